Source: an optimization exercise on an open RTL-to-GDS flow (aim: small area, a short achievable clock period and few clock cycles per item). Production flows keep margins and buffers that such runs may drop. In this exercise RTL edits were held to simulation tests only and were not proved equivalent to the original. Runs are listed by start time; runs that overlapped did not see each other's results, and the first one shown may already differ from the original design. Not every run is shown, and edits may drop behaviour that the tests do not exercise.

### design/flow/design.v
module fme_halfpel_win #(
  parameter int PIX_W = 8,
  parameter int REF_W = 16,
  parameter int REF_H = 16
) (
  input  logic                         clk,
  input  logic                         rst,
  input  logic                         start,
  input  logic [$clog2(REF_W)-1:0]     cx,
  input  logic [$clog2(REF_H)-1:0]     cy,
  output logic                         rd_en,
  output logic [$clog2(REF_W*REF_H)-1:0] rd_addr,
  input  logic [PIX_W-1:0]             rd_data,
  output logic                         busy,
  output logic                         done,
  output logic [9*PIX_W-1:0]           half
);
  localparam int XW = $clog2(REF_W);
  localparam int YW = $clog2(REF_H);
  localparam int AW = $clog2(REF_W * REF_H);
  localparam int HW = PIX_W + 7;
  localparam int VW = PIX_W + 13;
  localparam logic signed [VW-1:0] RND5  = VW'(16);
  localparam logic signed [VW-1:0] RND10 = VW'(512);
  typedef enum logic [2:0] {
    S_IDLE, S_FETCH, S_FWAIT, S_HFILT, S_VFILT, S_DONE
  } state_t;
  state_t state, state_nx;
  logic                    accept;
  logic                    rd_en_c, busy_c, done_c;
  logic [AW-1:0]           addr_c;
  logic [5:0]              k;
  logic [2:0]              fr, fc;
  logic [XW-1:0]           cx_q;
  logic [YW-1:0]           cy_q;
  logic                    prev_en;
  logic [5:0]              prev_k;
  logic [PIX_W-1:0]        patch [49];
  logic signed [HW-1:0]    hl [7];
  logic signed [HW-1:0]    hr [7];
  logic signed [VW-1:0]    hl_c, hr_c;
  logic [5:0]              rb;
  logic [9*PIX_W-1:0]      res_c;
  logic [9*PIX_W-1:0]      half_q;
  function automatic logic signed [VW-1:0] ext_p(input logic [PIX_W-1:0] p);
    ext_p = {{(VW-PIX_W){1'b0}}, p};
  endfunction
  function automatic logic signed [VW-1:0] tap6(
    input logic signed [VW-1:0] a, b, c, d, e, f
  );
    logic signed [VW-1:0] be, cd;
    be = b + e;
    cd = c + d;
    tap6 = a + f - ((be <<< 2) + be) + ((cd <<< 4) + (cd <<< 2));
  endfunction
  function automatic logic [PIX_W-1:0] sat(input logic signed [VW-1:0] v);
    if (v[VW-1])             sat = '0;
    else if (|v[VW-2:PIX_W]) sat = '1;
    else                     sat = v[PIX_W-1:0];
  endfunction
  assign accept = ((state == S_IDLE) || (state == S_DONE)) && start;
  always_ff @(posedge clk or negedge rst) begin
    if (!rst) state <= S_IDLE;
    else      state <= state_nx;
  end
  always_comb begin
    state_nx = state;
    rd_en_c  = 1'b0;
    busy_c   = 1'b0;
    done_c   = 1'b0;
    case (state)
      S_IDLE:  if (accept) state_nx = S_FETCH;
      S_FETCH: begin
        rd_en_c = 1'b1;
        busy_c  = 1'b1;
        if (k == 6'd48) state_nx = S_FWAIT;
      end
      S_FWAIT: begin
        busy_c   = 1'b1;
        state_nx = S_HFILT;
      end
      S_HFILT: begin
        busy_c = 1'b1;
        if (fr == 3'd6) state_nx = S_VFILT;
      end
      S_VFILT: begin
        busy_c   = 1'b1;
        state_nx = S_DONE;
      end
      S_DONE: begin
        done_c   = 1'b1;
        state_nx = accept ? S_FETCH : S_IDLE;
      end
      default: state_nx = S_IDLE;
    endcase
  end
  always_ff @(posedge clk) begin
    if (accept) begin
      cx_q <= cx;
      cy_q <= cy;
      k    <= '0;
      fr   <= '0;
      fc   <= '0;
    end else if (state == S_FETCH) begin
      k <= k + 6'd1;
      if (fc == 3'd6) begin
        fc <= '0;
        fr <= fr + 3'd1;
      end else begin
        fc <= fc + 3'd1;
      end
    end else if (state == S_FWAIT) begin
      fr <= '0;
    end else if (state == S_HFILT) begin
      fr <= fr + 3'd1;
    end
  end
  always_comb begin
    int xi, yi;
    xi = int'(cx_q) + int'(fc) - 3;
    yi = int'(cy_q) + int'(fr) - 3;
    if (xi < 0)      xi = 0;
    if (xi > REF_W-1) xi = REF_W - 1;
    if (yi < 0)      yi = 0;
    if (yi > REF_H-1) yi = REF_H - 1;
    addr_c = '0;
    if (state == S_FETCH) addr_c = AW'(yi * REF_W + xi);
  end
  always_ff @(posedge clk or negedge rst) begin
    if (!rst) begin
      prev_en <= 1'b0;
      prev_k  <= '0;
    end else begin
      prev_en <= rd_en_c;
      prev_k  <= k;
    end
  end
  always_ff @(posedge clk) begin
    if (prev_en) patch[prev_k] <= rd_data;
  end
  always_comb begin
    rb   = 6'(int'(fr) * 7);
    hl_c = tap6(ext_p(patch[rb]),        ext_p(patch[rb + 6'd1]),
                ext_p(patch[rb + 6'd2]), ext_p(patch[rb + 6'd3]),
                ext_p(patch[rb + 6'd4]), ext_p(patch[rb + 6'd5]));
    hr_c = tap6(ext_p(patch[rb + 6'd1]), ext_p(patch[rb + 6'd2]),
                ext_p(patch[rb + 6'd3]), ext_p(patch[rb + 6'd4]),
                ext_p(patch[rb + 6'd5]), ext_p(patch[rb + 6'd6]));
  end
  always_ff @(posedge clk) begin
    if (state == S_HFILT) begin
      hl[fr] <= HW'(hl_c);
      hr[fr] <= HW'(hr_c);
    end
  end
  always_comb begin
    logic signed [VW-1:0] vl0, vl1, vr0, vr1, vc0, vc1;
    vl0 = tap6(VW'(hl[0]), VW'(hl[1]), VW'(hl[2]), VW'(hl[3]), VW'(hl[4]), VW'(hl[5]));
    vl1 = tap6(VW'(hl[1]), VW'(hl[2]), VW'(hl[3]), VW'(hl[4]), VW'(hl[5]), VW'(hl[6]));
    vr0 = tap6(VW'(hr[0]), VW'(hr[1]), VW'(hr[2]), VW'(hr[3]), VW'(hr[4]), VW'(hr[5]));
    vr1 = tap6(VW'(hr[1]), VW'(hr[2]), VW'(hr[3]), VW'(hr[4]), VW'(hr[5]), VW'(hr[6]));
    vc0 = tap6(ext_p(patch[3]),  ext_p(patch[10]), ext_p(patch[17]),
               ext_p(patch[24]), ext_p(patch[31]), ext_p(patch[38]));
    vc1 = tap6(ext_p(patch[10]), ext_p(patch[17]), ext_p(patch[24]),
               ext_p(patch[31]), ext_p(patch[38]), ext_p(patch[45]));
    res_c = '0;
    res_c[0*PIX_W +: PIX_W] = sat((vl0 + RND10) >>> 10);
    res_c[1*PIX_W +: PIX_W] = sat((vc0 + RND5) >>> 5);
    res_c[2*PIX_W +: PIX_W] = sat((vr0 + RND10) >>> 10);
    res_c[3*PIX_W +: PIX_W] = sat((VW'(hl[3]) + RND5) >>> 5);
    res_c[4*PIX_W +: PIX_W] = patch[24];
    res_c[5*PIX_W +: PIX_W] = sat((VW'(hr[3]) + RND5) >>> 5);
    res_c[6*PIX_W +: PIX_W] = sat((vl1 + RND10) >>> 10);
    res_c[7*PIX_W +: PIX_W] = sat((vc1 + RND5) >>> 5);
    res_c[8*PIX_W +: PIX_W] = sat((vr1 + RND10) >>> 10);
  end
  always_ff @(posedge clk or negedge rst) begin
    if (!rst)                  half_q <= '0;
    else if (state == S_VFILT) half_q <= res_c;
  end
  assign rd_en   = rd_en_c;
  assign rd_addr = addr_c;
  assign busy    = busy_c;
  assign done    = done_c;
  assign half    = half_q;
endmodule
### design/flow/run.sh
#!/bin/bash
# synth_recipe.tcl (not shown) runs the flow's synth.tcl, then flattens the netlist and writes it again
# the make line also repeats each setting of config.mk as NAME=value (left out here)
make -C /OpenROAD-flow-scripts/flow DESIGN_CONFIG=/design/flow/config.mk WORK_HOME=/design/flow/orfs CLKGATE_MAP_FILE= SYNTH_SCRIPT=/design/flow/synth_recipe.tcl finish
### design/flow/config.mk
export PLATFORM = sky130hd
export DESIGN_NAME = fme_halfpel_win
export DESIGN_NICKNAME = fme_halfpel_win
export VERILOG_FILES = /design/flow/design.v
export SDC_FILE = /design/flow/constraint.sdc
export NUM_CORES = 4
export LEC_CHECK = 0
export CAP_MARGIN = 20
export CORE_MARGIN = 2
export CORE_UTILIZATION = 40
export SLEW_MARGIN = 20
### design/flow/constraint.sdc
create_clock -name core_clock -period 9.5 [get_ports {clk}]
set_input_delay 1.9000 -clock core_clock [delete_from_list [all_inputs] [get_ports {clk}]]
set_output_delay 1.9000 -clock core_clock [all_outputs]
set_load 0.01 [all_outputs]
==> summary.txt, run 1 <==
Setup path
  – R2r setup slk: 0.39 ns
  – Slowest stage delay, CP: around 0.6 ns
  – Critical path's slowest cell: fa_2
  – R2r startpoint: fr[0]$_SDFFE_PP0P_
  – Crit start category: flip-flop
  – Setup Crit Path Kind: reg -> reg
  – Critical path fanouts, max: 13
  – R2R cell count: 32
  – Crit. End Element: flip-flop
  – CP most frequent cell: o21ai_0
  – Worst Path Arrival: 9.52 ns
  – Worst path required time: 9.91 ns
  – R2r endpoint: hl[3][14]$_DFFE_PP_

Global route
  – GRT Residual Overflow: 0
  – Vias in the first global route: 41.8k
  – GR Util All Layers: 23.3%
  – Global-route wire length before repair: 270,000 um
  – Antenna violations before repair: 8
  – Largest net degree at the start of global routing: 129

Status
  – Outcome: finished clean

Place
  – Placer Congestion: approximately 1
  – Dpl hpwl: 145,000 um
  – Port buffer count: 101

Clocking
  – # hold bufs at CTS: 0
  – TritonCTS Sinks: between 700 and 800
  – Clock latency (worst-skew pair): 0.73 ns
  – Cts bufs inserted: 89
  – Clock transition at path regs: 0.06 ns
  – Root Buffer: clkbuf_16
  – H-tree levels: 3
  – CTS tree: done
  – Clk buf depth: 3

STA
  – Worst-Margin Slew: 1.18 ns
  – Slew Limit Fails: 0
  – Post-Route Skew: ~0.032 ns
  – Min Tclk post-route: 9.11 ns
  – Setup-failing EPs final: 0
  – Final Cycle Share: 95.9%
  – Fin. Hold Viols: 0
  – Fmax: 0.110 GHz
  – Max-slew headroom: between 20% and 30%

Yosys
  – Yosys cell types: 96
  – Syn_area_per_cell: 12.9 um^2
  – Yosys Warn Count: 1
  – Synthesized Nets: approximately 5.7k
  – Cells after Synth: approximately 4.8k
  – Post-synthesis sequential area ratio: 33.6%
  – Post-synth EDFFs: 610
  – Synthesized flop and latch total: 704
  – FFs w/ async S/R, synth: 11.6%
  – Synth Cell Area: around 0.061 mm^2
  – Most used flip-flop cell after synthesis: edfxtp_1

Cells and area
  – Area growth syn-to-layout: 11.5%
  – Share of layout cells above drive strength 1: 17.9%
  – Final Core Density: between 40% and 50%
  – Final nets: 5,795
  – Leading cell type in the layout, fill and taps excluded: edfxtp_1
  – Commonest non-fill, non-tap cells in the layout: 610 x edfxtp_1, 537 x ha_1, 515 x mux4_2

Floorplanning
  – Core Box Area: 0.152 mm^2
  – I/O Pins: roughly 100
  – Row cnt: approximately 140
  – Initial Util: 40.3%
  – Die Y: 396 um
  – Die width: 396 um
  – Die Footprint: 0.157 mm^2

Drt
  – DR iter-0 viols: 3,979
  – Residual DRC count: 0
  – Post-DRT Antenna Nets: 0
  – DR WL/cell: 26.0 um
  – Vias: 41.3k
  – Vias/cell: approximately 5.9
  – TritonRoute pass-1 iters: 5
  – Routed WL: between 150,000 and 200,000 um

Hold path
  – Hold Path Origin: k[5]$_SDFFE_PP0P_
  – Hold endpoint: prev_k[5]$_DFF_PN0_
  – Hold Crit Depth: 0
  – HP Class: reg -> reg

Flow run
  – Max-Cap Viols: 0
## area by class of cell
class	count	area, um^2
fill	13700	83800
multi-input combinational	3384	38400
sequential	704	20600
tap	2030	2540
clock buffer	118	2470
timing repair buffer	215	1970
inverter	500	1880
clock inverter	50	588
antenna	2	5.00
## critical path, delay by kind of cell (launching register included)
kind            cells  cell delay, ns
mux                 2            0.97
xor+xnor            2            0.43
flops               1            0.38
buf+inv             5            0.65
fa+ha+maj           9            3.63
simple gates        2            0.19
compound gates     12            2.52
## timing repair
item,4_1_cts,5_1_grt
setup buffers,0,7
gates resized for setup,0,19
setup endpoints to repair,0,63
## per-stage QoR
stage / setup WS (ns) / hold WS, ns / setup TNS, ns / cell area, um^2 / cells
after floorplan: 0.509 / 0.350 / 0 / 61400 / 4751
final: 0.393 / 0.381 / 0 / 68500 / 7003
after detailed placement: 0.0998 / 0.378 / 0 / 65200 / 6825
after CTS: 0.00308 / 0.384 / 0 / 68200 / 6993
after global placement: 0.167 / 0.361 / 0 / 65200 / 6823
after global routing: -0.0740 / 0.390 / -0.448 / 68500 / 7001
## how the worst max path moves through the flow
stage / start / end / slack (ns) / cells after the start
global route: fr[0]$_SDFFE_PP0P_ / hl[3][14]$_DFFE_PP_ / -0.07 / 32
global placement: fr[1]$_SDFFE_PP0P_ / hl[0][12]$_DFFE_PP_ / 0.17 / 34
detailed placement: fr[1]$_SDFFE_PP0P_ / hl[0][12]$_DFFE_PP_ / 0.1 / 33
CTS: fr[1]$_SDFFE_PP0P_ / hl[2][12]$_DFFE_PP_ / 0.003 / 33
floorplan: fr[0]$_SDFFE_PP0P_ / hl[0][14]$_DFFE_PP_ / 0.51 / 39
finish: fr[0]$_SDFFE_PP0P_ / hl[3][14]$_DFFE_PP_ / 0.39 / 32
## cells in the mapped netlist (8+ instances only)
library cell,n,area share (%)
a211oi_1,43,0.53
a21boi_0,13,0.16
a21o_1,78,0.95
a21oi_1,270,2.2
a221o_1,17,0.28
a311oi_1,9,0.13
a31o_2,8,0.11
a31oi_1,16,0.16
and2_1,29,0.30
and3_1,25,0.25
buf_1,24,0.15
buf_2,57,0.46
buf_4,22,0.27
clkbuf_1,53,0.32
dfrtp_1,82,3.3
dfxtp_1,12,0.39
edfxtp_1,610,30
fa_1,342,11
ha_1,540,11
inv_1,498,3.0
mux2_2,19,0.35
mux2i_1,86,1.4
mux4_2,515,19
nand2_1,162,0.99
nand2b_1,27,0.27
nand3_1,44,0.36
nand3b_1,9,0.11
nand4_1,9,0.092
nor2_1,264,1.6
nor2b_1,72,0.73
nor3_1,53,0.43
o21a_1,25,0.31
o21ai_0,105,0.86
o21bai_1,76,0.93
o221a_2,8,0.15
o22ai_1,8,0.081
o31a_1,9,0.13
o31ai_1,14,0.17
or2_2,17,0.17
or3_1,16,0.16
xnor2_1,249,3.6
xor2_1,89,1.3
## flip-flops by register name (all words and copies together) (netlist names)
signal   count
k            6
prev_k       6
state        3
fc           3
half_q      72
hr         105
cy_q         4
cx_q         4
fr           3
prev_en      1
patch      392
hl         105
## cell families after synthesis
| family | synth area share, % |
|---|---|
| compound gates | 8.25 |
| xor+xnor | 4.91 |
| fa+ha+maj | 22.1 |
| buf+inv | 4.39 |
| flops | 33.6 |
| mux | 20.8 |
| other cells | 0.00611 |
| simple gates | 5.98 |
## metal layers
layer	track usage (%)	routed length [um]
met1	29.8	72200
met5	0	93
met4	11.1	9790
met2	38.0	86600
met3	4.72	13700
Testbench counts, summed over its fixed seeds: cycles 22,664, items 384.
Power of run 1 is not shown: default switching activity piles up to over one toggle a cycle in this logic, so the estimate is an artifact.
==> inputs of run 2 (changes only) <==
==> design/flow/design.v (replaced) <==
module fme_halfpel_win #(
  parameter int PIX_W = 8,
  parameter int REF_W = 16,
  parameter int REF_H = 16
) (
  input  logic                         clk,
  input  logic                         rst,
  input  logic                         start,
  input  logic [$clog2(REF_W)-1:0]     cx,
  input  logic [$clog2(REF_H)-1:0]     cy,
  output logic                         rd_en,
  output logic [$clog2(REF_W*REF_H)-1:0] rd_addr,
  input  logic [PIX_W-1:0]             rd_data,
  output logic                         busy,
  output logic                         done,
  output logic [9*PIX_W-1:0]           half
);
  localparam int HW = 15;    
  localparam int VW = 20;    
  localparam logic [3:0] W0  = 4'b0_00_0;
  localparam logic [3:0] W1  = 4'b0_01_0;
  localparam logic [3:0] WM4 = 4'b1_00_1;
  localparam logic [3:0] WM5 = 4'b1_01_1;
  localparam logic [3:0] W16 = 4'b0_10_0;
  localparam logic [3:0] W20 = 4'b0_10_1;
  localparam logic [3:0] W36 = 4'b0_11_1;
  function automatic logic [3:0] wt0(input logic [3:0] pos, input logic [3:0] ctr);
    logic [4:0] d;
    d = {1'b0, pos} - {1'b0, ctr};
    if (pos == 4'd0 && ctr == 4'd0)        wt0 = W36;
    else if (pos == 4'd0 && ctr == 4'd1)   wt0 = W16;
    else if (pos == 4'd0 && ctr == 4'd2)   wt0 = WM4;
    else if (pos == 4'd15 && ctr == 4'd15) wt0 = W16;
    else if (pos == 4'd15 && ctr == 4'd14) wt0 = WM4;
    else case (d)
      5'h1d:   wt0 = W1;     
      5'h1e:   wt0 = WM5;    
      5'h1f:   wt0 = W20;    
      5'h00:   wt0 = W20;
      5'h01:   wt0 = WM5;
      5'h02:   wt0 = W1;
      default: wt0 = W0;
    endcase
  endfunction
  function automatic logic [3:0] wt1(input logic [3:0] pos, input logic [3:0] ctr);
    logic [4:0] d;
    d = {1'b0, pos} - {1'b0, ctr};
    if (pos == 4'd0 && ctr == 4'd0)        wt1 = W16;
    else if (pos == 4'd0 && ctr == 4'd1)   wt1 = WM4;
    else if (pos == 4'd15 && ctr == 4'd15) wt1 = W36;
    else if (pos == 4'd15 && ctr == 4'd14) wt1 = W16;
    else if (pos == 4'd15 && ctr == 4'd13) wt1 = WM4;
    else case (d)
      5'h1e:   wt1 = W1;     
      5'h1f:   wt1 = WM5;    
      5'h00:   wt1 = W20;
      5'h01:   wt1 = W20;
      5'h02:   wt1 = WM5;
      5'h03:   wt1 = W1;
      default: wt1 = W0;
    endcase
  endfunction
  function automatic logic [VW-1:0] mac(input logic [VW-1:0] acc, input logic [3:0] w,
                                        input logic [VW-1:0] x);
    logic [VW-1:0] a, b, n;
    n = {VW{w[3]}};
    case (w[2:1])
      2'd0:    a = '0;
      2'd1:    a = x;
      2'd2:    a = x << 4;
      default: a = x << 5;
    endcase
    b = w[0] ? (x << 2) : '0;
    mac = acc + (a ^ n) + (b ^ n) + {w[3], 1'b0};
  endfunction
  function automatic logic [PIX_W-1:0] clip5(input logic [HW-1:0] v);
    if (v[HW-1])      clip5 = '0;
    else if (v[HW-2]) clip5 = '1;
    else              clip5 = v[12:5];
  endfunction
  function automatic logic [PIX_W-1:0] clip10(input logic [VW-1:0] v);
    if (v[VW-1])      clip10 = '0;
    else if (v[VW-2]) clip10 = '1;
    else              clip10 = v[17:10];
  endfunction
  function automatic logic [3:0] lo_of(input logic [3:0] p);
    lo_of = (p < 4'd3) ? 4'd0 : p - 4'd3;
  endfunction
  function automatic logic [3:0] hi_of(input logic [3:0] p);
    hi_of = (p > 4'd12) ? 4'd15 : p + 4'd3;
  endfunction
  function automatic logic [3:0] first_of(input logic [3:0] p);
    first_of = (p == 4'd15) ? 4'd12 : p + 4'd1;
  endfunction
  logic       accept;
  logic [3:0] cx_q, cy_q;
  logic [3:0] rr, cc;
  logic       last_a;
  logic       vb, vc, lb, lc, fin;
  assign accept = start & ~busy;
  assign last_a = (rr == cy_q) && (cc == cx_q);
  always_ff @(posedge clk or negedge rst) begin
    if (!rst) begin
      busy  <= 1'b0;
      rd_en <= 1'b0;
    end else begin
      busy  <= accept | (busy & ~fin);
      rd_en <= accept | (rd_en & ~last_a);
    end
  end
  always_ff @(posedge clk) begin
    if (accept) begin
      cx_q <= cx;
      cy_q <= cy;
      rr   <= first_of(cy);
      cc   <= first_of(cx);
    end else if (rd_en) begin
      if (cc == cx_q) begin
        cc <= first_of(cx_q);
        rr <= (rr == hi_of(cy_q)) ? lo_of(cy_q) : rr + 4'd1;
      end else begin
        cc <= (cc == hi_of(cx_q)) ? lo_of(cx_q) : cc + 4'd1;
      end
    end
  end
  assign rd_addr = {rr, cc};
  logic [3:0] rb, cb, rcq, ccq;
  logic [PIX_W-1:0] pix;
  always_ff @(posedge clk or negedge rst) begin
    if (!rst) begin
      vb   <= 1'b0;
      vc   <= 1'b0;
      fin  <= 1'b0;
      done <= 1'b0;
    end else begin
      vb   <= rd_en;
      vc   <= vb;
      fin  <= vc & lc;
      done <= fin;
    end
  end
  always_ff @(posedge clk) begin
    lb  <= last_a;
    rb  <= rr;
    cb  <= cc;
    lc  <= lb;
    rcq <= rb;
    ccq <= cb;
    if (vb) pix <= rd_data;
  end
  logic          first_c, vflag_c;
  logic [3:0]    a0, a1, b0n, b1n;
  logic [3:0]    cb0, cb1;           
  logic [HW-1:0] h0, h1, v0, v1;
  logic [VW-1:0] hv00, hv10, hv01, hv11;
  logic [VW-1:0] s00, s10, s01, s11;
  logic [VW-1:0] h0x, h1x, px;
  logic [3:0]    ub0, ub1;
  logic          upd;
  assign first_c = (ccq == first_of(cx_q));
  assign vflag_c = (ccq == cx_q);
  assign a0  = vc ? wt0(ccq, cx_q) : W0;
  assign a1  = vc ? wt1(ccq, cx_q) : W0;
  assign b0n = wt0(rcq, cy_q);
  assign b1n = wt1(rcq, cy_q);
  assign px  = VW'(pix);
  assign h0x = {{(VW-HW){h0[HW-1]}}, h0};
  assign h1x = {{(VW-HW){h1[HW-1]}}, h1};
  assign upd = (vc & first_c) | fin;
  assign ub0 = upd ? cb0 : W0;
  assign ub1 = upd ? cb1 : W0;
  assign s00 = mac(hv00, ub0, h0x);
  assign s10 = mac(hv10, ub0, h1x);
  assign s01 = mac(hv01, ub1, h0x);
  assign s11 = mac(hv11, ub1, h1x);
  always_ff @(posedge clk) begin
    logic [HW-1:0] hb0, hb1;
    hb0 = (vc & first_c) ? HW'(16) : h0;
    hb1 = (vc & first_c) ? HW'(16) : h1;
    h0 <= HW'(mac(VW'(hb0), a0, px));
    h1 <= HW'(mac(VW'(hb1), a1, px));
    if (accept) begin
      v0   <= HW'(16);
      v1   <= HW'(16);
      hv00 <= '0;
      hv10 <= '0;
      hv01 <= '0;
      hv11 <= '0;
      cb0  <= W0;
      cb1  <= W0;
    end else begin
      v0   <= HW'(mac(VW'(v0), (vc & vflag_c) ? cb0 : W0, px));
      v1   <= HW'(mac(VW'(v1), (vc & vflag_c) ? cb1 : W0, px));
      hv00 <= s00;
      hv10 <= s10;
      hv01 <= s01;
      hv11 <= s11;
      if (vc & first_c) begin
        cb0 <= b0n;
        cb1 <= b1n;
      end
    end
  end
  always_ff @(posedge clk or negedge rst) begin
    if (!rst) half <= '0;
    else if (fin) begin
      half[0*PIX_W +: PIX_W] <= clip10(s00);
      half[1*PIX_W +: PIX_W] <= clip5(v0);
      half[2*PIX_W +: PIX_W] <= clip10(s10);
      half[3*PIX_W +: PIX_W] <= clip5(h0);
      half[4*PIX_W +: PIX_W] <= pix;
      half[5*PIX_W +: PIX_W] <= clip5(h1);
      half[6*PIX_W +: PIX_W] <= clip10(s01);
      half[7*PIX_W +: PIX_W] <= clip5(v1);
      half[8*PIX_W +: PIX_W] <= clip10(s11);
    end
  end
endmodule
==> summary.txt, run 2 <==
Setup path
  – Crit. End Element: flip-flop
  – Critical path's slowest cell: buf_4
  – Slowest stage delay, CP: 0.64 ns (+0.04 ns)
  – R2r startpoint: cx_q[0]$_DFFE_PP_
  – Setup Crit Path Kind: reg -> reg
  – Crit start category: flip-flop
  – CP most frequent cell: ha_1
  – Worst Path Arrival: 7.40 ns (-2.12 ns)
  – Critical path fanouts, max: 65 (+52)
  – Critical path cell sequence: ha_1 -> nor2b_4 -> a211o_2 -> a31oi_2 -> nor3_2 -> buf_4 -> nor2_4 -> buf_4 -> nor2_1 -> ha_1 -> fa_1 -> ha_1 -> inv_1 -> fa_1 -> nor2b_1 -> nor2_1 -> o21ai_0 -> a31oi_1 -> o31ai_1 -> xor2_1 -> o21ai_0 -> o2bb2ai_1
  – Crit path from: cx_q[0]$_DFFE_PP_
  – Worst path required time: 9.98 ns (+0.07 ns)

Global route
  – Global-route wire length before repair: 105,000 um (-61%)
  – Vias in the first global route: 19.9k (-52%)
  – Antenna violations before repair: 0 (-8)
  – GRT Residual Overflow: 0 (unchanged)
  – GR Util All Layers: 20.3% (-3.0 points)
  – Largest net degree at the start of global routing: 90 (-30%)

Cells and area
  – Final nets: 3,296 (-43%)
  – Area growth syn-to-layout: 11.8%
  – Reg with most FFs: half
  – Max FFs per register: 72 (-82%)
  – # diodes: 0 (-2)
  – Leading cell type in the layout, fill and taps excluded: nor2_1
  – Register area: 0.00601 mm^2 (-71%)
  – Share of layout cells above drive strength 1: 5.96% (-12 points)
  – Multi-input gate area: 0.0176 mm^2 (-54%)
  – Fillers: 5,878 (-57%)
  – Commonest non-fill, non-tap cells in the layout: 353 x nor2_1, 311 x nand2_1, 260 x ha_1

Drt
  – Residual DRC count: 0 (unchanged)
  – Post-DRT Antenna Nets: 0 (unchanged)
  – DR WL/cell: 17.3 um (-34%)
  – Vias/cell: 5.45 (-7.5%)
  – Vias: 20.3k (-51%)
  – DR iter-0 viols: 1,271 (-68%)
  – Routed WL: 64,400 um (-65%)
  – TritonRoute pass-1 iters: 5 (unchanged)

Floorplanning
  – Die Y: 252 um (-36%)
  – Die width: 252 um (-36%)
  – Core Box Area: 0.0614 mm^2 (-60%)
  – Die Footprint: 0.0637 mm^2 (-59%)
  – Row cnt: 91 (-36%)
  – Initial Util: 40.2% (-0.14 points)
  – I/O Pins: 102 (unchanged)

Clocking
  – Clock transition at path regs: 0.06 ns (about the same)
  – Root Buffer: clkbuf_16
  – TritonCTS Sinks: 268 (-62%)
  – Clk buf depth: 3 (unchanged)
  – Cts bufs inserted: 38 (-57%)
  – # hold bufs at CTS: 0 (unchanged)
  – Post-CTS sizing: 0 (unchanged)
  – H-tree levels: 2 (-1)
  – CTS tree: done
  – Setup bufs post-CTS: 0 (unchanged)
  – Clock latency (worst-skew pair): 0.57 ns (-0.16 ns)

STA
  – Setup-failing EPs final: 0 (unchanged)
  – Fmax: 0.145 GHz (+32%)
  – Worst-Margin Slew: 1.04 ns (-0.139 ns)
  – Final Cycle Share: 72.8% (-23 points)
  – RSZ-0062 raised after global routing: false
  – Max-slew headroom: 30.7% (+9.6 points)
  – Post-Route Setup TNS: 0 ns (unchanged)
  – Post-Route Skew: 0.0183 ns (-0.0139 ns)
  – Slew Limit Fails: 0 (unchanged)
  – Fin. Hold Viols: 0 (unchanged)
  – Min Tclk post-route: 6.92 ns (-2.19 ns)

Yosys
  – Post-synthesis sequential area ratio: 24.3% (-9.3 points)
  – Most common cell in the synthesized netlist: nor2_1
  – Synth area leader: dfxtp_1
  – Synth top area cells: dfxtp_1 13%, ha_1 13%, fa_1 8.9%
  – Most frequent cells after synthesis: 353 x nor2_1, 311 x nand2_1, 260 x ha_1
  – Syn_area_per_cell: 8.46 um^2 (-35%)
  – Post-synth EDFFs: 24 (-96%)
  – Top cell type's share of synthesized area: 13.5% (-16 points)
  – Yosys cell types: 95 (-1.0%)
  – Most used flip-flop cell after synthesis: dfxtp_1
  – Synth Cell Area: 0.0247 mm^2 (-60%)
  – Yosys Warn Count: 1 (unchanged)
  – FFs w/ async S/R, synth: 29.1% (+17 points)
  – Synthesized flop and latch total: 268 (-62%)
  – Cells after Synth: 2,918 (-39%)
  – Synthesized Nets: 3,307 (-41%)

Hold path
  – Hold Path Origin: rb[3]$_DFF_P_
  – HP Class: reg -> reg

Place
  – Placer Congestion: 0.881 (-13%)
  – Port buffer count: 101 (unchanged)
  – Dpl hpwl: 46,500 um (-68%)

Flow run
  – Max-Cap Viols: 0 (unchanged)

Status
  – Outcome: finished clean
-- run 2: final timing paths --
kind	to	slack [ns]	depth (start not counted)
max reg2reg	half[66]$_DFFE_PN0P_	2.58	22
min in group asynchronous	half[62]$_DFFE_PN0P_	1.32	1
min reg2reg	rcq[3]$_DFF_P_	0.33	0
max	half[66]$_DFFE_PN0P_	2.58	22
max in group asynchronous	half[55]$_DFFE_PN0P_	7.10	2
min	rcq[3]$_DFF_P_	0.33	0
-- run 2: cells by family (layout without fill, tap and decap cells) --
kind of cell / Yosys count / in the layout / synth area share, %
AOI/OAI and AO/OA: 599 / 599 / 15.7
xor gates and xnor gates: 334 / 334 / 12.0
adders and majority gates: 370 / 370 / 22.1
buffers and inverters: 267 / 285 / 4.24
DFF: 268 / 268 / 24.3
muxes: 72 / 72 / 3.06
and+or+nand+nor: 1008 / 1008 / 18.6
-- run 2: critical path: cells and delay by family, from the launching register on --
| family | cells | cell delay [ns] |
|---|---|---|
| buffers and inverters | 3 | 0.90 |
| flip-flops | 1 | 0.56 |
| XOR/XNOR | 1 | 0.45 |
| AO/OA/AOI/OAI | 7 | 1.86 |
| AND/OR/NAND/NOR | 6 | 1.27 |
| adder cells (fa/ha/maj) | 5 | 1.76 |
-- run 2: metal layers --
layer | GRT usage (%) | share of wire, %
met1 | 27.1 | 46
met3 | 3.07 | 4.9
met2 | 33.8 | 46
met4 | 6.17 | 2.5
met5 | 0 | 0
-- run 2: layout make-up --
type                            count  share of cell area (%)
Clock buffer                       57                    4.34
Tap cell                          790                    3.58
Clock inverter                     12                   0.721
Timing Repair Buffer              132                    4.50
Sequential cell                   268                    21.8
Inverter                           84                    1.15
Multi-Input combinational cell   2383                    63.9
-- run 2: metrics by stage --
stage                     instances  hold WS [ns]  utilization (%)  setup slack (ns)  cell area, um^2
final                          3726         0.325             45.0              2.58            27600
after floorplan                2918         0.310                -              4.08            24700
after global placement         3657         0.313             42.7              2.82            26200
after global routing           3726         0.334             45.0              1.84            27600
after detailed placement       3657         0.312             42.7              2.61            26200
after CTS                      3726         0.326             45.0              2.62            27600
Testbench counts for the RTL of run 2, summed over its fixed seeds: cycles 16,511, items 384.
Power of run 2 is not shown: the default activity estimate is doubtful for this run.
==> inputs of run 3 (changes only) <==
==> design/flow/design.v (replaced) <==
module fme_halfpel_win #(
  parameter int PIX_W = 8,
  parameter int REF_W = 16,
  parameter int REF_H = 16
) (
  input  logic                         clk,
  input  logic                         rst,
  input  logic                         start,
  input  logic [$clog2(REF_W)-1:0]     cx,
  input  logic [$clog2(REF_H)-1:0]     cy,
  output logic                         rd_en,
  output logic [$clog2(REF_W*REF_H)-1:0] rd_addr,
  input  logic [PIX_W-1:0]             rd_data,
  output logic                         busy,
  output logic                         done,
  output logic [9*PIX_W-1:0]           half
);
  localparam int HW = 15;    
  localparam int VW = 20;    
  localparam logic [4:0] W0  = 5'b0_000_0;
  localparam logic [4:0] W1  = 5'b0_001_0;
  localparam logic [4:0] WM4 = 5'b1_000_1;
  localparam logic [4:0] WM5 = 5'b1_001_1;
  localparam logic [4:0] W16 = 5'b0_010_0;
  localparam logic [4:0] W20 = 5'b0_010_1;
  localparam logic [4:0] W36 = 5'b0_100_1;
  function automatic logic [4:0] wt0(input logic [2:0] d, input logic [3:0] ctr);
    if (ctr == 4'd0 && d == 3'd0)       wt0 = W36;
    else if (ctr == 4'd1 && d == 3'd7)  wt0 = W16;
    else if (ctr == 4'd2 && d == 3'd6)  wt0 = WM4;
    else if (ctr == 4'd14 && d == 3'd1) wt0 = WM4;
    else if (ctr == 4'd15 && d == 3'd0) wt0 = W16;
    else case (d)
      3'd5:    wt0 = W1;     
      3'd6:    wt0 = WM5;    
      3'd7:    wt0 = W20;    
      3'd0:    wt0 = W20;
      3'd1:    wt0 = WM5;
      3'd2:    wt0 = W1;
      default: wt0 = W0;
    endcase
  endfunction
  function automatic logic [4:0] wt1(input logic [2:0] d, input logic [3:0] ctr);
    if (ctr == 4'd0 && d == 3'd0)       wt1 = W16;
    else if (ctr == 4'd1 && d == 3'd7)  wt1 = WM4;
    else if (ctr == 4'd13 && d == 3'd2) wt1 = WM4;
    else if (ctr == 4'd14 && d == 3'd1) wt1 = W16;
    else if (ctr == 4'd15 && d == 3'd0) wt1 = W36;
    else case (d)
      3'd6:    wt1 = W1;     
      3'd7:    wt1 = WM5;    
      3'd0:    wt1 = W20;
      3'd1:    wt1 = W20;
      3'd2:    wt1 = WM5;
      3'd3:    wt1 = W1;
      default: wt1 = W0;
    endcase
  endfunction
  function automatic logic [VW-1:0] mac(input logic [VW-1:0] acc, input logic [4:0] w,
                                        input logic [VW-1:0] x);
    logic [VW-1:0] a, b, n;
    n = {VW{w[4]}};
    a = ({VW{w[3]}} & (x << 5)) | ({VW{w[2]}} & (x << 4)) | ({VW{w[1]}} & x);
    b = {VW{w[0]}} & (x << 2);
    mac = acc + (a ^ n) + (b ^ n) + {w[4], 1'b0};
  endfunction
  function automatic logic [PIX_W-1:0] clip5(input logic [HW-1:0] v);
    if (v[HW-1])      clip5 = '0;
    else if (v[HW-2]) clip5 = '1;
    else              clip5 = v[12:5];
  endfunction
  function automatic logic [PIX_W-1:0] clip10(input logic [VW-1:0] v);
    if (v[VW-1])      clip10 = '0;
    else if (v[VW-2]) clip10 = '1;
    else              clip10 = v[17:10];
  endfunction
  function automatic logic [3:0] lo_of(input logic [3:0] p);
    lo_of = (p < 4'd3) ? 4'd0 : p - 4'd3;
  endfunction
  function automatic logic [3:0] hi_of(input logic [3:0] p);
    hi_of = (p > 4'd12) ? 4'd15 : p + 4'd3;
  endfunction
  function automatic logic [3:0] first_of(input logic [3:0] p);
    first_of = (p == 4'd15) ? 4'd12 : p + 4'd1;
  endfunction
  function automatic logic [2:0] dlo_of(input logic [3:0] p);
    dlo_of = (p == 4'd0) ? 3'd0 : (p == 4'd1) ? 3'd7 : (p == 4'd2) ? 3'd6 : 3'd5;
  endfunction
  function automatic logic [2:0] dhi_of(input logic [3:0] p);
    dhi_of = (p == 4'd15) ? 3'd0 : (p == 4'd14) ? 3'd1 : (p == 4'd13) ? 3'd2 : 3'd3;
  endfunction
  function automatic logic [2:0] dfirst_of(input logic [3:0] p);
    dfirst_of = (p == 4'd15) ? 3'd5 : 3'd1;
  endfunction
  logic       accept;
  logic [3:0] cx_q, cy_q;
  logic [3:0] rr, cc;
  logic [2:0] dr, dc;            
  logic       last_a;
  logic       fin;
  assign accept = start & ~busy;
  assign last_a = (dr == 3'd0) && (dc == 3'd0);
  always_ff @(posedge clk or negedge rst) begin
    if (!rst) begin
      busy  <= 1'b0;
      rd_en <= 1'b0;
    end else begin
      busy  <= accept | (busy & ~fin);
      rd_en <= accept | (rd_en & ~last_a);
    end
  end
  always_ff @(posedge clk) begin
    if (!busy) begin
      cx_q <= cx;
      cy_q <= cy;
      rr   <= first_of(cy);
      cc   <= first_of(cx);
      dr   <= dfirst_of(cy);
      dc   <= dfirst_of(cx);
    end else if (rd_en) begin
      if (dc == 3'd0) begin
        cc <= first_of(cx_q);
        dc <= dfirst_of(cx_q);
        if (dr == dhi_of(cy_q)) begin
          rr <= lo_of(cy_q);
          dr <= dlo_of(cy_q);
        end else begin
          rr <= rr + 4'd1;
          dr <= dr + 3'd1;
        end
      end else if (dc == dhi_of(cx_q)) begin
        cc <= lo_of(cx_q);
        dc <= dlo_of(cx_q);
      end else begin
        cc <= cc + 4'd1;
        dc <= dc + 3'd1;
      end
    end
  end
  assign rd_addr = {rr, cc};
  logic       vb, lb;
  logic [2:0] rb, cb;            
  logic [PIX_W-1:0] pix;
  logic       first_b, vflag_b, vnext;
  logic [4:0] a0c, a1c;         
  logic       fstc;             
  logic       vfc;              
  logic       lcc;              
  logic       q1, q2;           
  logic       w1, w2;           
  assign first_b = (cb == dfirst_of(cx_q));
  assign vflag_b = (cb == 3'd0);
  assign vnext   = vb & vflag_b;
  always_ff @(posedge clk or negedge rst) begin
    if (!rst) begin
      vb   <= 1'b0;
      lb   <= 1'b0;
      fstc <= 1'b0;
      vfc  <= 1'b0;
      lcc  <= 1'b0;
      q1   <= 1'b0;
      q2   <= 1'b0;
      fin  <= 1'b0;
      done <= 1'b0;
    end else begin
      vb   <= rd_en;
      lb   <= rd_en & last_a;
      fstc <= vb & first_b;
      vfc  <= vnext;
      lcc  <= lb;
      q1   <= lcc;
      q2   <= q1;
      fin  <= q2;
      done <= fin;
    end
  end
  always_ff @(posedge clk) begin
    rb  <= dr;
    cb  <= dc;
    pix <= rd_data;
    a0c <= vb ? wt0(cb, cx_q) : W0;
    a1c <= vb ? wt1(cb, cx_q) : W0;
    w1  <= vfc;
    w2  <= w1;
  end
  logic [HW-1:0] h0, h1, h0n, h1n, hold0, hold1;
  logic [PIX_W-1:0] pxh;         
  logic [4:0]    hb0, hb1;       
  logic [4:0]    nb0, nb1;
  logic [VW-1:0] px;
  assign px  = VW'(pix);
  assign h0n = HW'(mac(VW'(fstc ? HW'(16) : h0), a0c, px));
  assign h1n = HW'(mac(VW'(fstc ? HW'(16) : h1), a1c, px));
  assign nb0 = wt0(rb, cy_q);
  assign nb1 = wt1(rb, cy_q);
  always_ff @(posedge clk) begin
    h0 <= h0n;
    h1 <= h1n;
    if (vfc) begin
      hold0 <= h0n;
      hold1 <= h1n;
    end
    if (vnext) begin
      pxh <= rd_data;
      hb0 <= nb0;
      hb1 <= nb1;
    end
  end
  logic [1:0]    ph, ph_n;
  logic          updv_n, updh_n, upd_n;
  logic [4:0]    uw0, uw1;       
  logic          xs;             
  logic          zi;             
  logic [VW-1:0] r00, r01, r02, r10, r11, r12;
  logic [VW-1:0] x0, x1, s0, s1, pv, a0i, a1i;
  logic          fresh;          
  function automatic logic [1:0] mod3_span(input logic [3:0] p);   
    case (p)
      4'd1, 4'd14: mod3_span = 2'd2;                  
      4'd2, 4'd13: mod3_span = 2'd0;                  
      default:     mod3_span = 2'd1;                  
    endcase
  endfunction
  function automatic logic [1:0] ph_start(input logic [3:0] x, input logic [3:0] y);
    logic [1:0] mx, my, n3;
    mx = mod3_span(x);
    my = mod3_span(y);
    n3 = (mx == 2'd0 || my == 2'd0) ? 2'd0 :
         (mx == my) ? 2'd1 : 2'd2;                     
    case (n3)                                          
      2'd0:    ph_start = 2'd1;
      2'd1:    ph_start = 2'd0;
      default: ph_start = 2'd2;
    endcase
  endfunction
  assign ph_n   = !busy ? ph_start(cx, cy) : (ph == 2'd2) ? 2'd0 : ph + 2'd1;
  assign updv_n = (ph_n == 2'd2) & (vnext | vfc | w1);
  assign updh_n = (ph_n != 2'd2) & (vfc | w1 | w2);
  assign upd_n  = updv_n | updh_n;
  always_ff @(posedge clk) begin
    ph    <= ph_n;
    xs    <= (ph_n == 2'd2);
    fresh <= !busy | (fresh & ~w2);
    zi    <= fresh & upd_n;
    uw0   <= !upd_n ? W0 : (ph_n == 2'd0) ? hb0 : (ph_n == 2'd1) ? hb1 : vnext ? nb0 : hb0;
    uw1   <= !upd_n ? W0 : (ph_n == 2'd0) ? hb0 : (ph_n == 2'd1) ? hb1 : vnext ? nb1 : hb1;
  end
  assign pv = VW'({pxh, 5'b0});
  assign x0 = xs ? pv : {{(VW-HW){hold0[HW-1]}}, hold0};
  assign x1 = xs ? pv : {{(VW-HW){hold1[HW-1]}}, hold1};
  assign a0i = zi ? (xs ? VW'(512) : '0) : r00;
  assign a1i = zi ? (xs ? VW'(512) : '0) : r10;
  assign s0 = mac(a0i, uw0, x0);
  assign s1 = mac(a1i, uw1, x1);
  always_ff @(posedge clk) begin
    r00 <= r01;
    r01 <= r02;
    r02 <= s0;
    r10 <= r11;
    r11 <= r12;
    r12 <= s1;
  end
  always_ff @(posedge clk or negedge rst) begin
    if (!rst) half <= '0;
    else if (fin) begin
      half[0*PIX_W +: PIX_W] <= clip10(r01);
      half[1*PIX_W +: PIX_W] <= clip10(r00);
      half[2*PIX_W +: PIX_W] <= clip10(r11);
      half[3*PIX_W +: PIX_W] <= clip5(hold0);
      half[4*PIX_W +: PIX_W] <= pxh;
      half[5*PIX_W +: PIX_W] <= clip5(hold1);
      half[6*PIX_W +: PIX_W] <= clip10(r02);
      half[7*PIX_W +: PIX_W] <= clip10(r10);
      half[8*PIX_W +: PIX_W] <= clip10(r12);
    end
  end
endmodule
--- a/design/flow/config.mk
+++ b/design/flow/config.mk
@@ -5,7 +5,9 @@
 export SDC_FILE = /design/flow/constraint.sdc
 export NUM_CORES = 4
 export LEC_CHECK = 0
+export ABC_AREA = 1
 export CAP_MARGIN = 20
 export CORE_MARGIN = 2
 export CORE_UTILIZATION = 40
+export SETUP_SLACK_MARGIN = 5
 export SLEW_MARGIN = 20
==> summary.txt, run 3 <==
Place
  – Placer Congestion: 0.947 (+7.6%)
  – Dpl hpwl: 33,300 um (-28%)
  – Port buffer count: 101 (unchanged)

Global route
  – Antenna violations before repair: 0 (unchanged)
  – Global-route wire length before repair: 71,200 um (-32%)
  – Largest net degree at the start of global routing: 81 (-10%)
  – GR Util All Layers: 17.7% (-2.6 points)
  – Vias in the first global route: 13.8k (-31%)
  – GRT Residual Overflow: 0 (unchanged)

Setup path
  – Worst path required time: 9.94 ns (-0.04 ns)
  – R2r endpoint: r12[12]$_DFF_P_
  – CP most frequent cell: inv_1
  – Crit path from: xs$_DFF_P_
  – Slowest stage delay, CP: 0.50 ns (-0.14 ns)
  – R2r setup slk: 5.46 ns (+2.87 ns)
  – Crit start category: flip-flop
  – Setup Crit Path Kind: reg -> reg
  – R2R cell count: 18 (-18%)
  – CP Buf/Inv Count: 5 (+2)
  – Critical path fanouts, max: 28 (-57%)
  – Critical path cell sequence: clkinvlp_4 -> buf_4 -> nand2_1 -> nor2_1 -> xor2_1 -> ha_1 -> inv_1 -> fa_1 -> inv_1 -> ha_1 -> inv_1 -> fa_1 -> o21ai_1 -> a21boi_0 -> o21ai_1 -> nand3_1 -> nand3_1 -> nand2_1
  – R2r startpoint: xs$_DFF_P_
  – Worst Path Arrival: 4.49 ns (-2.91 ns)
  – Critical path depth in cells: 18 (-18%)
  – Crit. End Element: flip-flop
  – Critical path's slowest cell: dfxtp_2
  – CP top delay family: adder cells
  – Worst setup path end: r12[12]$_DFF_P_

Clocking
  – Clock latency (worst-skew pair): 0.56 ns (about the same)
  – CTS tree: done
  – Clk buf depth: 3 (unchanged)
  – Root Buffer: clkbuf_16
  – Post-CTS sizing: 0 (unchanged)
  – Cts bufs inserted: 38 (unchanged)
  – # hold bufs at CTS: 0 (unchanged)
  – Clock transition at path regs: 0.06 ns (about the same)
  – H-tree levels: 2 (unchanged)
  – Setup bufs post-CTS: 0 (unchanged)
  – TritonCTS Sinks: 344 (+28%)

Yosys
  – Synth area leader: dfxtp_1
  – Top cell type's share of synthesized area: 21.4% (+7.9 points)
  – FFs w/ async S/R, synth: 24.1% (-5.0 points)
  – Synthesized flop and latch total: 344 (+28%)
  – Yosys cell types: 51 (-46%)
  – Synthesized Nets: 2,383 (-28%)
  – Cells after Synth: 2,162 (-26%)
  – Synth top area cells: dfxtp_1 21%, dfrtp_1 11%, ha_1 9.8%
  – Syn_area_per_cell: 8.71 um^2 (+3.1%)
  – Yosys Warn Count: 1 (unchanged)
  – Most frequent cells after synthesis: 420 x nand2_1, 290 x inv_1, 201 x dfxtp_1
  – Post-synth EDFFs: 60 (+150%)
  – Synth Cell Area: 0.0188 mm^2 (-24%)
  – Post-synthesis sequential area ratio: 41.9% (+18 points)
  – Most used flip-flop cell after synthesis: dfxtp_1
  – Most common cell in the synthesized netlist: nand2_1

Cells and area
  – Commonest non-fill, non-tap cells in the layout: 420 x nand2_1, 289 x inv_1, 198 x dfxtp_1
  – Final nets: 2,472 (-25%)
  – Leading cell type in the layout, fill and taps excluded: nand2_1
  – # diodes: 0 (unchanged)
  – Reg with most FFs: half
  – Area growth syn-to-layout: 15.3%
  – Max FFs per register: 72 (unchanged)
  – Fillers: 4,500 (-23%)
  – Share of layout cells above drive strength 1: 5.52% (-0.44 points)
  – Final Core Density: 46.6% (+1.7 points)

STA
  – Post-Route Setup TNS: 0 ns (unchanged)
  – Fin. Hold Viols: 0 (unchanged)
  – Fmax: 0.247 GHz (+71%)
  – Hold slack: 0.323 ns (-0.00160 ns)
  – Setup-failing EPs final: 0 (unchanged)
  – RSZ-0062 raised after global routing: false
  – Max-slew headroom: 40.7% (+10 points)
  – Slew Limit Fails: 0 (unchanged)
  – Post-Route Skew: 0.0165 ns (-0.00180 ns)
  – Final Cycle Share: 42.6% (-30 points)
  – Min Tclk post-route: 4.04 ns (-2.87 ns)
  – Worst-Margin Slew: 0.890 ns (-0.149 ns)

Hold path
  – HP Class: reg -> reg
  – Hold Path Origin: r11[6]$_DFF_P_

Floorplanning
  – I/O Pins: 102 (unchanged)
  – Die width: 221 um (-12%)
  – Die Footprint: 0.0488 mm^2 (-23%)
  – Die Y: 221 um (-12%)
  – Core Box Area: 0.0466 mm^2 (-24%)
  – Row cnt: 79 (-13%)
  – Initial Util: 40.5% (+0.26 points)

Drt
  – Residual DRC count: 0 (unchanged)
  – Post-DRT Antenna Nets: 0 (unchanged)
  – TritonRoute pass-1 iters: 6 (+1)
  – DR iter-0 viols: 981 (-23%)
  – Vias: 14.0k (-31%)
  – Routed WL: 42,900 um (-33%)
  – DR WL/cell: 14.9 um (-14%)
  – Vias/cell: 4.86 (-11%)

Flow run
  – Max-Cap Viols: 0 (unchanged)

Status
  – Outcome: finished clean
-- run 3: cell types whose count changed after synthesis, moves of 98 or more --
cell / previous run / this run
inv_1: 81 / 290
nor2_1: 353 / 185
xnor2_1: 171 / 30
ha_1: 260 / 148
nand2_1: 311 / 420
a21oi_1: 181 / 83
-- run 3: cell families (layout without fill, tap and decap cells) --
| group | Yosys count | in the layout | synth area share [%] |
|---|---|---|---|
| compound gates | 278 | 278 | 8.66 |
| xor+xnor | 181 | 181 | 8.41 |
| fa+ha+maj | 202 | 202 | 15.6 |
| buf+inv | 362 | 481 | 7.42 |
| flops | 344 | 344 | 41.9 |
| mux | 12 | 12 | 0.711 |
| simple gates | 783 | 783 | 17.3 |
-- run 3: worst min-delay path by stage --
| stage | endpoint | slack [ns] | depth (start not counted) |
|---|---|---|---|
| 5_1_grt | r00[1]$_DFF_P_ | 0.33 | 0 |
| 4_1_cts | r10[6]$_DFF_P_ | 0.32 | 0 |
| 3_3_place_gp | r11[6]$_DFF_P_ | 0.31 | 0 |
| 2_1_floorplan | r00[0]$_DFF_P_ | 0.31 | 0 |
| 3_5_place_dp | r10[3]$_DFF_P_ | 0.31 | 0 |
| 6_report | r10[6]$_DFF_P_ | 0.32 | 0 |
-- run 3: final cells by class --
| cell class | instances | area [um^2] | area share [%] |
|---|---|---|---|
| timing repair buffer | 106 | 1050 | 4.82 |
| sequential | 344 | 7910 | 36.4 |
| inverter | 304 | 1150 | 5.30 |
| clock buffer | 49 | 1050 | 4.85 |
| tap | 607 | 759 | 3.50 |
| multi-input combinational | 1456 | 9540 | 43.9 |
| timing repair inverter | 1 | 5.00 | 0.0230 |
| clock inverter | 21 | 255 | 1.18 |
-- run 3: through the flow --
stage               setup WS, ns  instances  area (um^2)
global placement            5.20       2817        20400
global route                5.16       2888        21700
detailed placement          5.14       2817        20400
finish                      5.46       2888        21700
floorplan                   6.05       2162        18800
CTS                         5.11       2887        21700
-- run 3: worst register-to-register path, delay by kind of cell, from the launching register on --
kind                     cells  cell delay (ns)
AO/OA/AOI/OAI                3             0.72
XOR/XNOR                     1             0.15
adder cells (fa/ha/maj)      4             1.28
buffers and inverters        5             0.85
flip-flops                   1             0.50
AND/OR/NAND/NOR              5             0.45
-- run 3: per-layer routing --
metal  vias to the layer above  share of wire (%)  track usage [%]
met5                         -                  0                0
met4                         0                2.9             6.49
met3                        69                4.1             2.43
met2                       339                 45             28.3
met1                      6489                 48             24.4
li1                       7150                  -                -
Testbench counts for the RTL of run 3, summed over its fixed seeds: cycles 17,279, items 384.
Power of run 3 is not shown: default switching activity piles up to over one toggle a cycle in this logic, so the estimate is an artifact.
==> inputs of run 4 (changes only) <==
==> design/flow/flow/run.sh (new file) <==
#!/bin/bash
set -euo pipefail
MARGIN=6.0
bash standard.sh SETUP_SLACK_MARGIN=$MARGIN finish > orfs_make.log 2>&1
==> design/flow/standard.sh (new file) <==
#!/bin/bash
# synth_recipe.tcl (not shown) runs the flow's synth.tcl, then flattens the netlist and writes it again
# the make line also repeats each setting of config.mk as NAME=value (left out here)
make -C /OpenROAD-flow-scripts/flow DESIGN_CONFIG=/design/flow/config.mk WORK_HOME=/design/flow/orfs CLKGATE_MAP_FILE= SYNTH_SCRIPT=/design/flow/synth_recipe.tcl "${@:-finish}"
--- a/design/flow/config.mk
+++ b/design/flow/config.mk
@@ -9,5 +9,4 @@
 export CAP_MARGIN = 20
 export CORE_MARGIN = 2
 export CORE_UTILIZATION = 40
-export SETUP_SLACK_MARGIN = 5
 export SLEW_MARGIN = 20
removed: design/flow/run.sh
==> summary.txt, run 4 <==
Drt
  – Vias: 14.3k (+2.0%)
  – DR WL/cell: 15.0 um (+1.0%)
  – Vias/cell: 4.92 (+1.2%)
  – TritonRoute pass-1 iters: 5 (-1)
  – DR iter-0 viols: 954 (-2.8%)
  – Post-DRT Antenna Nets: 0 (unchanged)
  – Routed WL: 43,700 um (+1.9%)
  – Residual DRC count: 0 (unchanged)

Clocking
  – Clock latency (worst-skew pair): 0.56 ns (about the same)
  – H-tree levels: 2 (unchanged)
  – Root Buffer: clkbuf_16
  – CTS tree: done
  – # hold bufs at CTS: 0 (unchanged)
  – Cts bufs inserted: 38 (unchanged)
  – TritonCTS Sinks: 344 (unchanged)
  – Clock transition at path regs: 0.07 ns (about the same)
  – Clk buf depth: 3 (unchanged)

Hold path
  – HP Class: reg -> reg
  – Hold Crit Depth: 0 (unchanged)
  – Hold Path Origin: r11[6]$_DFF_P_

Floorplanning
  – Die Footprint: 0.0488 mm^2 (unchanged)
  – Die Y: 221 um (unchanged)
  – Initial Util: 40.5% (unchanged)
  – I/O Pins: 102 (unchanged)
  – Core Box Area: 0.0466 mm^2 (unchanged)
  – Row cnt: 79 (unchanged)
  – Die width: 221 um (unchanged)

Setup path
  – R2r endpoint: r02[18]$_DFF_P_
  – Critical path fanouts, max: 2 (-93%)
  – Setup Crit Path Kind: reg -> out
  – CP Buf/Inv Count: 1 (-4)
  – Crit path from: half[43]$_DFFE_PN0P_
  – Crit start category: flip-flop
  – Worst Path Arrival: 1.55 ns (-2.94 ns)
  – Slowest stage delay, CP: 0.64 ns (+0.14 ns)
  – R2R cell count: 14 (-4)
  – Critical path cell sequence: clkdlybuf4s50_1
  – R2r startpoint: zi$_DFF_P_
  – Critical path's slowest cell: clkdlybuf4s50_1
  – Worst setup path end: half[43]
  – Critical path depth in cells: 1 (-17)
  – R2r setup slk: 6.13 ns (+0.67 ns)
  – Worst path required time: 7.60 ns (-2.34 ns)
  – Crit. End Element: output port
  – CP top delay family: buffers and inverters

Global route
  – Vias in the first global route: 13.9k (+0.38%)
  – Largest net degree at the start of global routing: 81 (unchanged)
  – Antenna violations before repair: 0 (unchanged)
  – Global-route wire length before repair: 71,500 um (+0.48%)
  – GR Util All Layers: 17.8% (+0.075 points)
  – GRT Residual Overflow: 0 (unchanged)

Cells and area
  – Multi-input gate area: 0.00993 mm^2 (+4.1%)
  – # diodes: 0 (unchanged)
  – Register area: 0.00795 mm^2 (+0.51%)
  – Final nets: 2,496 (+0.97%)
  – Fillers: 4,419 (-1.8%)
  – Share of layout cells above drive strength 1: 10.5% (+4.9 points)
  – Max FFs per register: 72 (unchanged)
  – Area growth syn-to-layout: 18.9%
  – Reg with most FFs: half
  – Leading cell type in the layout, fill and taps excluded: nand2_1
  – Commonest non-fill, non-tap cells in the layout: 411 x nand2_1, 288 x inv_1, 184 x dfxtp_1

Flow run
  – Max-Cap Viols: 0 (unchanged)

Yosys
  – Synthesized Nets: 2,383 (unchanged)
  – Cells after Synth: 2,162 (unchanged)
  – Synth Cell Area: 0.0188 mm^2 (unchanged)
  – Synth area leader: dfxtp_1
  – Top cell type's share of synthesized area: 21.4% (unchanged)
  – Synthesized flop and latch total: 344 (unchanged)
  – Yosys cell types: 51 (unchanged)
  – Most used flip-flop cell after synthesis: dfxtp_1
  – Most frequent cells after synthesis: 420 x nand2_1, 290 x inv_1, 201 x dfxtp_1
  – Most common cell in the synthesized netlist: nand2_1
  – Syn_area_per_cell: 8.71 um^2 (unchanged)
  – Post-synthesis sequential area ratio: 41.9% (unchanged)
  – Yosys Warn Count: 1 (unchanged)
  – FFs w/ async S/R, synth: 24.1% (unchanged)
  – Synth top area cells: dfxtp_1 21%, dfrtp_1 11%, ha_1 9.8%
  – Post-synth EDFFs: 60 (unchanged)

Place
  – Port buffer count: 101 (unchanged)
  – Placer Congestion: 0.947 (unchanged)
  – Dpl hpwl: 33,300 um (unchanged)

STA
  – Final Cycle Share: 36.3% (-6.3 points)
  – Slew Limit Fails: 0 (unchanged)
  – Setup-failing EPs final: 0 (unchanged)
  – Worst-Margin Slew: 0.890 ns (-0.0000858 ns)
  – Fin. Hold Viols: 0 (unchanged)
  – Post-Route Setup TNS: 0 ns (unchanged)
  – Post-Route Skew: 0.0154 ns (-0.00107 ns)
  – Min Tclk post-route: 3.45 ns (-0.597 ns)
  – RSZ-0062 raised after global routing: true
  – Max-slew headroom: 40.7% (about the same)
  – Fmax: 0.290 GHz (+17%)

Status
  – Outcome: finished clean
==> run 4: cell counts after synthesis <==
No cell type changed its count.
==> run 4: stage by stage <==
| stage | hold WS, ns | instances | util [%] | worst slack (ns) | cell area (um^2) |
|---|---|---|---|---|---|
| floorplan | 0.310 | 2162 | - | 6.05 | 18800 |
| global placement | 0.309 | 2817 | 43.8 | 5.20 | 20400 |
| detailed placement | 0.312 | 2817 | 43.8 | 5.14 | 20400 |
| CTS | 0.323 | 2893 | 46.9 | 5.96 | 21800 |
| global route | 0.327 | 2912 | 48.1 | 5.96 | 22400 |
| finish | 0.324 | 2912 | 48.1 | 6.05 | 22400 |
==> run 4: cells by family (layout without fill, tap and decap cells) <==
| group | after synthesis | after routing | synth area share (%) |
|---|---|---|---|
| and+or+nand+nor | 783 | 783 | 17.3 |
| DFF | 344 | 344 | 41.9 |
| buffers and inverters | 362 | 505 | 7.42 |
| adders and majority gates | 202 | 202 | 15.6 |
| AOI/OAI and AO/OA | 278 | 278 | 8.66 |
| xor gates and xnor gates | 181 | 181 | 8.41 |
| muxes | 12 | 12 | 0.711 |
==> run 4: worst min path at each step <==
stage | to | slack, ns
floorplan | r00[0]$_DFF_P_ | 0.31
finish | r10[6]$_DFF_P_ | 0.32
global route | r00[1]$_DFF_P_ | 0.33
detailed placement | r10[3]$_DFF_P_ | 0.31
CTS | r10[6]$_DFF_P_ | 0.32
global placement | r11[6]$_DFF_P_ | 0.31
==> run 4: layer usage <==
| metal | routed length [um] | vias to the layer above | track usage [%] |
|---|---|---|---|
| met5 | 0 | - | 0 |
| met4 | 1440 | 0 | 6.62 |
| met3 | 1990 | 89 | 2.43 |
| met2 | 19500 | 377 | 28.4 |
| met1 | 20700 | 6661 | 24.5 |
| li1 | - | 7201 | - |
==> run 4: repair_timing <==
| action | in CTS | in global routing |
|---|---|---|
| endpoints found under the setup margin | 77 | 50 |
| pin swaps | 0 | 12 |
| gates resized for setup | 34 | 105 |
| setup buffers | 5 | 19 |
| gates cloned | 1 | 0 |
==> run 4: area by class of cell <==
| type | count | share of cell area, % |
|---|---|---|
| multi-input combinational | 1456 | 44.4 |
| sequential | 344 | 35.5 |
| tap | 607 | 3.39 |
| timing repair buffer | 130 | 5.70 |
| clock inverter | 21 | 1.14 |
| timing repair inverter | 1 | 0.0335 |
| inverter | 304 | 5.19 |
| clock buffer | 49 | 4.70 |
Power of run 4 is left out for the same reason.
==> inputs of run 5 (changes only) <==
--- a/design/flow/design.v
+++ b/design/flow/design.v
@@ -62,7 +62,7 @@
     n = {VW{w[4]}};
     a = ({VW{w[3]}} & (x << 5)) | ({VW{w[2]}} & (x << 4)) | ({VW{w[1]}} & x);
     b = {VW{w[0]}} & (x << 2);
-    mac = acc + (a ^ n) + (b ^ n) + {w[4], 1'b0};
+    mac = acc + (a ^ n) + (b ^ n);
   endfunction
   function automatic logic [PIX_W-1:0] clip5(input logic [HW-1:0] v);
     if (v[HW-1])      clip5 = '0;
@@ -73,6 +73,12 @@
     if (v[VW-1])      clip10 = '0;
     else if (v[VW-2]) clip10 = '1;
     else              clip10 = v[17:10];
+  endfunction
+  function automatic logic neg2_0(input logic [3:0] ctr);
+    neg2_0 = !(ctr == 4'd0 || ctr == 4'd1 || ctr == 4'd15);
+  endfunction
+  function automatic logic neg2_1(input logic [3:0] ctr);
+    neg2_1 = !(ctr == 4'd0 || ctr == 4'd14 || ctr == 4'd15);
   endfunction
   function automatic logic [3:0] lo_of(input logic [3:0] p);
     lo_of = (p < 4'd3) ? 4'd0 : p - 4'd3;
@@ -188,12 +194,17 @@
   logic [4:0]    hb0, hb1;       
   logic [4:0]    nb0, nb1;
   logic [VW-1:0] px;
+  logic          hn0, hn1;       
   assign px  = VW'(pix);
-  assign h0n = HW'(mac(VW'(fstc ? HW'(16) : h0), a0c, px));
-  assign h1n = HW'(mac(VW'(fstc ? HW'(16) : h1), a1c, px));
+  assign h0n = HW'(mac(VW'(fstc ? {10'd0, 2'b10, hn0, ~hn0, 1'b0} : h0), a0c, px));
+  assign h1n = HW'(mac(VW'(fstc ? {10'd0, 2'b10, hn1, ~hn1, 1'b0} : h1), a1c, px));
   assign nb0 = wt0(rb, cy_q);
   assign nb1 = wt1(rb, cy_q);
   always_ff @(posedge clk) begin
+    if (!busy) begin
+      hn0 <= neg2_0(cx);
+      hn1 <= neg2_1(cx);
+    end
     h0 <= h0n;
     h1 <= h1n;
     if (vfc) begin
@@ -211,6 +222,7 @@
   logic [4:0]    uw0, uw1;       
   logic          xs;             
   logic          zi;             
+  logic          zn0, zn1;       
   logic [VW-1:0] r00, r01, r02, r10, r11, r12;
   logic [VW-1:0] x0, x1, s0, s1, pv, a0i, a1i;
   logic          fresh;          
@@ -242,14 +254,16 @@
     xs    <= (ph_n == 2'd2);
     fresh <= !busy | (fresh & ~w2);
     zi    <= fresh & upd_n;
+    zn0   <= (ph_n == 2'd1) ? neg2_1(cy_q) : neg2_0(cy_q);
+    zn1   <= (ph_n == 2'd0) ? neg2_0(cy_q) : neg2_1(cy_q);
     uw0   <= !upd_n ? W0 : (ph_n == 2'd0) ? hb0 : (ph_n == 2'd1) ? hb1 : vnext ? nb0 : hb0;
     uw1   <= !upd_n ? W0 : (ph_n == 2'd0) ? hb0 : (ph_n == 2'd1) ? hb1 : vnext ? nb1 : hb1;
   end
   assign pv = VW'({pxh, 5'b0});
   assign x0 = xs ? pv : {{(VW-HW){hold0[HW-1]}}, hold0};
   assign x1 = xs ? pv : {{(VW-HW){hold1[HW-1]}}, hold1};
-  assign a0i = zi ? (xs ? VW'(512) : '0) : r00;
-  assign a1i = zi ? (xs ? VW'(512) : '0) : r10;
+  assign a0i = zi ? VW'({xs, 6'b0, zn0, ~zn0, 1'b0}) : r00;
+  assign a1i = zi ? VW'({xs, 6'b0, zn1, ~zn1, 1'b0}) : r10;
   assign s0 = mac(a0i, uw0, x0);
   assign s1 = mac(a1i, uw1, x1);
   always_ff @(posedge clk) begin
==> summary.txt, run 5 <==
Cells and area
  – Fillers: 4,503 (+1.9%)
  – Area growth syn-to-layout: 17.1%
  – Final nets: 2,465 (-1.2%)
  – Commonest non-fill, non-tap cells in the layout: 457 x nand2_1, 336 x inv_1, 197 x dfxtp_1
  – Max FFs per register: 72 (unchanged)
  – Leading cell type in the layout, fill and taps excluded: nand2_1
  – Fin area: 0.0218 mm^2 (-2.6%)
  – Fin cells: 2,940 (+0.96%)
  – Share of layout cells above drive strength 1: 7.63% (-2.8 points)
  – Reg with most FFs: half
  – # diodes: 0 (unchanged)

Drt
  – TritonRoute pass-1 iters: 8 (+3)
  – DR WL/cell: 15.5 um (+3.1%)
  – Metal3 WL: 2240 um (+13%)
  – Met2 wire len: 21,100 um (+7.9%)
  – Highest metal used: met4
  – DR iter-0 viols: 1,094 (+15%)
  – WL met1: 21,000 um (+1.1%)
  – Residual DRC count: 0 (unchanged)
  – Vias: 14.4k (+0.24%)
  – Routed WL: 45,500 um (+4.1%)
  – Post-DRT Antenna Nets: 0 (unchanged)
  – Vias/cell: 4.89 (-0.72%)

Floorplanning
  – I/O Pins: 102 (unchanged)
  – Row cnt: 79 (unchanged)
  – Die Footprint: 0.0483 mm^2 (-1.1%)
  – Initial Util: 40.3% (-0.21 points)
  – Core Box Area: 0.0463 mm^2 (-0.64%)
  – Die width: 220 um (-0.57%)
  – Die Y: 220 um (-0.57%)

Clocking
  – # hold bufs at CTS: 0 (unchanged)
  – Clk buf depth: 3 (unchanged)
  – Root Buffer: clkbuf_16
  – Clock latency (worst-skew pair): 0.57 ns (about the same)
  – Cts bufs inserted: 40 (+5.3%)
  – H-tree levels: 2 (unchanged)
  – CTS tree: done
  – Clock transition at path regs: 0.06 ns (about the same)
  – TritonCTS Sinks: 348 (+1.2%)

Global route
  – Antenna violations before repair: 1 (+1)
  – Vias in the first global route: 14.4k (+3.7%)
  – Largest net degree at the start of global routing: 75 (-7.4%)
  – GR Util All Layers: 19.2% (+1.4 points)
  – Global-route wire length before repair: 74,100 um (+3.6%)
  – GRT Residual Overflow: 0 (unchanged)

STA
  – Setup-failing EPs final: 0 (unchanged)
  – RSZ-0062 raised after global routing: false
  – Post-Route Skew: 0.0125 ns (-0.00293 ns)
  – Post-Route Setup TNS: 0 ns (unchanged)
  – Final Cycle Share: 36.4% (+0.12 points)
  – Min Tclk post-route: 3.46 ns (+0.0116 ns)
  – Worst-Margin Slew: 0.872 ns (-0.0174 ns)
  – Fin. Hold Viols: 0 (unchanged)
  – Slew Limit Fails: 0 (unchanged)
  – Max-slew headroom: 41.8% (+1.2 points)
  – Fmax: 0.289 GHz (-0.34%)

Yosys
  – Synthesized Nets: 2,355 (-1.2%)
  – Synth top area cells: dfxtp_1 22%, dfrtp_1 11%, edfxtp_1 10%
  – Top cell type's share of synthesized area: 21.8% (+0.47 points)
  – Synth Cell Area: 0.0186 mm^2 (-1.2%)
  – Yosys cell types: 46 (-9.8%)
  – Most frequent cells after synthesis: 458 x nand2_1, 338 x inv_1, 203 x dfxtp_1
  – Synth area leader: dfxtp_1
  – FFs w/ async S/R, synth: 23.9% (-0.28 points)
  – Most used flip-flop cell after synthesis: dfxtp_1
  – Synthesized flop and latch total: 348 (+1.2%)
  – Most common cell in the synthesized netlist: nand2_1
  – Post-synth EDFFs: 62 (+3.3%)
  – Post-synthesis sequential area ratio: 43.0% (+1.0 points)
  – Syn_area_per_cell: 8.50 um^2 (-2.5%)
  – Cells after Synth: 2,191 (+1.3%)
  – Yosys Warn Count: 1 (unchanged)

Setup path
  – Worst Path Arrival: 1.56 ns (about the same)
  – CP top delay family: buffers and inverters
  – Setup Crit Path Kind: reg -> out
  – Critical path cell sequence: clkdlybuf4s50_1
  – Slowest stage delay, CP: 0.65 ns (about the same)
  – CP Buf/Inv Count: 1 (unchanged)
  – Crit. End Element: output port
  – Critical path's slowest cell: clkdlybuf4s50_1
  – Crit start category: flip-flop
  – Worst path required time: 7.60 ns (about the same)
  – Critical path fanouts, max: 2 (unchanged)

Place
  – Port buffer count: 101 (unchanged)
  – Placer Congestion: 0.902 (-4.8%)
  – DP Cell Count: 2,847 (+1.1%)
  – Cell Area, Placed: 0.0202 mm^2 (-1.1%)
  – Dpl hpwl: 34,500 um (+3.6%)

Hold path
  – HP Class: reg -> reg

Flow run
  – Max-Cap Viols: 0 (unchanged)

Status
  – Outcome: finished clean
run 5: layout make-up:
class	instances	area, um^2	share of cell area, %
repair inverters	1	5.00	0.0229
inverters	352	1350	6.19
multi-input cells	1435	9120	41.8
well taps	607	759	3.48
clock inverters	23	243	1.11
flip-flops and latches	348	8020	36.8
clock buffers	51	1100	5.06
repair buffers	123	1210	5.54
run 5: through the flow:
step / hold slack (ns) / utilization [%] / worst slack, ns
6_report: 0.325 / 47.1 / 6.04
5_1_grt: 0.329 / 47.1 / 6.00
4_1_cts: 0.322 / 46.8 / 5.88
3_5_place_dp: 0.312 / 43.6 / 4.95
3_3_place_gp: 0.310 / 43.6 / 5.09
2_1_floorplan: 0.310 / - / 6.05
run 5: cells by family after synthesis:
kind of cell	count (synthesis)	share of synthesized area, %
DFF	348	43.0
xor gates and xnor gates	183	8.61
buffers and inverters	410	8.56
AOI/OAI and AO/OA	295	9.43
muxes	11	0.665
adders and majority gates	145	11.9
and+or+nand+nor	799	17.8
run 5: worst paths after layout:
check / start / endpoint / slack, ns / depth (start not counted)
setup / recovery: half[26]$_DFFE_PN0P_ / half[26] / 6.04 / 1
hold / removal: r01[6]$_DFF_P_ / r00[6]$_DFF_P_ / 0.33 / 0
setup reg to reg: fstc$_DFF_PN0_ / hold0[11]$_DFFE_PP_ / 6.20 / 9
hold reg to reg: r01[6]$_DFF_P_ / r00[6]$_DFF_P_ / 0.33 / 0
max in group asynchronous: rst / half[43]$_DFFE_PN0P_ / 7.08 / 2
min in group asynchronous: rst / half[31]$_DFFE_PN0P_ / 1.23 / 1
run 5: metal layers:
| metal | vias to the layer above | GRT usage (%) |
|---|---|---|
| met5 | - | 0 |
| met4 | 0 | 6.67 |
| met3 | 68 | 3.02 |
| met2 | 350 | 31.6 |
| met1 | 6731 | 25.6 |
| li1 | 7213 | - |
run 5: timing repair:
action                     4_1_cts  5_1_grt
cloned                           1        2
setup buffers                    7        9
pin swaps                        1        5
resized for setup               21       32
setup endpoints to repair       67       40
Testbench counts for the RTL of run 5, summed over its fixed seeds: cycles 17,279, items 384.
Power of run 5 is left out for the same reason.
==> inputs of run 6 (changes only) <==
--- a/design/flow/config.mk
+++ b/design/flow/config.mk
@@ -9,4 +9,6 @@
 export CAP_MARGIN = 20
 export CORE_MARGIN = 2
 export CORE_UTILIZATION = 40
+export CTS_CLUSTER_DIAMETER = 150
+export CTS_CLUSTER_SIZE = 30
 export SLEW_MARGIN = 20
==> summary.txt, run 6 <==
Status
  – Outcome: finished clean

Setup path
  – CP top delay family: buffers and inverters
  – Slowest stage delay, CP: 0.57 ns (-0.08 ns)
  – Worst Path Arrival: 1.54 ns (-0.02 ns)
  – Setup Crit Path Kind: reg -> out
  – CP Buf/Inv Count: 1 (unchanged)
  – Critical path fanouts, max: 4 (+2)
  – Crit start category: flip-flop
  – Crit. End Element: output port
  – R2r startpoint: fstc$_DFF_PN0_
  – Crit path from: rd_en$_DFF_PN0_
  – Critical path cell sequence: clkdlybuf4s50_1
  – Critical path's slowest cell: clkdlybuf4s50_1
  – Worst path required time: 7.60 ns (about the same)

Yosys
  – Synth top area cells: dfxtp_1 22%, dfrtp_1 11%, edfxtp_1 10%
  – Synthesized flop and latch total: 348 (unchanged)
  – Top cell type's share of synthesized area: 21.8% (unchanged)
  – Post-synthesis sequential area ratio: 43.0% (unchanged)
  – Most common cell in the synthesized netlist: nand2_1
  – Most frequent cells after synthesis: 458 x nand2_1, 338 x inv_1, 203 x dfxtp_1
  – Syn_area_per_cell: 8.50 um^2 (unchanged)
  – Synth Cell Area: 0.0186 mm^2 (unchanged)
  – Yosys cell types: 46 (unchanged)
  – Cells after Synth: 2,191 (unchanged)
  – Post-synth EDFFs: 62 (unchanged)
  – FFs w/ async S/R, synth: 23.9% (unchanged)
  – Yosys Warn Count: 1 (unchanged)
  – Synthesized Nets: 2,355 (unchanged)
  – Synth area leader: dfxtp_1
  – Most used flip-flop cell after synthesis: dfxtp_1

Drt
  – DR iter-0 viols: 1,026 (-6.2%)
  – Post-DRT Antenna Nets: 0 (unchanged)
  – Residual DRC count: 0 (unchanged)
  – Routed WL: 44,500 um (-2.1%)
  – TritonRoute pass-1 iters: 6 (-2)
  – Vias/cell: 4.88 (-0.17%)
  – Vias: 14.1k (-2.0%)
  – DR WL/cell: 15.4 um (-0.26%)

Floorplanning
  – Die Y: 220 um (unchanged)
  – Row cnt: 79 (unchanged)
  – I/O Pins: 102 (unchanged)
  – Initial Util: 40.3% (unchanged)
  – Die Footprint: 0.0483 mm^2 (unchanged)
  – Die width: 220 um (unchanged)
  – Core Box Area: 0.0463 mm^2 (unchanged)

STA
  – Slew Limit Fails: 0 (unchanged)
  – Max-slew headroom: 41.9% (+0.053 points)
  – Min Tclk post-route: 3.44 ns (-0.0172 ns)
  – Post-Route Skew: 0.0198 ns (+0.00731 ns)
  – Fmax: 0.291 GHz (+0.50%)
  – Worst-Margin Slew: 0.872 ns (-0.000801 ns)
  – Setup slack after layout: 6.06 ns (+0.0172 ns)
  – Post-Route Setup TNS: 0 ns (unchanged)
  – RSZ-0062 raised after global routing: false
  – Final Cycle Share: 36.2% (-0.18 points)
  – Setup-failing EPs final: 0 (unchanged)
  – Fin. Hold Viols: 0 (unchanged)

Cells and area
  – Reg with most FFs: half
  – Area growth syn-to-layout: 11.8%
  – # diodes: 0 (unchanged)
  – Max FFs per register: 72 (unchanged)
  – Final nets: 2,435 (-1.2%)
  – Leading cell type in the layout, fill and taps excluded: nand2_1
  – Commonest non-fill, non-tap cells in the layout: 457 x nand2_1, 336 x inv_1, 197 x dfxtp_1
  – Share of layout cells above drive strength 1: 5.31% (-2.3 points)

Place
  – Port buffer count: 101 (unchanged)
  – Place WS: 4.95 ns (unchanged)
  – Dpl hpwl: 34,500 um (unchanged)
  – Placer Congestion: 0.902 (unchanged)

Global route
  – Vias in the first global route: 14.1k (-1.9%)
  – GRT Residual Overflow: 0 (unchanged)
  – GR Util All Layers: 18.7% (-0.48 points)
  – Largest net degree at the start of global routing: 75 (unchanged)
  – Global-route wire length before repair: 73,000 um (-1.5%)
  – Antenna violations before repair: 1 (unchanged)

Clocking
  – Clk buf depth: 3 (unchanged)
  – Cts bufs inserted: 15 (-63%)
  – Clock transition at path regs: 0.12 ns (+0.06 ns)
  – CTS tree: done
  – TritonCTS Sinks: 348 (unchanged)
  – Root Buffer: clkbuf_16
  – H-tree levels: 1 (-1)
  – Clock latency (worst-skew pair): 0.53 ns (-0.04 ns)
  – # hold bufs at CTS: 0 (unchanged)

Hold path
  – Hold Path Origin: r02[9]$_DFF_P_
  – HP Class: reg -> reg

Flow run
  – Max-Cap Viols: 0 (unchanged)
==> run 6: cell counts after synthesis <==
No cell type changed its count.
==> run 6: cell families after synthesis <==
kind of cell,after synthesis,synth area share (%)
buf+inv,410,8.56
compound gates,295,9.43
flops,348,43.0
simple gates,799,17.8
fa+ha+maj,145,11.9
mux,11,0.665
xor+xnor,183,8.61
==> run 6: final timing paths <==
path / to / slack, ns / cells past startpoint
min reg2reg: r01[9]$_DFF_P_ / 0.33 / 0
min: r01[9]$_DFF_P_ / 0.33 / 0
min in group asynchronous: half[31]$_DFFE_PN0P_ / 1.27 / 1
max: rd_en / 6.06 / 1
max reg2reg: hold0[11]$_DFFE_PP_ / 6.22 / 9
max in group asynchronous: half[34]$_DFFE_PN0P_ / 7.04 / 2
==> run 6: through the flow <==
stage / std cells / hold slack [ns] / instance area (um^2) / util [%]
floorplan: 2191 / 0.310 / 18600 / -
global placement: 2847 / 0.310 / 20200 / 43.6
detailed placement: 2847 / 0.312 / 20200 / 43.6
CTS: 2880 / 0.331 / 20700 / 44.8
global route: 2886 / 0.344 / 20800 / 45.0
finish: 2886 / 0.334 / 20800 / 45.0
==> run 6: area by class of cell <==
| type | instances | area (um^2) |
|---|---|---|
| repair inverters | 1 | 5.00 |
| inverters | 352 | 1350 |
| multi-input cells | 1434 | 9100 |
| well taps | 607 | 759 |
| flip-flops and latches | 348 | 8020 |
| fillers | 4588 | 25400 |
| clock buffers | 24 | 409 |
| repair buffers | 119 | 1160 |
| clock inverters | 1 | 16.3 |
==> run 6: per-layer routing <==
| layer | GRT usage [%] | part of all wire [%] | vias to the layer above |
|---|---|---|---|
| met2 | 31.6 | 47 | 314 |
| li1 | - | - | 7124 |
| met3 | 2.13 | 4.0 | 54 |
| met4 | 4.77 | 2.5 | 0 |
| met1 | 25.5 | 47 | 6582 |
| met5 | 0 | 0 | - |
==> run 6: timing repair <==
item / CTS / global route
cloned: 1 / 1
pin swaps: 2 / 2
gates resized for setup: 25 / 23
endpoints found under the setup margin: 75 / 38
setup buffers: 7 / 5
==> run 6: worst register-to-register path: stages (launching register included) <==
cell        delay, ns
dfrtp_2          0.56
clkinvlp_4       0.24
a21boi_0         0.29
fa_1             0.48
fa_1             0.43
o21ai_1          0.28
a21oi_1          0.16
o21ai_0          0.32
a21oi_1          0.13
xor2_1           0.17
Power of run 6 is left out for the same reason.
==> inputs of run 7 (changes only) <==
--- a/design/flow/config.mk
+++ b/design/flow/config.mk
@@ -8,7 +8,6 @@
 export ABC_AREA = 1
 export CAP_MARGIN = 20
 export CORE_MARGIN = 2
-export CORE_UTILIZATION = 40
-export CTS_CLUSTER_DIAMETER = 150
-export CTS_CLUSTER_SIZE = 30
+export CORE_UTILIZATION = 65
+export PLACE_DENSITY = 0.75
 export SLEW_MARGIN = 20
==> summary.txt, run 7 <==
Status
  – Outcome: finished clean

Floorplanning
  – Die width: 173 um (-21%)
  – Core Box Area: 0.0280 mm^2 (-39%)
  – Die Footprint: 0.0300 mm^2 (-38%)
  – Row cnt: 61 (-23%)
  – Initial Util: 66.5% (+26 points)
  – I/O Pins: 102 (unchanged)
  – Die Y: 173 um (-21%)

Drt
  – Vias/cell: 5.44 (+12%)
  – Routed WL: 44,400 um (-0.33%)
  – Vias: 14.7k (+4.2%)
  – Residual DRC count: 0 (unchanged)
  – DR WL/cell: 16.5 um (+6.7%)
  – Post-DRT Antenna Nets: 0 (unchanged)
  – TritonRoute pass-1 iters: 5 (-1)
  – DR iter-0 viols: 1,070 (+4.3%)

Clocking
  – Root Buffer: clkbuf_16
  – H-tree levels: 2 (+1)
  – Cts bufs inserted: 37 (+22)
  – Clock transition at path regs: 0.06 ns (-0.06 ns)
  – Clock latency (worst-skew pair): 0.53 ns (about the same)
  – CTS tree: done
  – Clk buf depth: 3 (unchanged)
  – TritonCTS Sinks: 348 (unchanged)

Yosys
  – Post-synth EDFFs: 62 (unchanged)
  – Synthesized Nets: 2,355 (unchanged)
  – Most frequent cells after synthesis: 458 x nand2_1, 338 x inv_1, 203 x dfxtp_1
  – Synth area leader: dfxtp_1
  – FFs w/ async S/R, synth: 23.9% (unchanged)
  – Synth Cell Area: 0.0186 mm^2 (unchanged)
  – Yosys cell types: 46 (unchanged)
  – Syn_area_per_cell: 8.50 um^2 (unchanged)
  – Yosys Warn Count: 1 (unchanged)
  – Top cell type's share of synthesized area: 21.8% (unchanged)
  – Most used flip-flop cell after synthesis: dfxtp_1
  – Synth top area cells: dfxtp_1 22%, dfrtp_1 11%, edfxtp_1 10%
  – Post-synthesis sequential area ratio: 43.0% (unchanged)
  – Cells after Synth: 2,191 (unchanged)
  – Most common cell in the synthesized netlist: nand2_1
  – Synthesized flop and latch total: 348 (unchanged)

Cells and area
  – Final nets: 2,452 (+0.70%)
  – Fillers: 2,077 (-55%)
  – Final Core Density: 76.4% (+31 points)
  – Area growth syn-to-layout: 14.9%
  – Reg with most FFs: half
  – Share of layout cells above drive strength 1: 6.86% (+1.6 points)
  – # diodes: 0 (unchanged)
  – Commonest non-fill, non-tap cells in the layout: 458 x nand2_1, 336 x inv_1, 197 x dfxtp_1
  – Max FFs per register: 72 (unchanged)
  – Leading cell type in the layout, fill and taps excluded: nand2_1

Setup path
  – CP top delay family: buffers and inverters
  – Worst path required time: 7.60 ns (about the same)
  – Critical path cell sequence: clkdlybuf4s50_1
  – Worst Path Arrival: 1.54 ns (about the same)
  – Crit start category: flip-flop
  – Critical path fanouts, max: 4 (unchanged)
  – Critical path's slowest cell: clkdlybuf4s50_1
  – Slowest stage delay, CP: 0.58 ns (about the same)
  – CP Buf/Inv Count: 1 (unchanged)
  – Crit. End Element: output port
  – Setup Crit Path Kind: reg -> out

Place
  – Port buffer count: 101 (unchanged)
  – Place WS: 5.20 ns (+0.254 ns)
  – Dpl hpwl: 33,000 um (-4.3%)
  – Placer Congestion: 0.925 (+2.5%)

STA
  – Setup-failing EPs final: 0 (unchanged)
  – Post-Route Setup TNS: 0 ns (unchanged)
  – Worst-Margin Slew: 0.996 ns (+0.124 ns)
  – Setup slack after layout: 6.06 ns (+0.00645 ns)
  – Hold slack: 0.325 ns (-0.00821 ns)
  – Max-slew headroom: 32.9% (-9.0 points)
  – Final Cycle Share: 36.2% (-0.068 points)
  – Post-Route Skew: 0.0207 ns (+0.000968 ns)
  – RSZ-0062 raised after global routing: false
  – Min Tclk post-route: 3.44 ns (-0.00645 ns)
  – Slew Limit Fails: 0 (unchanged)
  – Fmax: 0.291 GHz (+0.19%)
  – Fin. Hold Viols: 0 (unchanged)

Global route
  – GRT Residual Overflow: 0 (unchanged)
  – GR Util All Layers: 29.7% (+11 points)
  – Largest net degree at the start of global routing: 68 (-9.3%)
  – Global-route wire length before repair: 72,600 um (-0.60%)
  – Antenna violations before repair: 0 (-1)
  – Vias in the first global route: 14.5k (+2.9%)

Hold path
  – HP Class: reg -> reg

Flow run
  – Max-Cap Viols: 0 (unchanged)
-- run 7: cell counts after synthesis --
No cell type changed its count.
-- run 7: path summary, 6_finish.rpt --
| kind | start | end | slack, ns | cells past startpoint |
|---|---|---|---|---|
| max | rd_en$_DFF_PN0_ | rd_en | 6.06 | 1 |
| min | r02[6]$_DFF_P_ | r01[6]$_DFF_P_ | 0.33 | 0 |
| max reg2reg | fstc$_DFF_PN0_ | hold0[11]$_DFFE_PP_ | 6.23 | 13 |
| min reg2reg | r02[6]$_DFF_P_ | r01[6]$_DFF_P_ | 0.33 | 0 |
| max in group asynchronous | rst | fstc$_DFF_PN0_ | 6.99 | 2 |
| min in group asynchronous | rst | half[49]$_DFFE_PN0P_ | 1.25 | 1 |
-- run 7: cells by family after synthesis --
| family | after synthesis | synth area share, % |
|---|---|---|
| compound gates | 295 | 9.43 |
| simple gates | 799 | 17.8 |
| mux | 11 | 0.665 |
| xor+xnor | 183 | 8.61 |
| flops | 348 | 43.0 |
| fa+ha+maj | 145 | 11.9 |
| buf+inv | 410 | 8.56 |
-- run 7: layer usage --
layer | vias to the layer above | GRT usage, % | wire length, um
met5 | - | 0 | 0
met4 | 0 | 10.2 | 1460
met3 | 103 | 4.01 | 2350
met2 | 484 | 52.2 | 21700
met1 | 6909 | 37.8 | 18800
li1 | 7168 | - | -
-- run 7: cell type report --
type                       instances  area (um^2)  area share (%)
clock buffer                      53         1150            5.38
clock inverter                    15          168           0.784
inverter                         352         1360            6.35
multi-input combinational       1433         9070            42.4
sequential                       348         8020            37.5
tap                              378          473            2.21
timing repair buffer             114         1140            5.32
timing repair inverter             2         12.5          0.0585
-- run 7: worst reg2reg max path, cell delays in order, from the launching register on --
cell,delay (ns)
dfrtp_2,0.51
clkinvlp_4,0.18
buf_4,0.17
nand2_1,0.08
mux2_2,0.26
inv_1,0.06
ha_1,0.18
inv_1,0.08
fa_1,0.47
o21ai_1,0.28
a21oi_1,0.15
o21ai_0,0.29
a21oi_1,0.13
xor2_1,0.18
-- run 7: what timing repair did --
| item | CTS | global route |
|---|---|---|
| hold buffers | 0 | 0 |
| resized for setup | 21 | 20 |
| setup buffers | 6 | 3 |
| cloned | 2 | 0 |
| pin swaps | 1 | 1 |
| endpoints found under the setup margin | 69 | 39 |
-- run 7: stage by stage --
stage / area [um^2] / instances
after floorplan: 18600 / 2191
after global placement: 19900 / 2616
after detailed placement: 19900 / 2616
after CTS: 21300 / 2692
after global routing: 21400 / 2695
final: 21400 / 2695
Power of run 7 is left out for the same reason.
==> inputs of run 8 (changes only) <==
==> design/flow/flow/run.sh (replaced) <==
#!/bin/bash
set -euo pipefail
MARGIN=6.0
bash standard.sh SETUP_SLACK_MARGIN=$MARGIN "BUFFER_PORTS_ARGS=-buffer_cell sky130_fd_sc_hd__buf_2" finish > orfs_make.log 2>&1
--- a/design/flow/config.mk
+++ b/design/flow/config.mk
@@ -8,6 +8,5 @@
 export ABC_AREA = 1
 export CAP_MARGIN = 20
 export CORE_MARGIN = 2
-export CORE_UTILIZATION = 65
-export PLACE_DENSITY = 0.75
+export CORE_UTILIZATION = 40
 export SLEW_MARGIN = 20
==> summary.txt, run 8 <==
Yosys
  – Mux cell area share after synthesis: 0.665% (unchanged)
  – Main combinational cell family by area after synthesis: simple AND/OR/NAND/NOR gates
  – Yosys Warn Count: 1 (unchanged)
  – Post-synth EDFFs: 62 (unchanged)
  – Synth Cell Area: 0.0186 mm^2 (unchanged)
  – Yosys cell types: 46 (unchanged)
  – Most frequent cells after synthesis: 458 x nand2_1, 338 x inv_1, 203 x dfxtp_1
  – Synthesized flop and latch total: 348 (unchanged)
  – Most common cell in the synthesized netlist: nand2_1
  – Synth top area cells: dfxtp_1 22%, dfrtp_1 11%, edfxtp_1 10%
  – Most used flip-flop cell after synthesis: dfxtp_1
  – Syn_area_per_cell: 8.50 um^2 (unchanged)
  – Xor-xnor portion of the synthesized cell area: 8.61% (unchanged)
  – Post-synthesis sequential area ratio: 43.0% (unchanged)
  – Compound-gate portion of the synthesized area: 9.43% (unchanged)
  – Simple-gate portion of the synthesized area: 17.8% (unchanged)
  – Share of synthesized cell area in full adder, half adder and majority cells: 11.9% (unchanged)
  – Synthesized Nets: 2,355 (unchanged)
  – Synth area leader: dfxtp_1
  – FFs w/ async S/R, synth: 23.9% (unchanged)
  – Cells after Synth: 2,191 (unchanged)
  – Top cell type's share of synthesized area: 21.8% (unchanged)

Clocking
  – H-tree levels: 2 (unchanged)
  – Clock latency (worst-skew pair): 0.57 ns (+0.04 ns)
  – # hold bufs at CTS: 0 (unchanged)
  – Clk buf depth: 3 (unchanged)
  – Root Buffer: clkbuf_16
  – CTS tree: done
  – Clock transition at path regs: 0.06 ns (about the same)
  – TritonCTS Sinks: 348 (unchanged)
  – Cts bufs inserted: 40 (+8.1%)

Setup path
  – Worst Path Arrival: 1.46 ns (-0.08 ns)
  – CP top delay family: flip-flops
  – Critical path depth in cells: 1 (unchanged)
  – Critical path fanouts, max: 13 (+9)
  – Critical path cell sequence: buf_2
  – Crit. End Element: output port
  – R2R cell count: 12 (-1)
  – Slowest stage delay, CP: 0.66 ns (+0.08 ns)
  – R2r endpoint: r02[15]$_DFF_P_
  – Critical path's slowest cell: dfrtp_1
  – Setup Crit Path Kind: reg -> out
  – R2r setup slk: 6.21 ns (-0.02 ns)
  – CP Buf/Inv Count: 1 (unchanged)
  – Crit start category: flip-flop
  – Worst path required time: 7.60 ns (about the same)
  – R2r startpoint: uw0[1]$_SDFF_PP0_

Drt
  – Highest metal used: met4
  – Vias: 14.3k (-2.6%)
  – Residual DRC count: 0 (unchanged)
  – WL met1: 20,900 um (+11%)
  – Routed WL: 45,300 um (+2.1%)
  – DR WL/cell: 15.5 um (-5.9%)
  – DR iter-0 viols: 1,015 (-5.1%)
  – Metal3 WL: 2240 um (-4.8%)
  – Met2 wire len: 20,900 um (-3.8%)
  – Vias/cell: 4.88 (-10%)
  – Post-DRT Antenna Nets: 0 (unchanged)
  – TritonRoute pass-1 iters: 5 (unchanged)

Place
  – Place WS: 4.98 ns (-0.224 ns)
  – Placer Congestion: 0.879 (-5.1%)
  – Port buffer count: 101 (unchanged)
  – Dpl hpwl: 34,800 um (+5.3%)

STA
  – Max-slew headroom: 42.3% (+9.5 points)
  – Setup-failing EPs final: 0 (unchanged)
  – Min Tclk post-route: 3.36 ns (-0.0783 ns)
  – Post-Route Skew: 0.0217 ns (+0.000999 ns)
  – Worst-Margin Slew: 0.865 ns (-0.131 ns)
  – Setup slack after layout: 6.14 ns (+0.0783 ns)
  – Fmax: 0.298 GHz (+2.3%)
  – Final Cycle Share: 35.3% (-0.82 points)
  – Post-Route Setup TNS: 0 ns (unchanged)
  – Slew Limit Fails: 0 (unchanged)
  – RSZ-0062 raised after global routing: true
  – Fin. Hold Viols: 0 (unchanged)

Global route
  – Antenna violations before repair: 0 (unchanged)
  – Global-route wire length before repair: 73,900 um (+1.8%)
  – GR Util All Layers: 19.3% (-10 points)
  – Largest net degree at the start of global routing: 74 (+8.8%)
  – Vias in the first global route: 14.2k (-2.1%)
  – GRT Residual Overflow: 0 (unchanged)

Cells and area
  – Final nets: 2,451 (-0.041%)
  – Area growth syn-to-layout: 13.2%
  – Fillers: 4,595 (+120%)
  – # diodes: 0 (unchanged)
  – Share of layout cells above drive strength 1: 11.0% (+4.1 points)
  – Leading cell type in the layout, fill and taps excluded: nand2_1
  – Commonest non-fill, non-tap cells in the layout: 458 x nand2_1, 336 x inv_1, 197 x dfxtp_1
  – Reg with most FFs: half
  – Max FFs per register: 72 (unchanged)
  – Final Core Density: 45.5% (-31 points)

Hold path
  – Hold Path Origin: r02[6]$_DFF_P_
  – HP Class: reg -> reg
  – Hold Crit Depth: 0 (unchanged)
  – Hold endpoint: r01[6]$_DFF_P_

Status
  – Outcome: finished clean

Floorplanning
  – Die width: 220 um (+27%)
  – Row cnt: 79 (+30%)
  – Die Footprint: 0.0483 mm^2 (+61%)
  – Core Box Area: 0.0463 mm^2 (+65%)
  – Die Y: 220 um (+27%)
  – I/O Pins: 102 (unchanged)
  – Initial Util: 40.3% (-26 points)

Flow run
  – Max-Cap Viols: 0 (unchanged)
-- run 8: cell counts after synthesis --
Identical to the previous run, type by type.
-- run 8: what timing repair did --
item	in CTS	in global routing
pin swaps	0	1
setup buffers	1	3
resized for setup	18	16
setup endpoints to repair	51	32
hold endpoints to repair	0	0
gates cloned	1	0
-- run 8: metal layers --
layer,GRT usage [%],vias up
met5,0,-
met2,31.7,356
met4,6.42,0
met1,25.6,6654
li1,-,7179
met3,3.52,91
-- run 8: worst max path at each step --
| stage | end | slack, ns | from |
|---|---|---|---|
| final | busy | 6.14 | busy$_DFF_PN0_ |
| after detailed placement | r12[17]$_DFF_P_ | 4.98 | uw1[4]$_SDFF_PP0_ |
| after global placement | r12[17]$_DFF_P_ | 5.05 | uw1[4]$_SDFF_PP0_ |
| after floorplan | hold1[11]$_DFFE_PP_ | 6.05 | fstc$_DFF_PN0_ |
| after global routing | r02[17]$_DFF_P_ | 5.99 | uw0[1]$_SDFF_PP0_ |
| after CTS | r12[17]$_DFF_P_ | 5.97 | xs$_DFF_P_ |
-- run 8: area by class of cell --
cell class	count	area [um^2]	share of cell area, %
timing repair inverter	1	5.00	0.0238
multi-input combinational	1433	9060	43.0
clock inverter	16	146	0.695
clock buffer	56	1150	5.48
timing repair buffer	111	583	2.77
inverter	352	1350	6.40
tap	607	759	3.60
sequential	348	8020	38.0
-- run 8: logic make-up after synthesis --
kind of cell | count (synthesis)
compound gates | 295
xor+xnor | 183
fa+ha+maj | 145
buf+inv | 410
flops | 348
mux | 11
simple gates | 799
-- run 8: stage by stage --
| step | hold slack (ns) | instances | area (um^2) |
|---|---|---|---|
| 2_1_floorplan | 0.310 | 2191 | 18600 |
| 3_3_place_gp | 0.310 | 2847 | 19700 |
| 3_5_place_dp | 0.312 | 2847 | 19700 |
| 4_1_cts | 0.325 | 2921 | 21000 |
| 5_1_grt | 0.329 | 2924 | 21100 |
| 6_report | 0.325 | 2924 | 21100 |
Power of run 8 is left out for the same reason.
==> inputs of run 9 (changes only) <==
--- a/design/flow/config.mk
+++ b/design/flow/config.mk
@@ -9,4 +9,6 @@
 export CAP_MARGIN = 20
 export CORE_MARGIN = 2
 export CORE_UTILIZATION = 40
+export CTS_CLUSTER_DIAMETER = 150
+export CTS_CLUSTER_SIZE = 30
 export SLEW_MARGIN = 20
==> summary.txt, run 9 <==
Global route
  – Met3 Usage GRT: 2.15% (-1.4 points)
  – GRT met2 Usage: 31.2% (-0.51 points)
  – GRT Residual Overflow: 0 (unchanged)
  – Global-route wire length before repair: 71,900 um (-2.6%)
  – Busiest metal layer after global routing: met2
  – GR Util All Layers: 18.6% (-0.71 points)
  – Largest net degree at the start of global routing: 74 (unchanged)
  – Antenna violations before repair: 0 (unchanged)
  – Vias in the first global route: 13.9k (-2.6%)
  – GR Util met1: 25.4% (-0.19 points)

Yosys
  – Synthesized Nets: 2,355 (unchanged)
  – Yosys cell types: 46 (unchanged)
  – Most frequent cells after synthesis: 458 x nand2_1, 338 x inv_1, 203 x dfxtp_1
  – Top cell type's share of synthesized area: 21.8% (unchanged)
  – Synthesized flop and latch total: 348 (unchanged)
  – Post-synthesis sequential area ratio: 43.0% (unchanged)
  – Syn_area_per_cell: 8.50 um^2 (unchanged)
  – Synth Cell Area: 0.0186 mm^2 (unchanged)
  – Yosys Warn Count: 1 (unchanged)
  – Most used flip-flop cell after synthesis: dfxtp_1
  – Synth top area cells: dfxtp_1 22%, dfrtp_1 11%, edfxtp_1 10%
  – FFs w/ async S/R, synth: 23.9% (unchanged)
  – Cells after Synth: 2,191 (unchanged)
  – Most common cell in the synthesized netlist: nand2_1
  – Synth area leader: dfxtp_1
  – Post-synth EDFFs: 62 (unchanged)

Cells and area
  – Max FFs per register: 72 (unchanged)
  – # diodes: 0 (unchanged)
  – Share of layout cells above drive strength 1: 9.13% (-1.9 points)
  – Leading cell type in the layout, fill and taps excluded: nand2_1
  – Area growth syn-to-layout: 8.34%
  – Final nets: 2,424 (-1.1%)
  – Fin cells: 2,875 (-1.7%)
  – Commonest non-fill, non-tap cells in the layout: 458 x nand2_1, 336 x inv_1, 196 x dfxtp_1
  – Reg with most FFs: half

Floorplanning
  – I/O Pins: 102 (unchanged)
  – Die width: 220 um (unchanged)
  – Row cnt: 79 (unchanged)
  – Die Footprint: 0.0483 mm^2 (unchanged)
  – Core Box Area: 0.0463 mm^2 (unchanged)
  – Initial Util: 40.3% (unchanged)
  – Die Y: 220 um (unchanged)

Place
  – Dpl hpwl: 34,800 um (unchanged)
  – Place WS: 4.98 ns (unchanged)
  – Port buffer count: 101 (unchanged)
  – Placer Congestion: 0.879 (unchanged)
  – DP Cell Count: 2,847 (unchanged)

Setup path
  – CP Buf/Inv Count: 1 (unchanged)
  – CP top delay family: flip-flops
  – Setup Crit Path Kind: reg -> out
  – Critical path's slowest cell: dfrtp_1
  – Crit start category: flip-flop
  – Slowest stage delay, CP: 0.68 ns (+0.02 ns)
  – Critical path cell sequence: buf_2
  – Crit. End Element: output port
  – Worst path required time: 7.60 ns (about the same)
  – Worst Path Arrival: 1.41 ns (-0.05 ns)
  – Critical path fanouts, max: 13 (unchanged)

Status
  – Outcome: finished clean

Clocking
  – Clock transition at path regs: 0.12 ns (+0.06 ns)
  – Root Buffer: clkbuf_16
  – H-tree levels: 1 (-1)
  – Clk buf depth: 3 (unchanged)
  – CTS tree: done
  – Clock latency (worst-skew pair): 0.53 ns (-0.04 ns)
  – # hold bufs at CTS: 0 (unchanged)
  – TritonCTS Sinks: 348 (unchanged)
  – Cts bufs inserted: 15 (-63%)

STA
  – RSZ-0062 raised after global routing: true
  – Post-Route Skew: 0.0285 ns (+0.00677 ns)
  – Worst-Margin Slew: 0.872 ns (+0.00692 ns)
  – Post-Route Setup TNS: 0 ns (unchanged)
  – Setup slack after layout: 6.19 ns (+0.0491 ns)
  – Max-slew headroom: 41.9% (-0.46 points)
  – Min Tclk post-route: 3.31 ns (-0.0491 ns)
  – Slew Limit Fails: 0 (unchanged)
  – Fmax: 0.302 GHz (+1.5%)
  – Final Cycle Share: 34.8% (-0.52 points)
  – Fin. Hold Viols: 0 (unchanged)
  – Setup-failing EPs final: 0 (unchanged)

Drt
  – TritonRoute pass-1 iters: 5 (unchanged)
  – Routed WL: 44,200 um (-2.6%)
  – Vias/cell: 4.89 (about the same)
  – Post-DRT Antenna Nets: 0 (unchanged)
  – Vias: 14.0k (-1.6%)
  – Residual DRC count: 0 (unchanged)
  – DR WL/cell: 15.4 um (-0.93%)
  – DR iter-0 viols: 914 (-10%)

Hold path
  – HP Class: reg -> reg

Flow run
  – Max-Cap Viols: 0 (unchanged)
==> run 9: path summary, 6_finish.rpt <==
path	cells past startpoint	from	slack, ns	to
setup / recovery	1	busy$_DFF_PN0_	6.19	busy
hold / removal	0	r11[4]$_DFF_P_	0.33	r10[4]$_DFF_P_
setup reg to reg	16	xs$_DFF_P_	6.24	r12[17]$_DFF_P_
hold reg to reg	0	r11[4]$_DFF_P_	0.33	r10[4]$_DFF_P_
max in group asynchronous	2	rst	7.06	half[34]$_DFFE_PN0P_
min in group asynchronous	1	rst	1.27	half[31]$_DFFE_PN0P_
==> run 9: cell families (layout without fill, tap and decap cells) <==
family / count (synthesis) / count (layout) / share of synthesized area, %
flops: 348 / 348 / 43.0
buf+inv: 410 / 487 / 8.56
xor+xnor: 183 / 183 / 8.61
fa+ha+maj: 145 / 145 / 11.9
mux: 11 / 11 / 0.665
compound gates: 295 / 295 / 9.43
simple gates: 799 / 799 / 17.8
==> run 9: area by class of cell <==
type / instances / area [um^2]
Inverter: 352 / 1340
Fill cell: 4681 / 26100
Timing Repair inverter: 1 / 5.00
Multi-Input combinational cell: 1433 / 9060
Tap cell: 607 / 759
Sequential cell: 348 / 8020
Timing Repair Buffer: 109 / 568
Clock buffer: 24 / 409
Clock inverter: 1 / 16.3
==> run 9: per-stage QoR <==
step           utilization (%)  cell area [um^2]  hold WS, ns
2_1_floorplan                -             18600        0.310
3_3_place_gp              42.5             19700        0.310
3_5_place_dp              42.5             19700        0.312
4_1_cts                   43.5             20100        0.333
5_1_grt                   43.6             20200        0.335
6_report                  43.6             20200        0.331
==> run 9: timing repair <==
action	in CTS	in global routing
resized for setup	18	17
setup endpoints to repair	56	27
gates cloned	1	0
setup buffers	0	2
==> run 9: per-layer routing <==
metal,up-vias,wire length [um]
met5,-,0
met4,0,1060
met3,66,1970
met2,350,20300
met1,6536,20800
li1,7095,-
Power of run 9 is left out for the same reason.
==> inputs of run 10 (changes only) <==
--- a/design/flow/design.v
+++ b/design/flow/design.v
@@ -153,6 +153,9 @@
   logic       vfc;              
   logic       lcc;              
   logic       q1, q2;           
+  logic [4:0] nb0, nb1;         
+  logic [2:0] tb_d;
+  logic [3:0] tb_c;
   logic       w1, w2;           
   assign first_b = (cb == dfirst_of(cx_q));
   assign vflag_b = (cb == 3'd0);
@@ -184,22 +187,23 @@
     rb  <= dr;
     cb  <= dc;
     pix <= rd_data;
-    a0c <= vb ? wt0(cb, cx_q) : W0;
-    a1c <= vb ? wt1(cb, cx_q) : W0;
+    a0c <= !vb ? W0 : vflag_b ? ((cx_q == 4'd0) ? W36 : (cx_q == 4'd15) ? W16 : W20) : nb0;
+    a1c <= !vb ? W0 : vflag_b ? ((cx_q == 4'd0) ? W16 : (cx_q == 4'd15) ? W36 : W20) : nb1;
     w1  <= vfc;
     w2  <= w1;
   end
   logic [HW-1:0] h0, h1, h0n, h1n, hold0, hold1;
   logic [PIX_W-1:0] pxh;         
   logic [4:0]    hb0, hb1;       
-  logic [4:0]    nb0, nb1;
   logic [VW-1:0] px;
   logic          hn0, hn1;       
   assign px  = VW'(pix);
   assign h0n = HW'(mac(VW'(fstc ? {10'd0, 2'b10, hn0, ~hn0, 1'b0} : h0), a0c, px));
   assign h1n = HW'(mac(VW'(fstc ? {10'd0, 2'b10, hn1, ~hn1, 1'b0} : h1), a1c, px));
-  assign nb0 = wt0(rb, cy_q);
-  assign nb1 = wt1(rb, cy_q);
+  assign tb_d = vflag_b ? rb : cb;
+  assign tb_c = vflag_b ? cy_q : cx_q;
+  assign nb0  = wt0(tb_d, tb_c);
+  assign nb1  = wt1(tb_d, tb_c);
   always_ff @(posedge clk) begin
     if (!busy) begin
       hn0 <= neg2_0(cx);
--- a/design/flow/config.mk
+++ b/design/flow/config.mk
@@ -10,5 +10,5 @@
 export CORE_MARGIN = 2
 export CORE_UTILIZATION = 40
 export CTS_CLUSTER_DIAMETER = 150
-export CTS_CLUSTER_SIZE = 30
+export CTS_CLUSTER_SIZE = 26
 export SLEW_MARGIN = 20
==> summary.txt, run 10 <==
Global route
  – Largest net degree at the start of global routing: 68 (-8.1%)
  – Antenna violations before repair: 0 (unchanged)
  – Global-route wire length before repair: 70,000 um (-2.7%)
  – Vias in the first global route: 13.3k (-3.7%)
  – GR Util All Layers: 18.4% (-0.22 points)
  – GRT Residual Overflow: 0 (unchanged)

Setup path
  – R2r endpoint: r12[17]$_DFF_P_
  – R2R cell count: 15 (-1)
  – R2r setup slk: 6.16 ns (-0.08 ns)
  – Worst path required time: 9.91 ns (+2.31 ns)
  – Worst Path Arrival: 3.75 ns (+2.34 ns)
  – R2r startpoint: xs$_DFF_P_
  – Crit start category: flip-flop
  – Crit. End Element: flip-flop
  – Setup Crit Path Kind: reg -> reg
  – Critical path fanouts, max: 27 (+14)

Flow run
  – Max-Cap Viols: 0 (unchanged)

Cells and area
  – Max FFs per register: 72 (unchanged)
  – Leading cell type in the layout, fill and taps excluded: nand2_1
  – Final nets: 2,332 (-3.8%)
  – # diodes: 0 (unchanged)
  – Commonest non-fill, non-tap cells in the layout: 385 x nand2_1, 316 x inv_1, 193 x dfxtp_1
  – Reg with most FFs: half
  – Area growth syn-to-layout: 9.91%
  – Share of layout cells above drive strength 1: 10.6% (+1.5 points)

Drt
  – Vias/cell: 4.88 (about the same)
  – Post-DRT Antenna Nets: 0 (unchanged)
  – Vias: 13.6k (-3.3%)
  – DR iter-0 viols: 985 (+7.8%)
  – TritonRoute pass-1 iters: 6 (+1)
  – Routed WL: 43,000 um (-2.5%)
  – Residual DRC count: 0 (unchanged)
  – DR WL/cell: 15.5 um (+0.72%)

Clocking
  – Clock transition at path regs: 0.10 ns (-0.02 ns)
  – Root Buffer: clkbuf_16
  – Clk buf depth: 3 (unchanged)
  – TritonCTS Sinks: 348 (unchanged)
  – Cts bufs inserted: 17 (+2)
  – H-tree levels: 1 (unchanged)
  – Clock latency (worst-skew pair): 0.53 ns (about the same)
  – CTS tree: done

Yosys
  – Syn_area_per_cell: 8.71 um^2 (+2.4%)
  – Yosys Warn Count: 1 (unchanged)
  – Synthesized flop and latch total: 348 (unchanged)
  – Most common cell in the synthesized netlist: nand2_1
  – Synth top area cells: dfxtp_1 22%, dfrtp_1 11%, edfxtp_1 10%
  – Top cell type's share of synthesized area: 22.3% (+0.46 points)
  – Post-synth EDFFs: 62 (unchanged)
  – Cells after Synth: 2,095 (-4.4%)
  – Yosys cell types: 50 (+8.7%)
  – Post-synthesis sequential area ratio: 43.9% (+0.90 points)
  – Synth area leader: dfxtp_1
  – Most used flip-flop cell after synthesis: dfxtp_1
  – Synth Cell Area: 0.0182 mm^2 (-2.0%)
  – Synthesized Nets: 2,255 (-4.2%)
  – FFs w/ async S/R, synth: 23.9% (unchanged)
  – Most frequent cells after synthesis: 388 x nand2_1, 317 x inv_1, 203 x dfxtp_1

Floorplanning
  – Die width: 218 um (-1.0%)
  – Initial Util: 40.4% (+0.11 points)
  – I/O Pins: 102 (unchanged)
  – Die Footprint: 0.0473 mm^2 (-2.0%)
  – Row cnt: 78 (-1.3%)
  – Die Y: 218 um (-1.0%)
  – Core Box Area: 0.0452 mm^2 (-2.3%)

STA
  – Fmax: 0.300 GHz (-0.87%)
  – Worst-Margin Slew: 0.906 ns (+0.0340 ns)
  – Setup-failing EPs final: 0 (unchanged)
  – Min Tclk post-route: 3.34 ns (+0.0290 ns)
  – Final Cycle Share: 35.1% (+0.30 points)
  – Post-Route Setup TNS: 0 ns (unchanged)
  – Fin. Hold Viols: 0 (unchanged)
  – RSZ-0062 raised after global routing: true
  – Setup slack after layout: 6.16 ns (-0.0290 ns)
  – Hold slack: 0.333 ns (+0.00194 ns)
  – Post-Route Skew: 0.0270 ns (-0.00151 ns)
  – Slew Limit Fails: 0 (unchanged)
  – Max-slew headroom: 39.6% (-2.3 points)

Place
  – Placer Congestion: 0.894 (+1.7%)
  – Dpl hpwl: 33,100 um (-4.7%)
  – Port buffer count: 101 (unchanged)
  – Place WS: 5.42 ns (+0.443 ns)

Hold path
  – Hold endpoint: r10[6]$_DFF_P_
  – Hold Path Origin: r11[6]$_DFF_P_
  – Hold Crit Depth: 0 (unchanged)
  – HP Class: reg -> reg

Status
  – Outcome: finished clean
run 10: changes by cell type after synthesis, moves of 11 or more:
cell      change
inv_1        -21
nand2_1      -70
nor2_1       -24
a21oi_1      +14
o21ai_0      +14
clkbuf_1     +12
nand3_1      -11
nand2_2      -11
run 10: logic make-up (layout without fill, tap and decap cells):
| group | count (synthesis) | in the layout | share of synthesized area, % |
|---|---|---|---|
| simple gates | 677 | 677 | 15.4 |
| compound gates | 339 | 339 | 11.0 |
| buf+inv | 393 | 480 | 8.16 |
| fa+ha+maj | 141 | 141 | 11.9 |
| mux | 12 | 12 | 0.734 |
| flops | 348 | 348 | 43.9 |
| xor+xnor | 185 | 185 | 8.88 |
run 10: worst max-delay path by stage:
stage                                  from               to  slack (ns)
after floorplan                  xs$_DFF_P_  r02[17]$_DFF_P_        6.03
after global placement           xs$_DFF_P_  r02[17]$_DFF_P_        5.48
after detailed placement  uw1[4]$_SDFF_PP0_  r12[16]$_DFF_P_        5.42
after CTS                        xs$_DFF_P_  r12[16]$_DFF_P_        6.01
after global routing             xs$_DFF_P_  r02[17]$_DFF_P_        5.91
final                            xs$_DFF_P_  r12[17]$_DFF_P_        6.16
run 10: cell type report:
type | instances | area [um^2]
inverters | 334 | 1260
clock inverters | 1 | 16.3
clock buffers | 28 | 467
repair buffers | 117 | 669
well taps | 600 | 751
fillers | 4390 | 25100
multi-input cells | 1354 | 8860
flip-flops and latches | 348 | 8020
run 10: routing by layer:
layer | vias up | part of all wire (%) | track usage [%]
met1 | 6346 | 47 | 25.5
met4 | 0 | 2.0 | 4.82
met3 | 50 | 4.4 | 1.77
li1 | 6881 | - | -
met5 | - | 0 | 0
met2 | 309 | 46 | 30.6
run 10: worst max-delay path: stages, from the launching register on:
cell	delay, ns
dfxtp_4	0.36
clkinvlp_4	0.12
buf_12	0.18
nand2_1	0.14
o21ai_1	0.24
xor2_1	0.13
fa_1	0.56
inv_1	0.05
ha_1	0.34
a21oi_1	0.26
o21ai_2	0.10
a21oi_2	0.20
o21ai_2	0.13
a21oi_2	0.17
o21ai_1	0.08
xor2_1	0.14
run 10: stage by stage:
| stage | instance area (um^2) | cells | util (%) |
|---|---|---|---|
| 2_1_floorplan | 18200 | 2095 | - |
| 6_report | 20000 | 2782 | 44.4 |
| 3_5_place_dp | 19300 | 2745 | 42.8 |
| 3_3_place_gp | 19300 | 2745 | 42.8 |
| 5_1_grt | 20000 | 2782 | 44.4 |
| 4_1_cts | 19900 | 2778 | 44.0 |
run 10: timing repair:
item	4_1_cts	5_1_grt
gates resized for setup	20	39
gates cloned	0	1
setup buffers	4	3
setup endpoints to repair	31	25
pin swaps	1	5
hold buffers	0	0
Testbench counts for the RTL of run 10, summed over its fixed seeds: cycles 17,279, items 384.
Power of run 10 is left out for the same reason.
==> inputs of run 11 (changes only) <==
--- a/design/flow/config.mk
+++ b/design/flow/config.mk
@@ -11,4 +11,5 @@
 export CORE_UTILIZATION = 40
 export CTS_CLUSTER_DIAMETER = 150
 export CTS_CLUSTER_SIZE = 26
+export GPL_TIMING_DRIVEN = 1
 export SLEW_MARGIN = 20
==> summary.txt, run 11 <==
Status
  – Outcome: finished clean

Floorplanning
  – Row cnt: 78 (unchanged)
  – Die width: 218 um (unchanged)
  – Core Box Area: 0.0452 mm^2 (unchanged)
  – Die Y: 218 um (unchanged)
  – Initial Util: 40.4% (unchanged)
  – Die Footprint: 0.0473 mm^2 (unchanged)
  – I/O Pins: 102 (unchanged)

Clocking
  – # hold bufs at CTS: 0 (unchanged)
  – TritonCTS Sinks: 348 (unchanged)
  – Root Buffer: clkbuf_16
  – Cts bufs inserted: 17 (unchanged)
  – Clock transition at path regs: 0.10 ns (about the same)
  – H-tree levels: 1 (unchanged)
  – Clock latency (worst-skew pair): 0.53 ns (about the same)
  – CTS tree: done
  – Clk buf depth: 3 (unchanged)

Global route
  – Busiest metal layer after global routing: met2
  – GRT met2 Usage: 30.6% (unchanged)
  – Met3 Usage GRT: 1.77% (unchanged)
  – GRT Residual Overflow: 0 (unchanged)
  – GR Util met1: 25.5% (unchanged)
  – Vias in the first global route: 13.3k (unchanged)
  – Antenna violations before repair: 0 (unchanged)
  – Largest net degree at the start of global routing: 68 (unchanged)
  – GR Util All Layers: 18.4% (unchanged)
  – Global-route wire length before repair: 70,000 um (unchanged)

Drt
  – DR WL/cell: 15.5 um (unchanged)
  – Vias: 13.6k (unchanged)
  – Post-DRT Antenna Nets: 0 (unchanged)
  – Vias/cell: 4.88 (unchanged)
  – TritonRoute pass-1 iters: 6 (unchanged)
  – Residual DRC count: 0 (unchanged)
  – Routed WL: 43,000 um (unchanged)
  – DR iter-0 viols: 985 (unchanged)

Yosys
  – Syn_area_per_cell: 8.71 um^2 (unchanged)
  – Top cell type's share of synthesized area: 22.3% (unchanged)
  – Synthesized Nets: 2,255 (unchanged)
  – Most used flip-flop cell after synthesis: dfxtp_1
  – Yosys cell types: 50 (unchanged)
  – Most common cell in the synthesized netlist: nand2_1
  – Cells after Synth: 2,095 (unchanged)
  – Synth area leader: dfxtp_1
  – Yosys Warn Count: 1 (unchanged)
  – Synthesized flop and latch total: 348 (unchanged)
  – Most frequent cells after synthesis: 388 x nand2_1, 317 x inv_1, 203 x dfxtp_1
  – Post-synthesis sequential area ratio: 43.9% (unchanged)
  – Synth top area cells: dfxtp_1 22%, dfrtp_1 11%, edfxtp_1 10%
  – Post-synth EDFFs: 62 (unchanged)
  – FFs w/ async S/R, synth: 23.9% (unchanged)
  – Synth Cell Area: 0.0182 mm^2 (unchanged)

Cells and area
  – Final nets: 2,332 (unchanged)
  – Commonest non-fill, non-tap cells in the layout: 385 x nand2_1, 316 x inv_1, 193 x dfxtp_1
  – Area growth syn-to-layout: 9.91% (unchanged)
  – Share of layout cells above drive strength 1: 10.6% (unchanged)
  – Reg with most FFs: half
  – Fillers: 4,390 (unchanged)
  – # diodes: 0 (unchanged)
  – Max FFs per register: 72 (unchanged)
  – Final Core Density: 44.4% (unchanged)
  – Leading cell type in the layout, fill and taps excluded: nand2_1

STA
  – Setup slack after layout: 6.16 ns (unchanged)
  – Post-Route Skew: 0.0270 ns (unchanged)
  – Min Tclk post-route: 3.34 ns (unchanged)
  – Setup-failing EPs final: 0 (unchanged)
  – Fin. Hold Viols: 0 (unchanged)
  – Final Cycle Share: 35.1% (unchanged)
  – Slew Limit Fails: 0 (unchanged)
  – Post-Route Setup TNS: 0 ns (unchanged)
  – Max-slew headroom: 39.6% (unchanged)
  – RSZ-0062 raised after global routing: true
  – Fmax: 0.300 GHz (unchanged)
  – Worst-Margin Slew: 0.906 ns (unchanged)

Setup path
  – R2r setup slk: 6.16 ns (about the same)
  – Crit start category: flip-flop
  – Crit path from: xs$_DFF_P_
  – R2r endpoint: r12[17]$_DFF_P_
  – Setup Crit Path Kind: reg -> reg
  – R2R cell count: 15 (unchanged)
  – Worst path required time: 9.91 ns (about the same)
  – Worst Path Arrival: 3.75 ns (about the same)
  – R2r startpoint: xs$_DFF_P_
  – Critical path fanouts, max: 27 (unchanged)
  – Crit. End Element: flip-flop

Hold path
  – Hold Crit Depth: 0 (unchanged)
  – HP Class: reg -> reg
  – Hold Path Origin: r11[6]$_DFF_P_
  – Hold endpoint: r10[6]$_DFF_P_

Flow run
  – Max-Cap Viols: 0 (unchanged)

Place
  – Dpl hpwl: 33,100 um (unchanged)
  – Placer Congestion: 0.894 (unchanged)
  – Port buffer count: 101 (unchanged)
  – Place WS: 5.42 ns (unchanged)
run 11: cell counts after synthesis:
No cell type changed its count.
run 11: layer usage:
layer	vias to the layer above	part of all wire, %
met5	-	0
met4	0	2.0
met3	50	4.4
met2	309	46
met1	6346	47
li1	6881	-
run 11: worst max-delay path, cell delays in order (launching register included):
cell        delay, ns
dfxtp_4          0.36
clkinvlp_4       0.12
buf_12           0.18
nand2_1          0.14
o21ai_1          0.24
xor2_1           0.13
fa_1             0.56
inv_1            0.05
ha_1             0.34
a21oi_1          0.26
o21ai_2          0.10
a21oi_2          0.20
o21ai_2          0.13
a21oi_2          0.17
o21ai_1          0.08
xor2_1           0.14
run 11: worst max path at each step:
stage                      end  slack [ns]  cells after the start
2_1_floorplan  r02[17]$_DFF_P_        6.03                     18
3_3_place_gp   r02[17]$_DFF_P_        5.48                     17
3_5_place_dp   r12[16]$_DFF_P_        5.42                     13
4_1_cts        r12[16]$_DFF_P_        6.01                     16
5_1_grt        r02[17]$_DFF_P_        5.91                     18
6_report       r12[17]$_DFF_P_        6.16                     15
run 11: repair_timing:
item,CTS,global route
gates cloned,0,1
pin swaps,1,5
endpoints found under the setup margin,31,25
hold endpoints to repair,0,0
setup buffers,4,3
resized for setup,20,39
run 11: final cells by class:
cell class / instances / area [um^2] / area share, %
well taps: 600 / 751 / 3.74
clock inverters: 1 / 16.3 / 0.0811
flip-flops and latches: 348 / 8020 / 40.0
inverters: 334 / 1260 / 6.30
multi-input cells: 1354 / 8860 / 44.2
clock buffers: 28 / 467 / 2.33
repair buffers: 117 / 669 / 3.34
run 11: cells by family (layout without fill, tap and decap cells):
group	Yosys count	in the layout	synth area share (%)
AOI/OAI and AO/OA	339	339	11.0
muxes	12	12	0.734
DFF	348	348	43.9
and+or+nand+nor	677	677	15.4
buffers and inverters	393	480	8.16
xor gates and xnor gates	185	185	8.88
adders and majority gates	141	141	11.9
run 11: metrics by stage:
step | instance area (um^2) | instances | hold WS (ns)
CTS | 19900 | 2778 | 0.336
detailed placement | 19300 | 2745 | 0.312
finish | 20000 | 2782 | 0.333
floorplan | 18200 | 2095 | 0.310
global placement | 19300 | 2745 | 0.310
global route | 20000 | 2782 | 0.339
Power of run 11 is left out for the same reason.
==> inputs of run 12 (changes only) <==
==> design/flow/run.sh (new file) <==
#!/bin/bash
# synth_recipe.tcl (not shown) runs the flow's synth.tcl, then flattens the netlist and writes it again
# the make line also repeats each setting of config.mk as NAME=value (left out here)
make -C /OpenROAD-flow-scripts/flow DESIGN_CONFIG=/design/flow/config.mk WORK_HOME=/design/flow/orfs CLKGATE_MAP_FILE= SYNTH_SCRIPT=/design/flow/synth_recipe.tcl finish
--- a/design/flow/config.mk
+++ b/design/flow/config.mk
@@ -11,5 +11,5 @@
 export CORE_UTILIZATION = 40
 export CTS_CLUSTER_DIAMETER = 150
 export CTS_CLUSTER_SIZE = 26
-export GPL_TIMING_DRIVEN = 1
+export SETUP_SLACK_MARGIN = 5
 export SLEW_MARGIN = 20
removed: design/flow/flow/run.sh
removed: design/flow/standard.sh
==> summary.txt, run 12 <==
Cells and area
  – Commonest non-fill, non-tap cells in the layout: 388 x nand2_1, 317 x inv_1, 203 x dfxtp_1
  – Reg with most FFs: half
  – Final nets: 2,326 (-0.26%)
  – Share of layout cells above drive strength 1: 4.04% (-6.5 points)
  – # diodes: 0 (unchanged)
  – Max FFs per register: 72 (unchanged)
  – Leading cell type in the layout, fill and taps excluded: nand2_1
  – Area growth syn-to-layout: 11.4%

Clocking
  – # hold bufs at CTS: 0 (unchanged)
  – Cts bufs inserted: 17 (unchanged)
  – Root Buffer: clkbuf_16
  – CTS tree: done
  – TritonCTS Sinks: 348 (unchanged)
  – Clock latency (worst-skew pair): 0.53 ns (about the same)
  – Clock transition at path regs: 0.11 ns (about the same)
  – H-tree levels: 1 (unchanged)
  – Clk buf depth: 3 (unchanged)

Setup path
  – Crit. End Element: flip-flop
  – CP most frequent cell: nand2_1
  – Critical path fanouts, max: 28 (+3.7%)
  – Worst Path Arrival: 4.56 ns (+0.81 ns)
  – CP Buf/Inv Count: 3 (unchanged)
  – Slowest stage delay, CP: 0.62 ns (+0.06 ns)
  – CP top delay family: adder cells
  – Crit start category: flip-flop
  – Worst path required time: 9.92 ns (about the same)
  – Critical path cell sequence: clkinvlp_4 -> buf_4 -> nand2_1 -> nand2_1 -> nand2_1 -> nand3_1 -> xor2_1 -> fa_1 -> inv_1 -> ha_1 -> nand2_1 -> nand2_1 -> a31oi_1 -> nand3_1 -> a21boi_0 -> o21ai_0 -> nand2_1 -> nand2_1 -> xor2_1
  – Critical path's slowest cell: dfxtp_1
  – Setup Crit Path Kind: reg -> reg

Floorplanning
  – Core Box Area: 0.0452 mm^2 (unchanged)
  – I/O Pins: 102 (unchanged)
  – Die Footprint: 0.0473 mm^2 (unchanged)
  – Row cnt: 78 (unchanged)
  – Die Y: 218 um (unchanged)
  – Initial Util: 40.4% (unchanged)
  – Die width: 218 um (unchanged)

Drt
  – DR WL/cell: 15.3 um (-1.2%)
  – Post-DRT Antenna Nets: 0 (unchanged)
  – TritonRoute pass-1 iters: 5 (-1)
  – DR iter-0 viols: 938 (-4.8%)
  – Routed WL: 42,500 um (-1.4%)
  – Vias/cell: 4.87 (-0.18%)
  – Residual DRC count: 0 (unchanged)
  – Vias: 13.5k (-0.40%)

Global route
  – GRT Residual Overflow: 0 (unchanged)
  – GR Util All Layers: 18.2% (-0.14 points)
  – Largest net degree at the start of global routing: 65 (-4.4%)
  – Global-route wire length before repair: 69,800 um (-0.26%)
  – Antenna violations before repair: 0 (unchanged)
  – Vias in the first global route: 13.4k (+0.22%)

Place
  – Port buffer count: 101 (unchanged)
  – Dpl hpwl: 33,400 um (+0.63%)
  – Placer Congestion: 0.972 (+8.8%)

Yosys
  – Synth area leader: dfxtp_1
  – Synthesized Nets: 2,255 (unchanged)
  – Most frequent cells after synthesis: 388 x nand2_1, 317 x inv_1, 203 x dfxtp_1
  – Cells after Synth: 2,095 (unchanged)
  – Top cell type's share of synthesized area: 22.3% (unchanged)
  – Most common cell in the synthesized netlist: nand2_1
  – Synth Cell Area: 0.0182 mm^2 (unchanged)
  – Syn_area_per_cell: 8.71 um^2 (unchanged)
  – FFs w/ async S/R, synth: 23.9% (unchanged)
  – Yosys cell types: 50 (unchanged)
  – Post-synth EDFFs: 62 (unchanged)
  – Synthesized flop and latch total: 348 (unchanged)
  – Post-synthesis sequential area ratio: 43.9% (unchanged)
  – Yosys Warn Count: 1 (unchanged)
  – Most used flip-flop cell after synthesis: dfxtp_1
  – Synth top area cells: dfxtp_1 22%, dfrtp_1 11%, edfxtp_1 10%

STA
  – Slew Limit Fails: 0 (unchanged)
  – Min Tclk post-route: 4.14 ns (+0.803 ns)
  – Worst-Margin Slew: 0.854 ns (-0.0514 ns)
  – Final Cycle Share: 43.6% (+8.5 points)
  – Fmax: 0.242 GHz (-19%)
  – Fin. Hold Viols: 0 (unchanged)
  – Setup-failing EPs final: 0 (unchanged)
  – Post-Route Skew: 0.0331 ns (+0.00614 ns)
  – RSZ-0062 raised after global routing: false
  – Max-slew headroom: 43.0% (+3.4 points)
  – Post-Route Setup TNS: 0 ns (unchanged)

Status
  – Outcome: finished clean

Flow run
  – Max-Cap Viols: 0 (unchanged)

Hold path
  – HP Class: reg -> reg
## run 12: cell counts after synthesis
No cell type changed its count.
## run 12: cell families after synthesis
| family | after synthesis | synth area share, % |
|---|---|---|
| AOI/OAI and AO/OA | 339 | 11.0 |
| xor gates and xnor gates | 185 | 8.88 |
| adders and majority gates | 141 | 11.9 |
| buffers and inverters | 393 | 8.16 |
| DFF | 348 | 43.9 |
| muxes | 12 | 0.734 |
| and+or+nand+nor | 677 | 15.4 |
## run 12: through the flow
stage	std cells	utilization (%)	area (um^2)	hold WS (ns)	setup slack (ns)
CTS	2775	45.0	20300	0.331	5.11
finish	2776	45.0	20300	0.327	5.36
floorplan	2095	-	18200	0.310	5.94
detailed placement	2746	43.9	19800	0.313	5.15
global route	2776	45.0	20300	0.336	5.01
global placement	2746	43.9	19800	0.310	5.22
## run 12: cell type report
cell class              instances  area, um^2
multi-input cells            1354        8750
well taps                     600         751
repair inverters                1        5.00
clock inverters                 1        16.3
inverters                     334        1260
clock buffers                  28         467
repair buffers                110        1080
flip-flops and latches        348        8000
fillers                      4381       24900
## run 12: path summary, 6_finish.rpt
path | endpoint | slack (ns) | start | cells after the start
worst max-delay path | r02[17]$_DFF_P_ | 5.36 | xs$_DFF_P_ | 19
worst min-delay path | r01[7]$_DFF_P_ | 0.33 | r02[7]$_DFF_P_ | 0
worst max register to register | r02[17]$_DFF_P_ | 5.36 | xs$_DFF_P_ | 19
worst min register to register | r01[7]$_DFF_P_ | 0.33 | r02[7]$_DFF_P_ | 0
max in group asynchronous | half[43]$_DFFE_PN0P_ | 7.10 | rst | 2
min in group asynchronous | half[29]$_DFFE_PN0P_ | 1.27 | rst | 1
## run 12: routing by layer
metal	wire length (um)	share of wire, %	track usage [%]
met1	20500	48	25.5
met2	19100	45	29.9
met3	1680	4.0	1.74
met4	1200	2.8	5.39
met5	0	0	0
## run 12: repair_timing
item	CTS	global route
setup endpoints to repair	0	7
gates resized for setup	0	1
setup buffers	0	0
Power of run 12 is left out for the same reason.
==> inputs of run 13 (changes only) <==
==> design/flow/flow/run.sh (new file) <==
#!/bin/bash
set -euo pipefail
MARGIN=6.0
bash standard.sh SETUP_SLACK_MARGIN=$MARGIN "BUFFER_PORTS_ARGS=-buffer_cell sky130_fd_sc_hd__buf_2" finish > orfs_make.log 2>&1
==> design/flow/standard.sh (new file) <==
#!/bin/bash
# synth_recipe.tcl (not shown) runs the flow's synth.tcl, then flattens the netlist and writes it again
# the make line also repeats each setting of config.mk as NAME=value (left out here)
make -C /OpenROAD-flow-scripts/flow DESIGN_CONFIG=/design/flow/config.mk WORK_HOME=/design/flow/orfs CLKGATE_MAP_FILE= SYNTH_SCRIPT=/design/flow/synth_recipe.tcl "${@:-finish}"
--- a/design/flow/config.mk
+++ b/design/flow/config.mk
@@ -5,11 +5,9 @@
 export SDC_FILE = /design/flow/constraint.sdc
 export NUM_CORES = 4
 export LEC_CHECK = 0
-export ABC_AREA = 1
 export CAP_MARGIN = 20
 export CORE_MARGIN = 2
 export CORE_UTILIZATION = 40
 export CTS_CLUSTER_DIAMETER = 150
 export CTS_CLUSTER_SIZE = 26
-export SETUP_SLACK_MARGIN = 5
 export SLEW_MARGIN = 20
removed: design/flow/run.sh
==> summary.txt, run 13 <==
Place
  – DP Cell Count: 2,524 (-8.1%)
  – Port buffer count: 101 (unchanged)
  – Placer Congestion: 0.871 (-10%)
  – Dpl hpwl: 31,100 um (-6.6%)

Drt
  – Post-DRT Antenna Nets: 0 (unchanged)
  – DR WL/cell: 16.5 um (+7.6%)
  – DR iter-0 viols: 920 (-1.9%)
  – Routed WL: 42,700 um (+0.62%)
  – Vias: 13.5k (-0.20%)
  – Residual DRC count: 0 (unchanged)
  – TritonRoute pass-1 iters: 10 (+5)
  – Vias/cell: 5.20 (+6.7%)

Global route
  – GRT met2 Usage: 28.9% (-1.0 points)
  – Met3 Usage GRT: 2.24% (+0.50 points)
  – Vias in the first global route: 13.1k (-2.0%)
  – Largest net degree at the start of global routing: 75 (+15%)
  – Busiest metal layer after global routing: met2
  – GR Util All Layers: 17.5% (-0.67 points)
  – GRT Residual Overflow: 0 (unchanged)
  – Antenna violations before repair: 3 (+3)
  – GR Util met1: 24.3% (-1.2 points)
  – Global-route wire length before repair: 68,600 um (-1.8%)

STA
  – Max-slew headroom: 29.9% (-13 points)
  – Post-Route Skew: 0.0236 ns (-0.00955 ns)
  – Post-Route Setup TNS: 0 ns (unchanged)
  – Slew Limit Fails: 0 (unchanged)
  – Worst-Margin Slew: 1.05 ns (+0.197 ns)
  – Min Tclk post-route: 3.41 ns (-0.732 ns)
  – Final Cycle Share: 35.9% (-7.7 points)
  – Fmax: 0.293 GHz (+21%)
  – RSZ-0062 raised after global routing: true
  – Setup-failing EPs final: 0 (unchanged)
  – Fin. Hold Viols: 0 (unchanged)

Setup path
  – Worst Path Arrival: 3.86 ns (-0.70 ns)
  – R2R cell count: 14 (-5)
  – Crit start category: flip-flop
  – Crit. End Element: flip-flop
  – Critical path fanouts, max: 5 (-82%)
  – Worst path required time: 9.95 ns (+0.03 ns)
  – R2r startpoint: xs$_DFF_P_
  – R2r endpoint: r12[13]$_DFF_P_
  – Setup Crit Path Kind: reg -> reg
  – R2r setup slk: 6.09 ns (+0.73 ns)

Clocking
  – Root Buffer: clkbuf_16
  – CTS tree: done
  – TritonCTS Sinks: 348 (unchanged)
  – # hold bufs at CTS: 0 (unchanged)
  – H-tree levels: 1 (unchanged)
  – Clock transition at path regs: 0.10 ns (about the same)
  – Clk buf depth: 3 (unchanged)
  – Clock latency (worst-skew pair): 0.53 ns (about the same)
  – Cts bufs inserted: 17 (unchanged)

Flow run
  – Max-Cap Viols: 0 (unchanged)

Floorplanning
  – Initial Util: 40.3% (-0.044 points)
  – Die Footprint: 0.0485 mm^2 (+2.4%)
  – Die width: 220 um (+1.2%)
  – Core Box Area: 0.0464 mm^2 (+2.6%)
  – Row cnt: 79 (+1.3%)
  – I/O Pins: 102 (unchanged)
  – Die Y: 220 um (+1.2%)

Cells and area
  – Fillers: 4,454 (+1.7%)
  – Reg with most FFs: half
  – Commonest non-fill, non-tap cells in the layout: 205 x nor2_1, 185 x dfxtp_1, 147 x inv_1
  – Max FFs per register: 72 (unchanged)
  – Final nets: 2,138 (-8.1%)
  – Area growth syn-to-layout: 11.7%
  – Share of layout cells above drive strength 1: 17.9% (+14 points)
  – # diodes: 0 (unchanged)
  – Leading cell type in the layout, fill and taps excluded: nor2_1
  – Fin cells: 2,596 (-6.5%)

Yosys
  – Post-synthesis sequential area ratio: 42.8% (-1.1 points)
  – Synthesized Nets: 2,075 (-8.0%)
  – Yosys cell types: 76 (+52%)
  – Synth top area cells: dfxtp_1 22%, dfrtp_1 11%, edfxtp_1 10%
  – Yosys Warn Count: 1 (unchanged)
  – Synth area leader: dfxtp_1
  – FFs w/ async S/R, synth: 23.9% (unchanged)
  – Most used flip-flop cell after synthesis: dfxtp_1
  – Synth Cell Area: 0.0187 mm^2 (+2.5%)
  – Top cell type's share of synthesized area: 21.7% (-0.54 points)
  – Cells after Synth: 1,915 (-8.6%)
  – Synthesized flop and latch total: 348 (unchanged)
  – Most common cell in the synthesized netlist: nor2_1
  – Most frequent cells after synthesis: 205 x nor2_1, 203 x dfxtp_1, 151 x inv_1
  – Post-synth EDFFs: 62 (unchanged)
  – Syn_area_per_cell: 9.76 um^2 (+12%)

Hold path
  – Hold endpoint: r00[0]$_DFF_P_
  – HP Class: reg -> reg
  – Hold Path Origin: r01[0]$_DFF_P_
  – Hold Crit Depth: 0 (unchanged)

Status
  – Outcome: finished clean
==> run 13: changes by cell type after synthesis, sizes merged, moves of 60 or more <==
cell	previous run	this run
nand3	103	37
nand2	395	128
mux2	11	87
o22ai	86	3
inv	332	151
xor2	156	96
==> run 13: cell type report <==
cell class,count,area (um^2),share of cell area [%]
multi-input combinational,1310,10100,48.2
sequential,348,8060,38.6
timing repair buffer,150,938,4.49
tap,607,759,3.64
inverter,151,576,2.76
clock buffer,27,463,2.22
clock inverter,3,28.8,0.138
==> run 13: what timing repair did <==
item / CTS / global route
pin swaps: 6 / 32
endpoints found under the hold margin: 0 / 0
setup buffers: 11 / 30
setup endpoints to repair: 52 / 43
gates cloned: 0 / 1
resized for setup: 37 / 90
==> run 13: how the worst max path moves through the flow <==
stage / start / endpoint / slack (ns) / cells after the start
after global routing: xs$_DFF_P_ / r12[13]$_DFF_P_ / 5.93 / 14
after global placement: cx[1] / uw0[0]$_SDFF_PP0_ / 5.03 / 9
after detailed placement: cx[0] / uw0[0]$_SDFF_PP0_ / 4.93 / 10
after CTS: uw0[0]$_SDFF_PP0_ / r02[19]$_DFF_P_ / 5.81 / 13
final: xs$_DFF_P_ / r12[13]$_DFF_P_ / 6.09 / 14
after floorplan: cx[0] / uw0[1]$_SDFF_PP0_ / 6.00 / 10
==> run 13: cell families (layout without fill, tap and decap cells) <==
group	Yosys count	in the layout	share of synthesized area [%]
simple gates	534	534	13.3
fa+ha+maj	141	141	11.6
mux	107	107	6.38
xor+xnor	181	181	8.48
flops	348	348	42.8
buf+inv	257	331	5.36
compound gates	347	347	12.0
==> run 13: critical path: stages (launching register included) <==
cell      delay [ns]
dfxtp_4         0.41
buf_12          0.15
nor2b_2         0.16
nand2_1         0.08
xor2_1          0.16
fa_1            0.55
inv_1           0.06
fa_2            0.38
a211oi_2        0.33
o21ai_2         0.13
a31o_2          0.25
a21o_1          0.20
a21o_1          0.19
a21oi_2         0.14
xnor2_1         0.12
==> run 13: per-layer routing <==
layer,vias to the layer above,part of all wire (%)
li1,6595,-
met1,6468,47
met2,367,45
met3,69,5.4
met4,6,2.4
met5,-,0.082
==> run 13: stage by stage <==
stage | utilization [%] | instance area, um^2 | hold WS (ns) | setup slack, ns
floorplan | - | 18800 | 0.310 | 6.00
global placement | 42.4 | 19600 | 0.310 | 5.03
detailed placement | 42.4 | 19600 | 0.312 | 4.93
CTS | 43.9 | 20400 | 0.329 | 5.81
global route | 45.0 | 20900 | 0.339 | 5.93
finish | 45.0 | 20900 | 0.327 | 6.09
Power of run 13 is not shown: the default activity estimate is doubtful for this run.
==> inputs of run 14 (changes only) <==
--- a/design/flow/design.v
+++ b/design/flow/design.v
@@ -64,6 +64,16 @@
     b = {VW{w[0]}} & (x << 2);
     mac = acc + (a ^ n) + (b ^ n);
   endfunction
+  function automatic logic [VW-1:0] mac2(input logic [VW-1:0] acc,
+      input logic [4:0] wh, input logic [VW-1:0] xh,
+      input logic [4:0] wv, input logic [VW-1:0] xv);
+    logic [VW-1:0] a, b, n;
+    n = {VW{wh[4] | wv[4]}};
+    a = ({VW{wh[3]}} & (xh << 5)) | ({VW{wh[2]}} & (xh << 4)) | ({VW{wh[1]}} & xh) |
+        ({VW{wv[3]}} & (xv << 5)) | ({VW{wv[2]}} & (xv << 4)) | ({VW{wv[1]}} & xv);
+    b = ({VW{wh[0]}} & (xh << 2)) | ({VW{wv[0]}} & (xv << 2));
+    mac2 = acc + (a ^ n) + (b ^ n);
+  endfunction
   function automatic logic [PIX_W-1:0] clip5(input logic [HW-1:0] v);
     if (v[HW-1])      clip5 = '0;
     else if (v[HW-2]) clip5 = '1;
@@ -223,7 +233,8 @@
   end
   logic [1:0]    ph, ph_n;
   logic          updv_n, updh_n, upd_n;
-  logic [4:0]    uw0, uw1;       
+  logic [4:0]    uh0, uh1;       
+  logic [4:0]    uv0, uv1;       
   logic          xs;             
   logic          zi;             
   logic          zn0, zn1;       
@@ -260,16 +271,18 @@
     zi    <= fresh & upd_n;
     zn0   <= (ph_n == 2'd1) ? neg2_1(cy_q) : neg2_0(cy_q);
     zn1   <= (ph_n == 2'd0) ? neg2_0(cy_q) : neg2_1(cy_q);
-    uw0   <= !upd_n ? W0 : (ph_n == 2'd0) ? hb0 : (ph_n == 2'd1) ? hb1 : vnext ? nb0 : hb0;
-    uw1   <= !upd_n ? W0 : (ph_n == 2'd0) ? hb0 : (ph_n == 2'd1) ? hb1 : vnext ? nb1 : hb1;
+    uh0   <= !updh_n ? W0 : (ph_n == 2'd0) ? hb0 : hb1;
+    uh1   <= !updh_n ? W0 : (ph_n == 2'd0) ? hb0 : hb1;
+    uv0   <= !updv_n ? W0 : vnext ? nb0 : hb0;
+    uv1   <= !updv_n ? W0 : vnext ? nb1 : hb1;
   end
   assign pv = VW'({pxh, 5'b0});
-  assign x0 = xs ? pv : {{(VW-HW){hold0[HW-1]}}, hold0};
-  assign x1 = xs ? pv : {{(VW-HW){hold1[HW-1]}}, hold1};
+  assign x0 = {{(VW-HW){hold0[HW-1]}}, hold0};
+  assign x1 = {{(VW-HW){hold1[HW-1]}}, hold1};
   assign a0i = zi ? VW'({xs, 6'b0, zn0, ~zn0, 1'b0}) : r00;
   assign a1i = zi ? VW'({xs, 6'b0, zn1, ~zn1, 1'b0}) : r10;
-  assign s0 = mac(a0i, uw0, x0);
-  assign s1 = mac(a1i, uw1, x1);
+  assign s0 = mac2(a0i, uh0, x0, uv0, pv);
+  assign s1 = mac2(a1i, uh1, x1, uv1, pv);
   always_ff @(posedge clk) begin
     r00 <= r01;
     r01 <= r02;
--- a/design/flow/config.mk
+++ b/design/flow/config.mk
@@ -5,6 +5,7 @@
 export SDC_FILE = /design/flow/constraint.sdc
 export NUM_CORES = 4
 export LEC_CHECK = 0
+export ABC_AREA = 1
 export CAP_MARGIN = 20
 export CORE_MARGIN = 2
 export CORE_UTILIZATION = 40
==> summary.txt, run 14 <==
Drt
  – DR WL/cell: 16.4 um (-0.10%)
  – Routed WL: 47,400 um (+11%)
  – TritonRoute pass-1 iters: 6 (-4)
  – Vias: 14.5k (+7.5%)
  – Vias/cell: 5.03 (-3.3%)
  – DR iter-0 viols: 1,082 (+18%)
  – Post-DRT Antenna Nets: 0 (unchanged)
  – Residual DRC count: 0 (unchanged)

Setup path
  – R2r startpoint: pxh[6]$_DFFE_PP_
  – Slowest stage delay, CP: 0.71 ns (+0.16 ns)
  – Critical path's slowest cell: dfrtp_1
  – Worst path required time: 7.60 ns (-2.35 ns)
  – CP top delay family: flip-flops
  – Crit start category: flip-flop
  – CP Buf/Inv Count: 1 (-1)
  – Critical path cell sequence: buf_2
  – Crit. End Element: output port
  – R2r setup slk: 6.18 ns (+0.09 ns)
  – R2r endpoint: r12[18]$_DFF_P_
  – Worst Path Arrival: 1.48 ns (-2.38 ns)
  – Critical path fanouts, max: 15 (+10)
  – R2R cell count: 14 (unchanged)
  – Setup Crit Path Kind: reg -> out

Yosys
  – Yosys cell types: 49 (-36%)
  – Simple-gate portion of the synthesized area: 15.7% (+2.4 points)
  – Post-synthesis sequential area ratio: 43.3% (+0.46 points)
  – Synth top area cells: dfxtp_1 22%, dfrtp_1 11%, edfxtp_1 9.9%
  – Most frequent cells after synthesis: 374 x nand2_1, 360 x inv_1, 208 x dfxtp_1
  – Synthesized flop and latch total: 353 (+1.4%)
  – Main combinational cell family by area after synthesis: simple AND/OR/NAND/NOR gates
  – Most used flip-flop cell after synthesis: dfxtp_1
  – Synth area leader: dfxtp_1
  – Share of synthesized cell area in full adder, half adder and majority cells: 11.6% (-0.021 points)
  – FFs w/ async S/R, synth: 23.5% (-0.34 points)
  – Most common cell in the synthesized netlist: nand2_1
  – Synth Cell Area: 0.0187 mm^2 (+0.18%)
  – Syn_area_per_cell: 8.56 um^2 (-12%)
  – Synthesized Nets: 2,348 (+13%)
  – Post-synth EDFFs: 62 (unchanged)
  – Xor-xnor portion of the synthesized cell area: 8.42% (-0.062 points)
  – Yosys Warn Count: 1 (unchanged)
  – Compound-gate portion of the synthesized area: 12.0% (-0.015 points)
  – Top cell type's share of synthesized area: 22.2% (+0.50 points)
  – Cells after Synth: 2,188 (+14%)
  – Mux cell area share after synthesis: 0.241% (-6.1 points)

STA
  – Setup-failing EPs final: 0 (unchanged)
  – RSZ-0062 raised after global routing: true
  – Post-Route Skew: 0.0149 ns (-0.00872 ns)
  – Worst-Margin Slew: 0.862 ns (-0.189 ns)
  – Fin. Hold Viols: 0 (unchanged)
  – Fmax: 0.295 GHz (+0.69%)
  – Final Cycle Share: 35.6% (-0.25 points)
  – Slew Limit Fails: 0 (unchanged)
  – Max-slew headroom: 42.2% (+12 points)
  – Post-Route Setup TNS: 0 ns (unchanged)
  – Min Tclk post-route: 3.38 ns (-0.0234 ns)

Floorplanning
  – Core Box Area: 0.0464 mm^2 (unchanged)
  – Initial Util: 40.4% (+0.073 points)
  – I/O Pins: 102 (unchanged)
  – Die Y: 220 um (about the same)
  – Row cnt: 79 (unchanged)
  – Die width: 220 um (about the same)
  – Die Footprint: 0.0486 mm^2 (+0.18%)

Cells and area
  – Area growth syn-to-layout: 9.35%
  – Reg with most FFs: half
  – Max FFs per register: 72 (unchanged)
  – Leading cell type in the layout, fill and taps excluded: nand2_1
  – # diodes: 0 (unchanged)
  – Final nets: 2,429 (+14%)
  – Commonest non-fill, non-tap cells in the layout: 374 x nand2_1, 357 x inv_1, 204 x dfxtp_1
  – Share of layout cells above drive strength 1: 9.26% (-8.6 points)

Clocking
  – TritonCTS Sinks: 353 (+1.4%)
  – H-tree levels: 1 (unchanged)
  – CTS tree: done
  – Clk buf depth: 3 (unchanged)
  – # hold bufs at CTS: 0 (unchanged)
  – Clock latency (worst-skew pair): 0.53 ns (about the same)
  – Root Buffer: clkbuf_16
  – Cts bufs inserted: 17 (unchanged)
  – Clock transition at path regs: 0.11 ns (about the same)

Place
  – Port buffer count: 101 (unchanged)
  – Dpl hpwl: 37,200 um (+20%)
  – Placer Congestion: 0.926 (+6.4%)

Status
  – Outcome: finished clean

Hold path
  – Hold Path Origin: r11[5]$_DFF_P_
  – HP Class: reg -> reg
  – Hold Crit Depth: 0 (unchanged)
  – Hold endpoint: r10[5]$_DFF_P_

Global route
  – Largest net degree at the start of global routing: 66 (-12%)
  – GRT Residual Overflow: 0 (unchanged)
  – Antenna violations before repair: 0 (-3)
  – GR Util All Layers: 19.8% (+2.2 points)
  – Vias in the first global route: 14.3k (+8.9%)
  – Global-route wire length before repair: 76,400 um (+11%)

Flow run
  – Max-Cap Viols: 0 (unchanged)
-- run 14: worst max path at each step --
| stage | from | depth (start not counted) | to |
|---|---|---|---|
| global placement | uh0[4]$_SDFF_PN0_ | 12 | r12[15]$_DFF_P_ |
| CTS | uh0[4]$_SDFF_PN0_ | 12 | r12[15]$_DFF_P_ |
| detailed placement | uh0[4]$_SDFF_PN0_ | 12 | r12[15]$_DFF_P_ |
| finish | busy$_DFF_PN0_ | 1 | busy |
| floorplan | cy[0] | 11 | uh0[0]$_SDFF_PN0_ |
| global route | fstc$_DFF_PN0_ | 14 | hold0[11]$_DFFE_PP_ |
-- run 14: final cells by class --
| class | instances | area [um^2] |
|---|---|---|
| clock buffer | 27 | 463 |
| clock inverter | 2 | 28.8 |
| fill | 4579 | 25900 |
| inverter | 376 | 1440 |
| multi-input combinational | 1403 | 9030 |
| sequential | 353 | 8120 |
| tap | 607 | 759 |
| timing repair buffer | 118 | 639 |
-- run 14: stage by stage --
step / utilization, % / setup slack [ns] / hold slack [ns] / instance area, um^2 / std cells
2_1_floorplan: - / 6.37 / 0.310 / 18700 / 2188
6_report: 44.2 / 6.12 / 0.330 / 20500 / 2886
4_1_cts: 43.9 / 5.95 / 0.329 / 20300 / 2877
3_3_place_gp: 42.8 / 5.54 / 0.311 / 19800 / 2848
3_5_place_dp: 42.8 / 5.66 / 0.312 / 19800 / 2848
5_1_grt: 44.2 / 5.95 / 0.340 / 20500 / 2886
-- run 14: repair_timing --
action | CTS | global route
endpoints found under the setup margin | 34 | 31
resized for setup | 8 | 30
setup buffers | 0 | 9
-- run 14: cells by family (layout without fill, tap and decap cells) --
logic type      count (synthesis)  count (layout)
compound gates                377             377
xor+xnor                      180             180
fa+ha+maj                     141             141
buf+inv                       432             523
flops                         353             353
mux                             4               4
simple gates                  701             701
-- run 14: worst register-to-register path, cell delays in order (launching register included) --
cell	delay (ns)
edfxtp_1	0.47
inv_1	0.26
o22ai_1	0.14
a21oi_1	0.16
nand3_1	0.14
xor2_1	0.20
fa_1	0.55
inv_1	0.04
ha_1	0.37
nand2_1	0.11
nor3_1	0.24
and2_1	0.21
nand4_1	0.12
nand3_1	0.13
xor2_1	0.14
-- run 14: per-layer routing --
layer / global-route usage [%] / up-vias / wire length [um]
li1: - / 7206 / -
met1: 27.3 / 6790 / 22200
met2: 32.5 / 440 / 21400
met3: 2.30 / 86 / 2470
met4: 6.22 / 0 / 1400
met5: 0 / - / 0
Testbench counts for the RTL of run 14, summed over its fixed seeds: cycles 17,279, items 384.
Power of run 14 is left out: the tool's default activity adds up to more than one toggle a clock period on the data nets, which glitch-free logic cannot reach.
==> inputs of run 15 (changes only) <==
--- a/design/flow/design.v
+++ b/design/flow/design.v
@@ -64,16 +64,6 @@
     b = {VW{w[0]}} & (x << 2);
     mac = acc + (a ^ n) + (b ^ n);
   endfunction
-  function automatic logic [VW-1:0] mac2(input logic [VW-1:0] acc,
-      input logic [4:0] wh, input logic [VW-1:0] xh,
-      input logic [4:0] wv, input logic [VW-1:0] xv);
-    logic [VW-1:0] a, b, n;
-    n = {VW{wh[4] | wv[4]}};
-    a = ({VW{wh[3]}} & (xh << 5)) | ({VW{wh[2]}} & (xh << 4)) | ({VW{wh[1]}} & xh) |
-        ({VW{wv[3]}} & (xv << 5)) | ({VW{wv[2]}} & (xv << 4)) | ({VW{wv[1]}} & xv);
-    b = ({VW{wh[0]}} & (xh << 2)) | ({VW{wv[0]}} & (xv << 2));
-    mac2 = acc + (a ^ n) + (b ^ n);
-  endfunction
   function automatic logic [PIX_W-1:0] clip5(input logic [HW-1:0] v);
     if (v[HW-1])      clip5 = '0;
     else if (v[HW-2]) clip5 = '1;
@@ -179,6 +169,8 @@
       lcc  <= 1'b0;
       q1   <= 1'b0;
       q2   <= 1'b0;
+      w1   <= 1'b0;
+      w2   <= 1'b0;
       fin  <= 1'b0;
       done <= 1'b0;
     end else begin
@@ -189,6 +181,8 @@
       lcc  <= lb;
       q1   <= lcc;
       q2   <= q1;
+      w1   <= vfc;
+      w2   <= w1;
       fin  <= q2;
       done <= fin;
     end
@@ -199,8 +193,6 @@
     pix <= rd_data;
     a0c <= !vb ? W0 : vflag_b ? ((cx_q == 4'd0) ? W36 : (cx_q == 4'd15) ? W16 : W20) : nb0;
     a1c <= !vb ? W0 : vflag_b ? ((cx_q == 4'd0) ? W16 : (cx_q == 4'd15) ? W36 : W20) : nb1;
-    w1  <= vfc;
-    w2  <= w1;
   end
   logic [HW-1:0] h0, h1, h0n, h1n, hold0, hold1;
   logic [PIX_W-1:0] pxh;         
@@ -233,8 +225,7 @@
   end
   logic [1:0]    ph, ph_n;
   logic          updv_n, updh_n, upd_n;
-  logic [4:0]    uh0, uh1;       
-  logic [4:0]    uv0, uv1;       
+  logic [4:0]    uw0, uw1;       
   logic          xs;             
   logic          zi;             
   logic          zn0, zn1;       
@@ -271,18 +262,16 @@
     zi    <= fresh & upd_n;
     zn0   <= (ph_n == 2'd1) ? neg2_1(cy_q) : neg2_0(cy_q);
     zn1   <= (ph_n == 2'd0) ? neg2_0(cy_q) : neg2_1(cy_q);
-    uh0   <= !updh_n ? W0 : (ph_n == 2'd0) ? hb0 : hb1;
-    uh1   <= !updh_n ? W0 : (ph_n == 2'd0) ? hb0 : hb1;
-    uv0   <= !updv_n ? W0 : vnext ? nb0 : hb0;
-    uv1   <= !updv_n ? W0 : vnext ? nb1 : hb1;
+    uw0   <= !upd_n ? W0 : (ph_n == 2'd0) ? hb0 : (ph_n == 2'd1) ? hb1 : vnext ? nb0 : hb0;
+    uw1   <= !upd_n ? W0 : (ph_n == 2'd0) ? hb0 : (ph_n == 2'd1) ? hb1 : vnext ? nb1 : hb1;
   end
   assign pv = VW'({pxh, 5'b0});
-  assign x0 = {{(VW-HW){hold0[HW-1]}}, hold0};
-  assign x1 = {{(VW-HW){hold1[HW-1]}}, hold1};
+  assign x0 = xs ? pv : {{(VW-HW){hold0[HW-1]}}, hold0};
+  assign x1 = xs ? pv : {{(VW-HW){hold1[HW-1]}}, hold1};
   assign a0i = zi ? VW'({xs, 6'b0, zn0, ~zn0, 1'b0}) : r00;
   assign a1i = zi ? VW'({xs, 6'b0, zn1, ~zn1, 1'b0}) : r10;
-  assign s0 = mac2(a0i, uh0, x0, uv0, pv);
-  assign s1 = mac2(a1i, uh1, x1, uv1, pv);
+  assign s0 = mac(a0i, uw0, x0);
+  assign s1 = mac(a1i, uw1, x1);
   always_ff @(posedge clk) begin
     r00 <= r01;
     r01 <= r02;
==> summary.txt, run 15 <==
Hold path
  – HP Class: reg -> reg
  – Hold Crit Depth: 0 (unchanged)

Floorplanning
  – Initial Util: 40.7% (+0.34 points)
  – Die width: 219 um (-0.42%)
  – Row cnt: 78 (-1.3%)
  – Die Y: 219 um (-0.42%)
  – I/O Pins: 102 (unchanged)
  – Die Footprint: 0.0482 mm^2 (-0.83%)
  – Core Box Area: 0.0456 mm^2 (-1.7%)

Drt
  – Post-DRT Antenna Nets: 0 (unchanged)
  – DR iter-0 viols: 841 (-22%)
  – Routed WL: 43,900 um (-7.5%)
  – Vias: 14.0k (-3.9%)
  – Residual DRC count: 0 (unchanged)
  – Met2 wire len: 19,700 um (-7.8%)
  – Vias/cell: 4.90 (-2.6%)
  – DR WL/cell: 15.4 um (-6.2%)
  – Highest metal used: met4
  – TritonRoute pass-1 iters: 5 (-1)
  – Metal3 WL: 1800 um (-27%)
  – WL met1: 21,300 um (-4.1%)

Yosys
  – Yosys cell types: 49 (unchanged)
  – Top cell type's share of synthesized area: 21.7% (-0.56 points)
  – Synth area leader: dfxtp_1
  – Most common cell in the synthesized netlist: nand2_1
  – Post-synthesis sequential area ratio: 43.2% (-0.11 points)
  – Most frequent cells after synthesis: 422 x nand2_1, 324 x inv_1, 201 x dfxtp_1
  – FFs w/ async S/R, synth: 24.4% (+0.91 points)
  – Synthesized Nets: 2,325 (-0.98%)
  – Cells after Synth: 2,165 (-1.1%)
  – Synth top area cells: dfxtp_1 22%, dfrtp_1 11%, edfxtp_1 10%
  – Synthesized flop and latch total: 348 (-1.4%)
  – Post-synth EDFFs: 62 (unchanged)
  – Yosys Warn Count: 1 (unchanged)
  – Most used flip-flop cell after synthesis: dfxtp_1
  – Synth Cell Area: 0.0186 mm^2 (-0.85%)
  – Syn_area_per_cell: 8.58 um^2 (+0.20%)

Setup path
  – CP Buf/Inv Count: 1 (unchanged)
  – Critical path fanouts, max: 4 (-11)
  – Critical path's slowest cell: edfxtp_1
  – Crit start category: flip-flop
  – Worst Path Arrival: 3.74 ns (+2.26 ns)
  – Critical path cell sequence: nand2_1 -> nand2_1 -> a21oi_1 -> xor2_1 -> fa_1 -> inv_1 -> ha_1 -> nand2_1 -> o21ai_1 -> nor2_2 -> o31ai_2 -> a21oi_1 -> xor2_1
  – Slowest stage delay, CP: 0.55 ns (-0.16 ns)
  – CP most frequent cell: nand2_1
  – CP top delay family: compound AO/OA/AOI/OAI gates
  – Critical path depth in cells: 13 (+12)
  – R2R cell count: 13 (-1)
  – Crit. End Element: flip-flop
  – Worst path required time: 9.91 ns (+2.31 ns)
  – Setup Crit Path Kind: reg -> reg

Clocking
  – H-tree levels: 1 (unchanged)
  – # hold bufs at CTS: 0 (unchanged)
  – TritonCTS Sinks: 348 (-1.4%)
  – CTS tree: done
  – Clk buf depth: 3 (unchanged)
  – Clock latency (worst-skew pair): 0.54 ns (about the same)
  – Root Buffer: clkbuf_16
  – Clock transition at path regs: 0.10 ns (about the same)
  – Cts bufs inserted: 17 (unchanged)

Global route
  – Global-route wire length before repair: 72,000 um (-5.8%)
  – Largest net degree at the start of global routing: 59 (-11%)
  – Vias in the first global route: 13.9k (-2.7%)
  – Antenna violations before repair: 1 (+1)
  – GR Util All Layers: 18.5% (-1.3 points)
  – GRT Residual Overflow: 0 (unchanged)

Status
  – Outcome: finished clean

STA
  – Hold slack: 0.332 ns (+0.00169 ns)
  – Setup slack after layout: 6.17 ns (+0.0568 ns)
  – RSZ-0062 raised after global routing: true
  – Final Cycle Share: 35.0% (-0.60 points)
  – Fin. Hold Viols: 0 (unchanged)
  – Setup-failing EPs final: 0 (unchanged)
  – Min Tclk post-route: 3.33 ns (-0.0568 ns)
  – Worst-Margin Slew: 0.740 ns (-0.123 ns)
  – Post-Route Setup TNS: 0 ns (unchanged)
  – Slew Limit Fails: 0 (unchanged)
  – Max-slew headroom: 50.7% (+8.5 points)
  – Post-Route Skew: 0.0272 ns (+0.0123 ns)
  – Fmax: 0.301 GHz (+1.7%)

Place
  – Cell Area, Placed: 0.0196 mm^2 (-0.95%)
  – Placer Congestion: 0.931 (+0.53%)
  – Dpl hpwl: 34,400 um (-7.7%)
  – Place WS: 5.44 ns (-0.225 ns)
  – Port buffer count: 101 (unchanged)

Cells and area
  – Fin area: 0.0203 mm^2 (-1.0%)
  – Reg with most FFs: half
  – Commonest non-fill, non-tap cells in the layout: 421 x nand2_1, 322 x inv_1, 195 x dfxtp_1
  – Max FFs per register: 72 (unchanged)
  – Area growth syn-to-layout: 9.19%
  – Multi-input gate area: 0.00911 mm^2 (+0.90%)
  – Share of layout cells above drive strength 1: 9.61% (+0.35 points)
  – # diodes: 0 (unchanged)
  – Leading cell type in the layout, fill and taps excluded: nand2_1
  – Fillers: 4,504 (-1.6%)
  – Final nets: 2,398 (-1.3%)
  – Register area: 0.00802 mm^2 (-1.1%)

Flow run
  – Max-Cap Viols: 0 (unchanged)
run 15: path summary, 6_finish.rpt:
path,start,to,slack [ns]
hold reg to reg,r02[6]$_DFF_P_,r01[6]$_DFF_P_,0.33
setup / recovery,pxh[0]$_DFFE_PP_,r02[14]$_DFF_P_,6.17
hold / removal,r02[6]$_DFF_P_,r01[6]$_DFF_P_,0.33
max in group asynchronous,rst,half[32]$_DFFE_PN0P_,7.06
min in group asynchronous,rst,lcc$_DFF_PN0_,1.32
setup reg to reg,pxh[0]$_DFFE_PP_,r02[14]$_DFF_P_,6.17
run 15: cell type report:
class                      instances  share of cell area [%]
clock buffer                      28                    2.30
clock inverter                     1                  0.0802
inverter                         334                    6.25
multi-input combinational       1421                    44.9
sequential                       348                    39.6
tap                              600                    3.70
timing repair buffer             116                    3.14
run 15: routing by layer:
layer | global-route usage [%] | vias to the layer above
li1 | - | 7084
met1 | 26.1 | 6532
met2 | 30.2 | 284
met3 | 1.90 | 53
met4 | 5.27 | 0
met5 | 0 | -
run 15: worst register-to-register path, cell delays in order, from the launching register on:
cell,delay (ns)
edfxtp_1,0.55
nand2_1,0.23
nand2_1,0.16
a21oi_1,0.22
xor2_1,0.10
fa_1,0.48
inv_1,0.04
ha_1,0.34
nand2_1,0.11
o21ai_1,0.21
nor2_2,0.09
o31ai_2,0.31
a21oi_1,0.18
xor2_1,0.17
run 15: cells by family after synthesis:
logic type                 Yosys count  share of synthesized area (%)
and+or+nand+nor                    761                           17.3
buffers and inverters              396                           8.23
DFF                                348                           43.2
AOI/OAI and AO/OA                  325                           10.3
xor gates and xnor gates           182                           8.59
adders and majority gates          141                           11.7
muxes                               12                          0.714
run 15: stage by stage:
step | utilization [%] | instances
finish | 44.5 | 2848
global route | 44.5 | 2848
detailed placement | 43.1 | 2816
floorplan | - | 2165
CTS | 44.3 | 2847
global placement | 43.1 | 2815
run 15: what timing repair did:
item                                   CTS  global route
endpoints found under the hold margin    0             0
cloned                                   0             0
setup endpoints to repair               30            33
pin swaps                                0             1
gates resized for setup                 11            35
setup buffers                            2             1
Testbench counts for the RTL of run 15, summed over its fixed seeds: cycles 17,279, items 384.
Power of run 15 is left out for the same reason.
==> inputs of run 16 (changes only) <==
==> design/flow/flow/run.sh (replaced) <==
#!/bin/bash
set -euo pipefail
MARGIN=6.1
bash standard.sh SETUP_SLACK_MARGIN=$MARGIN "BUFFER_PORTS_ARGS=-buffer_cell sky130_fd_sc_hd__buf_2" finish > orfs_make.log 2>&1
==> summary.txt, run 16 <==
Yosys
  – Synth top area cells: dfxtp_1 22%, dfrtp_1 11%, edfxtp_1 10%
  – Most frequent cells after synthesis: 422 x nand2_1, 324 x inv_1, 201 x dfxtp_1
  – Synth Cell Area: 0.0186 mm^2 (unchanged)
  – Synth area leader: dfxtp_1
  – Syn_area_per_cell: 8.58 um^2 (unchanged)
  – Post-synth EDFFs: 62 (unchanged)
  – Post-synthesis sequential area ratio: 43.2% (unchanged)
  – Cells after Synth: 2,165 (unchanged)
  – Yosys Warn Count: 1 (unchanged)
  – Most used flip-flop cell after synthesis: dfxtp_1
  – Synthesized Nets: 2,325 (unchanged)
  – Yosys cell types: 49 (unchanged)
  – FFs w/ async S/R, synth: 24.4% (unchanged)
  – Most common cell in the synthesized netlist: nand2_1
  – Synthesized flop and latch total: 348 (unchanged)
  – Top cell type's share of synthesized area: 21.7% (unchanged)

Cells and area
  – Share of layout cells above drive strength 1: 10.0% (+0.43 points)
  – Max FFs per register: 72 (unchanged)
  – Commonest non-fill, non-tap cells in the layout: 421 x nand2_1, 322 x inv_1, 192 x dfxtp_1
  – Leading cell type in the layout, fill and taps excluded: nand2_1
  – # diodes: 0 (unchanged)
  – Reg with most FFs: half
  – Area growth syn-to-layout: 9.57%
  – Final nets: 2,401 (+0.13%)
  – Fin area: 0.0203 mm^2 (+0.35%)

STA
  – Fmax: 0.307 GHz (+2.3%)
  – Final Cycle Share: 34.2% (-0.78 points)
  – Worst-Margin Slew: 0.738 ns (-0.00120 ns)
  – Fin. Hold Viols: 0 (unchanged)
  – RSZ-0062 raised after global routing: true
  – Max-slew headroom: 50.8% (+0.080 points)
  – Min Tclk post-route: 3.25 ns (-0.0741 ns)
  – Hold slack: 0.332 ns (+0.000417 ns)
  – Post-Route Skew: 0.0267 ns (-0.000548 ns)
  – Setup-failing EPs final: 0 (unchanged)
  – Slew Limit Fails: 0 (unchanged)
  – Post-Route Setup TNS: 0 ns (unchanged)

Setup path
  – Critical path fanouts, max: 4 (unchanged)
  – R2r setup slk: 6.25 ns (+0.07 ns)
  – Setup Crit Path Kind: reg -> reg
  – Slowest stage delay, CP: 0.50 ns (-0.05 ns)
  – R2r startpoint: pxh[0]$_DFFE_PP_
  – R2r endpoint: r02[14]$_DFF_P_
  – CP most frequent cell: nand2_1
  – Crit path from: pxh[0]$_DFFE_PP_
  – Critical path's slowest cell: edfxtp_1
  – Worst Path Arrival: 3.67 ns (-0.07 ns)
  – Critical path cell sequence: nand2_1 -> nand2_1 -> a21oi_1 -> xor2_1 -> fa_1 -> inv_1 -> ha_1 -> nand2_1 -> o21ai_1 -> nor2_2 -> o31ai_2 -> a21oi_1 -> xor2_1
  – Worst setup path end: r02[14]$_DFF_P_
  – R2R cell count: 13 (unchanged)
  – Crit. End Element: flip-flop
  – Worst path required time: 9.91 ns (about the same)
  – Crit start category: flip-flop

Floorplanning
  – Die Footprint: 0.0482 mm^2 (unchanged)
  – Die Y: 219 um (unchanged)
  – Row cnt: 78 (unchanged)
  – Core Box Area: 0.0456 mm^2 (unchanged)
  – I/O Pins: 102 (unchanged)
  – Die width: 219 um (unchanged)
  – Initial Util: 40.7% (unchanged)

Drt
  – Routed WL: 43,900 um (about the same)
  – TritonRoute pass-1 iters: 5 (unchanged)
  – Vias/cell: 4.88 (-0.34%)
  – Vias: 13.9k (-0.24%)
  – DR WL/cell: 15.4 um (-0.12%)
  – Residual DRC count: 0 (unchanged)
  – DR iter-0 viols: 896 (+6.5%)
  – Post-DRT Antenna Nets: 0 (unchanged)

Global route
  – GR Util All Layers: 18.5% (about the same)
  – Global-route wire length before repair: 72,000 um (about the same)
  – GRT Residual Overflow: 0 (unchanged)
  – Vias in the first global route: 13.9k (+0.036%)
  – Antenna violations before repair: 1 (unchanged)
  – Largest net degree at the start of global routing: 59 (unchanged)

Clocking
  – CTS tree: done
  – Clock transition at path regs: 0.10 ns (about the same)
  – H-tree levels: 1 (unchanged)
  – Cts bufs inserted: 17 (unchanged)
  – TritonCTS Sinks: 348 (unchanged)
  – # hold bufs at CTS: 0 (unchanged)
  – Root Buffer: clkbuf_16
  – Clock latency (worst-skew pair): 0.54 ns (about the same)
  – Clk buf depth: 3 (unchanged)

Place
  – Dpl hpwl: 34,400 um (unchanged)
  – Cell Area, Placed: 0.0196 mm^2 (unchanged)
  – Port buffer count: 101 (unchanged)
  – Placer Congestion: 0.931 (unchanged)

Status
  – Outcome: finished clean

Flow run
  – Max-Cap Viols: 0 (unchanged)

Hold path
  – HP Class: reg -> reg
-- run 16: cell counts after synthesis --
Identical to the previous run, type by type.
-- run 16: how the worst min path moves through the flow --
stage / start / endpoint / slack, ns / cells after the start
detailed placement: r01[5]$_DFF_P_ / r00[5]$_DFF_P_ / 0.31 / 0
global placement: r02[8]$_DFF_P_ / r01[8]$_DFF_P_ / 0.31 / 0
global route: r02[5]$_DFF_P_ / r01[5]$_DFF_P_ / 0.34 / 0
floorplan: r01[0]$_DFF_P_ / r00[0]$_DFF_P_ / 0.31 / 0
finish: r02[6]$_DFF_P_ / r01[6]$_DFF_P_ / 0.33 / 0
CTS: r01[1]$_DFF_P_ / r00[1]$_DFF_P_ / 0.34 / 0
-- run 16: final cells by class --
class,count,area (um^2)
Tap cell,600,751
Fill cell,4494,25200
Clock inverter,1,16.3
Multi-Input combinational cell,1421,9140
Timing Repair Buffer,119,672
Sequential cell,348,8030
Clock buffer,28,467
Inverter,334,1270
-- run 16: critical path: cells and delay by family (launching register included) --
kind	cells	cell delay, ns
xor gates and xnor gates	2	0.27
DFF	1	0.50
buffers and inverters	1	0.04
and+or+nand+nor	4	0.57
AOI/OAI and AO/OA	4	0.92
adders and majority gates	2	0.82
-- run 16: stage by stage --
stage               cells  utilization, %  worst slack, ns
global route         2851            44.6             6.05
CTS                  2847            44.3             6.05
finish               2851            44.6             6.25
detailed placement   2816            43.1             5.44
floorplan            2165               -             6.19
global placement     2815            43.1             5.55
-- run 16: timing repair --
item,in CTS,in global routing
resized for setup,16,46
pin swaps,0,3
setup endpoints to repair,37,38
setup buffers,2,4
-- run 16: cell families (layout without fill, tap and decap cells) --
logic type                 count (synthesis)  count (layout)  synth area share (%)
xor gates and xnor gates                 182             182                  8.59
muxes                                     12              12                 0.714
and+or+nand+nor                          761             761                  17.3
AOI/OAI and AO/OA                        325             325                  10.3
DFF                                      348             348                  43.2
adders and majority gates                141             141                  11.7
buffers and inverters                    396             482                  8.23
-- run 16: routing by layer --
layer / global-route usage [%] / wire length (um) / part of all wire (%) / up-vias
met2: 30.2 / 19600 / 45 / 290
met5: 0 / 0 / 0 / -
met3: 1.90 / 2010 / 4.6 / 59
li1: - / - / - / 7093
met1: 26.1 / 21100 / 48 / 6478
met4: 5.27 / 1160 / 2.6 / 0
Power of run 16 is left out for the same reason.
==> inputs of run 17 (changes only) <==
==> design/flow/flow/run.sh (replaced) <==
#!/bin/bash
set -euo pipefail
MARGIN=5.85
bash standard.sh SETUP_SLACK_MARGIN=$MARGIN "BUFFER_PORTS_ARGS=-buffer_cell sky130_fd_sc_hd__buf_2" finish > orfs_make.log 2>&1
==> summary.txt, run 17 <==
Yosys
  – Synth area leader: dfxtp_1
  – Most common cell in the synthesized netlist: nand2_1
  – Yosys Warn Count: 1 (unchanged)
  – Top cell type's share of synthesized area: 21.7% (unchanged)
  – Post-synthesis sequential area ratio: 43.2% (unchanged)
  – Most used flip-flop cell after synthesis: dfxtp_1
  – FFs w/ async S/R, synth: 24.4% (unchanged)
  – Synth top area cells: dfxtp_1 22%, dfrtp_1 11%, edfxtp_1 10%
  – Synthesized Nets: 2,325 (unchanged)
  – Post-synth EDFFs: 62 (unchanged)
  – Synth Cell Area: 0.0186 mm^2 (unchanged)
  – Synthesized flop and latch total: 348 (unchanged)
  – Yosys cell types: 49 (unchanged)
  – Syn_area_per_cell: 8.58 um^2 (unchanged)
  – Most frequent cells after synthesis: 422 x nand2_1, 324 x inv_1, 201 x dfxtp_1
  – Cells after Synth: 2,165 (unchanged)

Status
  – Outcome: finished clean

Clocking
  – Clock transition at path regs: 0.11 ns (about the same)
  – H-tree levels: 1 (unchanged)
  – # hold bufs at CTS: 0 (unchanged)
  – TritonCTS Sinks: 348 (unchanged)
  – Root Buffer: clkbuf_16
  – CTS tree: done
  – Clk buf depth: 3 (unchanged)
  – Clock latency (worst-skew pair): 0.54 ns (about the same)
  – Cts bufs inserted: 17 (unchanged)

Cells and area
  – Final Core Density: 44.3% (-0.31 points)
  – Reg with most FFs: half
  – # diodes: 0 (unchanged)
  – Share of layout cells above drive strength 1: 8.99% (-1.1 points)
  – Area growth syn-to-layout: 8.80%
  – Leading cell type in the layout, fill and taps excluded: nand2_1
  – Max FFs per register: 72 (unchanged)
  – Final nets: 2,397 (-0.17%)
  – Commonest non-fill, non-tap cells in the layout: 422 x nand2_1, 322 x inv_1, 196 x dfxtp_1

Global route
  – Vias in the first global route: 13.9k (-0.19%)
  – Global-route wire length before repair: 71,900 um (-0.15%)
  – Largest net degree at the start of global routing: 59 (unchanged)
  – Antenna violations before repair: 1 (unchanged)
  – GRT Residual Overflow: 0 (unchanged)
  – GR Util All Layers: 18.5% (about the same)

Setup path
  – Critical path cell sequence: clkinv_4 -> buf_8 -> nand2_1 -> o21ai_0 -> xor2_1 -> fa_1 -> inv_1 -> ha_1 -> a21oi_1 -> nand2_1 -> a21oi_2 -> o21ai_0 -> nand3_1 -> nand2_1 -> xor2_1
  – Slowest stage delay, CP: 0.55 ns (+0.05 ns)
  – R2r setup slk: 6.06 ns (-0.18 ns)
  – R2r startpoint: xs$_DFF_P_
  – Worst Path Arrival: 3.86 ns (+0.19 ns)
  – Worst path required time: 9.92 ns (about the same)
  – Critical path fanouts, max: 33 (+29)
  – Setup Crit Path Kind: reg -> reg
  – CP most frequent cell: nand2_1
  – Critical path's slowest cell: fa_1
  – Crit. End Element: flip-flop
  – CP top delay family: adder cells
  – Crit start category: flip-flop
  – CP Buf/Inv Count: 3 (+2)
  – Crit path from: xs$_DFF_P_

Drt
  – TritonRoute pass-1 iters: 5 (unchanged)
  – DR WL/cell: 15.4 um (about the same)
  – Routed WL: 43,900 um (about the same)
  – Residual DRC count: 0 (unchanged)
  – DR iter-0 viols: 857 (-4.4%)
  – Vias/cell: 4.89 (+0.13%)
  – Vias: 13.9k (-0.014%)
  – Post-DRT Antenna Nets: 0 (unchanged)

STA
  – Setup-failing EPs final: 0 (unchanged)
  – Max-slew headroom: 50.7% (-0.12 points)
  – Min Tclk post-route: 3.44 ns (+0.184 ns)
  – Worst-Margin Slew: 0.740 ns (+0.00179 ns)
  – Post-Route Setup TNS: 0 ns (unchanged)
  – Hold slack: 0.331 ns (-0.000505 ns)
  – Fmax: 0.291 GHz (-5.3%)
  – Post-Route Skew: 0.0263 ns (-0.000348 ns)
  – Slew Limit Fails: 0 (unchanged)
  – Final Cycle Share: 36.2% (+1.9 points)
  – RSZ-0062 raised after global routing: false
  – Fin. Hold Viols: 0 (unchanged)

Place
  – Port buffer count: 101 (unchanged)
  – Placer Congestion: 0.931 (unchanged)
  – Dpl hpwl: 34,400 um (unchanged)

Floorplanning
  – Die width: 219 um (unchanged)
  – Initial Util: 40.7% (unchanged)
  – Die Y: 219 um (unchanged)
  – Core Box Area: 0.0456 mm^2 (unchanged)
  – Die Footprint: 0.0482 mm^2 (unchanged)
  – Row cnt: 78 (unchanged)
  – I/O Pins: 102 (unchanged)

Hold path
  – HP Class: reg -> reg
  – Hold Path Origin: r02[6]$_DFF_P_

Flow run
  – Max-Cap Viols: 0 (unchanged)
==> run 17: cell type report <==
class,count,area [um^2]
Clock buffer,28,467
Clock inverter,1,16.3
Fill cell,4510,25400
Inverter,334,1270
Multi-Input combinational cell,1421,9050
Sequential cell,348,8020
Tap cell,600,751
Timing Repair Buffer,115,626
==> run 17: path summary, 6_finish.rpt <==
path                                        end  cells after the start
max reg2reg                     r12[17]$_DFF_P_                     15
min reg2reg                      r01[6]$_DFF_P_                      0
max in group asynchronous  half[32]$_DFFE_PN0P_                      2
min in group asynchronous         lcc$_DFF_PN0_                      1
min                              r01[6]$_DFF_P_                      0
max                             r12[17]$_DFF_P_                     15
==> run 17: repair_timing <==
item                                    in CTS  in global routing
endpoints found under the setup margin      24                 30
resized for setup                            5                 18
setup buffers                                2                  0
==> run 17: stage by stage <==
stage / worst slack, ns / instance area, um^2 / std cells
6_report: 6.06 / 20200 / 2847
5_1_grt: 5.86 / 20200 / 2847
4_1_cts: 5.87 / 20100 / 2847
3_5_place_dp: 5.44 / 19600 / 2816
3_3_place_gp: 5.55 / 19600 / 2815
2_1_floorplan: 6.19 / 18600 / 2165
==> run 17: cells by family (layout without fill, tap and decap cells) <==
group           Yosys count  after routing  synth area share (%)
compound gates          325            325                  10.3
xor+xnor                182            182                  8.59
fa+ha+maj               141            141                  11.7
buf+inv                 396            478                  8.23
flops                   348            348                  43.2
mux                      12             12                 0.714
simple gates            761            761                  17.3
==> run 17: metal layers <==
metal	wire, um	vias up	global-route usage [%]
met5	0	-	0
met4	1110	0	5.27
met3	1890	50	1.90
met2	19600	301	30.1
met1	21300	6486	26.1
li1	-	7081	-
Power of run 17 is left out for the same reason.
==> inputs of run 18 (changes only) <==
==> design/flow/flow/run.sh (replaced) <==
#!/bin/bash
set -euo pipefail
MARGIN=6.2
bash standard.sh SETUP_SLACK_MARGIN=$MARGIN "BUFFER_PORTS_ARGS=-buffer_cell sky130_fd_sc_hd__buf_2" finish > orfs_make.log 2>&1
==> summary.txt, run 18 <==
STA
  – Min Tclk post-route: 3.17 ns (-0.263 ns)
  – Post-Route Setup TNS: 0 ns (unchanged)
  – Worst-Margin Slew: 0.854 ns (+0.114 ns)
  – Slew Limit Fails: 0 (unchanged)
  – RSZ-0062 raised after global routing: true
  – Max-slew headroom: 43.0% (-7.6 points)
  – Setup-failing EPs final: 0 (unchanged)
  – Final Cycle Share: 33.4% (-2.8 points)
  – Fin. Hold Viols: 0 (unchanged)
  – Hold slack: 0.328 ns (-0.00362 ns)
  – Post-Route Skew: 0.0273 ns (+0.000934 ns)
  – Fmax: 0.315 GHz (+8.3%)

Yosys
  – Synthesized flop and latch total: 348 (unchanged)
  – Top cell type's share of synthesized area: 21.7% (unchanged)
  – FFs w/ async S/R, synth: 24.4% (unchanged)
  – Most frequent cells after synthesis: 422 x nand2_1, 324 x inv_1, 201 x dfxtp_1
  – Most common cell in the synthesized netlist: nand2_1
  – Post-synth EDFFs: 62 (unchanged)
  – Synth top area cells: dfxtp_1 22%, dfrtp_1 11%, edfxtp_1 10%
  – Cells after Synth: 2,165 (unchanged)
  – Synthesized Nets: 2,325 (unchanged)
  – Syn_area_per_cell: 8.58 um^2 (unchanged)
  – Synth area leader: dfxtp_1
  – Most used flip-flop cell after synthesis: dfxtp_1
  – Synth Cell Area: 0.0186 mm^2 (unchanged)
  – Yosys Warn Count: 1 (unchanged)
  – Post-synthesis sequential area ratio: 43.2% (unchanged)
  – Yosys cell types: 49 (unchanged)

Clocking
  – Root Buffer: clkbuf_16
  – Clock transition at path regs: 0.10 ns (about the same)
  – CTS tree: done
  – Clock latency (worst-skew pair): 0.54 ns (about the same)
  – Cts bufs inserted: 17 (unchanged)
  – Clk buf depth: 3 (unchanged)
  – TritonCTS Sinks: 348 (unchanged)
  – H-tree levels: 1 (unchanged)

Cells and area
  – Commonest non-fill, non-tap cells in the layout: 416 x nand2_1, 322 x inv_1, 186 x dfxtp_1
  – Leading cell type in the layout, fill and taps excluded: nand2_1
  – Area growth syn-to-layout: 10.7%
  – Multi-input gate area: 0.00923 mm^2 (+1.9%)
  – Final Core Density: 45.1% (+0.77 points)
  – Max FFs per register: 72 (unchanged)
  – Share of layout cells above drive strength 1: 11.4% (+2.4 points)
  – Register area: 0.00805 mm^2 (+0.28%)
  – Reg with most FFs: half
  – Final nets: 2,408 (+0.46%)
  – Fillers: 4,526 (+0.35%)
  – # diodes: 0 (unchanged)

Drt
  – Vias/cell: 4.92 (+0.72%)
  – Vias: 14.1k (+1.1%)
  – DR WL/cell: 15.9 um (+3.4%)
  – DR iter-0 viols: 901 (+5.1%)
  – Routed WL: 45,500 um (+3.8%)
  – Residual DRC count: 0 (unchanged)
  – Post-DRT Antenna Nets: 0 (unchanged)
  – TritonRoute pass-1 iters: 4 (-1)

Setup path
  – CP Buf/Inv Count: 1 (-2)
  – Worst Path Arrival: 1.27 ns (-2.59 ns)
  – Critical path's slowest cell: dfrtp_2
  – Worst path required time: 7.60 ns (-2.32 ns)
  – Critical path fanouts, max: 14 (-58%)
  – Crit start category: flip-flop
  – CP top delay family: flip-flops
  – R2r startpoint: pxh[1]$_DFFE_PP_
  – Slowest stage delay, CP: 0.55 ns (about the same)
  – Setup Crit Path Kind: reg -> out
  – Crit. End Element: output port
  – R2r endpoint: r02[17]$_DFF_P_
  – R2r setup slk: 6.36 ns (+0.30 ns)
  – Critical path cell sequence: buf_2
  – R2R cell count: 14 (-1)

Global route
  – Vias in the first global route: 13.9k (+0.39%)
  – Antenna violations before repair: 0 (-1)
  – Largest net degree at the start of global routing: 64 (+8.5%)
  – Global-route wire length before repair: 73,600 um (+2.5%)
  – GRT Residual Overflow: 0 (unchanged)
  – GR Util All Layers: 19.1% (+0.55 points)

Floorplanning
  – Row cnt: 78 (unchanged)
  – Core Box Area: 0.0456 mm^2 (unchanged)
  – Initial Util: 40.7% (unchanged)
  – I/O Pins: 102 (unchanged)
  – Die Y: 219 um (unchanged)
  – Die width: 219 um (unchanged)
  – Die Footprint: 0.0482 mm^2 (unchanged)

Flow run
  – Max-Cap Viols: 0 (unchanged)

Hold path
  – Hold Path Origin: r11[5]$_DFF_P_
  – HP Class: reg -> reg
  – Hold Crit Depth: 0 (unchanged)
  – Hold endpoint: r10[5]$_DFF_P_

Place
  – Port buffer count: 101 (unchanged)
  – Placer Congestion: 0.907 (-2.6%)
  – Dpl hpwl: 35,200 um (+2.4%)

Status
  – Outcome: finished clean
-- run 18: cell counts after synthesis --
Identical to the previous run, type by type.
-- run 18: repair_timing --
| item | 4_1_cts | 5_1_grt |
|---|---|---|
| cloned | 0 | 2 |
| hold buffers | 0 | 0 |
| endpoints found under the hold margin | 0 | 0 |
| gates resized for setup | 42 | 52 |
| endpoints found under the setup margin | 81 | 36 |
| pin swaps | 3 | 3 |
| setup buffers | 6 | 10 |
-- run 18: kinds of logic (layout without fill, tap and decap cells) --
kind of cell / Yosys count / in the layout / synth area share (%)
buffers and inverters: 396 / 489 / 8.23
multiplexers: 12 / 12 / 0.714
XOR/XNOR: 182 / 182 / 8.59
adder cells (fa/ha/maj): 141 / 141 / 11.7
flip-flops: 348 / 348 / 43.2
AO/OA/AOI/OAI: 325 / 325 / 10.3
AND/OR/NAND/NOR: 761 / 761 / 17.3
-- run 18: layer usage --
| layer | part of all wire [%] | vias up | track usage (%) | wire length (um) |
|---|---|---|---|---|
| li1 | - | 7108 | - | - |
| met1 | 49 | 6619 | 27.0 | 22100 |
| met2 | 45 | 293 | 31.2 | 20600 |
| met3 | 4.3 | 53 | 2.22 | 1940 |
| met4 | 1.9 | 0 | 4.21 | 873 |
| met5 | 0 | - | 0 | 0 |
-- run 18: metrics by stage --
stage / setup slack (ns) / cell area, um^2 / cells
after floorplan: 6.21 / 18600 / 2165
after global placement: 5.45 / 19600 / 2811
after global routing: 6.15 / 20500 / 2858
after detailed placement: 5.36 / 19600 / 2811
after CTS: 6.20 / 20200 / 2846
final: 6.33 / 20500 / 2858
-- run 18: layout make-up --
type                            instances  share of cell area [%]
Multi-Input combinational cell       1421                    44.9
Clock buffer                           27                    2.25
Inverter                              334                    6.22
Clock inverter                          2                  0.0974
Sequential cell                       348                    39.2
Timing Repair Buffer                  126                    3.71
Tap cell                              600                    3.65
-- run 18: how the worst max path moves through the flow --
stage	start	end	cells after the start
6_report	busy$_DFF_PN0_	busy	1
5_1_grt	xs$_DFF_P_	r12[12]$_DFF_P_	17
4_1_cts	xs$_DFF_P_	r12[17]$_DFF_P_	15
3_5_place_dp	xs$_DFF_P_	r12[12]$_DFF_P_	17
3_3_place_gp	xs$_DFF_P_	r02[14]$_DFF_P_	14
2_1_floorplan	fstc$_DFF_PN0_	hold1[10]$_DFFE_PP_	15
Power of run 18 is left out for the same reason.
==> inputs of run 19 (changes only) <==
==> design/flow/flow/run.sh (replaced) <==
#!/bin/bash
set -euo pipefail
MARGIN=6.3
bash standard.sh SETUP_SLACK_MARGIN=$MARGIN "BUFFER_PORTS_ARGS=-buffer_cell sky130_fd_sc_hd__buf_2" finish > orfs_make.log 2>&1
==> summary.txt, run 19 <==
Yosys
  – Cells after Synth: 2,165 (unchanged)
  – Syn_area_per_cell: 8.58 um^2 (unchanged)
  – Most used flip-flop cell after synthesis: dfxtp_1
  – FFs w/ async S/R, synth: 24.4% (unchanged)
  – Most common cell in the synthesized netlist: nand2_1
  – Synthesized Nets: 2,325 (unchanged)
  – Synth area leader: dfxtp_1
  – Post-synth EDFFs: 62 (unchanged)
  – Post-synthesis sequential area ratio: 43.2% (unchanged)
  – Top cell type's share of synthesized area: 21.7% (unchanged)
  – Most frequent cells after synthesis: 422 x nand2_1, 324 x inv_1, 201 x dfxtp_1
  – Synthesized flop and latch total: 348 (unchanged)
  – Yosys Warn Count: 1 (unchanged)
  – Synth top area cells: dfxtp_1 22%, dfrtp_1 11%, edfxtp_1 10%
  – Synth Cell Area: 0.0186 mm^2 (unchanged)
  – Yosys cell types: 49 (unchanged)

Global route
  – Largest net degree at the start of global routing: 65 (+1.6%)
  – Vias in the first global route: 13.8k (-0.65%)
  – GRT Residual Overflow: 0 (unchanged)
  – Met3 Usage GRT: 2.18% (-0.042 points)
  – GR Util met1: 27.2% (+0.15 points)
  – Global-route wire length before repair: 73,700 um (about the same)
  – GR Util All Layers: 19.2% (+0.14 points)
  – GRT met2 Usage: 31.1% (-0.11 points)
  – Antenna violations before repair: 0 (unchanged)
  – Busiest metal layer after global routing: met2

Cells and area
  – Final nets: 2,429 (+0.87%)
  – Final Core Density: 46.5% (+1.4 points)
  – Commonest non-fill, non-tap cells in the layout: 401 x nand2_1, 317 x inv_1, 182 x dfxtp_1
  – Leading cell type in the layout, fill and taps excluded: nand2_1
  – Area growth syn-to-layout: 14.1%
  – Max FFs per register: 72 (unchanged)
  – Reg with most FFs: half
  – # diodes: 0 (unchanged)
  – Share of layout cells above drive strength 1: 15.5% (+4.1 points)

Drt
  – Vias/cell: 4.93 (+0.14%)
  – Routed WL: 46,500 um (+2.1%)
  – Post-DRT Antenna Nets: 0 (unchanged)
  – TritonRoute pass-1 iters: 5 (+1)
  – DR iter-0 viols: 887 (-1.6%)
  – Residual DRC count: 0 (unchanged)
  – DR WL/cell: 16.1 um (+1.3%)
  – Vias: 14.2k (+0.87%)

Status
  – Outcome: finished clean

Place
  – Placer Congestion: 0.928 (+2.3%)
  – Port buffer count: 101 (unchanged)
  – Dpl hpwl: 35,100 um (-0.32%)

STA
  – Post-Route Setup TNS: 0 ns (unchanged)
  – Min Tclk post-route: 3.15 ns (-0.0209 ns)
  – RSZ-0062 raised after global routing: true
  – Fin. Hold Viols: 0 (unchanged)
  – Worst-Margin Slew: 0.857 ns (+0.00294 ns)
  – Post-Route Skew: 0.0210 ns (-0.00628 ns)
  – Slew Limit Fails: 0 (unchanged)
  – Max-slew headroom: 42.8% (-0.20 points)
  – Setup-failing EPs final: 0 (unchanged)
  – Fmax: 0.317 GHz (+0.66%)
  – Final Cycle Share: 33.2% (-0.22 points)

Setup path
  – Crit start category: flip-flop
  – Setup Crit Path Kind: reg -> reg
  – Worst Path Arrival: 3.57 ns (+2.30 ns)
  – Critical path fanouts, max: 33 (+19)
  – Worst path required time: 9.92 ns (+2.32 ns)
  – Crit. End Element: flip-flop

Floorplanning
  – Die width: 219 um (unchanged)
  – Die Footprint: 0.0482 mm^2 (unchanged)
  – Row cnt: 78 (unchanged)
  – I/O Pins: 102 (unchanged)
  – Initial Util: 40.7% (unchanged)
  – Core Box Area: 0.0456 mm^2 (unchanged)
  – Die Y: 219 um (unchanged)

Clocking
  – Cts bufs inserted: 17 (unchanged)
  – Clk buf depth: 3 (unchanged)
  – H-tree levels: 1 (unchanged)
  – CTS tree: done
  – Root Buffer: clkbuf_16
  – Clock latency (worst-skew pair): 0.53 ns (about the same)
  – Clock transition at path regs: 0.11 ns (about the same)
  – TritonCTS Sinks: 348 (unchanged)

Flow run
  – Max-Cap Viols: 0 (unchanged)

Hold path
  – HP Class: reg -> reg
## run 19: cell count changes in the layout (fill, tap and decap cells not counted), sizes merged
cell / previous run / this run
clkbuf: 29 / 28
buf: 124 / 144
bufbuf: 0 / 1
clkinv: 4 / 5
## run 19: stage by stage
step / instances / setup WS (ns) / cell area, um^2 / hold slack [ns]
after floorplan: 2165 / 6.30 / 18600 / 0.310
after global placement: 2813 / 5.49 / 19600 / 0.310
after detailed placement: 2813 / 5.39 / 19600 / 0.312
after CTS: 2859 / 6.28 / 20400 / 0.319
after global routing: 2879 / 6.26 / 21200 / 0.325
final: 2879 / 6.35 / 21200 / 0.317
## run 19: layout make-up
| type | count | area (um^2) |
|---|---|---|
| Fill cell | 4385 | 24400 |
| Multi-Input combinational cell | 1421 | 9650 |
| Sequential cell | 348 | 8060 |
| Inverter | 334 | 1280 |
| Timing Repair Buffer | 146 | 950 |
| Tap cell | 600 | 751 |
| Clock buffer | 27 | 463 |
| Clock inverter | 2 | 22.5 |
| Timing Repair inverter | 1 | 8.76 |
## run 19: cell families (layout without fill, tap and decap cells)
group	Yosys count	after routing	share of synthesized area [%]
and+or+nand+nor	761	761	17.3
muxes	12	12	0.714
xor gates and xnor gates	182	182	8.59
DFF	348	348	43.2
buffers and inverters	396	510	8.23
AOI/OAI and AO/OA	325	325	10.3
adders and majority gates	141	141	11.7
## run 19: final timing paths
| path | from | endpoint | slack [ns] | depth (start not counted) |
|---|---|---|---|---|
| setup / recovery | xs$_DFF_P_ | r02[18]$_DFF_P_ | 6.35 | 14 |
| hold / removal | r11[1]$_DFF_P_ | r10[1]$_DFF_P_ | 0.32 | 0 |
| setup reg to reg | xs$_DFF_P_ | r02[18]$_DFF_P_ | 6.35 | 14 |
| hold reg to reg | r11[1]$_DFF_P_ | r10[1]$_DFF_P_ | 0.32 | 0 |
| max in group asynchronous | rst | half[43]$_DFFE_PN0P_ | 7.04 | 2 |
| min in group asynchronous | rst | lcc$_DFF_PN0_ | 1.29 | 1 |
## run 19: worst max-delay path, cell delays in order (launching register included)
cell and delay [ns]:
dfxtp_4 0.43, clkinv_8 0.09, buf_16 0.17, nand2_1 0.07
nand2_1 0.11, nand2_1 0.10, nand3_1 0.11, xor2_1 0.18
fa_1 0.44, ha_1 0.38, a21oi_1 0.32, o31ai_1 0.17
a21oi_1 0.18, nand3_1 0.13, xor2_1 0.16
## run 19: timing repair
item,4_1_cts,5_1_grt
hold buffers,0,0
resized for setup,53,144
cloned,1,2
setup endpoints to repair,71,51
pin swaps,5,21
setup buffers,16,18
## run 19: per-layer routing
metal / part of all wire [%] / vias up
met5: 0 / -
met4: 2.7 / 0
met3: 4.4 / 58
met2: 45 / 313
met1: 48 / 6682
li1: - / 7143
Power of run 19 is left out for the same reason.
==> inputs of run 20 (changes only) <==
==> design/flow/flow/run.sh (replaced) <==
#!/bin/bash
set -euo pipefail
MARGIN=6.2
bash standard.sh SETUP_SLACK_MARGIN=$MARGIN "BUFFER_PORTS_ARGS=-buffer_cell sky130_fd_sc_hd__buf_2" finish > orfs_make.log 2>&1
--- a/design/flow/config.mk
+++ b/design/flow/config.mk
@@ -9,6 +9,6 @@
 export CAP_MARGIN = 20
 export CORE_MARGIN = 2
 export CORE_UTILIZATION = 40
-export CTS_CLUSTER_DIAMETER = 150
-export CTS_CLUSTER_SIZE = 26
+export CTS_CLUSTER_DIAMETER = 120
+export CTS_CLUSTER_SIZE = 28
 export SLEW_MARGIN = 20
==> summary.txt, run 20 <==
Cells and area
  – Commonest non-fill, non-tap cells in the layout: 417 x nand2_1, 322 x inv_1, 188 x dfxtp_1
  – # diodes: 0 (unchanged)
  – Max FFs per register: 72 (unchanged)
  – Reg with most FFs: half
  – Fillers: 4,541 (+3.6%)
  – Final nets: 2,404 (-1.0%)
  – Area growth syn-to-layout: 10.6%
  – Leading cell type in the layout, fill and taps excluded: nand2_1
  – Share of layout cells above drive strength 1: 11.4% (-4.0 points)

STA
  – Fmax: 0.312 GHz (-1.7%)
  – Post-Route Setup TNS: 0 ns (unchanged)
  – Slew Limit Fails: 0 (unchanged)
  – Post-Route Skew: 0.0214 ns (+0.000398 ns)
  – Fin. Hold Viols: 0 (unchanged)
  – Min Tclk post-route: 3.21 ns (+0.0547 ns)
  – RSZ-0062 raised after global routing: true
  – Worst-Margin Slew: 0.847 ns (-0.0108 ns)
  – Max-slew headroom: 43.6% (+0.72 points)
  – Setup-failing EPs final: 0 (unchanged)
  – Final Cycle Share: 33.8% (+0.58 points)

Setup path
  – Crit. End Element: flip-flop
  – R2R cell count: 14 (unchanged)
  – Critical path's slowest cell: edfxtp_1
  – R2r endpoint: r02[13]$_DFF_P_
  – CP most frequent cell: nand2_1
  – Setup Crit Path Kind: reg -> reg
  – Worst path required time: 9.93 ns (about the same)
  – Crit start category: flip-flop
  – Critical path fanouts, max: 4 (-88%)
  – Critical path cell sequence: nand2_1 -> nand2_1 -> a21oi_1 -> xor2_1 -> fa_1 -> inv_1 -> ha_1 -> a21oi_1 -> o21ai_2 -> nand2_1 -> nand3_1 -> a31oi_2 -> o21ai_0 -> xor2_1
  – Slowest stage delay, CP: 0.52 ns (+0.08 ns)
  – CP Buf/Inv Count: 1 (-1)
  – CP top delay family: compound AO/OA/AOI/OAI gates
  – R2r startpoint: pxh[1]$_DFFE_PP_
  – Worst Path Arrival: 3.64 ns (+0.07 ns)
  – R2r setup slk: 6.29 ns (-0.05 ns)
  – Crit path from: pxh[1]$_DFFE_PP_

Status
  – Outcome: finished clean

Yosys
  – Synth Cell Area: 0.0186 mm^2 (unchanged)
  – Share of synthesized cell area in full adder, half adder and majority cells: 11.7% (unchanged)
  – Synth area leader: dfxtp_1
  – Most used flip-flop cell after synthesis: dfxtp_1
  – Simple-gate portion of the synthesized area: 17.3% (unchanged)
  – Post-synthesis sequential area ratio: 43.2% (unchanged)
  – Compound-gate portion of the synthesized area: 10.3% (unchanged)
  – Synth top area cells: dfxtp_1 22%, dfrtp_1 11%, edfxtp_1 10%
  – Most frequent cells after synthesis: 422 x nand2_1, 324 x inv_1, 201 x dfxtp_1
  – FFs w/ async S/R, synth: 24.4% (unchanged)
  – Synthesized flop and latch total: 348 (unchanged)
  – Yosys cell types: 49 (unchanged)
  – Post-synth EDFFs: 62 (unchanged)
  – Top cell type's share of synthesized area: 21.7% (unchanged)
  – Main combinational cell family by area after synthesis: simple AND/OR/NAND/NOR gates
  – Mux cell area share after synthesis: 0.714% (unchanged)
  – Most common cell in the synthesized netlist: nand2_1
  – Synthesized Nets: 2,325 (unchanged)
  – Cells after Synth: 2,165 (unchanged)
  – Xor-xnor portion of the synthesized cell area: 8.59% (unchanged)
  – Syn_area_per_cell: 8.58 um^2 (unchanged)
  – Yosys Warn Count: 1 (unchanged)

Clocking
  – Clock transition at path regs: 0.11 ns (about the same)
  – Cts bufs inserted: 17 (unchanged)
  – H-tree levels: 1 (unchanged)
  – Clock latency (worst-skew pair): 0.54 ns (about the same)
  – TritonCTS Sinks: 348 (unchanged)
  – Root Buffer: clkbuf_16
  – Clk buf depth: 3 (unchanged)
  – CTS tree: done

Global route
  – GRT Residual Overflow: 0 (unchanged)
  – GR Util All Layers: 19.1% (-0.15 points)
  – Vias in the first global route: 13.9k (+0.22%)
  – Global-route wire length before repair: 73,500 um (-0.25%)
  – Largest net degree at the start of global routing: 64 (-1.5%)
  – Antenna violations before repair: 0 (unchanged)

Drt
  – Vias: 14.0k (-1.5%)
  – Routed WL: 45,400 um (-2.4%)
  – DR iter-0 viols: 885 (-0.23%)
  – Post-DRT Antenna Nets: 0 (unchanged)
  – DR WL/cell: 15.9 um (-1.5%)
  – Residual DRC count: 0 (unchanged)
  – Vias/cell: 4.90 (-0.59%)
  – TritonRoute pass-1 iters: 6 (+1)

Floorplanning
  – I/O Pins: 102 (unchanged)
  – Die Footprint: 0.0482 mm^2 (unchanged)
  – Initial Util: 40.7% (unchanged)
  – Core Box Area: 0.0456 mm^2 (unchanged)
  – Die Y: 219 um (unchanged)
  – Die width: 219 um (unchanged)
  – Row cnt: 78 (unchanged)

Hold path
  – Hold Path Origin: r01[6]$_DFF_P_
  – Hold endpoint: r00[6]$_DFF_P_
  – HP Class: reg -> reg
  – Hold Crit Depth: 0 (unchanged)

Place
  – Placer Congestion: 0.907 (-2.3%)
  – Dpl hpwl: 35,200 um (+0.32%)
  – Port buffer count: 101 (unchanged)

Flow run
  – Max-Cap Viols: 0 (unchanged)
## run 20: changes by cell type in the layout (fill, tap and decap cells not counted), sizes merged
cell,previous run,this run
buf,144,121
clkbuf,28,26
clkinv,5,4
inv,331,333
bufbuf,1,0
## run 20: metal layers
metal,up-vias,routed length [um],track usage [%]
met4,0,814,3.69
met2,273,20600,31.3
li1,7099,-,-
met5,-,0,0
met1,6574,22200,27.1
met3,44,1760,2.25
## run 20: worst max-delay path by stage
stage,endpoint,cells after the start
after detailed placement,r12[12]$_DFF_P_,17
after global placement,r02[14]$_DFF_P_,14
after global routing,r12[12]$_DFF_P_,17
final,r02[13]$_DFF_P_,14
after floorplan,hold1[10]$_DFFE_PP_,15
after CTS,r02[18]$_DFF_P_,11
## run 20: cell families after synthesis
group           Yosys count
xor+xnor                182
fa+ha+maj               141
buf+inv                 396
compound gates          325
simple gates            761
mux                      12
flops                   348
## run 20: area by class of cell
class	count	area, um^2	area share, %
inverter	334	1280	6.23
multi-input combinational	1421	9230	45.0
clock inverter	4	50.0	0.244
tap	600	751	3.66
sequential	348	8040	39.2
clock buffer	25	465	2.27
timing repair buffer	122	716	3.49
## run 20: per-stage QoR
step	instances	hold WS [ns]	setup WS [ns]	util, %	area [um^2]
final	2854	0.327	6.29	45.1	20500
after global routing	2854	0.333	6.10	45.1	20500
after CTS	2843	0.333	6.18	44.4	20200
after detailed placement	2811	0.312	5.36	43.0	19600
after global placement	2811	0.310	5.45	43.0	19600
after floorplan	2165	0.310	6.21	-	18600
## run 20: timing repair
item / CTS / global route
resized for setup: 40 / 55
hold buffers: 0 / 0
gates cloned: 0 / 1
setup buffers: 3 / 10
pin swaps: 2 / 9
setup endpoints to repair: 80 / 41
Power of run 20 is left out for the same reason.
==> inputs of run 21 (changes only) <==
==> design/flow/flow/run.sh (replaced) <==
#!/bin/bash
set -euo pipefail
MARGIN=6.2
bash standard.sh SETUP_SLACK_MARGIN=$MARGIN "BUFFER_PORTS_ARGS=-buffer_cell sky130_fd_sc_hd__buf_1" finish > orfs_make.log 2>&1
--- a/design/flow/config.mk
+++ b/design/flow/config.mk
@@ -9,6 +9,6 @@
 export CAP_MARGIN = 20
 export CORE_MARGIN = 2
 export CORE_UTILIZATION = 40
-export CTS_CLUSTER_DIAMETER = 120
-export CTS_CLUSTER_SIZE = 28
+export CTS_CLUSTER_DIAMETER = 150
+export CTS_CLUSTER_SIZE = 26
 export SLEW_MARGIN = 20
==> summary.txt, run 21 <==
Status
  – Outcome: finished clean

Setup path
  – Critical path cell sequence: buf_1
  – Crit start category: flip-flop
  – Crit path from: busy$_DFF_PN0_
  – Slowest stage delay, CP: 0.56 ns (+0.04 ns)
  – Crit. End Element: output port
  – R2R cell count: 14 (unchanged)
  – CP Buf/Inv Count: 1 (unchanged)
  – Critical path's slowest cell: dfrtp_2
  – CP top delay family: flip-flops
  – Worst Path Arrival: 1.28 ns (-2.36 ns)
  – Critical path fanouts, max: 14 (+10)
  – Setup Crit Path Kind: reg -> out
  – R2r setup slk: 6.34 ns (+0.05 ns)
  – R2r endpoint: r02[16]$_DFF_P_
  – R2r startpoint: pxh[0]$_DFFE_PP_
  – Worst path required time: 7.60 ns (-2.33 ns)

Clocking
  – CTS tree: done
  – Clock transition at path regs: 0.11 ns (about the same)
  – TritonCTS Sinks: 348 (unchanged)
  – Cts bufs inserted: 17 (unchanged)
  – H-tree levels: 1 (unchanged)
  – Root Buffer: clkbuf_16
  – # hold bufs at CTS: 0 (unchanged)
  – Clock latency (worst-skew pair): 0.53 ns (about the same)
  – Clk buf depth: 3 (unchanged)

Yosys
  – Cells after Synth: 2,165 (unchanged)
  – Synth area leader: dfxtp_1
  – Most used flip-flop cell after synthesis: dfxtp_1
  – Top cell type's share of synthesized area: 21.7% (unchanged)
  – Synth top area cells: dfxtp_1 22%, dfrtp_1 11%, edfxtp_1 10%
  – Syn_area_per_cell: 8.58 um^2 (unchanged)
  – Simple-gate portion of the synthesized area: 17.3% (unchanged)
  – Compound-gate portion of the synthesized area: 10.3% (unchanged)
  – Post-synthesis sequential area ratio: 43.2% (unchanged)
  – Most common cell in the synthesized netlist: nand2_1
  – Share of synthesized cell area in full adder, half adder and majority cells: 11.7% (unchanged)
  – Yosys cell types: 49 (unchanged)
  – Synthesized flop and latch total: 348 (unchanged)
  – Synthesized Nets: 2,325 (unchanged)
  – Yosys Warn Count: 1 (unchanged)
  – Post-synth EDFFs: 62 (unchanged)
  – Synth Cell Area: 0.0186 mm^2 (unchanged)
  – Most frequent cells after synthesis: 422 x nand2_1, 324 x inv_1, 201 x dfxtp_1
  – Xor-xnor portion of the synthesized cell area: 8.59% (unchanged)
  – Mux cell area share after synthesis: 0.714% (unchanged)
  – Main combinational cell family by area after synthesis: simple AND/OR/NAND/NOR gates
  – FFs w/ async S/R, synth: 24.4% (unchanged)

Cells and area
  – Final nets: 2,405 (+0.042%)
  – Fillers: 4,524 (-0.37%)
  – Leading cell type in the layout, fill and taps excluded: nand2_1
  – Share of layout cells above drive strength 1: 6.92% (-4.5 points)
  – Area growth syn-to-layout: 9.81%
  – Max FFs per register: 72 (unchanged)
  – Reg with most FFs: half
  – Register area: 0.00804 mm^2 (about the same)
  – Multi-input gate area: 0.00925 mm^2 (+0.16%)
  – Commonest non-fill, non-tap cells in the layout: 414 x nand2_1, 322 x inv_1, 190 x dfxtp_1
  – # diodes: 0 (unchanged)

STA
  – Max-slew headroom: 51.0% (+7.5 points)
  – Fin. Hold Viols: 0 (unchanged)
  – Post-Route Skew: 0.0229 ns (+0.00158 ns)
  – Final Cycle Share: 33.5% (-0.26 points)
  – Min Tclk post-route: 3.18 ns (-0.0242 ns)
  – Fmax: 0.314 GHz (+0.76%)
  – Setup slack after layout: 6.32 ns (+0.0242 ns)
  – RSZ-0062 raised after global routing: true
  – Setup-failing EPs final: 0 (unchanged)
  – Slew Limit Fails: 0 (unchanged)
  – Post-Route Setup TNS: 0 ns (unchanged)
  – Worst-Margin Slew: 0.730 ns (-0.117 ns)

Hold path
  – HP Class: reg -> reg
  – Hold Path Origin: r11[2]$_DFF_P_
  – Hold Crit Depth: 0 (unchanged)
  – Hold endpoint: r10[2]$_DFF_P_

Place
  – Dpl hpwl: 34,300 um (-2.6%)
  – Placer Congestion: 0.935 (+3.1%)
  – Place WS: 5.34 ns (-0.0178 ns)
  – Port buffer count: 101 (unchanged)

Floorplanning
  – Die Y: 219 um (unchanged)
  – Core Box Area: 0.0456 mm^2 (unchanged)
  – Initial Util: 40.7% (unchanged)
  – Die width: 219 um (unchanged)
  – I/O Pins: 102 (unchanged)
  – Die Footprint: 0.0482 mm^2 (unchanged)
  – Row cnt: 78 (unchanged)

Global route
  – GRT Residual Overflow: 0 (unchanged)
  – Global-route wire length before repair: 72,500 um (-1.4%)
  – GR Util All Layers: 18.7% (-0.37 points)
  – Largest net degree at the start of global routing: 59 (-7.8%)
  – Antenna violations before repair: 0 (unchanged)
  – Vias in the first global route: 14.1k (+1.4%)

Drt
  – Vias/cell: 4.91 (+0.22%)
  – Post-DRT Antenna Nets: 0 (unchanged)
  – DR iter-0 viols: 996 (+13%)
  – DR WL/cell: 15.4 um (-2.8%)
  – Vias: 14.0k (+0.26%)
  – Residual DRC count: 0 (unchanged)
  – Routed WL: 44,100 um (-2.8%)
  – TritonRoute pass-1 iters: 5 (-1)

Flow run
  – Max-Cap Viols: 0 (unchanged)
## run 21: routing by layer
layer	vias to the layer above	GRT usage [%]	routed length (um)
met4	0	4.93	1050
li1	7097	-	-
met5	-	0	0
met2	328	30.4	19700
met1	6546	26.0	21100
met3	55	2.62	2210
## run 21: through the flow
stage,area [um^2],utilization [%],cells,hold WS (ns)
2_1_floorplan,18600,-,2165,0.310
3_3_place_gp,19500,42.8,2813,0.310
6_report,20400,44.7,2855,0.329
3_5_place_dp,19500,42.8,2813,0.312
5_1_grt,20400,44.7,2855,0.340
4_1_cts,20100,44.1,2848,0.323
## run 21: cells by family after synthesis
family | count (synthesis)
xor+xnor | 182
compound gates | 325
flops | 348
fa+ha+maj | 141
mux | 12
buf+inv | 396
simple gates | 761
## run 21: repair_timing
| item | 4_1_cts | 5_1_grt |
|---|---|---|
| setup buffers | 6 | 7 |
| endpoints found under the hold margin | 0 | 0 |
| endpoints found under the setup margin | 60 | 48 |
| pin swaps | 2 | 5 |
| resized for setup | 28 | 69 |
## run 21: how the worst max path moves through the flow
stage,end,cells past startpoint
6_report,busy,1
5_1_grt,r02[19]$_DFF_P_,16
4_1_cts,r02[16]$_DFF_P_,14
3_5_place_dp,uw1[3]$_SDFF_PP0_,14
3_3_place_gp,uw0[3]$_SDFF_PP0_,14
2_1_floorplan,hold1[10]$_DFFE_PP_,15
## run 21: layout make-up
| class | count | area share (%) |
|---|---|---|
| Clock buffer | 28 | 2.29 |
| Clock inverter | 1 | 0.0798 |
| Inverter | 334 | 6.24 |
| Multi-Input combinational cell | 1421 | 45.4 |
| Sequential cell | 348 | 39.4 |
| Tap cell | 600 | 3.68 |
| Timing Repair Buffer | 123 | 2.93 |
Power of run 21 is left out for the same reason.

-- port drivers added, routing unchanged --
No port has a modelled driver above. Below, the same layouts with a new extraction and two added sets of constraints. Step 1, drivers: a clkbuf_16 drives clk and a buf_2 each remaining input, both assumed. Step 2 also shifts input and output timing later by t, the mid clock arrival at the registers, as if the neighbouring blocks saw the same clock. Slacks: no drivers / after step 1 / after step 2; pairs: no drivers / after step 1.
run | shift t [ns] | slack for setup (ns) | worst hold slack (ns) | worst data-port slew with drivers (ns)
run 1 | 0.789 | 0.393 / 0.393 / 0.393 | 0.381 / 0.381 / 0.381 | 0.06
run 2 | 0.617 | 2.582 / 2.582 / 2.582 | 0.325 / 0.325 / 0.325 | 0.05
run 3 | 0.603 | 5.456 / 5.456 / 5.436 | 0.323 / 0.323 / 0.323 | 0.04
run 4 | 0.605 | 6.053 / 5.999 / 5.611 | 0.324 / 0.324 / 0.324 | 0.04
run 5 | 0.612 | 6.041 / 5.991 / 5.592 | 0.325 / 0.325 / 0.325 | 0.04
run 6 | 0.572 | 6.058 / 6.007 / 5.623 | 0.334 / 0.334 / 0.334 | 0.04
run 7 | 0.573 | 6.065 / 6.014 / 5.538 | 0.325 / 0.325 / 0.325 | 0.05
run 8 | 0.610 | 6.143 / 6.091 / 5.656 | 0.325 / 0.325 / 0.325 | 0.10
run 9 | 0.570 | 6.192 / 6.134 / 5.693 | 0.331 / 0.331 / 0.331 | 0.09
run 10 | 0.576 | 6.163 / 6.163 / 5.739 | 0.333 / 0.333 / 0.333 | 0.04
run 11 | 0.576 | 6.163 / 6.163 / 5.739 | 0.333 / 0.333 / 0.333 | 0.04
run 12 | 0.570 | 5.360 / 5.360 / 5.235 | 0.327 / 0.327 / 0.327 | 0.03
run 13 | 0.578 | 6.092 / 6.092 / 5.550 | 0.327 / 0.327 / 0.327 | 0.11
run 14 | 0.583 | 6.116 / 6.058 / 5.797 | 0.330 / 0.330 / 0.330 | 0.03
run 15 | 0.580 | 6.172 / 6.172 / 5.663 | 0.332 / 0.332 / 0.332 | 0.04
run 16 | 0.580 | 6.246 / 6.246 / 5.761 | 0.332 / 0.332 / 0.332 | 0.04
run 17 | 0.583 | 6.063 / 6.063 / 5.662 | 0.331 / 0.331 / 0.331 | 0.04
run 18 | 0.581 | 6.326 / 6.270 / 5.835 | 0.328 / 0.328 / 0.328 | 0.04
run 19 | 0.579 | 6.347 / 6.347 / 5.891 | 0.317 / 0.317 / 0.317 | 0.03
run 20 | 0.583 | 6.292 / 6.254 / 5.836 | 0.327 / 0.327 / 0.327 | 0.04
run 21 | 0.572 | 6.316 / 6.263 / 5.803 | 0.329 / 0.329 / 0.329 | 0.05
After both steps every run listed still meets setup and hold. The setup slack of run 13, which loses most, moves by 0.000 ns with the drivers and by -0.542 ns with both steps.
